This design comes from an exercise in tuning for small area and a short achievable clock period on the open sky130 flow, not from production work. The RTL was checked by simulation tests, not by an equivalence proof against the original design. Order is by start time. A run may have started before the one above it ended, and the first run may already hold edits. Not every run is shown, and edits may drop behaviour that the tests do not exercise. Power is estimated from default activity; no workload was simulated.

===== flow/design.v =====
`default_nettype none
package spu_data_pkg;
    parameter int BYTE     = 8;
    parameter int HALFWORD = 2 * BYTE;
    parameter int WORD     = 4 * BYTE;
    parameter int QUADWORD = 16 * BYTE;
    parameter int REG_ADDR_WIDTH = 7;
    parameter int IMM10_WIDTH    = 10;
    parameter int IMM7_WIDTH     = 7;
    typedef logic [REG_ADDR_WIDTH-1:0] reg_addr_t;
    typedef union packed {
        logic [0:QUADWORD/WORD-1][WORD-1:0]         word;
        logic [0:QUADWORD/HALFWORD-1][HALFWORD-1:0] half;
    } quadword_u;
    typedef struct packed {
        logic       reg_wr_en;
        logic [1:0] unit_id;     
        reg_addr_t  rt_addr;
        quadword_u  rt_data;
    } writeback_t;
endpackage
`default_nettype wire
`default_nettype none
package spu_isa_pkg;
    parameter int INTERNAL_OPCODE_SIZE = 6;
    typedef enum logic [INTERNAL_OPCODE_SIZE-1:0] {
        ADD_WORD                      = 6'b0000_00,
        ADD_WORD_IMMEDIATE            = 6'b0000_01,
        ADD_HALFWORD                  = 6'b0000_10,
        ADD_HALFWORD_IMMEDIATE        = 6'b0000_11,
        SUBTRACT_FROM_WORD            = 6'b0001_00,
        SUBTRACT_FROM_WORD_IMMEDIATE  = 6'b0001_01,
        SUBTRACT_FROM_HALFWORD        = 6'b0001_10,
        SUBTRACT_FROM_HALFWORD_IMMEDIATE = 6'b0001_11,
        CARRY_GENERATE                = 6'b0010_00,
        BORROW_GENERATE               = 6'b0011_00,
        AND_REGISTER                  = 6'b0100_00,
        AND_WORD_IMMEDIATE            = 6'b0100_01,
        AND_HALFWORD_IMMEDIATE        = 6'b0100_11,
        AND_WITH_COMPLEMENT           = 6'b0101_00,
        OR_REGISTER                   = 6'b0110_00,
        OR_WORD_IMMEDIATE             = 6'b0110_01,
        OR_HALFWORD_IMMEDIATE         = 6'b0110_11,
        OR_WITH_COMPLEMENT            = 6'b0111_00,
        EXCLUSIVE_OR                  = 6'b1000_00,
        EXCLUSIVE_OR_WORD_IMMEDIATE   = 6'b1000_01,
        EXCLUSIVE_OR_HALFWORD_IMMEDIATE = 6'b1000_11,
        NAND_REGISTER                 = 6'b1001_00,
        NOR_REGISTER                  = 6'b1010_00,
        COMPARE_EQUAL_WORD            = 6'b1011_00,
        COMPARE_EQUAL_WORD_IMMEDIATE  = 6'b1011_01,
        COMPARE_EQUAL_HALFWORD        = 6'b1011_10,
        COMPARE_EQUAL_HALFWORD_IMMEDIATE = 6'b1011_11,
        COMPARE_GREATER_THAN_WORD     = 6'b1100_00,
        COMPARE_GREATER_THAN_WORD_IMMEDIATE = 6'b1100_01,
        COMPARE_GREATER_THAN_HALFWORD = 6'b1100_10,
        COMPARE_GREATER_THAN_HALFWORD_IMMEDIATE = 6'b1100_11,
        COMPARE_LOGICAL_GREATER_THAN_WORD = 6'b1101_00,
        COMPARE_LOGICAL_GREATER_THAN_WORD_IMMEDIATE = 6'b1101_01,
        COMPARE_LOGICAL_GREATER_THAN_HALFWORD = 6'b1101_10,
        COMPARE_LOGICAL_GREATER_THAN_HALFWORD_IMMEDIATE = 6'b1101_11,
        SHIFT_LEFT_WORD               = 6'b1110_00,
        SHIFT_LEFT_WORD_IMMEDIATE     = 6'b1110_01,
        SHIFT_LEFT_HALFWORD           = 6'b1110_10,
        SHIFT_LEFT_HALFWORD_IMMEDIATE = 6'b1110_11,
        ROTATE_WORD                   = 6'b1111_00,
        ROTATE_WORD_IMMEDIATE         = 6'b1111_01,
        ROTATE_HALFWORD               = 6'b1111_10,
        ROTATE_HALFWORD_IMMEDIATE     = 6'b1111_11
    } opcode_e;
    typedef enum logic [1:0] {
        SIMPLE_FIXED_1 = 2'd0,   
        SIMPLE_FIXED_2 = 2'd1,   
        NO_UNIT        = 2'd3
    } unit_id_e;
    typedef enum logic [3:0] {
        ADD, SUB_FROM, CARRY, BORROW, AND, ANDC, OR, ORC, XOR, NAND, NOR, CEQ, CGT, CLGT
    } fx_op_e;
    typedef enum logic [1:0] {
        SHL,
        ROT
    } sr_op_e;
    typedef struct packed {
        logic                    valid;
        unit_id_e                unit_id;
        fx_op_e                  fx_op;
        sr_op_e                  sr_op;
        logic                    halfword;   
        logic [6:0]              rt_addr;   
    } even_ctrl_t;
endpackage
`default_nettype wire
`default_nettype none
`timescale 1ns/100ps
module even_decode (
    input  wire logic                                 clk,
    input  wire logic                                 arst_n,
    input  wire logic                                 issue,
    input  wire spu_isa_pkg::opcode_e                 opcode,
    input  wire spu_data_pkg::quadword_u              ra,
    input  wire spu_data_pkg::quadword_u              rb,
    input  wire logic [spu_data_pkg::IMM10_WIDTH-1:0] imm10,
    input  wire logic [spu_data_pkg::IMM7_WIDTH-1:0]  imm7,
    input  wire spu_data_pkg::reg_addr_t              rt_addr,
    output spu_isa_pkg::even_ctrl_t                   ctrl,
    output spu_data_pkg::quadword_u                   op_a,
    output spu_data_pkg::quadword_u                   op_b
);
    spu_isa_pkg::fx_op_e               op_sel;
    logic                              half;
    logic                              imm;
    logic                              sr_sel;
    logic                              kept;
    logic [spu_data_pkg::HALFWORD-1:0] imm_h;
    logic [spu_data_pkg::WORD-1:0]     imm_w;
    spu_isa_pkg::even_ctrl_t           dec;
    spu_data_pkg::quadword_u           operand_b;
    assign op_sel = spu_isa_pkg::fx_op_e'(opcode[5:2]);
    assign half   = opcode[1];
    assign imm    = opcode[0];
    assign sr_sel = opcode[5:3] == 3'b111;   
    always_comb begin
        case (op_sel)
            spu_isa_pkg::CARRY, spu_isa_pkg::BORROW, spu_isa_pkg::ANDC,
            spu_isa_pkg::ORC, spu_isa_pkg::NAND, spu_isa_pkg::NOR:
                kept = !half && !imm;   
            spu_isa_pkg::AND, spu_isa_pkg::OR, spu_isa_pkg::XOR:
                kept = !half || imm;    
            default:
                kept = 1'b1;
        endcase
    end
    always_comb begin
        dec          = '0;
        dec.valid    = issue && kept;
        dec.halfword = half;
        dec.rt_addr  = rt_addr;
        if (!kept) begin
            dec.unit_id = spu_isa_pkg::NO_UNIT;
        end else if (sr_sel) begin
            dec.unit_id = spu_isa_pkg::SIMPLE_FIXED_2;
        end else begin
            dec.unit_id = spu_isa_pkg::SIMPLE_FIXED_1;
        end
        if (sr_sel) begin
            dec.sr_op = spu_isa_pkg::sr_op_e'({1'b0, opcode[2]});
        end else begin
            dec.fx_op = op_sel;
        end
    end
    always_comb begin
        if (sr_sel) begin
            imm_h = {10'd0, imm7[5:0]};   
            imm_w = {26'd0, imm7[5:0]};
        end else begin
            imm_h = {{6{imm10[9]}}, imm10};
            imm_w = {{22{imm10[9]}}, imm10};
        end
        operand_b = rb;
        if (imm && half) begin
            operand_b.half = {8{imm_h}};
        end else if (imm) begin
            operand_b.word = {4{imm_w}};
        end
    end
    always_ff @(posedge clk or negedge arst_n) begin
        if (!arst_n) begin
            ctrl <= '0;
        end else begin
            ctrl <= dec;
        end
    end
    always_ff @(posedge clk) begin
        op_a <= ra;
        op_b <= operand_b;
    end
endmodule
`default_nettype wire
`default_nettype none
`timescale 1ns/100ps
module even_simple_fixed (
    input  wire logic                    clk,
    input  wire logic                    arst_n,
    input  wire spu_isa_pkg::even_ctrl_t ctrl_in,
    input  wire spu_data_pkg::quadword_u op_a,
    input  wire spu_data_pkg::quadword_u op_b,
    output spu_isa_pkg::even_ctrl_t      ctrl_out,
    output spu_data_pkg::quadword_u      result
);
    spu_data_pkg::quadword_u       res;
    logic [spu_data_pkg::WORD-1:0] lane;
    logic                          sign_ext;
    function automatic logic [spu_data_pkg::WORD-1:0] fx_lane(
        input spu_isa_pkg::fx_op_e           op,
        input logic [spu_data_pkg::WORD-1:0] a,
        input logic [spu_data_pkg::WORD-1:0] b
    );
        logic [spu_data_pkg::WORD:0]   sum;
        logic [spu_data_pkg::WORD-1:0] r;
        sum = {1'b0, a} + {1'b0, b};
        r   = '0;
        case (op)
            spu_isa_pkg::ADD:      r = sum[spu_data_pkg::WORD-1:0];
            spu_isa_pkg::SUB_FROM: r = b - a;
            spu_isa_pkg::CARRY:    r[0] = sum[spu_data_pkg::WORD];
            spu_isa_pkg::BORROW:   r[0] = b >= a;
            spu_isa_pkg::AND:      r = a & b;
            spu_isa_pkg::ANDC:     r = a & ~b;
            spu_isa_pkg::OR:       r = a | b;
            spu_isa_pkg::ORC:      r = a | ~b;
            spu_isa_pkg::XOR:      r = a ^ b;
            spu_isa_pkg::NAND:     r = ~(a & b);
            spu_isa_pkg::NOR:      r = ~(a | b);
            spu_isa_pkg::CEQ:      r[0] = a == b;
            spu_isa_pkg::CGT:      r[0] = $signed(a) > $signed(b);
            spu_isa_pkg::CLGT:     r[0] = a > b;
            default:               r = '0;
        endcase
        fx_lane = r;
    endfunction
    assign sign_ext = ctrl_in.fx_op == spu_isa_pkg::CGT;   
    always_comb begin
        res  = '0;
        lane = '0;
        if (ctrl_in.halfword) begin
            for (int i = 0; i < 8; i++) begin
                lane = fx_lane(ctrl_in.fx_op,
                               {{16{sign_ext & op_a.half[i][15]}}, op_a.half[i]},
                               {{16{sign_ext & op_b.half[i][15]}}, op_b.half[i]});
                res.half[i] = lane[15:0];
            end
        end else begin
            for (int i = 0; i < 4; i++) begin
                res.word[i] = fx_lane(ctrl_in.fx_op, op_a.word[i], op_b.word[i]);
            end
        end
    end
    always_ff @(posedge clk or negedge arst_n) begin
        if (!arst_n) begin
            ctrl_out <= '0;
        end else begin
            ctrl_out <= ctrl_in;
        end
    end
    always_ff @(posedge clk) begin
        result <= res;
    end
endmodule
`default_nettype wire
`default_nettype none
`timescale 1ns/100ps
module even_shift_rotate (
    input  wire logic                    clk,
    input  wire logic                    arst_n,
    input  wire spu_isa_pkg::even_ctrl_t ctrl_in,
    input  wire spu_data_pkg::quadword_u op_a,
    input  wire spu_data_pkg::quadword_u op_b,
    output spu_isa_pkg::even_ctrl_t      ctrl_out,
    output spu_data_pkg::quadword_u      result
);
    spu_data_pkg::quadword_u               res;
    logic [2*spu_data_pkg::HALFWORD-1:0]   rot_h;
    logic [2*spu_data_pkg::WORD-1:0]       rot_w;
    logic                                  rotate;
    assign rotate = ctrl_in.sr_op == spu_isa_pkg::ROT;
    always_comb begin
        res   = '0;
        rot_h = '0;
        rot_w = '0;
        if (ctrl_in.halfword) begin
            for (int i = 0; i < 8; i++) begin
                rot_h       = {op_a.half[i], op_a.half[i]} << op_b.half[i][3:0];
                res.half[i] = rotate ? rot_h[31:16]
                                     : op_a.half[i] << op_b.half[i][4:0];
            end
        end else begin
            for (int i = 0; i < 4; i++) begin
                rot_w       = {op_a.word[i], op_a.word[i]} << op_b.word[i][4:0];
                res.word[i] = rotate ? rot_w[63:32]
                                     : op_a.word[i] << op_b.word[i][5:0];
            end
        end
    end
    always_ff @(posedge clk or negedge arst_n) begin
        if (!arst_n) begin
            ctrl_out <= '0;
        end else begin
            ctrl_out <= ctrl_in;
        end
    end
    always_ff @(posedge clk) begin
        result <= res;
    end
endmodule
`default_nettype wire
`default_nettype none
`timescale 1ns/100ps
module even_result (
    input  wire logic                    clk,
    input  wire logic                    arst_n,
    input  wire spu_isa_pkg::even_ctrl_t fx_ctrl,
    input  wire spu_isa_pkg::even_ctrl_t sr_ctrl,
    input  wire spu_data_pkg::quadword_u fx_result,
    input  wire spu_data_pkg::quadword_u sr_result,
    output spu_data_pkg::writeback_t     wb
);
    spu_isa_pkg::even_ctrl_t  sel_ctrl;
    spu_data_pkg::writeback_t wb_next;
    always_comb begin
        sel_ctrl        = fx_ctrl;
        wb_next         = '0;
        wb_next.rt_data = fx_result;
        if (fx_ctrl.unit_id == spu_isa_pkg::SIMPLE_FIXED_2) begin
            sel_ctrl        = sr_ctrl;
            wb_next.rt_data = sr_result;
        end
        wb_next.reg_wr_en = sel_ctrl.valid;
        wb_next.unit_id   = sel_ctrl.unit_id;
        wb_next.rt_addr   = sel_ctrl.rt_addr;
        if (!sel_ctrl.valid)
            wb_next.rt_data = '0;   
    end
    always_ff @(posedge clk or negedge arst_n) begin
        if (!arst_n) begin
            wb <= '0;
        end else begin
            wb <= wb_next;
        end
    end
endmodule
`default_nettype wire
`default_nettype none
`timescale 1ns/100ps
module even_pipe (
    input  wire logic         clk,
    input  wire logic         arst_n,
    input  wire logic         issue,
    input  wire logic [5:0]   opcode,
    input  wire logic [127:0] ra,
    input  wire logic [127:0] rb,
    input  wire logic [9:0]   imm10,
    input  wire logic [6:0]   imm7,
    input  wire logic [6:0]   rt_addr,
    output logic              wb_reg_wr_en,
    output logic [1:0]        wb_unit_id,
    output logic [6:0]        wb_rt_addr,
    output logic [127:0]      wb_rt_data
);
    spu_data_pkg::writeback_t wb;
    assign wb_reg_wr_en = wb.reg_wr_en;
    assign wb_unit_id   = wb.unit_id;
    assign wb_rt_addr   = wb.rt_addr;
    assign wb_rt_data   = wb.rt_data;
    spu_isa_pkg::even_ctrl_t dec_ctrl;
    spu_isa_pkg::even_ctrl_t fx_ctrl;
    spu_isa_pkg::even_ctrl_t sr_ctrl;
    spu_data_pkg::quadword_u op_a;
    spu_data_pkg::quadword_u op_b;
    spu_data_pkg::quadword_u fx_result;
    spu_data_pkg::quadword_u sr_result;
    even_decode decode_i (
        .clk     (clk),
        .arst_n  (arst_n),
        .issue   (issue),
        .opcode  (spu_isa_pkg::opcode_e'(opcode)),
        .ra      (ra),
        .rb      (rb),
        .imm10   (imm10),
        .imm7    (imm7),
        .rt_addr (rt_addr),
        .ctrl    (dec_ctrl),
        .op_a    (op_a),
        .op_b    (op_b)
    );
    even_simple_fixed simple_fixed_i (
        .clk      (clk),
        .arst_n   (arst_n),
        .ctrl_in  (dec_ctrl),
        .op_a     (op_a),
        .op_b     (op_b),
        .ctrl_out (fx_ctrl),
        .result   (fx_result)
    );
    even_shift_rotate shift_rotate_i (
        .clk      (clk),
        .arst_n   (arst_n),
        .ctrl_in  (dec_ctrl),
        .op_a     (op_a),
        .op_b     (op_b),
        .ctrl_out (sr_ctrl),
        .result   (sr_result)
    );
    even_result result_i (
        .clk       (clk),
        .arst_n    (arst_n),
        .fx_ctrl   (fx_ctrl),
        .sr_ctrl   (sr_ctrl),
        .fx_result (fx_result),
        .sr_result (sr_result),
        .wb        (wb)
    );
endmodule
`default_nettype wire

===== flow/run.sh =====
#!/bin/bash
# synth_recipe.tcl (not shown) runs the flow's synth.tcl, then flattens the netlist and writes it again
# the make line also repeats each setting of config.mk as NAME=value (left out here)
make -C /OpenROAD-flow-scripts/flow DESIGN_CONFIG=/design/flow/config.mk WORK_HOME=/design/flow/orfs CLKGATE_MAP_FILE= SYNTH_SCRIPT=/design/flow/synth_recipe.tcl finish

===== flow/config.mk =====
export PLATFORM = sky130hd
export DESIGN_NAME = even_pipe
export DESIGN_NICKNAME = even_pipe
export VERILOG_FILES = /design/flow/design.v
export SDC_FILE = /design/flow/constraint.sdc
export NUM_CORES = 4
export LEC_CHECK = 0
export CAP_MARGIN = 20
export CORE_MARGIN = 2
export CORE_UTILIZATION = 40
export SLEW_MARGIN = 20

===== flow/constraint.sdc =====
create_clock -name core_clock -period 5.0 [get_ports {clk}]
set_input_delay 1.0000 -clock core_clock [delete_from_list [all_inputs] [get_ports {clk}]]
set_output_delay 1.0000 -clock core_clock [all_outputs]
set_load 0.01 [all_outputs]

==> impl_table.tex, run 1 <==
\begin{tabular}{lr}
\hline
Metric & Value \\
\hline
\multicolumn{2}{l}{\textbf{CTS}} \\
\quad Clock tree sinks & 676 \\
\quad Hold-fix buffers at CTS & 0 \\
\quad Count of instances resized after the clock tree is built & 0 \\
\quad CTS H-tree depth & 3 \\
\quad Clock input transition at the sequential cells of the worst setup and hold paths & 60 ps \\
\quad Clock tree root driver cell & clkbuf\_16 \\
\quad Number of CTS-inserted buffers & 82 \\
\quad Skew-Pair Late Insertion Delay & 720 ps \\
\quad Buffer levels on the longest clock path & 3 \\
\quad Post-CTS setup buffer count & 0 \\
\quad Clock tree from TritonCTS & built \\
\multicolumn{2}{l}{\textbf{Critical path}} \\
\quad Worst reg2reg path depth & 14 \\
\quad Critical path fanouts, max & 11 \\
\quad Start of the worst register-to-register path & decode\_i.op\_a[105] \\
\quad Worst EP arrival & 5010 ps \\
\quad Worst Setup SP & decode\_i.op\_a[105] \\
\quad Type of element launching the critical path & flip-flop \\
\quad Type of element capturing the critical path & flip-flop \\
\quad Worst endpoint required time & 5600 ps \\
\quad Endpoint of the lowest-slack register-to-register path & simple\_fixed\_i.result[96] \\
\quad Endpoint of the most critical setup path & simple\_fixed\_i.result[96] \\
\quad Worst setup path category & reg2reg \\
\quad Register-to-register path setup slack & 590 ps \\
\multicolumn{2}{l}{\textbf{Detailed routing}} \\
\quad Drt pass-1 iters & 9 \\
\quad Via count & 70605 \\
\quad Antenna-violating nets left & 0 \\
\quad Drt first-iter violations & 9311 \\
\quad Number of remaining DRC errors & 0 \\
\quad Wire length per cell after detailed routing & 29.4 um \\
\quad Via-to-Cell Ratio & 6.52 \\
\quad Final wirelength & 319000 um \\
\multicolumn{2}{l}{\textbf{Cells and area}} \\
\quad Number of fill cells in the layout & 15777 \\
\quad Fraction of final layout cells sized beyond drive strength 1 & 7.93\% \\
\quad Layout overhead on the synthesized area & 15.4\% \\
\quad Final Core Density & 46.4\% \\
\quad Total non-filler cell area in the finished layout & 72400 um\^{}2 \\
\quad Final non-filler cell total & 10827 \\
\quad Total number of nets in the final design & 9514 \\
\multicolumn{2}{l}{\textbf{Placement}} \\
\quad Placement Cell Area & 69600 um\^{}2 \\
\quad Detailed-placement wirelength estimate & 235000 um \\
\quad Post-Place Cells & 10649 \\
\quad Setup WS pre-CTS & 639 ps \\
\quad PortBufs & 425 \\
\quad RePlAce Congestion & 1.03 \\
\multicolumn{2}{l}{\textbf{Timing}} \\
\quad Crit path time final & 4410 ps \\
\quad F\_max & 227 MHz \\
\quad Unrepaired setup endpoints after global routing & false \\
\quad Final hold viol count & 0 \\
\quad Slew of the pin with the lowest slew margin & 1150 ps \\
\quad Max Slew Vio Count & 0 \\
\quad Relative max-transition margin & 23.0\% \\
\quad Final worst clock skew & 48.2 ps \\
\quad Final WS setup & 594 ps \\
\quad Worst hold margin & 252 ps \\
\quad Total negative slack for setup checks & 0 ps \\
\quad Final count of negative-setup-slack endpoints & 0 \\
\quad Period Utilization, post-route & 88.1\% \\
\multicolumn{2}{l}{\textbf{Power and ir drop}} \\
\quad Total power of the final layout & 21.6 mW \\
\quad Clock network fraction of total power & 29.3\% \\
\quad Power Dens Cells & 299 nW/um\^{}2 \\
\quad Peak supply drop & 0.245 mV \\
\quad Sequential share of power & 30.1\% \\
\quad Switching pwr & 8.96 mW \\
\quad Fraction of power spent switching nets & 41.4\% \\
\quad Pint & 12.7 mW \\
\quad Combinational Power Share & 40.6\% \\
\quad Leakage power & 30.7 nW \\
\multicolumn{2}{l}{\textbf{Floorplanning}} \\
\quad Ports & 427 \\
\quad Width of the die & 400 um \\
\quad Die Height & 400 um \\
\quad Core Rows & 145 \\
\quad Die footprint & 160000 um\^{}2 \\
\quad Floorplan core area & 156000 um\^{}2 \\
\quad Effective utilization at floorplan & 40.2\% \\
\multicolumn{2}{l}{\textbf{Synthesis}} \\
\quad Primary FF master, synth & dfxtp\_1 \\
\quad Share of synthesized flip-flops with an asynchronous set or reset & 24.3\% \\
\quad FF+latch count, synth & 676 \\
\quad Post-Synthesis Net Count & 9342 \\
\quad Gate count of the mapped netlist & 8503 \\
\quad Number of warnings reported in the yosys synthesis log & 4 \\
\quad Average size of a mapped cell & 7.38 um\^{}2 \\
\quad Sequential element share of the synthesized area & 22.9\% \\
\quad Number of synthesized flops with an enable pin & 0 \\
\quad Post-synth cell types & 107 \\
\quad Cell Area, Synth & 62800 um\^{}2 \\
\multicolumn{2}{l}{\textbf{Status}} \\
\quad Run status & no timing/DRC/antenna violations \\
\multicolumn{2}{l}{\textbf{Global routing}} \\
\quad Gr ovfl total & 0 \\
\quad Global-route usage over all layers & 38.1\% \\
\quad Number of antenna violations at the first check in global routing & 31 \\
\quad First-pass GRT wire length & 456000 um \\
\quad Largest net degree at the start of global routing & 88 \\
\quad Number of global-route vias before repair & 65623 \\
\multicolumn{2}{l}{\textbf{Flow run}} \\
\quad Maxcap violations & 0 \\
\multicolumn{2}{l}{\textbf{Hold path}} \\
\quad Worst min-delay path class & in2async \\
\hline
\end{tabular}
-- layout make-up --
class / instances / area [um^2] / share of cell area, %
Multi-Input combinational cell: 6635 / 43900 / 60.5
Sequential cell: 676 / 14400 / 19.9
Tap cell: 2058 / 2570 / 3.55
Inverter: 573 / 2150 / 2.97
Antenna cell: 26 / 65.1 / 0.0898
Clock buffer: 105 / 2250 / 3.11
Timing Repair Buffer: 707 / 6600 / 9.11
Clock inverter: 47 / 549 / 0.758
-- logic make-up (layout without fill, tap and decap cells) --
family          after synthesis  in the layout  synth area share, %
compound gates             3156           3156                 32.6
xor+xnor                     98             98                 1.37
fa+ha+maj                   550            550                 11.2
buf+inv                    1192           1432                 7.50
flops                       676            676                 22.9
mux                         339            339                 7.57
other cells                   0             26                    0
simple gates               2492           2492                 16.9
-- metal layers --
metal	routed length [um]	share of wire (%)	vias up	global-route usage [%]
met5	164	0.051	-	0
met4	22200	7.0	26	24.0
met3	34500	11	985	8.64
met2	136000	43	4663	57.2
met1	126000	40	33868	49.2
li1	-	-	31063	-
-- placed cells by master (no fill, tap or decap), types with 84 or more instances in the layout --
master	instances
a21oi_1	752
a21boi_0	149
a22oi_1	118
nand3_1	129
buf_4	264
nor3_1	130
inv_1	537
clkbuf_16	84
nand2_1	1127
nor2_1	753
a221oi_1	107
ha_1	532
xnor2_1	88
o22ai_1	184
dfxtp_1	500
a21o_1	95
mux2i_1	206
a211oi_1	117
mux4_2	106
o21ai_0	773
o21bai_1	101
o221ai_1	86
dfrtp_1	159
clkdlybuf4s50_1	423
-- worst max-delay path, stage by stage, from the launching register on --
cell and delay (ps):
dfxtp_1 520, inv_1 120, ha_1 570, nand2b_1 170, a21oi_1 60, o21ai_0 310
a221o_1 230, a41oi_1 280, or2_2 420, fa_1 570, a221oi_1 60, a31o_1 210
a2111oi_1 510, a21oi_1 80, o21a_1 190
-- synth_stat cells, drive strengths merged (158+ instances only) --
| cell type | count | area share (%) |
|---|---|---|
| ha | 532 | 11 |
| mux2i | 206 | 3.3 |
| a21oi | 755 | 6.0 |
| buf | 162 | 1.1 |
| dfrtp | 164 | 6.5 |
| inv | 552 | 3.3 |
| clkbuf | 456 | 3.0 |
| a21boi | 158 | 1.9 |
| dfxtp | 512 | 16 |
| nand2 | 1132 | 6.8 |
| nor2 | 762 | 4.6 |
| o22ai | 184 | 1.8 |
| o21ai | 810 | 6.5 |
-- how the worst min path moves through the flow --
stage	cells after the start	slack, ps	to	startpoint
2_1_floorplan	0	330	result_i.wb[128]	shift_rotate_i.ctrl_out[0]
6_report	1	250	shift_rotate_i.ctrl_out[16]	arst_n
5_1_grt	1	300	shift_rotate_i.ctrl_out[16]	arst_n
4_1_cts	1	260	result_i.wb[122]	arst_n
3_3_place_gp	0	330	shift_rotate_i.ctrl_out[14]	decode_i.ctrl[14]
3_5_place_dp	0	330	result_i.wb[128]	shift_rotate_i.ctrl_out[0]
-- flip-flops by register name (all words and copies together) (netlist names) --
name and cells:
shift_rotate_i.ctrl_out 10, decode_i.ctrl 16, result_i.wb 138, shift_rotate_i.result 128, decode_i.op_a 128, simple_fixed_i.result 128, decode_i.op_b 128
-- power groups by stage --
stage                     clock network [mW]  logic, mW  registers (mW)
final                                   6.35       8.78            6.51
after floorplan                            0       5.32            6.45
after global routing                    6.66       9.32            6.55
after global placement                     0       8.42            6.59
after CTS                               6.45       8.48            6.49
after detailed placement                   0       8.43            6.60
==> run 2: changes to the inputs <==
==> flow/design.v (replaced) <==
`default_nettype none
package spu_data_pkg;
    parameter int BYTE     = 8;
    parameter int HALFWORD = 2 * BYTE;
    parameter int WORD     = 4 * BYTE;
    parameter int QUADWORD = 16 * BYTE;
    parameter int REG_ADDR_WIDTH = 7;
    parameter int IMM10_WIDTH    = 10;
    parameter int IMM7_WIDTH     = 7;
    typedef logic [REG_ADDR_WIDTH-1:0] reg_addr_t;
    typedef union packed {
        logic [0:QUADWORD/WORD-1][WORD-1:0]         word;
        logic [0:QUADWORD/HALFWORD-1][HALFWORD-1:0] half;
    } quadword_u;
    typedef struct packed {
        logic       reg_wr_en;
        logic [1:0] unit_id;     
        reg_addr_t  rt_addr;
        quadword_u  rt_data;
    } writeback_t;
endpackage
`default_nettype wire
`default_nettype none
package spu_isa_pkg;
    parameter int INTERNAL_OPCODE_SIZE = 6;
    typedef enum logic [INTERNAL_OPCODE_SIZE-1:0] {
        ADD_WORD                      = 6'b0000_00,
        ADD_WORD_IMMEDIATE            = 6'b0000_01,
        ADD_HALFWORD                  = 6'b0000_10,
        ADD_HALFWORD_IMMEDIATE        = 6'b0000_11,
        SUBTRACT_FROM_WORD            = 6'b0001_00,
        SUBTRACT_FROM_WORD_IMMEDIATE  = 6'b0001_01,
        SUBTRACT_FROM_HALFWORD        = 6'b0001_10,
        SUBTRACT_FROM_HALFWORD_IMMEDIATE = 6'b0001_11,
        CARRY_GENERATE                = 6'b0010_00,
        BORROW_GENERATE               = 6'b0011_00,
        AND_REGISTER                  = 6'b0100_00,
        AND_WORD_IMMEDIATE            = 6'b0100_01,
        AND_HALFWORD_IMMEDIATE        = 6'b0100_11,
        AND_WITH_COMPLEMENT           = 6'b0101_00,
        OR_REGISTER                   = 6'b0110_00,
        OR_WORD_IMMEDIATE             = 6'b0110_01,
        OR_HALFWORD_IMMEDIATE         = 6'b0110_11,
        OR_WITH_COMPLEMENT            = 6'b0111_00,
        EXCLUSIVE_OR                  = 6'b1000_00,
        EXCLUSIVE_OR_WORD_IMMEDIATE   = 6'b1000_01,
        EXCLUSIVE_OR_HALFWORD_IMMEDIATE = 6'b1000_11,
        NAND_REGISTER                 = 6'b1001_00,
        NOR_REGISTER                  = 6'b1010_00,
        COMPARE_EQUAL_WORD            = 6'b1011_00,
        COMPARE_EQUAL_WORD_IMMEDIATE  = 6'b1011_01,
        COMPARE_EQUAL_HALFWORD        = 6'b1011_10,
        COMPARE_EQUAL_HALFWORD_IMMEDIATE = 6'b1011_11,
        COMPARE_GREATER_THAN_WORD     = 6'b1100_00,
        COMPARE_GREATER_THAN_WORD_IMMEDIATE = 6'b1100_01,
        COMPARE_GREATER_THAN_HALFWORD = 6'b1100_10,
        COMPARE_GREATER_THAN_HALFWORD_IMMEDIATE = 6'b1100_11,
        COMPARE_LOGICAL_GREATER_THAN_WORD = 6'b1101_00,
        COMPARE_LOGICAL_GREATER_THAN_WORD_IMMEDIATE = 6'b1101_01,
        COMPARE_LOGICAL_GREATER_THAN_HALFWORD = 6'b1101_10,
        COMPARE_LOGICAL_GREATER_THAN_HALFWORD_IMMEDIATE = 6'b1101_11,
        SHIFT_LEFT_WORD               = 6'b1110_00,
        SHIFT_LEFT_WORD_IMMEDIATE     = 6'b1110_01,
        SHIFT_LEFT_HALFWORD           = 6'b1110_10,
        SHIFT_LEFT_HALFWORD_IMMEDIATE = 6'b1110_11,
        ROTATE_WORD                   = 6'b1111_00,
        ROTATE_WORD_IMMEDIATE         = 6'b1111_01,
        ROTATE_HALFWORD               = 6'b1111_10,
        ROTATE_HALFWORD_IMMEDIATE     = 6'b1111_11
    } opcode_e;
    typedef enum logic [1:0] {
        SIMPLE_FIXED_1 = 2'd0,   
        SIMPLE_FIXED_2 = 2'd1,   
        NO_UNIT        = 2'd3
    } unit_id_e;
    typedef enum logic [3:0] {
        ADD, SUB_FROM, CARRY, BORROW, AND, ANDC, OR, ORC, XOR, NAND, NOR, CEQ, CGT, CLGT
    } fx_op_e;
    typedef enum logic [1:0] {
        SHL,
        ROT
    } sr_op_e;
    typedef struct packed {
        logic                    valid;
        unit_id_e                unit_id;
        fx_op_e                  fx_op;
        sr_op_e                  sr_op;
        logic                    halfword;   
        logic [6:0]              rt_addr;   
    } even_ctrl_t;
endpackage
`default_nettype wire
`default_nettype none
`timescale 1ns/100ps
module even_pipe (
    input  wire logic         clk,
    input  wire logic         arst_n,
    input  wire logic         issue,
    input  wire logic [5:0]   opcode,
    input  wire logic [127:0] ra,
    input  wire logic [127:0] rb,
    input  wire logic [9:0]   imm10,
    input  wire logic [6:0]   imm7,
    input  wire logic [6:0]   rt_addr,
    output logic              wb_reg_wr_en,
    output logic [1:0]        wb_unit_id,
    output logic [6:0]        wb_rt_addr,
    output logic [127:0]      wb_rt_data
);
    logic [3:0] op;
    logic       hw, im, sr, kept;
    assign op = opcode[5:2];
    assign hw = opcode[1];
    assign im = opcode[0];
    assign sr = op[3:1] == 3'b111;
    always_comb begin
        case (op)
            4'd2, 4'd3, 4'd5, 4'd7, 4'd9, 4'd10: kept = !hw && !im;
            4'd4, 4'd6, 4'd8:                    kept = !hw || im;
            default:                             kept = 1'b1;
        endcase
    end
    logic invb, kg, kp, kc, inv0, cgt, neg, cmp, ceq, cinv;
    always_comb begin
        invb = 1'b0; kg = 1'b0; kp = 1'b0; kc = 1'b0; inv0 = 1'b0;
        cgt  = 1'b0; neg = 1'b0; cmp = 1'b0; ceq = 1'b0; cinv = 1'b0;
        case (op)
            4'd0:  begin kp = 1'b1; kc = 1'b1; end                            
            4'd1:  begin kp = 1'b1; kc = 1'b1; invb = 1'b1; neg = 1'b1; end   
            4'd2:  begin kp = 1'b1; kc = 1'b1; cmp = 1'b1; end                
            4'd3:  begin kp = 1'b1; kc = 1'b1; invb = 1'b1; cmp = 1'b1; cinv = 1'b1; end
            4'd4:  begin kg = 1'b1; end                                       
            4'd5:  begin kg = 1'b1; invb = 1'b1; end                          
            4'd6:  begin kg = 1'b1; kp = 1'b1; end                            
            4'd7:  begin kg = 1'b1; kp = 1'b1; invb = 1'b1; end               
            4'd8:  begin kp = 1'b1; end                                       
            4'd9:  begin kg = 1'b1; inv0 = 1'b1; end                          
            4'd10: begin kg = 1'b1; kp = 1'b1; inv0 = 1'b1; end               
            4'd11: begin kp = 1'b1; kc = 1'b1; invb = 1'b1; cmp = 1'b1; ceq = 1'b1; end
            4'd12: begin kp = 1'b1; kc = 1'b1; invb = 1'b1; cmp = 1'b1; cgt = 1'b1; end
            4'd13: begin kp = 1'b1; kc = 1'b1; invb = 1'b1; cmp = 1'b1; end
            default: ;
        endcase
    end
    logic [15:0]  imm_lo, imm_hi;
    logic [127:0] b;
    assign imm_lo = sr ? {10'd0, imm7[5:0]} : {{6{imm10[9]}}, imm10};
    assign imm_hi = hw ? imm_lo : {16{!sr && imm10[9]}};
    assign b      = im ? {4{imm_hi, imm_lo}} : rb;
    logic [127:0] x, y, g, p;
    always_comb begin
        x = ra;
        y = b ^ {128{invb}};
        for (int w = 0; w < 4; w++) begin
            x[32*w+31] = ra[32*w+31] ^ cgt;
            y[32*w+31] = b[32*w+31] ^ invb ^ cgt;
            x[32*w+15] = ra[32*w+15] ^ (cgt && hw);
            y[32*w+15] = b[32*w+15] ^ invb ^ (cgt && hw);
        end
        g = x & y;
        p = x ^ y;
    end
    logic [127:0] xa;
    logic [31:0]  blk_g;
    always_comb begin
        logic [4:0] c;
        for (int k = 0; k < 32; k++) begin
            c[0] = 1'b0;
            for (int t = 0; t < 4; t++)
                c[t+1] = g[4*k+t] | (p[4*k+t] & c[t]);
            for (int t = 0; t < 4; t++)
                xa[4*k+t] = ((kg & g[4*k+t]) | (kp & p[4*k+t])) ^ (kc & c[t]) ^ inv0;
            blk_g[k] = kc & c[4];
        end
    end
    logic         rot;
    logic [127:0] xs;
    logic [31:0]  sh_side;
    assign rot = opcode[2];
    always_comb begin
        logic n0;
        for (int j = 0; j < 8; j++) begin
            n0 = hw ? b[16*j] : b[32*(j/2)];
            for (int t = 0; t < 16; t++) begin
                if (!n0)
                    xs[16*j+t] = ra[16*j+t];
                else if (t >= 1)
                    xs[16*j+t] = ra[16*j+t-1];
                else if (j % 2 == 1)
                    xs[16*j+t] = hw ? (ra[16*j+15] & rot) : ra[16*j-1];
                else
                    xs[16*j+t] = hw ? (ra[16*j+15] & rot) : (ra[16*j+31] & rot);
            end
            if (hw) begin
                sh_side[4*j +: 3] = b[16*j+1 +: 3];
                sh_side[4*j+3]    = !rot & b[16*j+4];
            end else begin
                sh_side[4*j +: 3] = b[32*(j/2)+1 +: 3];
                sh_side[4*j+3]    = (j % 2 == 0) ? b[32*(j/2)+4] : (!rot & b[32*(j/2)+5]);
            end
        end
    end
    logic         r1_valid;
    logic [127:0] r1_x;
    logic [31:0]  r1_side;
    logic         r1_sr, r1_hw, r1_rot, r1_neg, r1_cmp, r1_ceq, r1_cinv;
    logic [6:0]   r1_addr;
    always_ff @(posedge clk or negedge arst_n) begin
        if (!arst_n) r1_valid <= 1'b0;
        else         r1_valid <= issue && kept;
    end
    always_ff @(posedge clk) begin
        r1_x    <= sr ? xs : xa;
        r1_side <= sr ? sh_side : blk_g;
        r1_sr   <= sr;
        r1_hw   <= hw;
        r1_rot  <= rot;
        r1_neg  <= neg;
        r1_cmp  <= cmp;
        r1_ceq  <= ceq;
        r1_cinv <= cinv;
        r1_addr <= rt_addr;
    end
    logic [127:0] ar;
    logic [127:0] cres;
    always_comb begin
        logic [7:0] bp, bg;
        logic [8:0] c;
        logic       c4raw, eq_lo, eq_hi;
        logic       pre;
        cres = '0;
        for (int w = 0; w < 4; w++) begin
            for (int k = 0; k < 8; k++) begin
                bp[k] = &r1_x[32*w+4*k +: 4];
                bg[k] = r1_side[8*w+k];
            end
            c[0] = 1'b0;
            for (int k = 0; k < 8; k++)
                c[k+1] = bg[k] | (bp[k] & c[k]);
            c4raw = c[4];
            c[4]  = r1_hw ? 1'b0 : c4raw;
            for (int k = 4; k < 8; k++)
                c[k+1] = bg[k] | (bp[k] & c[k]);
            for (int k = 0; k < 8; k++) begin
                pre = c[k];
                for (int t = 0; t < 4; t++) begin
                    ar[32*w+4*k+t] = r1_x[32*w+4*k+t] ^ r1_neg ^ pre;
                    pre = pre & r1_x[32*w+4*k+t];
                end
            end
            eq_lo = &bp[3:0];
            eq_hi = &bp[7:4];
            if (r1_hw) begin
                cres[32*w]    = r1_ceq ? eq_lo : (c4raw ^ r1_cinv);
                cres[32*w+16] = r1_ceq ? eq_hi : (c[8] ^ r1_cinv);
            end else begin
                cres[32*w]    = r1_ceq ? (eq_lo & eq_hi) : (c[8] ^ r1_cinv);
            end
        end
    end
    logic [127:0] srr;
    always_comb begin
        logic [127:0] v, nv;
        logic         n;
        v = r1_x;
        for (int l = 1; l < 4; l++) begin
            for (int j = 0; j < 8; j++) begin
                n = r1_side[4*j+l-1];
                for (int t = 0; t < 16; t++) begin
                    if (!n)
                        nv[16*j+t] = v[16*j+t];
                    else if (t >= (1 << l))
                        nv[16*j+t] = v[16*j+t-(1<<l)];
                    else if (j % 2 == 1)
                        nv[16*j+t] = r1_hw ? (v[16*j+t-(1<<l)+16] & r1_rot) : v[16*j+t-(1<<l)];
                    else
                        nv[16*j+t] = r1_hw ? (v[16*j+t-(1<<l)+16] & r1_rot)
                                           : (v[16*j+t-(1<<l)+32] & r1_rot);
                end
            end
            v = nv;
        end
        for (int w = 0; w < 4; w++) begin
            n = !r1_hw && r1_side[8*w+3];
            for (int t = 0; t < 32; t++) begin
                if (!n)
                    nv[32*w+t] = v[32*w+t];
                else if (t >= 16)
                    nv[32*w+t] = v[32*w+t-16];
                else
                    nv[32*w+t] = v[32*w+t+16] & r1_rot;
            end
        end
        for (int j = 0; j < 8; j++) begin
            n = (j % 2 == 1) ? r1_side[4*j+3] : (r1_hw ? r1_side[4*j+3] : r1_side[4*j+7]);
            srr[16*j +: 16] = n ? 16'd0 : nv[16*j +: 16];
        end
    end
    logic         r2_valid, r3_valid;
    logic [127:0] r2_data, r3_data;
    logic         r2_sr, r3_sr;
    logic [6:0]   r2_addr, r3_addr;
    always_ff @(posedge clk or negedge arst_n) begin
        if (!arst_n) begin
            r2_valid <= 1'b0;
            r3_valid <= 1'b0;
        end else begin
            r2_valid <= r1_valid;
            r3_valid <= r2_valid;
        end
    end
    always_ff @(posedge clk) begin
        r2_data <= r1_sr ? srr : (r1_cmp ? cres : ar);
        r2_sr   <= r1_sr;
        r2_addr <= r1_addr;
        r3_data <= r2_data;
        r3_sr   <= r2_sr;
        r3_addr <= r2_addr;
    end
    assign wb_reg_wr_en = r3_valid;
    assign wb_unit_id   = {1'b0, r3_sr};
    assign wb_rt_addr   = r3_addr;
    assign wb_rt_data   = r3_data;
endmodule
`default_nettype wire
==> impl_table.tex, run 2 <==
\begin{tabular}{lr}
\hline
Metric & Value \\
\hline
\multicolumn{2}{l}{\textbf{Power and ir drop}} \\
\quad Combinational Power Share & 46.4\% (+5.8 points) \\
\quad Sequential share of power & 34.0\% (+3.9 points) \\
\quad Leakage power & 15.9 nW (-48\%) \\
\quad Switching pwr & 7.27 mW (-19\%) \\
\quad Power Dens Cells & 452 nW/um\^{}2 (+51\%) \\
\quad Peak supply drop & 0.290 mV (+18\%) \\
\quad Clock network fraction of total power & 19.7\% (-9.6 points) \\
\quad Pint & 10.6 mW (-17\%) \\
\quad Fraction of power spent switching nets & 40.8\% (-0.62 points) \\
\multicolumn{2}{l}{\textbf{Timing}} \\
\quad Crit path time final & 4050 ps (-358 ps) \\
\quad Period Utilization, post-route & 80.9\% (-7.2 points) \\
\quad Unrepaired setup endpoints after global routing & false \\
\quad Final count of negative-setup-slack endpoints & 0 (unchanged) \\
\quad F\_max & 247 MHz (+8.9\%) \\
\quad Max Slew Vio Count & 0 (unchanged) \\
\quad Slew of the pin with the lowest slew margin & 1090 ps (-56.8 ps) \\
\quad Total negative slack for setup checks & 0 ps (unchanged) \\
\quad Final worst clock skew & 30.9 ps (-17.4 ps) \\
\quad Relative max-transition margin & 27.0\% (+4.0 points) \\
\quad Final hold viol count & 0 (unchanged) \\
\multicolumn{2}{l}{\textbf{Synthesis}} \\
\quad Cell Area, Synth & 32700 um\^{}2 (-48\%) \\
\quad Count leader, synth & dfxtp\_1 \\
\quad Post-Synthesis Net Count & 4367 (-53\%) \\
\quad Number of warnings reported in the yosys synthesis log & 1 (-3) \\
\quad Primary FF master, synth & dfxtp\_1 \\
\quad Sequential element share of the synthesized area & 27.5\% (+4.7 points) \\
\quad Top area cells in the synthesized netlist & dfxtp\_1 27\%, xnor2\_1 11\%, mux2i\_1 8.8\% \\
\quad Number of synthesized flops with an enable pin & 0 (unchanged) \\
\quad Commonest cells in the synthesized netlist & 446 x dfxtp\_1, 412 x xnor2\_1, 379 x nand2\_1 \\
\quad FF+latch count, synth & 449 (-34\%) \\
\quad Gate count of the mapped netlist & 3946 (-54\%) \\
\quad Post-synth cell types & 78 (-27\%) \\
\quad Share of the synthesized area in the top cell type & 27.3\% (+11 points) \\
\quad Share of synthesized flip-flops with an asynchronous set or reset & 0.668\% (-24 points) \\
\quad Cell type with the largest total area after synthesis & dfxtp\_1 \\
\quad Average size of a mapped cell & 8.28 um\^{}2 (+12\%) \\
\multicolumn{2}{l}{\textbf{Detailed routing}} \\
\quad Antenna-violating nets left & 0 (unchanged) \\
\quad Via-to-Cell Ratio & 5.92 (-9.3\%) \\
\quad Via count & 31315 (-56\%) \\
\quad Number of remaining DRC errors & 0 (unchanged) \\
\quad Drt first-iter violations & 3666 (-61\%) \\
\quad Drt pass-1 iters & 6 (-3) \\
\quad Wire length per cell after detailed routing & 25.1 um (-15\%) \\
\quad Final wirelength & 133000 um (-58\%) \\
\multicolumn{2}{l}{\textbf{Global routing}} \\
\quad First-pass GRT wire length & 193000 um (-58\%) \\
\quad Most Used Layer, Global Route & met1 \\
\quad Grt met1 use & 44.7\% (-4.5 points) \\
\quad Number of global-route vias before repair & 28461 (-57\%) \\
\quad Routing usage on met2 & 44.1\% (-13 points) \\
\quad Gr ovfl total & 0 (unchanged) \\
\quad Largest net degree at the start of global routing & 129 (+47\%) \\
\quad Number of antenna violations at the first check in global routing & 14 (-55\%) \\
\quad Met3 Resource Use GR & 5.22\% (-3.4 points) \\
\quad Global-route usage over all layers & 30.1\% (-8.0 points) \\
\multicolumn{2}{l}{\textbf{CTS}} \\
\quad Clock input transition at the sequential cells of the worst setup and hold paths & 60 ps (about the same) \\
\quad Count of instances resized after the clock tree is built & 0 (unchanged) \\
\quad Clock tree root driver cell & clkbuf\_16 \\
\quad Number of CTS-inserted buffers & 47 (-43\%) \\
\quad Buffer levels on the longest clock path & 3 (unchanged) \\
\quad Post-CTS setup buffer count & 0 (unchanged) \\
\quad Skew-Pair Late Insertion Delay & 600 ps (-120 ps) \\
\quad Clock tree sinks & 449 (-34\%) \\
\quad Clock tree from TritonCTS & built \\
\quad CTS H-tree depth & 2 (-1) \\
\quad Hold-fix buffers at CTS & 0 (unchanged) \\
\multicolumn{2}{l}{\textbf{Critical path}} \\
\quad Worst EP arrival & 4470 ps (-540 ps) \\
\quad Start of the worst register-to-register path & r1\_side[14] \\
\quad Type of element launching the critical path & input port \\
\quad Type of element capturing the critical path & flip-flop \\
\quad Endpoint of the lowest-slack register-to-register path & r2\_data[32] \\
\quad Worst Setup SP & opcode[3] \\
\quad Worst reg2reg path depth & 6 (-8) \\
\quad Register-to-register path setup slack & 1680 ps (+1090 ps) \\
\quad Worst endpoint required time & 5420 ps (-180 ps) \\
\quad Critical path fanouts, max & 44 (+33) \\
\quad Worst setup path category & in2reg \\
\multicolumn{2}{l}{\textbf{Flow run}} \\
\quad Maxcap violations & 0 (unchanged) \\
\multicolumn{2}{l}{\textbf{Cells and area}} \\
\quad Fraction of final layout cells sized beyond drive strength 1 & 7.57\% (-0.36 points) \\
\quad Final Core Density & 48.9\% (+2.5 points) \\
\quad Layout overhead on the synthesized area & 20.7\% \\
\quad Leading cell type in the layout, fill and taps excluded & dfxtp\_1 \\
\quad Total number of nets in the final design & 4612 (-52\%) \\
\quad Most frequent cells in the layout & 443 x dfxtp\_1, 422 x clkdlybuf4s50\_1, 412 x xnor2\_1, 378 x nand2\_1, 312 x nor2\_1 \\
\quad Largest registers & r1\_x (128), r2\_data (128), r3\_data (128) \\
\multicolumn{2}{l}{\textbf{Floorplanning}} \\
\quad Ports & 427 (unchanged) \\
\quad Width of the die & 290 um (-28\%) \\
\quad Core Rows & 104 (-28\%) \\
\quad Die footprint & 84000 um\^{}2 (-48\%) \\
\quad Die Height & 290 um (-28\%) \\
\quad Floorplan core area & 80700 um\^{}2 (-48\%) \\
\quad Effective utilization at floorplan & 40.5\% (+0.30 points) \\
\multicolumn{2}{l}{\textbf{Status}} \\
\quad Run status & no timing/DRC/antenna violations \\
\multicolumn{2}{l}{\textbf{Hold path}} \\
\quad Worst min-delay path class & reg2reg \\
\quad Hold Path Origin & r2\_data[99] \\
\quad Worst min-delay path endpoint & r3\_data[99] \\
\quad Number of cells on the worst hold path & 0 \\
\multicolumn{2}{l}{\textbf{Placement}} \\
\quad Detailed-placement wirelength estimate & 101000 um (-57\%) \\
\quad PortBufs & 424 (-0.24\%) \\
\quad RePlAce Congestion & 0.990 (-4.2\%) \\
\hline
\end{tabular}
-- run 2: per-stage QoR --
stage,setup slack (ps),hold slack [ps],power [mW],cells,area (um^2)
floorplan,1340,310,10.8,3946,32700
global placement,506,310,14.1,5202,37900
detailed placement,494,312,14.1,5202,37900
CTS,1100,323,17.7,5287,39400
global route,851,328,18.7,5288,39500
finish,953,324,17.8,5293,39500
-- run 2: worst max path at each step --
stage	to	slack, ps	cells past startpoint
floorplan	r1_x[35]	1340	16
global placement	r1_x[39]	510	13
detailed placement	r1_x[58]	490	13
CTS	r1_x[58]	1100	13
global route	r1_x[58]	850	13
finish	r1_x[38]	950	13
-- run 2: cells by family (layout without fill, tap and decap cells) --
family                     after synthesis  after routing  share of synthesized area (%)
other                                    1              7                         0.0115
adders and majority gates              132            132                           5.05
DFF                                    449            449                           27.5
AOI/OAI and AO/OA                     1124           1124                           21.7
muxes                                  374            374                           12.1
and+or+nand+nor                        924            924                           12.4
buffers and inverters                  367            648                           4.53
xor gates and xnor gates               575            575                           16.7
-- run 2: per-layer routing --
layer	routed length [um]	vias to the layer above
met5	37	-
met2	55200	1845
met3	13800	198
met1	60000	14679
met4	4020	6
li1	-	14587
-- run 2: area by class of cell --
type / count / area, um^2
inverter: 37 / 144
tap: 1060 / 1330
multi-input combinational: 3130 / 22300
clock buffer: 63 / 1350
timing repair buffer: 526 / 5140
fill: 7813 / 41200
clock inverter: 22 / 206
sequential: 449 / 9010
antenna: 6 / 15.0
-- run 2: critical path: stages --
cell	delay (ps)
clkdlybuf4s50_1	710
ha_1	360
mux2i_1	170
a21oi_4	380
buf_12	340
xnor2_1	170
ha_1	260
a21o_1	170
nand2_1	80
xor2_1	170
xnor2_1	140
nor2_1	50
a31oi_1	410
-- run 2: power groups by stage --
stage,combinational [mW],clock [mW],sequential [mW]
3_3_place_gp,8.04,0,6.04
2_1_floorplan,5.24,0,5.57
6_report,8.26,3.51,6.06
4_1_cts,8.11,3.59,5.98
3_5_place_dp,8.07,0,6.06
5_1_grt,8.87,3.73,6.13
==> run 3: changes to the inputs <==
--- a/flow/design.v
+++ b/flow/design.v
@@ -148,61 +148,19 @@
     assign imm_hi = hw ? imm_lo : {16{!sr && imm10[9]}};
     assign b      = im ? {4{imm_hi, imm_lo}} : rb;
-    logic [127:0] x, y, g, p;
+    logic [127:0] x0, y0;
     always_comb begin
-        x = ra;
-        y = b ^ {128{invb}};
+        x0 = ra;
+        y0 = b ^ {128{invb}};
         for (int w = 0; w < 4; w++) begin
-            x[32*w+31] = ra[32*w+31] ^ cgt;
-            y[32*w+31] = b[32*w+31] ^ invb ^ cgt;
-            x[32*w+15] = ra[32*w+15] ^ (cgt && hw);
-            y[32*w+15] = b[32*w+15] ^ invb ^ (cgt && hw);
-        end
-        g = x & y;
-        p = x ^ y;
-    end
-    logic [127:0] xa;
-    logic [31:0]  blk_g;
-    always_comb begin
-        logic [4:0] c;
-        for (int k = 0; k < 32; k++) begin
-            c[0] = 1'b0;
-            for (int t = 0; t < 4; t++)
-                c[t+1] = g[4*k+t] | (p[4*k+t] & c[t]);
-            for (int t = 0; t < 4; t++)
-                xa[4*k+t] = ((kg & g[4*k+t]) | (kp & p[4*k+t])) ^ (kc & c[t]) ^ inv0;
-            blk_g[k] = kc & c[4];
-        end
-    end
-    logic         rot;
-    logic [127:0] xs;
-    logic [31:0]  sh_side;
-    assign rot = opcode[2];
-    always_comb begin
-        logic n0;
-        for (int j = 0; j < 8; j++) begin
-            n0 = hw ? b[16*j] : b[32*(j/2)];
-            for (int t = 0; t < 16; t++) begin
-                if (!n0)
-                    xs[16*j+t] = ra[16*j+t];
-                else if (t >= 1)
-                    xs[16*j+t] = ra[16*j+t-1];
-                else if (j % 2 == 1)
-                    xs[16*j+t] = hw ? (ra[16*j+15] & rot) : ra[16*j-1];
-                else
-                    xs[16*j+t] = hw ? (ra[16*j+15] & rot) : (ra[16*j+31] & rot);
-            end
-            if (hw) begin
-                sh_side[4*j +: 3] = b[16*j+1 +: 3];
-                sh_side[4*j+3]    = !rot & b[16*j+4];
-            end else begin
-                sh_side[4*j +: 3] = b[32*(j/2)+1 +: 3];
-                sh_side[4*j+3]    = (j % 2 == 0) ? b[32*(j/2)+4] : (!rot & b[32*(j/2)+5]);
-            end
+            x0[32*w+31] = ra[32*w+31] ^ cgt;
+            y0[32*w+31] = b[32*w+31] ^ invb ^ cgt;
+            x0[32*w+15] = ra[32*w+15] ^ (cgt && hw);
+            y0[32*w+15] = b[32*w+15] ^ invb ^ (cgt && hw);
         end
     end
     logic         r1_valid;
-    logic [127:0] r1_x;
-    logic [31:0]  r1_side;
-    logic         r1_sr, r1_hw, r1_rot, r1_neg, r1_cmp, r1_ceq, r1_cinv;
+    logic [127:0] r1_x, r1_y;
+    logic         r1_sr, r1_hw, r1_rot, r1_kg, r1_kp, r1_kc, r1_inv0;
+    logic         r1_neg, r1_cmp, r1_ceq, r1_cinv;
     logic [6:0]   r1_addr;
     always_ff @(posedge clk or negedge arst_n) begin
@@ -211,9 +169,13 @@
     end
     always_ff @(posedge clk) begin
-        r1_x    <= sr ? xs : xa;
-        r1_side <= sr ? sh_side : blk_g;
+        r1_x    <= x0;
+        r1_y    <= y0;
         r1_sr   <= sr;
         r1_hw   <= hw;
-        r1_rot  <= rot;
+        r1_rot  <= opcode[2];
+        r1_kg   <= kg;
+        r1_kp   <= kp;
+        r1_kc   <= kc;
+        r1_inv0 <= inv0;
         r1_neg  <= neg;
         r1_cmp  <= cmp;
@@ -222,49 +184,29 @@
         r1_addr <= rt_addr;
     end
-    logic [127:0] ar;
-    logic [127:0] cres;
+    logic [127:0] g, p;
+    assign g = r1_x & r1_y;
+    assign p = r1_x ^ r1_y;
+    logic [127:0] xa;
+    logic [15:0]  blk_g;
     always_comb begin
-        logic [7:0] bp, bg;
         logic [8:0] c;
-        logic       c4raw, eq_lo, eq_hi;
-        logic       pre;
-        cres = '0;
-        for (int w = 0; w < 4; w++) begin
-            for (int k = 0; k < 8; k++) begin
-                bp[k] = &r1_x[32*w+4*k +: 4];
-                bg[k] = r1_side[8*w+k];
-            end
+        for (int k = 0; k < 16; k++) begin
             c[0] = 1'b0;
-            for (int k = 0; k < 8; k++)
-                c[k+1] = bg[k] | (bp[k] & c[k]);
-            c4raw = c[4];
-            c[4]  = r1_hw ? 1'b0 : c4raw;
-            for (int k = 4; k < 8; k++)
-                c[k+1] = bg[k] | (bp[k] & c[k]);
-            for (int k = 0; k < 8; k++) begin
-                pre = c[k];
-                for (int t = 0; t < 4; t++) begin
-                    ar[32*w+4*k+t] = r1_x[32*w+4*k+t] ^ r1_neg ^ pre;
-                    pre = pre & r1_x[32*w+4*k+t];
-                end
-            end
-            eq_lo = &bp[3:0];
-            eq_hi = &bp[7:4];
-            if (r1_hw) begin
-                cres[32*w]    = r1_ceq ? eq_lo : (c4raw ^ r1_cinv);
-                cres[32*w+16] = r1_ceq ? eq_hi : (c[8] ^ r1_cinv);
-            end else begin
-                cres[32*w]    = r1_ceq ? (eq_lo & eq_hi) : (c[8] ^ r1_cinv);
-            end
+            for (int t = 0; t < 8; t++)
+                c[t+1] = g[8*k+t] | (p[8*k+t] & c[t]);
+            for (int t = 0; t < 8; t++)
+                xa[8*k+t] = ((r1_kg & g[8*k+t]) | (r1_kp & p[8*k+t])) ^ (r1_kc & c[t]) ^ r1_inv0;
+            blk_g[k] = r1_kc & c[8];
         end
     end
-    logic [127:0] srr;
+    logic [127:0] xs;
+    logic [15:0]  sh_side;
     always_comb begin
         logic [127:0] v, nv;
         logic         n;
         v = r1_x;
-        for (int l = 1; l < 4; l++) begin
+        for (int l = 0; l < 3; l++) begin
             for (int j = 0; j < 8; j++) begin
-                n = r1_side[4*j+l-1];
+                n = r1_hw ? r1_y[16*j+l] : r1_y[32*(j/2)+l];
                 for (int t = 0; t < 16; t++) begin
                     if (!n)
@@ -281,6 +223,92 @@
             v = nv;
         end
+        xs = v;
+        for (int j = 0; j < 8; j++) begin
+            if (r1_hw) begin
+                sh_side[2*j]   = r1_y[16*j+3];
+                sh_side[2*j+1] = !r1_rot & r1_y[16*j+4];
+            end else begin
+                sh_side[2*j]   = r1_y[32*(j/2)+3];
+                sh_side[2*j+1] = (j % 2 == 0) ? r1_y[32*(j/2)+4] : (!r1_rot & r1_y[32*(j/2)+5]);
+            end
+        end
+    end
+    logic         r2_valid;
+    logic [127:0] r2_x;
+    logic [15:0]  r2_side;
+    logic         r2_sr, r2_hw, r2_rot, r2_neg, r2_cmp, r2_ceq, r2_cinv;
+    logic [6:0]   r2_addr;
+    always_ff @(posedge clk or negedge arst_n) begin
+        if (!arst_n) r2_valid <= 1'b0;
+        else         r2_valid <= r1_valid;
+    end
+    always_ff @(posedge clk) begin
+        r2_x    <= r1_sr ? xs : xa;
+        r2_side <= r1_sr ? sh_side : blk_g;
+        r2_sr   <= r1_sr;
+        r2_hw   <= r1_hw;
+        r2_rot  <= r1_rot;
+        r2_neg  <= r1_neg;
+        r2_cmp  <= r1_cmp;
+        r2_ceq  <= r1_ceq;
+        r2_cinv <= r1_cinv;
+        r2_addr <= r1_addr;
+    end
+    logic [127:0] ar;
+    logic [127:0] cres;
+    always_comb begin
+        logic [3:0] bp, bg;
+        logic [4:0] c;
+        logic       c2raw, eq_lo, eq_hi;
+        logic       pre;
+        cres = '0;
         for (int w = 0; w < 4; w++) begin
-            n = !r1_hw && r1_side[8*w+3];
+            for (int k = 0; k < 4; k++) begin
+                bp[k] = &r2_x[32*w+8*k +: 8];
+                bg[k] = r2_side[4*w+k];
+            end
+            c[0] = 1'b0;
+            c[1] = bg[0];
+            c[2] = bg[1] | (bp[1] & c[1]);
+            c2raw = c[2];
+            if (r2_hw) c[2] = 1'b0;
+            c[3] = bg[2] | (bp[2] & c[2]);
+            c[4] = bg[3] | (bp[3] & c[3]);
+            for (int k = 0; k < 4; k++) begin
+                pre = c[k];
+                for (int t = 0; t < 8; t++) begin
+                    ar[32*w+8*k+t] = r2_x[32*w+8*k+t] ^ r2_neg ^ pre;
+                    pre = pre & r2_x[32*w+8*k+t];
+                end
+            end
+            eq_lo = bp[0] & bp[1];
+            eq_hi = bp[2] & bp[3];
+            if (r2_hw) begin
+                cres[32*w]    = r2_ceq ? eq_lo : (c2raw ^ r2_cinv);
+                cres[32*w+16] = r2_ceq ? eq_hi : (c[4] ^ r2_cinv);
+            end else begin
+                cres[32*w]    = r2_ceq ? (eq_lo & eq_hi) : (c[4] ^ r2_cinv);
+            end
+        end
+    end
+    logic [127:0] srr;
+    always_comb begin
+        logic [127:0] v, nv;
+        logic         n;
+        for (int j = 0; j < 8; j++) begin
+            n = r2_side[2*j];
+            for (int t = 0; t < 16; t++) begin
+                if (!n)
+                    v[16*j+t] = r2_x[16*j+t];
+                else if (t >= 8)
+                    v[16*j+t] = r2_x[16*j+t-8];
+                else if (j % 2 == 1)
+                    v[16*j+t] = r2_hw ? (r2_x[16*j+t+8] & r2_rot) : r2_x[16*j+t-8];
+                else
+                    v[16*j+t] = r2_hw ? (r2_x[16*j+t+8] & r2_rot) : (r2_x[16*j+t+24] & r2_rot);
+            end
+        end
+        for (int w = 0; w < 4; w++) begin
+            n = !r2_hw && r2_side[4*w+1];
             for (int t = 0; t < 32; t++) begin
                 if (!n)
@@ -289,30 +317,22 @@
                     nv[32*w+t] = v[32*w+t-16];
                 else
-                    nv[32*w+t] = v[32*w+t+16] & r1_rot;
+                    nv[32*w+t] = v[32*w+t+16] & r2_rot;
             end
         end
         for (int j = 0; j < 8; j++) begin
-            n = (j % 2 == 1) ? r1_side[4*j+3] : (r1_hw ? r1_side[4*j+3] : r1_side[4*j+7]);
+            n = (j % 2 == 1) ? r2_side[2*j+1] : (r2_hw ? r2_side[2*j+1] : r2_side[2*j+3]);
             srr[16*j +: 16] = n ? 16'd0 : nv[16*j +: 16];
         end
     end
-    logic         r2_valid, r3_valid;
-    logic [127:0] r2_data, r3_data;
-    logic         r2_sr, r3_sr;
-    logic [6:0]   r2_addr, r3_addr;
+    logic         r3_valid;
+    logic [127:0] r3_data;
+    logic         r3_sr;
+    logic [6:0]   r3_addr;
     always_ff @(posedge clk or negedge arst_n) begin
-        if (!arst_n) begin
-            r2_valid <= 1'b0;
-            r3_valid <= 1'b0;
-        end else begin
-            r2_valid <= r1_valid;
-            r3_valid <= r2_valid;
-        end
+        if (!arst_n) r3_valid <= 1'b0;
+        else         r3_valid <= r2_valid;
     end
     always_ff @(posedge clk) begin
-        r2_data <= r1_sr ? srr : (r1_cmp ? cres : ar);
-        r2_sr   <= r1_sr;
-        r2_addr <= r1_addr;
-        r3_data <= r2_data;
+        r3_data <= r2_sr ? srr : (r2_cmp ? cres : ar);
         r3_sr   <= r2_sr;
         r3_addr <= r2_addr;
==> impl_table.tex, run 3 <==
\begin{tabular}{lr}
\hline
Metric & Value \\
\hline
\multicolumn{2}{l}{\textbf{Timing}} \\
\quad Crit path time final & 3390 ps (-661 ps) \\
\quad Period Utilization, post-route & 67.7\% (-13 points) \\
\quad Relative max-transition margin & 26.8\% (-0.25 points) \\
\quad F\_max & 295 MHz (+20\%) \\
\quad Max Slew Vio Count & 0 (unchanged) \\
\quad Unrepaired setup endpoints after global routing & false \\
\quad Final count of negative-setup-slack endpoints & 0 (unchanged) \\
\quad Slew of the pin with the lowest slew margin & 1090 ps (-3.62 ps) \\
\quad Final worst clock skew & 29.6 ps (-1.20 ps) \\
\quad Total negative slack for setup checks & 0 ps (unchanged) \\
\quad Final hold viol count & 0 (unchanged) \\
\multicolumn{2}{l}{\textbf{Synthesis}} \\
\quad Top area cells in the synthesized netlist & dfxtp\_1 31\%, xnor2\_1 10\%, mux4\_2 5.9\% \\
\quad Commonest cells in the synthesized netlist & 568 x dfxtp\_1, 419 x xnor2\_1, 300 x nand2\_1 \\
\quad Gate count of the mapped netlist & 4111 (+4.2\%) \\
\quad Post-Synthesis Net Count & 4533 (+3.8\%) \\
\quad Number of warnings reported in the yosys synthesis log & 1 (unchanged) \\
\quad Count leader, synth & dfxtp\_1 \\
\quad Primary FF master, synth & dfxtp\_1 \\
\quad Xor-xnor portion of the synthesized cell area & 12.7\% (-4.0 points) \\
\quad Share of synthesized cell area in and, or, nand and nor gates & 12.0\% (-0.39 points) \\
\quad Average size of a mapped cell & 8.86 um\^{}2 (+6.9\%) \\
\quad Number of synthesized flops with an enable pin & 0 (unchanged) \\
\quad Share of cell area taken by muxes after synthesis & 13.3\% (+1.2 points) \\
\quad Share of synthesized flip-flops with an asynchronous set or reset & 0.525\% (-0.14 points) \\
\quad Post-synthesis compound-gate area fraction & 21.2\% (-0.42 points) \\
\quad Cell type with the largest total area after synthesis & dfxtp\_1 \\
\quad Post-synth cell types & 87 (+12\%) \\
\quad Cell Area, Synth & 36400 um\^{}2 (+11\%) \\
\quad Dominant combinational cell family by area after synthesis & compound AO/OA/AOI/OAI gates \\
\quad Share of the synthesized area in the top cell type & 31.2\% (+3.9 points) \\
\quad Sequential element share of the synthesized area & 31.4\% (+3.9 points) \\
\quad Adder-Cell Fraction of Synth Area & 4.57\% (-0.48 points) \\
\quad FF+latch count, synth & 571 (+27\%) \\
\multicolumn{2}{l}{\textbf{CTS}} \\
\quad Clock tree from TritonCTS & built \\
\quad Hold-fix buffers at CTS & 0 (unchanged) \\
\quad Count of instances resized after the clock tree is built & 0 (unchanged) \\
\quad Post-CTS setup buffer count & 0 (unchanged) \\
\quad CTS H-tree depth & 3 (+1) \\
\quad Number of CTS-inserted buffers & 68 (+45\%) \\
\quad Clock tree root driver cell & clkbuf\_16 \\
\quad Buffer levels on the longest clock path & 3 (unchanged) \\
\quad Skew-Pair Late Insertion Delay & 630 ps (+30 ps) \\
\quad Clock input transition at the sequential cells of the worst setup and hold paths & 50 ps (about the same) \\
\quad Clock tree sinks & 571 (+27\%) \\
\multicolumn{2}{l}{\textbf{Placement}} \\
\quad PortBufs & 424 (unchanged) \\
\quad Post-Place Cells & 5419 (+4.2\%) \\
\quad Placement Cell Area & 41200 um\^{}2 (+8.8\%) \\
\quad RePlAce Congestion & 0.981 (-0.91\%) \\
\quad Detailed-placement wirelength estimate & 103000 um (+1.3\%) \\
\multicolumn{2}{l}{\textbf{Global routing}} \\
\quad Largest net degree at the start of global routing & 129 (unchanged) \\
\quad Met3 Resource Use GR & 6.59\% (+1.4 points) \\
\quad Most Used Layer, Global Route & met1 \\
\quad Global-route usage over all layers & 28.1\% (-2.0 points) \\
\quad First-pass GRT wire length & 201000 um (+4.1\%) \\
\quad Number of global-route vias before repair & 30378 (+6.7\%) \\
\quad Gr ovfl total & 0 (unchanged) \\
\quad Routing usage on met2 & 39.3\% (-4.8 points) \\
\quad Grt met1 use & 42.6\% (-2.1 points) \\
\quad Number of antenna violations at the first check in global routing & 8 (-6) \\
\multicolumn{2}{l}{\textbf{Floorplanning}} \\
\quad Die Height & 306 um (+5.5\%) \\
\quad Die footprint & 93500 um\^{}2 (+11\%) \\
\quad Width of the die & 306 um (+5.5\%) \\
\quad Floorplan core area & 90100 um\^{}2 (+12\%) \\
\quad Core Rows & 110 (+5.8\%) \\
\quad Ports & 427 (unchanged) \\
\quad Effective utilization at floorplan & 40.4\% (-0.12 points) \\
\multicolumn{2}{l}{\textbf{Critical path}} \\
\quad Worst EP arrival & 3870 ps (-600 ps) \\
\quad Type of element launching the critical path & input port \\
\quad Worst setup path category & in2reg \\
\quad Type of element capturing the critical path & flip-flop \\
\quad Critical path fanouts, max & 15 (-66\%) \\
\quad Worst endpoint required time & 5480 ps (+60 ps) \\
\multicolumn{2}{l}{\textbf{Power and ir drop}} \\
\quad Peak supply drop & 0.269 mV (-7.5\%) \\
\quad Leakage power & 16.8 nW (+5.5\%) \\
\quad Power Dens Cells & 457 nW/um\^{}2 (+1.2\%) \\
\multicolumn{2}{l}{\textbf{Detailed routing}} \\
\quad Via count & 33308 (+6.4\%) \\
\quad Drt first-iter violations & 4140 (+13\%) \\
\quad Antenna-violating nets left & 0 (unchanged) \\
\quad Drt pass-1 iters & 6 (unchanged) \\
\quad Wire length per cell after detailed routing & 24.7 um (-1.7\%) \\
\quad Final wirelength & 137000 um (+2.9\%) \\
\quad Via-to-Cell Ratio & 6.01 (+1.6\%) \\
\quad Number of remaining DRC errors & 0 (unchanged) \\
\multicolumn{2}{l}{\textbf{Status}} \\
\quad Run status & no timing/DRC/antenna violations \\
\multicolumn{2}{l}{\textbf{Cells and area}} \\
\quad Fraction of final layout cells sized beyond drive strength 1 & 9.44\% (+1.9 points) \\
\quad Layout overhead on the synthesized area & 19.7\% \\
\quad Most frequent cells in the layout & 557 x dfxtp\_1, 423 x clkdlybuf4s50\_1, 419 x xnor2\_1, 299 x o21ai\_0, 299 x nand2\_1 \\
\quad Final non-filler cell total & 5541 (+4.7\%) \\
\quad Leading cell type in the layout, fill and taps excluded & dfxtp\_1 \\
\quad Final Core Density & 48.4\% (-0.56 points) \\
\quad Total non-filler cell area in the finished layout & 43600 um\^{}2 (+10\%) \\
\quad Total number of nets in the final design & 4735 (+2.7\%) \\
\multicolumn{2}{l}{\textbf{Flow run}} \\
\quad Maxcap violations & 0 (unchanged) \\
\multicolumn{2}{l}{\textbf{Hold path}} \\
\quad Worst min-delay path class & reg2reg \\
\hline
\end{tabular}
run 3: power by group:
| part | internal, mW | switching, mW |
|---|---|---|
| Clock | 3.12 | 2.04 |
| Sequential | 5.59 | 1.57 |
| Combinational | 3.63 | 3.97 |
run 3: layout make-up:
| type | instances | area, um^2 |
|---|---|---|
| diodes | 1 | 2.50 |
| flip-flops and latches | 571 | 11500 |
| well taps | 1176 | 1470 |
| inverters | 64 | 240 |
| fillers | 8509 | 46600 |
| clock inverters | 34 | 405 |
| clock buffers | 87 | 1940 |
| multi-input cells | 3121 | 23300 |
| repair buffers | 487 | 4800 |
run 3: worst paths after layout:
kind                       depth (start not counted)       start          end  slack, ps
min in group asynchronous                          1      arst_n     r2_valid        560
setup reg to reg                                   7       r2_hw  r3_data[96]       1730
hold / removal                                     0  r2_addr[5]   r3_addr[5]        320
hold reg to reg                                    0  r2_addr[5]   r3_addr[5]        320
max in group asynchronous                          1      arst_n     r1_valid       4310
setup / recovery                                   7   opcode[5]     r1_y[84]       1610
run 3: routing by layer:
layer / up-vias / part of all wire, %
met4: 2 / 2.3
li1: 15496 / -
met1: 15777 / 46
met5: - / 0.0095
met2: 1859 / 40
met3: 174 / 11
run 3: worst max-delay path, cell delays in order:
cell and delay, ps:
clkdlybuf4s50_1 840, nand3_1 470, inv_1 340, nand2_1 120
a41oi_1 630, o21ai_0 270, xnor2_1 180
run 3: kinds of logic after synthesis:
kind of cell             Yosys count
AO/OA/AOI/OAI                   1186
AND/OR/NAND/NOR                  927
flip-flops                       571
XOR/XNOR                         529
buffers and inverters            419
multiplexers                     345
adder cells (fa/ha/maj)          133
other                              1
run 3: per-stage QoR:
| stage | hold slack (ps) | power [mW] | setup WS, ps |
|---|---|---|---|
| after global placement | 310 | 14.6 | 1100 |
| final | 324 | 19.9 | 1610 |
| after floorplan | 310 | 11.6 | 2570 |
| after CTS | 327 | 19.8 | 1720 |
| after global routing | 331 | 20.9 | 1500 |
| after detailed placement | 314 | 14.6 | 1070 |
==> run 4: changes to the inputs <==
--- a/flow/config.mk
+++ b/flow/config.mk
@@ -9,3 +9,4 @@
 export CORE_MARGIN = 2
 export CORE_UTILIZATION = 40
+export SETUP_SLACK_MARGIN = 2.3
 export SLEW_MARGIN = 20
==> impl_table.tex, run 4 <==
\begin{tabular}{lr}
\hline
Metric & Value \\
\hline
\multicolumn{2}{l}{\textbf{Placement}} \\
\quad Detailed-placement wirelength estimate & 103000 um (unchanged) \\
\quad Post-Place Cells & 5419 (unchanged) \\
\quad RePlAce Congestion & 0.981 (unchanged) \\
\quad PortBufs & 424 (unchanged) \\
\multicolumn{2}{l}{\textbf{Timing}} \\
\quad Worst hold margin & 324 ps (+0.00600 ps) \\
\quad Max Slew Vio Count & 0 (unchanged) \\
\quad Total negative slack for setup checks & 0 ps (unchanged) \\
\quad Unrepaired setup endpoints after global routing & false \\
\quad Relative max-transition margin & 27.8\% (+1.0 points) \\
\quad Final hold viol count & 0 (unchanged) \\
\quad Final worst clock skew & 29.9 ps (+0.222 ps) \\
\quad F\_max & 370 MHz (+25\%) \\
\quad Final count of negative-setup-slack endpoints & 0 (unchanged) \\
\quad Crit path time final & 2700 ps (-686 ps) \\
\quad Period Utilization, post-route & 54.0\% (-14 points) \\
\quad Slew of the pin with the lowest slew margin & 1080 ps (-15.4 ps) \\
\multicolumn{2}{l}{\textbf{Hold path}} \\
\quad Worst min-delay path class & reg2reg \\
\multicolumn{2}{l}{\textbf{CTS}} \\
\quad Hold-fix buffers at CTS & 0 (unchanged) \\
\quad Clock tree from TritonCTS & built \\
\quad Clock tree sinks & 571 (unchanged) \\
\quad Skew-Pair Late Insertion Delay & 630 ps (about the same) \\
\quad CTS H-tree depth & 3 (unchanged) \\
\quad Number of CTS-inserted buffers & 68 (unchanged) \\
\quad Clock input transition at the sequential cells of the worst setup and hold paths & 60 ps (about the same) \\
\quad Clock tree root driver cell & clkbuf\_16 \\
\quad Buffer levels on the longest clock path & 3 (unchanged) \\
\multicolumn{2}{l}{\textbf{Floorplanning}} \\
\quad Die Height & 306 um (unchanged) \\
\quad Ports & 427 (unchanged) \\
\quad Core Rows & 110 (unchanged) \\
\quad Effective utilization at floorplan & 40.4\% (unchanged) \\
\quad Die footprint & 93500 um\^{}2 (unchanged) \\
\quad Floorplan core area & 90100 um\^{}2 (unchanged) \\
\quad Width of the die & 306 um (unchanged) \\
\multicolumn{2}{l}{\textbf{Synthesis}} \\
\quad Post-Synthesis Net Count & 4533 (unchanged) \\
\quad Cell Area, Synth & 36400 um\^{}2 (unchanged) \\
\quad Cell type with the largest total area after synthesis & dfxtp\_1 \\
\quad Number of warnings reported in the yosys synthesis log & 1 (unchanged) \\
\quad Commonest cells in the synthesized netlist & 568 x dfxtp\_1, 419 x xnor2\_1, 300 x nand2\_1 \\
\quad Primary FF master, synth & dfxtp\_1 \\
\quad Post-synth cell types & 87 (unchanged) \\
\quad Sequential element share of the synthesized area & 31.4\% (unchanged) \\
\quad Average size of a mapped cell & 8.86 um\^{}2 (unchanged) \\
\quad Count leader, synth & dfxtp\_1 \\
\quad Gate count of the mapped netlist & 4111 (unchanged) \\
\quad Share of synthesized flip-flops with an asynchronous set or reset & 0.525\% (unchanged) \\
\quad FF+latch count, synth & 571 (unchanged) \\
\quad Top area cells in the synthesized netlist & dfxtp\_1 31\%, xnor2\_1 10\%, mux4\_2 5.9\% \\
\quad Number of synthesized flops with an enable pin & 0 (unchanged) \\
\quad Share of the synthesized area in the top cell type & 31.2\% (unchanged) \\
\multicolumn{2}{l}{\textbf{Status}} \\
\quad Run status & no timing/DRC/antenna violations \\
\multicolumn{2}{l}{\textbf{Critical path}} \\
\quad Slowest cell on crit path & clkdlybuf4s50\_1 \\
\quad Buffer and inverter count on the worst path & 1 (-1) \\
\quad Worst setup path category & in2reg \\
\quad Cells along the critical path & clkdlybuf4s50\_1 -> a211oi\_4 -> a31oi\_1 -> o21ai\_0 -> xnor2\_1 \\
\quad Category of cells accounting for the largest share of critical-path delay & compound AO/OA/AOI/OAI gates \\
\quad Type of element capturing the critical path & flip-flop \\
\quad Worst EP arrival & 3190 ps (-680 ps) \\
\quad Type of element launching the critical path & input port \\
\quad Slowest stage delay, CP & 970 ps (+130 ps) \\
\quad Critical path fanouts, max & 13 (-2) \\
\quad Worst endpoint required time & 5490 ps (about the same) \\
\multicolumn{2}{l}{\textbf{Detailed routing}} \\
\quad Antenna-violating nets left & 0 (unchanged) \\
\quad Final wirelength & 138000 um (+1.0\%) \\
\quad Drt first-iter violations & 4356 (+5.2\%) \\
\quad Via count & 33547 (+0.72\%) \\
\quad Drt pass-1 iters & 6 (unchanged) \\
\quad Number of remaining DRC errors & 0 (unchanged) \\
\quad Wire length per cell after detailed routing & 24.9 um (+0.62\%) \\
\quad Via-to-Cell Ratio & 6.03 (+0.30\%) \\
\multicolumn{2}{l}{\textbf{Cells and area}} \\
\quad Layout overhead on the synthesized area & 20.8\% \\
\quad Most frequent cells in the layout & 551 x dfxtp\_1, 420 x clkdlybuf4s50\_1, 419 x xnor2\_1, 299 x nand2\_1, 297 x o21ai\_0 \\
\quad Fraction of final layout cells sized beyond drive strength 1 & 10.4\% (+0.98 points) \\
\quad Total number of nets in the final design & 4758 (+0.49\%) \\
\quad Final non-filler cell total & 5564 (+0.42\%) \\
\quad Leading cell type in the layout, fill and taps excluded & dfxtp\_1 \\
\multicolumn{2}{l}{\textbf{Global routing}} \\
\quad Largest net degree at the start of global routing & 129 (unchanged) \\
\quad Number of global-route vias before repair & 30548 (+0.56\%) \\
\quad Global-route usage over all layers & 28.3\% (+0.22 points) \\
\quad Grt met1 use & 42.6\% (about the same) \\
\quad Most Used Layer, Global Route & met1 \\
\quad First-pass GRT wire length & 202000 um (+0.71\%) \\
\quad Routing usage on met2 & 39.7\% (+0.45 points) \\
\quad Number of antenna violations at the first check in global routing & 8 (unchanged) \\
\quad Gr ovfl total & 0 (unchanged) \\
\quad Met3 Resource Use GR & 7.03\% (+0.44 points) \\
\multicolumn{2}{l}{\textbf{Power and ir drop}} \\
\quad Power Dens Cells & 455 nW/um\^{}2 (-0.55\%) \\
\quad Peak supply drop & 0.269 mV (about the same) \\
\quad Leakage power & 17.0 nW (+1.0\%) \\
\multicolumn{2}{l}{\textbf{Flow run}} \\
\quad Maxcap violations & 0 (unchanged) \\
\hline
\end{tabular}
[run 4: cells by family (layout without fill, tap and decap cells)]
family / count (synthesis) / after routing / synth area share, %
AO/OA/AOI/OAI: 1186 / 1186 / 21.2
AND/OR/NAND/NOR: 927 / 927 / 12.0
flip-flops: 571 / 571 / 31.4
XOR/XNOR: 529 / 529 / 12.7
buffers and inverters: 419 / 695 / 4.76
multiplexers: 345 / 345 / 13.3
adder cells (fa/ha/maj): 133 / 133 / 4.57
other: 1 / 2 / 0.0103
[run 4: cell type report]
class,count,area (um^2)
Fill cell,8472,46200
Multi-Input combinational cell,3121,23400
Sequential cell,571,11500
Timing Repair Buffer,510,5070
Clock buffer,87,1940
Tap cell,1176,1470
Clock inverter,34,405
Inverter,64,240
Antenna cell,1,2.50
[run 4: timing repair]
| item | CTS | global route |
|---|---|---|
| pin swaps | 1 | 3 |
| hold endpoints to repair | 0 | 0 |
| setup endpoints to repair | 246 | 156 |
| cloned | 1 | 0 |
| gates resized for setup | 20 | 18 |
| setup buffers | 14 | 8 |
[run 4: metrics by stage]
stage	total power [mW]	util [%]	instance area (um^2)	setup slack [ps]
2_1_floorplan	11.6	-	36400	2570
3_3_place_gp	14.6	45.7	41200	1100
3_5_place_dp	14.6	45.7	41200	1070
4_1_cts	19.9	48.6	43800	2180
5_1_grt	21.0	48.8	44000	2310
6_report	20.0	48.8	44000	2300
[run 4: path summary, 6_finish.rpt]
check                                 from    endpoint  slack, ps  depth (start not counted)
max in group asynchronous           arst_n    r1_valid       4310                          1
worst min register to register  r2_addr[5]  r3_addr[5]        320                          0
min in group asynchronous           arst_n    r2_valid        560                          1
worst max register to register      r1_rot   r2_x[114]       2340                          6
worst min-delay path            r2_addr[5]  r3_addr[5]        320                          0
worst max-delay path             opcode[1]    r1_y[23]       2300                          5
[run 4: layer usage]
metal	vias up	share of wire [%]	wire, um
met5	-	0.020	27
met1	15877	46	63700
li1	15548	-	-
met2	1931	40	55700
met3	187	11	15700
met4	4	2.3	3120
[run 4: power breakdown]
group          internal [mW]  total (mW)  switching (mW)
Sequential              5.59        7.16            1.57
Clock                   3.12        5.16            2.04
Combinational           3.67        7.67            4.00
==> run 5: changes to the inputs <==
==> flow/flow/run.sh (new file) <==
#!/bin/bash
set -euo pipefail
export BUFFER_PORTS_ARGS="-buffer_cell sky130_fd_sc_hd__buf_1"
bash standard.sh > standard.log 2>&1
==> flow/standard.sh (new file) <==
#!/bin/bash
# synth_recipe.tcl (not shown) runs the flow's synth.tcl, then flattens the netlist and writes it again
# the make line also repeats each setting of config.mk as NAME=value (left out here)
make -C /OpenROAD-flow-scripts/flow DESIGN_CONFIG=/design/flow/config.mk WORK_HOME=/design/flow/orfs CLKGATE_MAP_FILE= SYNTH_SCRIPT=/design/flow/synth_recipe.tcl "${@:-finish}"
removed: flow/run.sh
==> impl_table.tex, run 5 <==
\begin{tabular}{lr}
\hline
Metric & Value \\
\hline
\multicolumn{2}{l}{\textbf{Status}} \\
\quad Run status & no timing/DRC/antenna violations \\
\multicolumn{2}{l}{\textbf{Power and ir drop}} \\
\quad Power Dens Cells & 469 nW/um\^{}2 (+3.3\%) \\
\quad Pint & 11.7 mW (-5.9\%) \\
\quad Peak supply drop & 0.249 mV (-7.2\%) \\
\quad Clock network fraction of total power & 26.0\% (+0.2 points) \\
\quad Leakage power & 15.8 nW (-7.0\%) \\
\quad Combinational Power Share & 36.9\% (-1.5 points) \\
\quad Fraction of power spent switching nets & 39.7\% (+1.7 points) \\
\quad Sequential share of power & 37.0\% (+1.2 points) \\
\quad Switching pwr & 7.68 mW (+0.97\%) \\
\multicolumn{2}{l}{\textbf{Detailed routing}} \\
\quad Final wirelength & 139000 um (+0.21\%) \\
\quad Drt pass-1 iters & 6 (unchanged) \\
\quad Via-to-Cell Ratio & 6.04 (+0.16\%) \\
\quad Via count & 33590 (+0.13\%) \\
\quad Antenna-violating nets left & 0 (unchanged) \\
\quad Drt first-iter violations & 4062 (-6.7\%) \\
\quad Number of remaining DRC errors & 0 (unchanged) \\
\quad Wire length per cell after detailed routing & 24.9 um (+0.25\%) \\
\multicolumn{2}{l}{\textbf{Floorplanning}} \\
\quad Die Height & 306 um (unchanged) \\
\quad Ports & 427 (unchanged) \\
\quad Die footprint & 93500 um\^{}2 (unchanged) \\
\quad Width of the die & 306 um (unchanged) \\
\quad Effective utilization at floorplan & 40.4\% (unchanged) \\
\quad Core Rows & 110 (unchanged) \\
\quad Floorplan core area & 90100 um\^{}2 (unchanged) \\
\multicolumn{2}{l}{\textbf{Global routing}} \\
\quad Number of antenna violations at the first check in global routing & 8 (unchanged) \\
\quad Number of global-route vias before repair & 30316 (-0.76\%) \\
\quad First-pass GRT wire length & 202000 um (about the same) \\
\quad Largest net degree at the start of global routing & 132 (+2.3\%) \\
\quad Gr ovfl total & 0 (unchanged) \\
\quad Global-route usage over all layers & 28.4\% (+0.094 points) \\
\multicolumn{2}{l}{\textbf{Cells and area}} \\
\quad Number of fill cells in the layout & 8730 (+3.0\%) \\
\quad Multi-input logic area & 23400 um\^{}2 (about the same) \\
\quad Total non-filler cell area in the finished layout & 41200 um\^{}2 (-6.3\%) \\
\quad Fraction of final layout cells sized beyond drive strength 1 & 10.2\% (-0.25 points) \\
\quad Layout overhead on the synthesized area & 13.1\% \\
\quad Most frequent cells in the layout & 556 x dfxtp\_1, 422 x buf\_1, 419 x xnor2\_1, 300 x nand2\_1, 299 x o21ai\_0 \\
\quad Leading cell type in the layout, fill and taps excluded & dfxtp\_1 \\
\quad FF/Latch Area & 11500 um\^{}2 (about the same) \\
\quad Total number of nets in the final design & 4758 (unchanged) \\
\multicolumn{2}{l}{\textbf{Synthesis}} \\
\quad FF+latch count, synth & 571 (unchanged) \\
\quad Number of warnings reported in the yosys synthesis log & 1 (unchanged) \\
\quad Commonest cells in the synthesized netlist & 568 x dfxtp\_1, 419 x xnor2\_1, 300 x nand2\_1 \\
\quad Post-Synthesis Net Count & 4533 (unchanged) \\
\quad Cell type with the largest total area after synthesis & dfxtp\_1 \\
\quad Sequential element share of the synthesized area & 31.4\% (unchanged) \\
\quad Share of synthesized flip-flops with an asynchronous set or reset & 0.525\% (unchanged) \\
\quad Gate count of the mapped netlist & 4111 (unchanged) \\
\quad Post-synth cell types & 87 (unchanged) \\
\quad Number of synthesized flops with an enable pin & 0 (unchanged) \\
\quad Count leader, synth & dfxtp\_1 \\
\quad Primary FF master, synth & dfxtp\_1 \\
\quad Cell Area, Synth & 36400 um\^{}2 (unchanged) \\
\quad Share of the synthesized area in the top cell type & 31.2\% (unchanged) \\
\quad Average size of a mapped cell & 8.86 um\^{}2 (unchanged) \\
\quad Top area cells in the synthesized netlist & dfxtp\_1 31\%, xnor2\_1 10\%, mux4\_2 5.9\% \\
\multicolumn{2}{l}{\textbf{Timing}} \\
\quad Unrepaired setup endpoints after global routing & true \\
\quad Final hold viol count & 0 (unchanged) \\
\quad Period Utilization, post-route & 52.4\% (-1.7 points) \\
\quad Total negative slack for setup checks & 0 ps (unchanged) \\
\quad Max Slew Vio Count & 0 (unchanged) \\
\quad Relative max-transition margin & 23.7\% (-4.1 points) \\
\quad Crit path time final & 2620 ps (-82.8 ps) \\
\quad Final worst clock skew & 29.9 ps (-0.000800 ps) \\
\quad F\_max & 382 MHz (+3.2\%) \\
\quad Slew of the pin with the lowest slew margin & 1140 ps (+59.5 ps) \\
\quad Final count of negative-setup-slack endpoints & 0 (unchanged) \\
\multicolumn{2}{l}{\textbf{CTS}} \\
\quad Buffer levels on the longest clock path & 3 (unchanged) \\
\quad Skew-Pair Late Insertion Delay & 640 ps (about the same) \\
\quad CTS H-tree depth & 3 (unchanged) \\
\quad Clock tree sinks & 571 (unchanged) \\
\quad Clock tree root driver cell & clkbuf\_16 \\
\quad Clock input transition at the sequential cells of the worst setup and hold paths & 60 ps (about the same) \\
\quad Number of CTS-inserted buffers & 67 (-1.5\%) \\
\quad Clock tree from TritonCTS & built \\
\multicolumn{2}{l}{\textbf{Placement}} \\
\quad Detailed-placement wirelength estimate & 103000 um (+0.33\%) \\
\quad PortBufs & 424 (unchanged) \\
\quad Placement Cell Area & 38600 um\^{}2 (-6.5\%) \\
\quad RePlAce Congestion & 0.942 (-4.0\%) \\
\multicolumn{2}{l}{\textbf{Critical path}} \\
\quad Type of element capturing the critical path & flip-flop \\
\quad Worst setup path category & reg2reg \\
\quad Type of element launching the critical path & flip-flop \\
\quad Worst EP arrival & 3100 ps (-90 ps) \\
\quad Critical path fanouts, max & 46 (+33) \\
\quad Worst endpoint required time & 5480 ps (about the same) \\
\multicolumn{2}{l}{\textbf{Hold path}} \\
\quad Worst min-delay path class & in2async \\
\multicolumn{2}{l}{\textbf{Flow run}} \\
\quad Maxcap violations & 0 (unchanged) \\
\hline
\end{tabular}
## run 5: worst paths after layout
path / start / endpoint / slack, ps / cells after the start
setup / recovery: r1_hw / r2_x[3] / 2380 / 6
hold / removal: arst_n / r3_valid / 170 / 1
setup reg to reg: r1_hw / r2_x[3] / 2380 / 6
hold reg to reg: r1_addr[6] / r2_addr[6] / 320 / 0
max in group asynchronous: arst_n / r1_valid / 4680 / 1
min in group core_clock: r1_addr[6] / r2_addr[6] / 320 / 0
## run 5: cells by family after synthesis
logic type / count (synthesis) / synth area share [%]
XOR/XNOR: 529 / 12.7
AND/OR/NAND/NOR: 927 / 12.0
flip-flops: 571 / 31.4
AO/OA/AOI/OAI: 1186 / 21.2
other: 1 / 0.0103
adder cells (fa/ha/maj): 133 / 4.57
buffers and inverters: 419 / 4.76
multiplexers: 345 / 13.3
## run 5: timing repair
action,CTS,global route
pin swaps,2,3
hold buffers,0,0
setup buffers,10,14
gates resized for setup,16,16
gates cloned,1,0
endpoints found under the setup margin,88,61
## run 5: cell type report
| type | instances | area share (%) |
|---|---|---|
| repair inverters | 1 | 0.0122 |
| inverters | 64 | 0.592 |
| clock inverters | 37 | 1.08 |
| multi-input cells | 3121 | 56.7 |
| well taps | 1176 | 3.57 |
| diodes | 1 | 0.00608 |
| flip-flops and latches | 571 | 27.9 |
| clock buffers | 81 | 4.37 |
| repair buffers | 510 | 5.78 |
## run 5: per-stage QoR
stage	instances	setup slack (ps)	power, mW	hold WS (ps)	utilization, %
final	5562	2380	19.3	167	45.7
after global routing	5561	2280	20.3	173	45.7
after CTS	5547	2240	19.2	139	45.5
after detailed placement	5418	1530	14.1	312	42.8
after global placement	5418	1590	14.0	310	42.8
after floorplan	4111	2570	11.6	310	-
## run 5: power by group through the flow
stage / combinational, mW / clock (mW) / sequential, mW
global placement: 6.85 / 0 / 7.16
floorplan: 5.23 / 0 / 6.40
finish: 7.14 / 5.04 / 7.16
global route: 7.78 / 5.31 / 7.21
detailed placement: 6.92 / 0 / 7.16
CTS: 7.00 / 5.14 / 7.06
## run 5: critical path: stages (launching register included)
cell and delay [ps]:
dfxtp_4 440, buf_8 350, mux2_2 550, mux4_2 390
mux2_2 290, a311oi_1 370, a21oi_1 70
## run 5: layer usage
| metal | global-route usage, % | wire (um) | vias to the layer above |
|---|---|---|---|
| met1 | 43.5 | 64800 | 15916 |
| li1 | - | - | 15552 |
| met5 | 0 | 13 | - |
| met4 | 6.87 | 3200 | 2 |
| met2 | 39.9 | 55600 | 1941 |
| met3 | 6.25 | 15000 | 179 |
==> run 6: changes to the inputs <==
--- a/flow/design.v
+++ b/flow/design.v
@@ -158,4 +158,12 @@
             y0[32*w+15] = b[32*w+15] ^ invb ^ (cgt && hw);
         end
+        if (sr) begin
+            for (int j = 0; j < 8; j++) begin
+                if (hw)
+                    y0[16*j +: 6] = {!opcode[2] && b[16*j+4], 1'b0, b[16*j +: 4]};
+                else
+                    y0[16*j +: 6] = {!opcode[2] && b[32*(j/2)+5], b[32*(j/2) +: 5]};
+            end
+        end
     end
     logic         r1_valid;
@@ -208,5 +216,5 @@
         for (int l = 0; l < 3; l++) begin
             for (int j = 0; j < 8; j++) begin
-                n = r1_hw ? r1_y[16*j+l] : r1_y[32*(j/2)+l];
+                n = r1_y[16*j+l];
                 for (int t = 0; t < 16; t++) begin
                     if (!n)
@@ -225,11 +233,6 @@
         xs = v;
         for (int j = 0; j < 8; j++) begin
-            if (r1_hw) begin
-                sh_side[2*j]   = r1_y[16*j+3];
-                sh_side[2*j+1] = !r1_rot & r1_y[16*j+4];
-            end else begin
-                sh_side[2*j]   = r1_y[32*(j/2)+3];
-                sh_side[2*j+1] = (j % 2 == 0) ? r1_y[32*(j/2)+4] : (!r1_rot & r1_y[32*(j/2)+5]);
-            end
+            sh_side[2*j]   = r1_y[16*j+3];
+            sh_side[2*j+1] = (j % 2 == 0 && !r1_hw) ? r1_y[16*j+4] : r1_y[16*j+5];
         end
     end
--- a/flow/config.mk
+++ b/flow/config.mk
@@ -9,4 +9,4 @@
 export CORE_MARGIN = 2
 export CORE_UTILIZATION = 40
-export SETUP_SLACK_MARGIN = 2.3
+export SETUP_SLACK_MARGIN = 2.8
 export SLEW_MARGIN = 20
==> impl_table.tex, run 6 <==
\begin{tabular}{lr}
\hline
Metric & Value \\
\hline
\multicolumn{2}{l}{\textbf{Placement}} \\
\quad RePlAce Congestion & 0.948 (+0.69\%) \\
\quad Detailed-placement wirelength estimate & 100000 um (-2.7\%) \\
\quad PortBufs & 424 (unchanged) \\
\multicolumn{2}{l}{\textbf{Synthesis}} \\
\quad Cell type with the largest total area after synthesis & dfxtp\_1 \\
\quad Commonest cells in the synthesized netlist & 568 x dfxtp\_1, 458 x xnor2\_1, 316 x o21ai\_0 \\
\quad Count leader, synth & dfxtp\_1 \\
\quad Gate count of the mapped netlist & 4143 (+0.78\%) \\
\quad Post-Synthesis Net Count & 4565 (+0.71\%) \\
\quad FF+latch count, synth & 571 (unchanged) \\
\quad Post-synth cell types & 71 (-18\%) \\
\quad Sequential element share of the synthesized area & 31.9\% (+0.44 points) \\
\quad Number of warnings reported in the yosys synthesis log & 1 (unchanged) \\
\quad Cell Area, Synth & 35900 um\^{}2 (-1.4\%) \\
\quad Share of the synthesized area in the top cell type & 31.7\% (+0.44 points) \\
\quad Average size of a mapped cell & 8.67 um\^{}2 (-2.1\%) \\
\quad Top area cells in the synthesized netlist & dfxtp\_1 32\%, xnor2\_1 11\%, mux2i\_1 8.6\% \\
\quad Share of synthesized flip-flops with an asynchronous set or reset & 0.525\% (unchanged) \\
\quad Primary FF master, synth & dfxtp\_1 \\
\quad Number of synthesized flops with an enable pin & 0 (unchanged) \\
\multicolumn{2}{l}{\textbf{Timing}} \\
\quad Slew of the pin with the lowest slew margin & 981 ps (-155 ps) \\
\quad Final worst clock skew & 28.3 ps (-1.54 ps) \\
\quad Final hold viol count & 0 (unchanged) \\
\quad Crit path time final & 2210 ps (-406 ps) \\
\quad Final count of negative-setup-slack endpoints & 0 (unchanged) \\
\quad Unrepaired setup endpoints after global routing & true \\
\quad Worst hold margin & 176 ps (+9.34 ps) \\
\quad Total negative slack for setup checks & 0 ps (unchanged) \\
\quad Relative max-transition margin & 34.6\% (+11 points) \\
\quad F\_max & 452 MHz (+18\%) \\
\quad Period Utilization, post-route & 44.2\% (-8.1 points) \\
\quad Max Slew Vio Count & 0 (unchanged) \\
\multicolumn{2}{l}{\textbf{Critical path}} \\
\quad Worst EP arrival & 2690 ps (-410 ps) \\
\quad Type of element launching the critical path & flip-flop \\
\quad Worst reg2reg path depth & 6 (unchanged) \\
\quad Start of the worst register-to-register path & r2\_side[10] \\
\quad Endpoint of the most critical setup path & r3\_data[64] \\
\quad Worst Setup SP & r2\_side[10] \\
\quad Register-to-register path setup slack & 2790 ps (+410 ps) \\
\quad Worst setup path category & reg2reg \\
\quad Type of element capturing the critical path & flip-flop \\
\quad Worst endpoint required time & 5480 ps (about the same) \\
\quad Endpoint of the lowest-slack register-to-register path & r3\_data[64] \\
\quad Critical path fanouts, max & 20 (-57\%) \\
\multicolumn{2}{l}{\textbf{Floorplanning}} \\
\quad Effective utilization at floorplan & 40.5\% (+0.12 points) \\
\quad Ports & 427 (unchanged) \\
\quad Die Height & 304 um (-0.68\%) \\
\quad Width of the die & 304 um (-0.68\%) \\
\quad Die footprint & 92200 um\^{}2 (-1.4\%) \\
\quad Core Rows & 109 (-0.91\%) \\
\quad Floorplan core area & 88600 um\^{}2 (-1.7\%) \\
\multicolumn{2}{l}{\textbf{Cells and area}} \\
\quad Number of fill cells in the layout & 8643 (-1.0\%) \\
\quad Final Core Density & 47.7\% (+2.0 points) \\
\quad Leading cell type in the layout, fill and taps excluded & dfxtp\_1 \\
\quad Fraction of final layout cells sized beyond drive strength 1 & 12.8\% (+2.6 points) \\
\quad Layout overhead on the synthesized area & 17.7\% \\
\quad Total number of nets in the final design & 4861 (+2.2\%) \\
\quad Most frequent cells in the layout & 493 x dfxtp\_1, 456 x xnor2\_1, 402 x buf\_1, 304 x mux2i\_1, 303 x o21ai\_0 \\
\multicolumn{2}{l}{\textbf{CTS}} \\
\quad Clock input transition at the sequential cells of the worst setup and hold paths & 60 ps (about the same) \\
\quad Buffer levels on the longest clock path & 3 (unchanged) \\
\quad Clock tree root driver cell & clkbuf\_16 \\
\quad Skew-Pair Late Insertion Delay & 630 ps (about the same) \\
\quad Number of CTS-inserted buffers & 68 (+1.5\%) \\
\quad CTS H-tree depth & 3 (unchanged) \\
\quad Clock tree sinks & 571 (unchanged) \\
\quad Clock tree from TritonCTS & built \\
\multicolumn{2}{l}{\textbf{Power and ir drop}} \\
\quad Clock network fraction of total power & 25.8\% (-0.2 points) \\
\quad Leakage power & 16.4 nW (+4.0\%) \\
\quad Power Dens Cells & 454 nW/um\^{}2 (-3.3\%) \\
\quad Combinational Power Share & 37.0\% (about the same) \\
\quad Fraction of power spent switching nets & 39.3\% (-0.44 points) \\
\quad Peak supply drop & 0.240 mV (-3.7\%) \\
\quad Pint & 11.6 mW (about the same) \\
\quad Sequential share of power & 37.2\% (+0.2 points) \\
\quad Switching pwr & 7.53 mW (-1.9\%) \\
\multicolumn{2}{l}{\textbf{Global routing}} \\
\quad Largest net degree at the start of global routing & 108 (-18\%) \\
\quad Number of antenna violations at the first check in global routing & 5 (-3) \\
\quad Number of global-route vias before repair & 30033 (-0.93\%) \\
\quad First-pass GRT wire length & 197000 um (-2.8\%) \\
\quad Gr ovfl total & 0 (unchanged) \\
\quad Global-route usage over all layers & 27.8\% (-0.66 points) \\
\multicolumn{2}{l}{\textbf{Detailed routing}} \\
\quad Drt first-iter violations & 4317 (+6.3\%) \\
\quad Final wirelength & 138000 um (-0.75\%) \\
\quad Drt pass-1 iters & 7 (+1) \\
\quad Via-to-Cell Ratio & 5.89 (-2.5\%) \\
\quad Via count & 33294 (-0.88\%) \\
\quad Wire length per cell after detailed routing & 24.3 um (-2.4\%) \\
\quad Number of remaining DRC errors & 0 (unchanged) \\
\quad Antenna-violating nets left & 0 (unchanged) \\
\multicolumn{2}{l}{\textbf{Status}} \\
\quad Run status & no timing/DRC/antenna violations \\
\multicolumn{2}{l}{\textbf{Hold path}} \\
\quad Worst min-delay path class & in2async \\
\multicolumn{2}{l}{\textbf{Flow run}} \\
\quad Maxcap violations & 0 (unchanged) \\
\hline
\end{tabular}
-- run 6: cell count changes after synthesis, moves of 22 or more --
| cell | change |
|---|---|
| a21oi_1 | +57 |
| a31oi_1 | -34 |
| and3_1 | -26 |
| buf_2 | -31 |
| mux2i_1 | +145 |
| mux4_2 | -71 |
| nand2_1 | -51 |
| nand4_1 | -26 |
| nor2_1 | +22 |
| nor2b_1 | +66 |
| o211ai_1 | +37 |
| xnor2_1 | +39 |
-- run 6: cell families after synthesis --
family,Yosys count,share of synthesized area (%)
AOI/OAI and AO/OA,1187,20.9
xor gates and xnor gates,570,13.9
adders and majority gates,133,4.63
buffers and inverters,407,4.51
DFF,571,31.9
muxes,428,13.1
other,1,0.0104
and+or+nand+nor,846,11.0
-- run 6: worst min path at each step --
stage,end,slack [ps],cells past startpoint
after floorplan,r2_addr[0],310,0
after global placement,r3_addr[2],310,0
after detailed placement,r2_addr[4],310,0
after CTS,r1_valid,140,1
after global routing,r3_valid,160,1
final,r3_valid,180,1
-- run 6: repair_timing --
item | in CTS | in global routing
endpoints found under the setup margin | 340 | 140
pin swaps | 14 | 33
hold endpoints to repair | 0 | 0
setup buffers | 21 | 31
resized for setup | 131 | 155
hold buffers | 0 | 0
cloned | 3 | 11
-- run 6: power groups by stage --
stage	clock, mW	sequential [mW]	combinational [mW]
5_1_grt	5.23	7.20	7.70
2_1_floorplan	0	6.45	4.93
6_report	4.95	7.14	7.10
4_1_cts	5.06	7.02	6.75
3_3_place_gp	0	7.10	6.51
3_5_place_dp	0	7.11	6.58
-- run 6: per-layer routing --
layer	routed length, um	part of all wire [%]	global-route usage, %
met1	62500	45	41.4
met2	57200	42	40.4
met3	13100	9.6	4.27
met4	4740	3.4	9.38
met5	0	0	0
-- run 6: layout make-up --
class / count / area (um^2) / share of cell area [%]
Inverter: 76 / 312 / 0.737
Clock buffer: 85 / 1900 / 4.49
Tap cell: 1165 / 1460 / 3.45
Clock inverter: 33 / 329 / 0.779
Antenna cell: 3 / 7.51 / 0.0178
Multi-Input combinational cell: 3168 / 23400 / 55.4
Sequential cell: 571 / 11600 / 27.5
Timing Repair Buffer: 554 / 3220 / 7.62
-- run 6: critical path, cell delays in order, from the launching register on --
cell     delay [ps]
dfxtp_1         310
buf_4           300
mux2_2          370
a21oi_1         170
o32ai_1         130
or4_1           530
o32a_1          250
-- run 6: per-stage QoR --
stage / worst slack [ps] / total power, mW / cell area [um^2] / instances
after global placement: 1610 / 13.6 / 38300 / 5467
after global routing: 2710 / 20.1 / 42300 / 5652
after floorplan: 2760 / 11.4 / 36100 / 4143
final: 2790 / 19.2 / 42300 / 5655
after CTS: 2690 / 18.8 / 41200 / 5610
after detailed placement: 1590 / 13.7 / 38400 / 5468
==> run 7: changes to the inputs <==
--- a/flow/design.v
+++ b/flow/design.v
@@ -121,13 +121,13 @@
         endcase
     end
-    logic invb, kg, kp, kc, inv0, cgt, neg, cmp, ceq, cinv;
+    logic inva, invb, cin, kg, kp, kc, cgt, cmp, ceq, cinv;
     always_comb begin
-        invb = 1'b0; kg = 1'b0; kp = 1'b0; kc = 1'b0; inv0 = 1'b0;
-        cgt  = 1'b0; neg = 1'b0; cmp = 1'b0; ceq = 1'b0; cinv = 1'b0;
+        inva = 1'b0; invb = 1'b0; cin = 1'b0; kg = 1'b0; kp = 1'b0; kc = 1'b0;
+        cgt  = 1'b0; cmp = 1'b0; ceq = 1'b0; cinv = 1'b0;
         case (op)
             4'd0:  begin kp = 1'b1; kc = 1'b1; end                            
-            4'd1:  begin kp = 1'b1; kc = 1'b1; invb = 1'b1; neg = 1'b1; end   
+            4'd1:  begin kp = 1'b1; kc = 1'b1; inva = 1'b1; cin = 1'b1; end   
             4'd2:  begin kp = 1'b1; kc = 1'b1; cmp = 1'b1; end                
-            4'd3:  begin kp = 1'b1; kc = 1'b1; invb = 1'b1; cmp = 1'b1; cinv = 1'b1; end
+            4'd3:  begin kp = 1'b1; kc = 1'b1; inva = 1'b1; cin = 1'b1; cmp = 1'b1; end
             4'd4:  begin kg = 1'b1; end                                       
             4'd5:  begin kg = 1'b1; invb = 1'b1; end                          
@@ -135,9 +135,9 @@
             4'd7:  begin kg = 1'b1; kp = 1'b1; invb = 1'b1; end               
             4'd8:  begin kp = 1'b1; end                                       
-            4'd9:  begin kg = 1'b1; inv0 = 1'b1; end                          
-            4'd10: begin kg = 1'b1; kp = 1'b1; inv0 = 1'b1; end               
-            4'd11: begin kp = 1'b1; kc = 1'b1; invb = 1'b1; cmp = 1'b1; ceq = 1'b1; end
-            4'd12: begin kp = 1'b1; kc = 1'b1; invb = 1'b1; cmp = 1'b1; cgt = 1'b1; end
-            4'd13: begin kp = 1'b1; kc = 1'b1; invb = 1'b1; cmp = 1'b1; end
+            4'd9:  begin kg = 1'b1; kp = 1'b1; inva = 1'b1; invb = 1'b1; end  
+            4'd10: begin kg = 1'b1; inva = 1'b1; invb = 1'b1; end             
+            4'd11: begin kp = 1'b1; kc = 1'b1; inva = 1'b1; cmp = 1'b1; ceq = 1'b1; end
+            4'd12: begin kp = 1'b1; kc = 1'b1; inva = 1'b1; cin = 1'b1; cmp = 1'b1; cgt = 1'b1; cinv = 1'b1; end
+            4'd13: begin kp = 1'b1; kc = 1'b1; inva = 1'b1; cin = 1'b1; cmp = 1'b1; cinv = 1'b1; end
             default: ;
         endcase
@@ -150,10 +150,10 @@
     logic [127:0] x0, y0;
     always_comb begin
-        x0 = ra;
+        x0 = ra ^ {128{inva}};
         y0 = b ^ {128{invb}};
         for (int w = 0; w < 4; w++) begin
-            x0[32*w+31] = ra[32*w+31] ^ cgt;
+            x0[32*w+31] = ra[32*w+31] ^ inva ^ cgt;
             y0[32*w+31] = b[32*w+31] ^ invb ^ cgt;
-            x0[32*w+15] = ra[32*w+15] ^ (cgt && hw);
+            x0[32*w+15] = ra[32*w+15] ^ inva ^ (cgt && hw);
             y0[32*w+15] = b[32*w+15] ^ invb ^ (cgt && hw);
         end
@@ -169,6 +169,6 @@
     logic         r1_valid;
     logic [127:0] r1_x, r1_y;
-    logic         r1_sr, r1_hw, r1_rot, r1_kg, r1_kp, r1_kc, r1_inv0;
-    logic         r1_neg, r1_cmp, r1_ceq, r1_cinv;
+    logic         r1_sr, r1_hw, r1_rot, r1_cin, r1_kg, r1_kp, r1_kc;
+    logic         r1_cmp, r1_ceq, r1_cinv;
     logic [6:0]   r1_addr;
     always_ff @(posedge clk or negedge arst_n) begin
@@ -182,9 +182,8 @@
         r1_hw   <= hw;
         r1_rot  <= opcode[2];
+        r1_cin  <= cin;
         r1_kg   <= kg;
         r1_kp   <= kp;
         r1_kc   <= kc;
-        r1_inv0 <= inv0;
-        r1_neg  <= neg;
         r1_cmp  <= cmp;
         r1_ceq  <= ceq;
@@ -200,9 +199,9 @@
         logic [8:0] c;
         for (int k = 0; k < 16; k++) begin
-            c[0] = 1'b0;
+            c[0] = (k % 4 == 0 || (k % 4 == 2 && r1_hw)) ? r1_cin : 1'b0;
             for (int t = 0; t < 8; t++)
                 c[t+1] = g[8*k+t] | (p[8*k+t] & c[t]);
             for (int t = 0; t < 8; t++)
-                xa[8*k+t] = ((r1_kg & g[8*k+t]) | (r1_kp & p[8*k+t])) ^ (r1_kc & c[t]) ^ r1_inv0;
+                xa[8*k+t] = ((r1_kg & g[8*k+t]) | (r1_kp & p[8*k+t])) ^ (r1_kc & c[t]);
             blk_g[k] = r1_kc & c[8];
         end
@@ -240,5 +239,5 @@
     logic [127:0] r2_x;
     logic [15:0]  r2_side;
-    logic         r2_sr, r2_hw, r2_rot, r2_neg, r2_cmp, r2_ceq, r2_cinv;
+    logic         r2_sr, r2_hw, r2_rot, r2_cmp, r2_ceq, r2_cinv;
     logic [6:0]   r2_addr;
     always_ff @(posedge clk or negedge arst_n) begin
@@ -252,5 +251,4 @@
         r2_hw   <= r1_hw;
         r2_rot  <= r1_rot;
-        r2_neg  <= r1_neg;
         r2_cmp  <= r1_cmp;
         r2_ceq  <= r1_ceq;
@@ -264,5 +262,4 @@
         logic [4:0] c;
         logic       c2raw, eq_lo, eq_hi;
-        logic       pre;
         cres = '0;
         for (int w = 0; w < 4; w++) begin
@@ -279,9 +276,7 @@
             c[4] = bg[3] | (bp[3] & c[3]);
             for (int k = 0; k < 4; k++) begin
-                pre = c[k];
-                for (int t = 0; t < 8; t++) begin
-                    ar[32*w+8*k+t] = r2_x[32*w+8*k+t] ^ r2_neg ^ pre;
-                    pre = pre & r2_x[32*w+8*k+t];
-                end
+                ar[32*w+8*k] = r2_x[32*w+8*k] ^ c[k];
+                for (int t = 1; t < 8; t++)
+                    ar[32*w+8*k+t] = r2_x[32*w+8*k+t] ^ (c[k] & (&(r2_x[32*w+8*k +: 8] | ~((8'd1 << t) - 8'd1))));
             end
             eq_lo = bp[0] & bp[1];
==> impl_table.tex, run 7 <==
\begin{tabular}{lr}
\hline
Metric & Value \\
\hline
\multicolumn{2}{l}{\textbf{Synthesis}} \\
\quad Primary FF master, synth & dfxtp\_1 \\
\quad Gate count of the mapped netlist & 3945 (-4.8\%) \\
\quad Top area cells in the synthesized netlist & dfxtp\_1 33\%, mux2i\_1 8.1\%, xnor2\_1 6.2\% \\
\quad FF+latch count, synth & 569 (-0.35\%) \\
\quad Share of synthesized flip-flops with an asynchronous set or reset & 0.527\% (+0.0018 points) \\
\quad Commonest cells in the synthesized netlist & 566 x dfxtp\_1, 360 x nand2\_1, 356 x o21ai\_0 \\
\quad Average size of a mapped cell & 8.74 um\^{}2 (+0.87\%) \\
\quad Sequential element share of the synthesized area & 33.1\% (+1.2 points) \\
\quad Number of warnings reported in the yosys synthesis log & 1 (unchanged) \\
\quad Share of the synthesized area in the top cell type & 32.8\% (+1.2 points) \\
\quad Post-Synthesis Net Count & 4380 (-4.1\%) \\
\quad Cell type with the largest total area after synthesis & dfxtp\_1 \\
\quad Number of synthesized flops with an enable pin & 0 (unchanged) \\
\quad Count leader, synth & dfxtp\_1 \\
\quad Post-synth cell types & 73 (+2.8\%) \\
\quad Cell Area, Synth & 34500 um\^{}2 (-4.0\%) \\
\multicolumn{2}{l}{\textbf{Placement}} \\
\quad Detailed-placement wirelength estimate & 96700 um (-3.7\%) \\
\quad PortBufs & 424 (unchanged) \\
\quad RePlAce Congestion & 0.955 (+0.75\%) \\
\multicolumn{2}{l}{\textbf{Floorplanning}} \\
\quad Core Rows & 107 (-1.8\%) \\
\quad Width of the die & 298 um (-2.0\%) \\
\quad Die Height & 298 um (-2.0\%) \\
\quad Floorplan core area & 85300 um\^{}2 (-3.8\%) \\
\quad Die footprint & 88600 um\^{}2 (-3.9\%) \\
\quad Effective utilization at floorplan & 40.5\% (-0.064 points) \\
\quad Ports & 427 (unchanged) \\
\multicolumn{2}{l}{\textbf{Power and ir drop}} \\
\quad Clock network fraction of total power & 24.7\% (-1.1 points) \\
\quad Leakage power & 16.4 nW (about the same) \\
\quad Combinational Power Share & 38.0\% (+1.0 points) \\
\quad Peak supply drop & 0.257 mV (+6.8\%) \\
\quad Pint & 11.9 mW (+2.5\%) \\
\quad Total power of the final layout & 19.9 mW (+3.9\%) \\
\quad Power Dens Cells & 485 nW/um\^{}2 (+6.8\%) \\
\quad Fraction of power spent switching nets & 40.1\% (+0.85 points) \\
\quad Sequential share of power & 37.3\% (about the same) \\
\quad Switching pwr & 8.00 mW (+6.2\%) \\
\multicolumn{2}{l}{\textbf{Hold path}} \\
\quad Worst min-delay path class & in2async \\
\multicolumn{2}{l}{\textbf{Global routing}} \\
\quad Gr ovfl total & 0 (unchanged) \\
\quad Global-route usage over all layers & 28.5\% (+0.67 points) \\
\quad Largest net degree at the start of global routing & 121 (+12\%) \\
\quad Number of antenna violations at the first check in global routing & 5 (unchanged) \\
\quad First-pass GRT wire length & 192000 um (-2.1\%) \\
\quad Number of global-route vias before repair & 28935 (-3.7\%) \\
\multicolumn{2}{l}{\textbf{CTS}} \\
\quad CTS H-tree depth & 3 (unchanged) \\
\quad Buffer levels on the longest clock path & 3 (unchanged) \\
\quad Clock input transition at the sequential cells of the worst setup and hold paths & 60 ps (about the same) \\
\quad Clock tree root driver cell & clkbuf\_16 \\
\quad Skew-Pair Late Insertion Delay & 630 ps (about the same) \\
\quad Clock tree from TritonCTS & built \\
\quad Hold-fix buffers at CTS & 0 (unchanged) \\
\quad Number of CTS-inserted buffers & 66 (-2.9\%) \\
\quad Clock tree sinks & 569 (-0.35\%) \\
\multicolumn{2}{l}{\textbf{Critical path}} \\
\quad Worst EP arrival & 2760 ps (+70 ps) \\
\quad Worst setup path category & reg2reg \\
\quad Endpoint of the lowest-slack register-to-register path & r2\_x[6] \\
\quad Worst reg2reg path depth & 7 (+1) \\
\quad Type of element capturing the critical path & flip-flop \\
\quad Critical path fanouts, max & 4 (-80\%) \\
\quad Worst endpoint required time & 5480 ps (about the same) \\
\quad Start of the worst register-to-register path & r1\_x[0] \\
\quad Type of element launching the critical path & flip-flop \\
\quad Register-to-register path setup slack & 2720 ps (-60 ps) \\
\multicolumn{2}{l}{\textbf{Timing}} \\
\quad Period Utilization, post-route & 45.5\% (+1.3 points) \\
\quad Slew of the pin with the lowest slew margin & 915 ps (-65.5 ps) \\
\quad Max Slew Vio Count & 0 (unchanged) \\
\quad Relative max-transition margin & 39.0\% (+4.4 points) \\
\quad F\_max & 439 MHz (-2.8\%) \\
\quad Final count of negative-setup-slack endpoints & 0 (unchanged) \\
\quad Crit path time final & 2280 ps (+63.7 ps) \\
\quad Final worst clock skew & 26.3 ps (-2.04 ps) \\
\quad Total negative slack for setup checks & 0 ps (unchanged) \\
\quad Unrepaired setup endpoints after global routing & true \\
\quad Final hold viol count & 0 (unchanged) \\
\multicolumn{2}{l}{\textbf{Flow run}} \\
\quad Maxcap violations & 0 (unchanged) \\
\multicolumn{2}{l}{\textbf{Detailed routing}} \\
\quad Via count & 32163 (-3.4\%) \\
\quad Via-to-Cell Ratio & 5.89 (about the same) \\
\quad Wire length per cell after detailed routing & 24.7 um (+1.7\%) \\
\quad Antenna-violating nets left & 0 (unchanged) \\
\quad Drt pass-1 iters & 6 (-1) \\
\quad Number of remaining DRC errors & 0 (unchanged) \\
\quad Drt first-iter violations & 3824 (-11\%) \\
\quad Final wirelength & 135000 um (-1.8\%) \\
\multicolumn{2}{l}{\textbf{Cells and area}} \\
\quad Multi-input logic area & 22300 um\^{}2 (-4.9\%) \\
\quad FF/Latch Area & 11500 um\^{}2 (-0.81\%) \\
\quad Leading cell type in the layout, fill and taps excluded & dfxtp\_1 \\
\quad Layout overhead on the synthesized area & 19.2\% \\
\quad Number of fill cells in the layout & 8252 (-4.5\%) \\
\quad Fraction of final layout cells sized beyond drive strength 1 & 14.2\% (+1.4 points) \\
\quad Most frequent cells in the layout & 506 x dfxtp\_1, 407 x buf\_1, 356 x nand2\_1, 292 x o21ai\_0, 279 x mux2i\_1 \\
\quad Final Core Density & 48.2\% (+0.54 points) \\
\quad Total number of nets in the final design & 4701 (-3.3\%) \\
\multicolumn{2}{l}{\textbf{Status}} \\
\quad Run status & no timing/DRC/antenna violations \\
\hline
\end{tabular}
-- run 7: cell types whose count changed in the layout (fill, tap and decap cells not counted), sizes merged, moves of 23 or more --
cell / before / now
o211ai: 53 / 15
a21oi: 276 / 248
mux2i: 310 / 279
nand2: 249 / 361
a21o: 22 / 47
xnor2: 458 / 246
xor2: 112 / 186
a211oi: 40 / 17
mux4: 24 / 50
o21ai: 316 / 357
nor2b: 90 / 29
nor2: 264 / 208
-- run 7: worst max path at each step --
| stage | start | end |
|---|---|---|
| after floorplan | opcode[0] | r1_y[101] |
| after global placement | opcode[4] | r1_y[117] |
| after detailed placement | opcode[4] | r1_y[21] |
| after CTS | r1_x[89] | r2_x[94] |
| after global routing | r2_ceq | r3_data[32] |
| final | r1_x[0] | r2_x[6] |
-- run 7: cell type report --
class	instances	area share, %
inverters	83	0.813
multi-input cells	2995	54.2
diodes	2	0.0122
repair buffers	551	8.17
clock inverters	30	0.752
clock buffers	84	4.56
well taps	1144	3.48
flip-flops and latches	569	28.0
-- run 7: what timing repair did --
action,CTS,global route
gates cloned,11,8
pin swaps,16,32
setup endpoints to repair,496,350
setup buffers,30,27
resized for setup,173,150
-- run 7: cell families after synthesis --
kind of cell    count (synthesis)  share of synthesized area (%)
compound gates               1166                           21.1
mux                           426                           14.5
simple gates                  819                           10.6
xor+xnor                      432                           11.0
other cells                     1                         0.0109
fa+ha+maj                     146                           5.30
buf+inv                       386                           4.46
flops                         569                           33.1
-- run 7: stage by stage --
| step | hold slack [ps] | std cells | setup WS, ps | instance area [um^2] |
|---|---|---|---|---|
| final | 178 | 5458 | 2720 | 41100 |
| after global routing | 192 | 5456 | 2720 | 41100 |
| after CTS | 149 | 5421 | 2720 | 40200 |
| after detailed placement | 312 | 5266 | 1280 | 36900 |
| after global placement | 310 | 5266 | 1300 | 36900 |
| after floorplan | 310 | 3945 | 2690 | 34900 |
-- run 7: power by group through the flow --
stage | sequential, mW | combinational [mW] | clock [mW]
5_1_grt | 7.51 | 8.23 | 5.17
4_1_cts | 7.32 | 7.17 | 5.01
3_5_place_dp | 7.41 | 6.89 | 0
3_3_place_gp | 7.41 | 6.84 | 0
6_report | 7.44 | 7.58 | 4.91
2_1_floorplan | 6.68 | 5.09 | 0
-- run 7: metal layers --
metal / vias up / global-route usage [%] / part of all wire [%]
met2: 1913 / 40.9 / 41
li1: 14908 / - / -
met3: 223 / 4.50 / 10
met1: 15117 / 43.1 / 46
met4: 2 / 8.48 / 3.0
met5: - / 0 / 0.0096
-- run 7: worst max-delay path, stage by stage, from the launching register on --
cell and delay (ps):
dfxtp_1 560, ha_1 350, a211oi_2 260, o21a_1 240, nor3b_1 70, o21ai_0 200, xnor2_1 110, mux2i_1 320
==> run 8: changes to the inputs <==
--- a/flow/config.mk
+++ b/flow/config.mk
@@ -9,4 +9,6 @@
 export CORE_MARGIN = 2
 export CORE_UTILIZATION = 40
+export CTS_CLUSTER_DIAMETER = 100
+export CTS_CLUSTER_SIZE = 30
 export SETUP_SLACK_MARGIN = 2.8
 export SLEW_MARGIN = 20
==> impl_table.tex, run 8 <==
\begin{tabular}{lr}
\hline
Metric & Value \\
\hline
\multicolumn{2}{l}{\textbf{Status}} \\
\quad Run status & no timing/DRC/antenna violations \\
\multicolumn{2}{l}{\textbf{Power and ir drop}} \\
\quad Switching pwr & 7.77 mW (-2.8\%) \\
\quad Fraction of power spent switching nets & 42.6\% (+2.4 points) \\
\quad Clock network fraction of total power & 17.4\% (-7.3 points) \\
\quad Combinational Power Share & 41.8\% (+3.8 points) \\
\quad Pint & 10.5 mW (-12\%) \\
\quad Peak supply drop & 0.333 mV (+30\%) \\
\quad Power Dens Cells & 455 nW/um\^{}2 (-6.1\%) \\
\quad Sequential share of power & 40.8\% (+3.5 points) \\
\quad Leakage power & 16.0 nW (-2.5\%) \\
\quad Total power of the final layout & 18.3 mW (-8.3\%) \\
\multicolumn{2}{l}{\textbf{Timing}} \\
\quad Crit path time final & 2250 ps (-25.8 ps) \\
\quad Slew of the pin with the lowest slew margin & 940 ps (+25.3 ps) \\
\quad Period Utilization, post-route & 45.0\% (-0.52 points) \\
\quad F\_max & 444 MHz (+1.1\%) \\
\quad Max Slew Vio Count & 0 (unchanged) \\
\quad Unrepaired setup endpoints after global routing & true \\
\quad Final worst clock skew & 48.8 ps (+22.6 ps) \\
\quad Final hold viol count & 0 (unchanged) \\
\quad Final count of negative-setup-slack endpoints & 0 (unchanged) \\
\quad Relative max-transition margin & 36.6\% (-2.3 points) \\
\quad Total negative slack for setup checks & 0 ps (unchanged) \\
\multicolumn{2}{l}{\textbf{Critical path}} \\
\quad Start of the worst register-to-register path & r1\_y[1] \\
\quad Type of element capturing the critical path & flip-flop \\
\quad Worst EP arrival & 2770 ps (about the same) \\
\quad Worst setup path category & reg2reg \\
\quad Worst Setup SP & r1\_y[1] \\
\quad Slowest cell on crit path & ha\_2 \\
\quad Worst endpoint required time & 5520 ps (+40 ps) \\
\quad Type of element launching the critical path & flip-flop \\
\quad Category of cells accounting for the largest share of critical-path delay & compound AO/OA/AOI/OAI gates \\
\quad Cells along the critical path & buf\_8 -> ha\_2 -> o21ai\_1 -> o21a\_2 -> nor3b\_1 -> o21ai\_0 -> xnor2\_1 -> mux2i\_1 \\
\quad Slowest stage delay, CP & 370 ps (-190 ps) \\
\quad Critical path fanouts, max & 21 (+17) \\
\quad Buffer and inverter count on the worst path & 1 (+1) \\
\multicolumn{2}{l}{\textbf{Detailed routing}} \\
\quad Final wirelength & 133000 um (-1.6\%) \\
\quad Number of remaining DRC errors & 0 (unchanged) \\
\quad Via-to-Cell Ratio & 5.88 (-0.21\%) \\
\quad Via count & 31678 (-1.5\%) \\
\quad Wire length per cell after detailed routing & 24.7 um (-0.27\%) \\
\quad Drt first-iter violations & 3493 (-8.7\%) \\
\quad Antenna-violating nets left & 0 (unchanged) \\
\quad Drt pass-1 iters & 6 (unchanged) \\
\multicolumn{2}{l}{\textbf{Floorplanning}} \\
\quad Width of the die & 298 um (unchanged) \\
\quad Die Height & 298 um (unchanged) \\
\quad Floorplan core area & 85300 um\^{}2 (unchanged) \\
\quad Effective utilization at floorplan & 40.5\% (unchanged) \\
\quad Die footprint & 88600 um\^{}2 (unchanged) \\
\quad Core Rows & 107 (unchanged) \\
\quad Ports & 427 (unchanged) \\
\multicolumn{2}{l}{\textbf{Cells and area}} \\
\quad Total number of nets in the final design & 4654 (-1.0\%) \\
\quad Number of fill cells in the layout & 8313 (+0.74\%) \\
\quad Layout overhead on the synthesized area & 16.4\% \\
\quad Leading cell type in the layout, fill and taps excluded & dfxtp\_1 \\
\quad Fraction of final layout cells sized beyond drive strength 1 & 14.4\% (+0.21 points) \\
\quad Most frequent cells in the layout & 488 x dfxtp\_1, 361 x buf\_1, 358 x nand2\_1, 289 x o21ai\_0, 278 x mux2i\_1 \\
\multicolumn{2}{l}{\textbf{Synthesis}} \\
\quad Primary FF master, synth & dfxtp\_1 \\
\quad FF+latch count, synth & 569 (unchanged) \\
\quad Commonest cells in the synthesized netlist & 566 x dfxtp\_1, 360 x nand2\_1, 356 x o21ai\_0 \\
\quad Top area cells in the synthesized netlist & dfxtp\_1 33\%, mux2i\_1 8.1\%, xnor2\_1 6.2\% \\
\quad Post-synth cell types & 73 (unchanged) \\
\quad Gate count of the mapped netlist & 3945 (unchanged) \\
\quad Post-Synthesis Net Count & 4380 (unchanged) \\
\quad Number of synthesized flops with an enable pin & 0 (unchanged) \\
\quad Sequential element share of the synthesized area & 33.1\% (unchanged) \\
\quad Cell Area, Synth & 34500 um\^{}2 (unchanged) \\
\quad Share of synthesized flip-flops with an asynchronous set or reset & 0.527\% (unchanged) \\
\quad Average size of a mapped cell & 8.74 um\^{}2 (unchanged) \\
\quad Cell type with the largest total area after synthesis & dfxtp\_1 \\
\quad Number of warnings reported in the yosys synthesis log & 1 (unchanged) \\
\quad Share of the synthesized area in the top cell type & 32.8\% (unchanged) \\
\quad Count leader, synth & dfxtp\_1 \\
\multicolumn{2}{l}{\textbf{Global routing}} \\
\quad Number of global-route vias before repair & 28450 (-1.7\%) \\
\quad Gr ovfl total & 0 (unchanged) \\
\quad Largest net degree at the start of global routing & 121 (unchanged) \\
\quad Number of antenna violations at the first check in global routing & 6 (+1) \\
\quad Global-route usage over all layers & 27.8\% (-0.66 points) \\
\quad First-pass GRT wire length & 189000 um (-2.0\%) \\
\multicolumn{2}{l}{\textbf{Hold path}} \\
\quad Worst min-delay path class & in2async \\
\multicolumn{2}{l}{\textbf{Placement}} \\
\quad Detailed-placement wirelength estimate & 96700 um (unchanged) \\
\quad RePlAce Congestion & 0.955 (unchanged) \\
\quad PortBufs & 424 (unchanged) \\
\multicolumn{2}{l}{\textbf{CTS}} \\
\quad Clock tree from TritonCTS & built \\
\quad Clock input transition at the sequential cells of the worst setup and hold paths & 120 ps (+60 ps) \\
\quad Number of CTS-inserted buffers & 31 (-53\%) \\
\quad Clock tree root driver cell & clkbuf\_16 \\
\quad CTS H-tree depth & 1 (-2) \\
\quad Hold-fix buffers at CTS & 0 (unchanged) \\
\quad Clock tree sinks & 569 (unchanged) \\
\quad Buffer levels on the longest clock path & 3 (unchanged) \\
\quad Skew-Pair Late Insertion Delay & 680 ps (+50 ps) \\
\multicolumn{2}{l}{\textbf{Flow run}} \\
\quad Maxcap violations & 0 (unchanged) \\
\hline
\end{tabular}
-- run 8: repair_timing --
item / 4_1_cts / 5_1_grt
setup buffers: 27 / 22
gates cloned: 7 / 8
endpoints found under the setup margin: 536 / 296
gates resized for setup: 238 / 171
pin swaps: 18 / 30
-- run 8: cell type report --
cell class              instances  area, um^2  share of cell area (%)
clock inverters                20         377                   0.938
well taps                    1144        1430                    3.57
inverters                      83         338                   0.842
clock buffers                  35         791                    1.97
flip-flops and latches        569       11600                    28.8
repair buffers                541        3310                    8.25
diodes                          2        5.00                  0.0125
multi-input cells            2993       22300                    55.6
-- run 8: metrics by stage --
step                std cells  cell area [um^2]  hold slack (ps)  utilization [%]  worst slack [ps]
floorplan                3945             34900              310                -              2690
global placement         5266             36900              310             43.3              1300
detailed placement       5266             36900              312             43.3              1280
CTS                      5355             39200             79.2             46.0              2710
global route             5386             40100              119             47.1              2710
finish                   5387             40100              110             47.1              2750
-- run 8: layer usage --
layer / track usage (%) / vias up / part of all wire (%)
met5: 0 / - / 0.0068
met4: 8.60 / 2 / 3.6
met3: 5.58 / 212 / 9.8
met2: 39.2 / 1706 / 41
met1: 41.8 / 14997 / 46
li1: - / 14761 / -
-- run 8: worst paths after layout --
| kind | cells after the start | end | slack, ps |
|---|---|---|---|
| setup / recovery | 8 | r2_x[6] | 2750 |
| hold / removal | 1 | r2_valid | 110 |
| setup reg to reg | 8 | r2_x[6] | 2750 |
| hold reg to reg | 0 | r2_ceq | 330 |
| max in group asynchronous | 1 | r3_valid | 4740 |
| min in group core_clock | 0 | r2_ceq | 330 |
-- run 8: power by group through the flow --
stage	logic, mW	clock network [mW]	registers [mW]
2_1_floorplan	5.09	0	6.68
3_3_place_gp	6.84	0	7.41
3_5_place_dp	6.89	0	7.41
4_1_cts	7.23	3.28	7.33
5_1_grt	8.29	3.41	7.53
6_report	7.63	3.18	7.45
-- run 8: logic make-up (layout without fill, tap and decap cells) --
kind of cell / count (synthesis) / in the layout / share of synthesized area (%)
xor+xnor: 432 / 432 / 11.0
flops: 569 / 569 / 33.1
simple gates: 819 / 822 / 10.6
fa+ha+maj: 146 / 146 / 5.30
compound gates: 1166 / 1166 / 21.1
other cells: 1 / 3 / 0.0109
mux: 426 / 426 / 14.5
buf+inv: 386 / 679 / 4.46
==> run 9: changes to the inputs <==
--- a/flow/config.mk
+++ b/flow/config.mk
@@ -6,9 +6,8 @@
 export NUM_CORES = 4
 export LEC_CHECK = 0
+export ABC_AREA = 1
 export CAP_MARGIN = 20
 export CORE_MARGIN = 2
 export CORE_UTILIZATION = 40
-export CTS_CLUSTER_DIAMETER = 100
-export CTS_CLUSTER_SIZE = 30
 export SETUP_SLACK_MARGIN = 2.8
 export SLEW_MARGIN = 20
==> impl_table.tex, run 9 <==
\begin{tabular}{lr}
\hline
Metric & Value \\
\hline
\multicolumn{2}{l}{\textbf{Timing}} \\
\quad Max Slew Vio Count & 0 (unchanged) \\
\quad Slew of the pin with the lowest slew margin & 766 ps (-175 ps) \\
\quad Unrepaired setup endpoints after global routing & true \\
\quad Total negative slack for setup checks & 0 ps (unchanged) \\
\quad Period Utilization, post-route & 45.0\% (about the same) \\
\quad Crit path time final & 2250 ps (+0.580 ps) \\
\quad Final hold viol count & 0 (unchanged) \\
\quad F\_max & 444 MHz (about the same) \\
\quad Final worst clock skew & 27.4 ps (-21.4 ps) \\
\quad Final WS setup & 2750 ps (-0.580 ps) \\
\quad Final count of negative-setup-slack endpoints & 0 (unchanged) \\
\quad Worst hold margin & 184 ps (+73.9 ps) \\
\quad Relative max-transition margin & 48.4\% (+12 points) \\
\multicolumn{2}{l}{\textbf{CTS}} \\
\quad Number of CTS-inserted buffers & 66 (+110\%) \\
\quad Clock tree root driver cell & clkbuf\_16 \\
\quad Clock tree sinks & 569 (unchanged) \\
\quad Clock tree from TritonCTS & built \\
\quad Hold-fix buffers at CTS & 0 (unchanged) \\
\quad Skew-Pair Late Insertion Delay & 640 ps (-40 ps) \\
\quad Buffer levels on the longest clock path & 3 (unchanged) \\
\quad Clock input transition at the sequential cells of the worst setup and hold paths & 70 ps (-50 ps) \\
\quad CTS H-tree depth & 3 (+2) \\
\multicolumn{2}{l}{\textbf{Synthesis}} \\
\quad Commonest cells in the synthesized netlist & 1370 x nand2\_1, 672 x o21ai\_0, 566 x dfxtp\_1 \\
\quad Sequential element share of the synthesized area & 33.0\% (-0.089 points) \\
\quad Count leader, synth & nand2\_1 \\
\quad Number of warnings reported in the yosys synthesis log & 1 (unchanged) \\
\quad FF+latch count, synth & 569 (unchanged) \\
\quad Gate count of the mapped netlist & 5041 (+28\%) \\
\quad Post-synth cell types & 64 (-12\%) \\
\quad Primary FF master, synth & dfxtp\_1 \\
\quad Share of synthesized flip-flops with an asynchronous set or reset & 0.527\% (unchanged) \\
\quad Cell Area, Synth & 34600 um\^{}2 (+0.27\%) \\
\quad Top area cells in the synthesized netlist & dfxtp\_1 33\%, nand2\_1 15\%, o21ai\_0 9.7\% \\
\quad Number of synthesized flops with an enable pin & 0 (unchanged) \\
\quad Cell type with the largest total area after synthesis & dfxtp\_1 \\
\quad Share of the synthesized area in the top cell type & 32.8\% (-0.088 points) \\
\quad Average size of a mapped cell & 6.86 um\^{}2 (-22\%) \\
\quad Post-Synthesis Net Count & 5476 (+25\%) \\
\multicolumn{2}{l}{\textbf{Power and ir drop}} \\
\quad Total power of the final layout & 19.0 mW (+3.8\%) \\
\quad Power Dens Cells & 463 nW/um\^{}2 (+1.7\%) \\
\quad Peak supply drop & 0.252 mV (-24\%) \\
\quad Leakage power & 18.3 nW (+14\%) \\
\multicolumn{2}{l}{\textbf{Placement}} \\
\quad Detailed-placement wirelength estimate & 105000 um (+8.9\%) \\
\quad Setup WS pre-CTS & 1420 ps (+138 ps) \\
\quad Post-Place Cells & 6356 (+21\%) \\
\quad RePlAce Congestion & 0.949 (-0.61\%) \\
\quad Placement Cell Area & 36800 um\^{}2 (-0.42\%) \\
\quad PortBufs & 424 (unchanged) \\
\multicolumn{2}{l}{\textbf{Critical path}} \\
\quad Type of element capturing the critical path & flip-flop \\
\quad Type of element launching the critical path & flip-flop \\
\quad Start of the worst register-to-register path & r1\_x[89] \\
\quad Endpoint of the lowest-slack register-to-register path & r2\_x[92] \\
\quad Worst reg2reg path depth & 7 (-1) \\
\quad Worst setup path category & reg2reg \\
\quad Worst EP arrival & 2730 ps (-40 ps) \\
\quad Critical path fanouts, max & 3 (-86\%) \\
\quad Register-to-register path setup slack & 2750 ps (about the same) \\
\quad Worst endpoint required time & 5480 ps (-40 ps) \\
\multicolumn{2}{l}{\textbf{Status}} \\
\quad Run status & no timing/DRC/antenna violations \\
\multicolumn{2}{l}{\textbf{Global routing}} \\
\quad First-pass GRT wire length & 207000 um (+9.8\%) \\
\quad Number of global-route vias before repair & 32323 (+14\%) \\
\quad Number of antenna violations at the first check in global routing & 12 (+6) \\
\quad Largest net degree at the start of global routing & 86 (-29\%) \\
\quad Gr ovfl total & 0 (unchanged) \\
\quad Global-route usage over all layers & 30.5\% (+2.7 points) \\
\multicolumn{2}{l}{\textbf{Cells and area}} \\
\quad Total non-filler cell area in the finished layout & 41000 um\^{}2 (+2.1\%) \\
\quad Final non-filler cell total & 6551 (+22\%) \\
\quad Number of fill cells in the layout & 8766 (+5.4\%) \\
\quad Most frequent cells in the layout & 1305 x nand2\_1, 639 x o21ai\_0, 505 x dfxtp\_1, 413 x buf\_1, 399 x inv\_1 \\
\quad Fraction of final layout cells sized beyond drive strength 1 & 10.8\% (-3.6 points) \\
\quad Final Core Density & 48.0\% (+0.94 points) \\
\quad Layout overhead on the synthesized area & 18.5\% \\
\quad Leading cell type in the layout, fill and taps excluded & nand2\_1 \\
\quad Total number of nets in the final design & 5789 (+24\%) \\
\multicolumn{2}{l}{\textbf{Floorplanning}} \\
\quad Effective utilization at floorplan & 40.5\% (+0.045 points) \\
\quad Floorplan core area & 85400 um\^{}2 (+0.16\%) \\
\quad Width of the die & 298 um (+0.13\%) \\
\quad Die footprint & 88800 um\^{}2 (+0.27\%) \\
\quad Core Rows & 107 (unchanged) \\
\quad Ports & 427 (unchanged) \\
\quad Die Height & 298 um (+0.13\%) \\
\multicolumn{2}{l}{\textbf{Detailed routing}} \\
\quad Number of remaining DRC errors & 0 (unchanged) \\
\quad Drt pass-1 iters & 6 (unchanged) \\
\quad Antenna-violating nets left & 0 (unchanged) \\
\quad Via-to-Cell Ratio & 5.58 (-5.1\%) \\
\quad Drt first-iter violations & 4363 (+25\%) \\
\quad Wire length per cell after detailed routing & 21.8 um (-11\%) \\
\quad Via count & 36571 (+15\%) \\
\quad Final wirelength & 143000 um (+7.7\%) \\
\multicolumn{2}{l}{\textbf{Hold path}} \\
\quad Worst min-delay path class & in2async \\
\multicolumn{2}{l}{\textbf{Flow run}} \\
\quad Maxcap violations & 0 (unchanged) \\
\hline
\end{tabular}
## run 9: where the power goes
| part | internal, mW | leakage (nW) | switching, mW |
|---|---|---|---|
| Sequential | 5.65 | 4.81 | 1.26 |
| Combinational | 2.37 | 12.3 | 4.44 |
| Clock | 3.17 | 1.14 | 2.09 |
| Total | 11.2 | 18.3 | 7.78 |
## run 9: what timing repair did
item	in CTS	in global routing
setup buffers	14	46
pin swaps	9	54
endpoints found under the hold margin	0	0
cloned	9	5
gates resized for setup	154	199
endpoints found under the setup margin	486	302
## run 9: layout make-up
class	count	area (um^2)	area share (%)
antenna	1	2.50	0.00610
clock buffer	82	1830	4.47
clock inverter	38	537	1.31
inverter	450	1760	4.30
multi-input combinational	3718	20900	50.9
sequential	569	11500	28.1
tap	1144	1430	3.49
timing repair buffer	546	2990	7.30
timing repair inverter	3	22.5	0.0549
## run 9: worst max path at each step
stage,to,from
2_1_floorplan,r1_y[20],opcode[2]
3_3_place_gp,r1_y[116],opcode[2]
3_5_place_dp,r1_y[20],opcode[2]
4_1_cts,r2_x[32],r1_hw
5_1_grt,r2_x[39],r1_y[32]
6_report,r2_x[92],r1_x[89]
## run 9: worst max-delay path, cell delays in order, from the launching register on
cell	delay, ps
dfxtp_1	330
ha_1	340
a21oi_2	240
o21ai_1	120
a21oi_1	220
nor2_1	80
xnor2_1	220
o21ai_0	550
## run 9: cell families after synthesis
| kind of cell | after synthesis | share of synthesized area, % |
|---|---|---|
| AO/OA/AOI/OAI | 1294 | 21.5 |
| XOR/XNOR | 280 | 7.09 |
| adder cells (fa/ha/maj) | 146 | 5.28 |
| buffers and inverters | 757 | 8.80 |
| flip-flops | 569 | 33.0 |
| multiplexers | 36 | 1.04 |
| other | 1 | 0.0108 |
| AND/OR/NAND/NOR | 1958 | 23.3 |
## run 9: metal layers
| metal | GRT usage, % | wire length, um |
|---|---|---|
| met1 | 45.8 | 64500 |
| met2 | 43.5 | 58400 |
| met3 | 5.99 | 16300 |
| met4 | 8.69 | 3860 |
| met5 | 0 | 77 |
==> run 10: changes to the inputs <==
--- a/flow/config.mk
+++ b/flow/config.mk
@@ -10,4 +10,6 @@
 export CORE_MARGIN = 2
 export CORE_UTILIZATION = 40
+export CTS_CLUSTER_DIAMETER = 80
+export CTS_CLUSTER_SIZE = 30
 export SETUP_SLACK_MARGIN = 2.8
 export SLEW_MARGIN = 20
==> impl_table.tex, run 10 <==
\begin{tabular}{lr}
\hline
Metric & Value \\
\hline
\multicolumn{2}{l}{\textbf{Synthesis}} \\
\quad Count leader, synth & nand2\_1 \\
\quad Cell type with the largest total area after synthesis & dfxtp\_1 \\
\quad Cell Area, Synth & 34600 um\^{}2 (unchanged) \\
\quad Top area cells in the synthesized netlist & dfxtp\_1 33\%, nand2\_1 15\%, o21ai\_0 9.7\% \\
\quad Commonest cells in the synthesized netlist & 1370 x nand2\_1, 672 x o21ai\_0, 566 x dfxtp\_1 \\
\quad Post-synth cell types & 64 (unchanged) \\
\quad Number of warnings reported in the yosys synthesis log & 1 (unchanged) \\
\quad Share of the synthesized area in the top cell type & 32.8\% (unchanged) \\
\quad FF+latch count, synth & 569 (unchanged) \\
\quad Sequential element share of the synthesized area & 33.0\% (unchanged) \\
\quad Average size of a mapped cell & 6.86 um\^{}2 (unchanged) \\
\quad Number of synthesized flops with an enable pin & 0 (unchanged) \\
\quad Share of synthesized flip-flops with an asynchronous set or reset & 0.527\% (unchanged) \\
\quad Post-Synthesis Net Count & 5476 (unchanged) \\
\quad Gate count of the mapped netlist & 5041 (unchanged) \\
\quad Primary FF master, synth & dfxtp\_1 \\
\multicolumn{2}{l}{\textbf{Critical path}} \\
\quad Critical path fanouts, max & 6 (+3) \\
\quad Worst reg2reg path depth & 12 (+5) \\
\quad Worst setup path category & reg2reg \\
\quad Worst endpoint required time & 5470 ps (about the same) \\
\quad Worst EP arrival & 2720 ps (about the same) \\
\quad Start of the worst register-to-register path & r1\_y[32] \\
\quad Endpoint of the lowest-slack register-to-register path & r2\_x[36] \\
\quad Type of element capturing the critical path & flip-flop \\
\quad Type of element launching the critical path & flip-flop \\
\quad Register-to-register path setup slack & 2750 ps (about the same) \\
\multicolumn{2}{l}{\textbf{Timing}} \\
\quad Total negative slack for setup checks & 0 ps (unchanged) \\
\quad Relative max-transition margin & 50.0\% (+1.6 points) \\
\quad Final count of negative-setup-slack endpoints & 0 (unchanged) \\
\quad Max Slew Vio Count & 0 (unchanged) \\
\quad Period Utilization, post-route & 45.0\% (about the same) \\
\quad Final worst clock skew & 40.2 ps (+12.8 ps) \\
\quad F\_max & 444 MHz (about the same) \\
\quad Slew of the pin with the lowest slew margin & 750 ps (-15.5 ps) \\
\quad Crit path time final & 2250 ps (-0.180 ps) \\
\quad Final hold viol count & 0 (unchanged) \\
\quad Unrepaired setup endpoints after global routing & true \\
\multicolumn{2}{l}{\textbf{Cells and area}} \\
\quad Number of fill cells in the layout & 8866 (+1.1\%) \\
\quad Fraction of final layout cells sized beyond drive strength 1 & 10.3\% (-0.48 points) \\
\quad Leading cell type in the layout, fill and taps excluded & nand2\_1 \\
\quad Layout overhead on the synthesized area & 15.9\% \\
\quad Most frequent cells in the layout & 1298 x nand2\_1, 640 x o21ai\_0, 505 x dfxtp\_1, 418 x buf\_1, 401 x inv\_1 \\
\quad FF/Latch Area & 11500 um\^{}2 (unchanged) \\
\quad Multi-input logic area & 20900 um\^{}2 (+0.19\%) \\
\quad Total number of nets in the final design & 5768 (-0.36\%) \\
\multicolumn{2}{l}{\textbf{Detailed routing}} \\
\quad Wire length per cell after detailed routing & 21.9 um (+0.46\%) \\
\quad Via-to-Cell Ratio & 5.55 (-0.54\%) \\
\quad Via count & 36114 (-1.2\%) \\
\quad Drt first-iter violations & 4136 (-5.2\%) \\
\quad Number of remaining DRC errors & 0 (unchanged) \\
\quad Antenna-violating nets left & 0 (unchanged) \\
\quad Final wirelength & 143000 um (-0.26\%) \\
\quad Drt pass-1 iters & 6 (unchanged) \\
\multicolumn{2}{l}{\textbf{Hold path}} \\
\quad Worst min-delay path class & in2async \\
\multicolumn{2}{l}{\textbf{Floorplanning}} \\
\quad Die footprint & 88800 um\^{}2 (unchanged) \\
\quad Floorplan core area & 85400 um\^{}2 (unchanged) \\
\quad Effective utilization at floorplan & 40.5\% (unchanged) \\
\quad Width of the die & 298 um (unchanged) \\
\quad Core Rows & 107 (unchanged) \\
\quad Ports & 427 (unchanged) \\
\quad Die Height & 298 um (unchanged) \\
\multicolumn{2}{l}{\textbf{Global routing}} \\
\quad Gr ovfl total & 0 (unchanged) \\
\quad Global-route usage over all layers & 30.2\% (-0.26 points) \\
\quad Number of antenna violations at the first check in global routing & 3 (-9) \\
\quad Largest net degree at the start of global routing & 86 (unchanged) \\
\quad Number of global-route vias before repair & 31917 (-1.3\%) \\
\quad First-pass GRT wire length & 205000 um (-1.0\%) \\
\multicolumn{2}{l}{\textbf{Status}} \\
\quad Run status & no timing/DRC/antenna violations \\
\multicolumn{2}{l}{\textbf{CTS}} \\
\quad Clock input transition at the sequential cells of the worst setup and hold paths & 100 ps (+30 ps) \\
\quad Hold-fix buffers at CTS & 0 (unchanged) \\
\quad CTS H-tree depth & 2 (-1) \\
\quad Clock tree sinks & 569 (unchanged) \\
\quad Number of CTS-inserted buffers & 37 (-44\%) \\
\quad Clock tree root driver cell & clkbuf\_16 \\
\quad Skew-Pair Late Insertion Delay & 630 ps (about the same) \\
\quad Clock tree from TritonCTS & built \\
\quad Buffer levels on the longest clock path & 3 (unchanged) \\
\multicolumn{2}{l}{\textbf{Power and ir drop}} \\
\quad Switching pwr & 7.70 mW (-1.1\%) \\
\quad Clock network fraction of total power & 21.1\% (-6.6 points) \\
\quad Combinational Power Share & 39.3\% (+3.4 points) \\
\quad Pint & 9.71 mW (-13\%) \\
\quad Total power of the final layout & 17.4 mW (-8.3\%) \\
\quad Peak supply drop & 0.258 mV (+2.3\%) \\
\quad Leakage power & 17.8 nW (-2.5\%) \\
\quad Power Dens Cells & 434 nW/um\^{}2 (-6.2\%) \\
\quad Fraction of power spent switching nets & 44.2\% (+3.2 points) \\
\quad Sequential share of power & 39.6\% (+3.2 points) \\
\multicolumn{2}{l}{\textbf{Placement}} \\
\quad Detailed-placement wirelength estimate & 105000 um (unchanged) \\
\quad PortBufs & 424 (unchanged) \\
\quad RePlAce Congestion & 0.949 (unchanged) \\
\multicolumn{2}{l}{\textbf{Flow run}} \\
\quad Maxcap violations & 0 (unchanged) \\
\hline
\end{tabular}
-- run 10: area by class of cell --
| class | instances | area share (%) |
|---|---|---|
| multi-input combinational | 3717 | 52.2 |
| timing repair buffer | 555 | 7.40 |
| tap | 1144 | 3.57 |
| sequential | 569 | 28.8 |
| inverter | 450 | 4.38 |
| clock buffer | 41 | 2.50 |
| timing repair inverter | 3 | 0.0562 |
| antenna | 1 | 0.00624 |
| clock inverter | 24 | 1.15 |
-- run 10: worst max-delay path by stage --
stage / startpoint / to / slack (ps) / depth (start not counted)
after floorplan: opcode[2] / r1_y[20] / 2780 / 9
after global placement: opcode[2] / r1_y[116] / 1450 / 9
after detailed placement: opcode[2] / r1_y[20] / 1420 / 9
after CTS: opcode[4] / r1_y[19] / 2750 / 12
after global routing: r1_y[0] / r2_x[7] / 2710 / 17
final: r1_y[32] / r2_x[36] / 2750 / 12
-- run 10: cell families after synthesis --
logic type	synth area share (%)
buffers and inverters	8.80
and+or+nand+nor	23.3
adders and majority gates	5.28
DFF	33.0
muxes	1.04
other	0.0108
AOI/OAI and AO/OA	21.5
xor gates and xnor gates	7.09
-- run 10: power by group through the flow --
| stage | clock network [mW] | logic [mW] | registers, mW |
|---|---|---|---|
| after floorplan | 0 | 4.28 | 6.38 |
| after global placement | 0 | 6.08 | 6.94 |
| after detailed placement | 0 | 6.14 | 6.93 |
| after CTS | 3.75 | 6.32 | 6.82 |
| after global routing | 3.93 | 7.56 | 6.96 |
| final | 3.67 | 6.84 | 6.89 |
-- run 10: through the flow --
| step | util (%) | setup WS [ps] | instance area, um^2 | hold WS, ps | instances |
|---|---|---|---|---|---|
| after global placement | 43.1 | 1450 | 36800 | 310 | 6356 |
| after CTS | 45.6 | 2750 | 38900 | 157 | 6449 |
| after floorplan | - | 2780 | 34700 | 310 | 5041 |
| after detailed placement | 43.1 | 1420 | 36800 | 312 | 6356 |
| after global routing | 46.9 | 2710 | 40100 | 165 | 6503 |
| final | 47.0 | 2750 | 40100 | 177 | 6504 |
-- run 10: timing repair --
item / in CTS / in global routing
resized for setup: 150 / 203
pin swaps: 11 / 63
setup buffers: 21 / 48
gates cloned: 7 / 6
endpoints found under the hold margin: 0 / 0
setup endpoints to repair: 499 / 290
-- run 10: metal layers --
metal	global-route usage, %	wire length, um
met5	0.758	108
met1	45.1	64700
met4	8.22	4320
met2	42.9	57900
met3	6.91	15800
-- run 10: critical path, stage by stage, from the launching register on --
cell and delay, ps:
dfxtp_4 360, buf_12 140, ha_4 240, nand2_2 70, nand2_2 70, nand2_2 80
nand2_4 70, a21oi_4 180, o21ai_2 70, buf_4 130, buf_4 120, and3_1 130
o31ai_1 470
==> run 11: changes to the inputs <==
--- a/flow/design.v
+++ b/flow/design.v
@@ -195,25 +195,26 @@
     assign p = r1_x ^ r1_y;
     logic [127:0] xa;
-    logic [15:0]  blk_g;
+    logic [31:0]  blk_g;
     always_comb begin
-        logic [8:0] c;
-        for (int k = 0; k < 16; k++) begin
-            c[0] = (k % 4 == 0 || (k % 4 == 2 && r1_hw)) ? r1_cin : 1'b0;
-            for (int t = 0; t < 8; t++)
-                c[t+1] = g[8*k+t] | (p[8*k+t] & c[t]);
-            for (int t = 0; t < 8; t++)
-                xa[8*k+t] = ((r1_kg & g[8*k+t]) | (r1_kp & p[8*k+t])) ^ (r1_kc & c[t]);
-            blk_g[k] = r1_kc & c[8];
+        logic [4:0] c;
+        for (int k = 0; k < 32; k++) begin
+            c[0] = (k % 8 == 0 || (k % 8 == 4 && r1_hw)) ? r1_cin : 1'b0;
+            for (int t = 0; t < 4; t++)
+                c[t+1] = g[4*k+t] | (p[4*k+t] & c[t]);
+            for (int t = 0; t < 4; t++)
+                xa[4*k+t] = ((r1_kg & g[4*k+t]) | (r1_kp & p[4*k+t]) | (r1_sr & r1_x[4*k+t]))
+                            ^ (r1_kc & c[t]);
+            blk_g[k] = r1_kc & c[4];
         end
     end
     logic [127:0] xs;
-    logic [15:0]  sh_side;
+    logic [31:0]  sh_side;
     always_comb begin
         logic [127:0] v, nv;
         logic         n;
-        v = r1_x;
-        for (int l = 0; l < 3; l++) begin
+        v = xa;
+        for (int l = 0; l < 2; l++) begin
             for (int j = 0; j < 8; j++) begin
-                n = r1_y[16*j+l];
+                n = r1_sr && r1_y[16*j+l];
                 for (int t = 0; t < 16; t++) begin
                     if (!n)
@@ -231,12 +232,13 @@
         end
         xs = v;
+        sh_side = '0;
         for (int j = 0; j < 8; j++) begin
-            sh_side[2*j]   = r1_y[16*j+3];
-            sh_side[2*j+1] = (j % 2 == 0 && !r1_hw) ? r1_y[16*j+4] : r1_y[16*j+5];
+            sh_side[4*j +: 2] = r1_y[16*j+2 +: 2];
+            sh_side[4*j+2]    = (j % 2 == 0 && !r1_hw) ? r1_y[16*j+4] : r1_y[16*j+5];
         end
     end
     logic         r2_valid;
     logic [127:0] r2_x;
-    logic [15:0]  r2_side;
+    logic [31:0]  r2_side;
     logic         r2_sr, r2_hw, r2_rot, r2_cmp, r2_ceq, r2_cinv;
     logic [6:0]   r2_addr;
@@ -246,5 +248,5 @@
     end
     always_ff @(posedge clk) begin
-        r2_x    <= r1_sr ? xs : xa;
+        r2_x    <= xs;
         r2_side <= r1_sr ? sh_side : blk_g;
         r2_sr   <= r1_sr;
@@ -259,32 +261,32 @@
     logic [127:0] cres;
     always_comb begin
-        logic [3:0] bp, bg;
-        logic [4:0] c;
-        logic       c2raw, eq_lo, eq_hi;
+        logic [7:0] bp, bg;
+        logic [8:0] c;
+        logic       c4raw, eq_lo, eq_hi;
         cres = '0;
         for (int w = 0; w < 4; w++) begin
-            for (int k = 0; k < 4; k++) begin
-                bp[k] = &r2_x[32*w+8*k +: 8];
-                bg[k] = r2_side[4*w+k];
+            for (int k = 0; k < 8; k++) begin
+                bp[k] = &r2_x[32*w+4*k +: 4];
+                bg[k] = r2_side[8*w+k];
             end
             c[0] = 1'b0;
-            c[1] = bg[0];
-            c[2] = bg[1] | (bp[1] & c[1]);
-            c2raw = c[2];
-            if (r2_hw) c[2] = 1'b0;
-            c[3] = bg[2] | (bp[2] & c[2]);
-            c[4] = bg[3] | (bp[3] & c[3]);
-            for (int k = 0; k < 4; k++) begin
-                ar[32*w+8*k] = r2_x[32*w+8*k] ^ c[k];
-                for (int t = 1; t < 8; t++)
-                    ar[32*w+8*k+t] = r2_x[32*w+8*k+t] ^ (c[k] & (&(r2_x[32*w+8*k +: 8] | ~((8'd1 << t) - 8'd1))));
+            for (int k = 0; k < 4; k++)
+                c[k+1] = bg[k] | (bp[k] & c[k]);
+            c4raw = c[4];
+            if (r2_hw) c[4] = 1'b0;
+            for (int k = 4; k < 8; k++)
+                c[k+1] = bg[k] | (bp[k] & c[k]);
+            for (int k = 0; k < 8; k++) begin
+                ar[32*w+4*k] = r2_x[32*w+4*k] ^ c[k];
+                for (int t = 1; t < 4; t++)
+                    ar[32*w+4*k+t] = r2_x[32*w+4*k+t] ^ (c[k] & (&(r2_x[32*w+4*k +: 4] | ~((4'd1 << t) - 4'd1))));
             end
-            eq_lo = bp[0] & bp[1];
-            eq_hi = bp[2] & bp[3];
+            eq_lo = &bp[3:0];
+            eq_hi = &bp[7:4];
             if (r2_hw) begin
-                cres[32*w]    = r2_ceq ? eq_lo : (c2raw ^ r2_cinv);
-                cres[32*w+16] = r2_ceq ? eq_hi : (c[4] ^ r2_cinv);
+                cres[32*w]    = r2_ceq ? eq_lo : (c4raw ^ r2_cinv);
+                cres[32*w+16] = r2_ceq ? eq_hi : (c[8] ^ r2_cinv);
             end else begin
-                cres[32*w]    = r2_ceq ? (eq_lo & eq_hi) : (c[4] ^ r2_cinv);
+                cres[32*w]    = r2_ceq ? (eq_lo & eq_hi) : (c[8] ^ r2_cinv);
             end
         end
@@ -294,19 +296,24 @@
         logic [127:0] v, nv;
         logic         n;
-        for (int j = 0; j < 8; j++) begin
-            n = r2_side[2*j];
-            for (int t = 0; t < 16; t++) begin
-                if (!n)
-                    v[16*j+t] = r2_x[16*j+t];
-                else if (t >= 8)
-                    v[16*j+t] = r2_x[16*j+t-8];
-                else if (j % 2 == 1)
-                    v[16*j+t] = r2_hw ? (r2_x[16*j+t+8] & r2_rot) : r2_x[16*j+t-8];
-                else
-                    v[16*j+t] = r2_hw ? (r2_x[16*j+t+8] & r2_rot) : (r2_x[16*j+t+24] & r2_rot);
+        v = r2_x;
+        for (int l = 2; l < 4; l++) begin
+            for (int j = 0; j < 8; j++) begin
+                n = r2_side[4*j+l-2];
+                for (int t = 0; t < 16; t++) begin
+                    if (!n)
+                        nv[16*j+t] = v[16*j+t];
+                    else if (t >= (1 << l))
+                        nv[16*j+t] = v[16*j+t-(1<<l)];
+                    else if (j % 2 == 1)
+                        nv[16*j+t] = r2_hw ? (v[16*j+t-(1<<l)+16] & r2_rot) : v[16*j+t-(1<<l)];
+                    else
+                        nv[16*j+t] = r2_hw ? (v[16*j+t-(1<<l)+16] & r2_rot)
+                                           : (v[16*j+t-(1<<l)+32] & r2_rot);
+                end
             end
+            v = nv;
         end
         for (int w = 0; w < 4; w++) begin
-            n = !r2_hw && r2_side[4*w+1];
+            n = !r2_hw && r2_side[8*w+2];
             for (int t = 0; t < 32; t++) begin
                 if (!n)
@@ -319,5 +326,5 @@
         end
         for (int j = 0; j < 8; j++) begin
-            n = (j % 2 == 1) ? r2_side[2*j+1] : (r2_hw ? r2_side[2*j+1] : r2_side[2*j+3]);
+            n = (j % 2 == 1) ? r2_side[4*j+2] : (r2_hw ? r2_side[4*j+2] : r2_side[4*j+6]);
             srr[16*j +: 16] = n ? 16'd0 : nv[16*j +: 16];
         end
==> impl_table.tex, run 11 <==
\begin{tabular}{lr}
\hline
Metric & Value \\
\hline
\multicolumn{2}{l}{\textbf{Cells and area}} \\
\quad Layout overhead on the synthesized area & 18.6\% \\
\quad Most frequent cells in the layout & 1414 x nand2\_1, 673 x o21ai\_0, 512 x dfxtp\_1, 411 x buf\_1, 307 x inv\_1 \\
\quad Fraction of final layout cells sized beyond drive strength 1 & 10.7\% (+0.34 points) \\
\quad Diode count & 0 (-1) \\
\quad Total non-filler cell area in the finished layout & 40400 um\^{}2 (+0.70\%) \\
\quad Leading cell type in the layout, fill and taps excluded & nand2\_1 \\
\quad Total number of nets in the final design & 5686 (-1.4\%) \\
\multicolumn{2}{l}{\textbf{CTS}} \\
\quad Clock tree from TritonCTS & built \\
\quad Clock tree sinks & 585 (+2.8\%) \\
\quad Number of CTS-inserted buffers & 39 (+5.4\%) \\
\quad Buffer levels on the longest clock path & 3 (unchanged) \\
\quad Clock input transition at the sequential cells of the worst setup and hold paths & 100 ps (about the same) \\
\quad Hold-fix buffers at CTS & 0 (unchanged) \\
\quad CTS H-tree depth & 2 (unchanged) \\
\quad Skew-Pair Late Insertion Delay & 620 ps (about the same) \\
\quad Clock tree root driver cell & clkbuf\_16 \\
\multicolumn{2}{l}{\textbf{Timing}} \\
\quad Period Utilization, post-route & 44.8\% (-0.18 points) \\
\quad Relative max-transition margin & 36.0\% (-14 points) \\
\quad Final count of negative-setup-slack endpoints & 0 (unchanged) \\
\quad Crit path time final & 2240 ps (-9.18 ps) \\
\quad Total negative slack for setup checks & 0 ps (unchanged) \\
\quad Final hold viol count & 0 (unchanged) \\
\quad F\_max & 446 MHz (+0.41\%) \\
\quad Unrepaired setup endpoints after global routing & true \\
\quad Final worst clock skew & 51.8 ps (+11.6 ps) \\
\quad Max Slew Vio Count & 0 (unchanged) \\
\quad Slew of the pin with the lowest slew margin & 950 ps (+200 ps) \\
\multicolumn{2}{l}{\textbf{Flow run}} \\
\quad Maxcap violations & 0 (unchanged) \\
\multicolumn{2}{l}{\textbf{Synthesis}} \\
\quad Cell type with the largest total area after synthesis & dfxtp\_1 \\
\quad Primary FF master, synth & dfxtp\_1 \\
\quad Count leader, synth & nand2\_1 \\
\quad Gate count of the mapped netlist & 4876 (-3.3\%) \\
\quad Cell Area, Synth & 34000 um\^{}2 (-1.6\%) \\
\quad FF+latch count, synth & 585 (+2.8\%) \\
\quad Average size of a mapped cell & 6.98 um\^{}2 (+1.7\%) \\
\quad Sequential element share of the synthesized area & 34.4\% (+1.5 points) \\
\quad Share of synthesized flip-flops with an asynchronous set or reset & 0.513\% (-0.014 points) \\
\quad Commonest cells in the synthesized netlist & 1470 x nand2\_1, 698 x o21ai\_0, 582 x dfxtp\_1 \\
\quad Top area cells in the synthesized netlist & dfxtp\_1 34\%, nand2\_1 16\%, o21ai\_0 10\% \\
\quad Share of the synthesized area in the top cell type & 34.2\% (+1.5 points) \\
\quad Post-synth cell types & 44 (-31\%) \\
\quad Post-Synthesis Net Count & 5327 (-2.7\%) \\
\quad Number of synthesized flops with an enable pin & 0 (unchanged) \\
\quad Number of warnings reported in the yosys synthesis log & 1 (unchanged) \\
\multicolumn{2}{l}{\textbf{Critical path}} \\
\quad Type of element launching the critical path & input port \\
\quad Worst EP arrival & 2700 ps (-20 ps) \\
\quad Critical path fanouts, max & 6 (unchanged) \\
\quad Type of element capturing the critical path & flip-flop \\
\quad Worst setup path category & in2reg \\
\quad Cells along the critical path & buf\_2 -> clkinvlp\_4 -> buf\_4 -> ha\_1 -> a21oi\_2 -> o21ai\_4 -> buf\_4 -> xnor2\_1 \\
\quad Cell repeated most along the worst path & buf\_4 \\
\quad Start of the worst register-to-register path & r2\_hw \\
\quad Worst Setup SP & opcode[3] \\
\quad Slowest stage delay, CP & 420 ps (-50 ps) \\
\quad Slowest cell on crit path & xnor2\_1 \\
\quad Worst endpoint required time & 5460 ps (about the same) \\
\multicolumn{2}{l}{\textbf{Floorplanning}} \\
\quad Core Rows & 106 (-0.93\%) \\
\quad Ports & 427 (unchanged) \\
\quad Die footprint & 87400 um\^{}2 (-1.6\%) \\
\quad Die Height & 296 um (-0.79\%) \\
\quad Effective utilization at floorplan & 40.5\% (+0.049 points) \\
\quad Floorplan core area & 84000 um\^{}2 (-1.7\%) \\
\quad Width of the die & 296 um (-0.79\%) \\
\multicolumn{2}{l}{\textbf{Placement}} \\
\quad PortBufs & 424 (unchanged) \\
\quad RePlAce Congestion & 0.971 (+2.3\%) \\
\quad Placement Cell Area & 36700 um\^{}2 (-0.32\%) \\
\quad Detailed-placement wirelength estimate & 102000 um (-2.6\%) \\
\multicolumn{2}{l}{\textbf{Detailed routing}} \\
\quad Metal-1 WL & 63300 um (-2.1\%) \\
\quad Total length of routed met3 wires & 11400 um (-28\%) \\
\quad Number of remaining DRC errors & 0 (unchanged) \\
\quad Antenna-violating nets left & 0 (unchanged) \\
\quad Met2 layer wire length in the routed design & 57000 um (-1.5\%) \\
\quad Via-to-Cell Ratio & 5.38 (-3.1\%) \\
\quad Drt pass-1 iters & 6 (unchanged) \\
\quad Via count & 34416 (-4.7\%) \\
\quad Top routing layer in use & met5 \\
\quad Drt first-iter violations & 3731 (-9.8\%) \\
\quad Final wirelength & 137000 um (-4.2\%) \\
\quad Wire length per cell after detailed routing & 21.4 um (-2.7\%) \\
\multicolumn{2}{l}{\textbf{Power and ir drop}} \\
\quad Sequential share of power & 39.0\% (-0.6 points) \\
\quad Leakage power & 17.7 nW (-0.65\%) \\
\quad Power Dens Cells & 452 nW/um\^{}2 (+4.2\%) \\
\quad Peak supply drop & 0.230 mV (-11\%) \\
\quad Clock network fraction of total power & 20.8\% (-0.3 points) \\
\quad Switching pwr & 8.08 mW (+5.0\%) \\
\quad Fraction of power spent switching nets & 44.3\% (about the same) \\
\quad Pint & 10.2 mW (+4.9\%) \\
\quad Combinational Power Share & 40.2\% (+0.9 points) \\
\multicolumn{2}{l}{\textbf{Status}} \\
\quad Run status & no timing/DRC/antenna violations \\
\multicolumn{2}{l}{\textbf{Global routing}} \\
\quad Largest net degree at the start of global routing & 76 (-12\%) \\
\quad Global-route usage over all layers & 30.1\% (-0.14 points) \\
\quad Number of antenna violations at the first check in global routing & 3 (unchanged) \\
\quad Gr ovfl total & 0 (unchanged) \\
\quad Number of global-route vias before repair & 31256 (-2.1\%) \\
\quad First-pass GRT wire length & 198000 um (-3.4\%) \\
\multicolumn{2}{l}{\textbf{Hold path}} \\
\quad Worst min-delay path class & in2async \\
\hline
\end{tabular}
[run 11: cell types whose count changed after synthesis, moves of 26 or more]
cell / before / now
a21oi_1: 235 / 207
inv_1: 415 / 334
o21ai_0: 672 / 698
xor2_1: 102 / 182
o22ai_1: 122 / 43
nand2_1: 1370 / 1470
buf_2: 62 / 35
nor2_1: 250 / 171
a22o_1: 30 / 0
[run 11: worst paths after layout]
| kind | cells past startpoint | slack, ps | to |
|---|---|---|---|
| setup reg to reg | 8 | 2800 | r3_data[107] |
| min in group core_clock | 0 | 320 | r2_ceq |
| setup / recovery | 8 | 2760 | r1_x[96] |
| hold / removal | 1 | 170 | r2_valid |
| max in group asynchronous | 1 | 4680 | r1_valid |
| hold reg to reg | 0 | 320 | r2_ceq |
[run 11: logic make-up (layout without fill, tap and decap cells)]
group                      after synthesis  in the layout  synth area share (%)
buffers and inverters                  624           1011                  7.16
xor gates and xnor gates               365            365                  9.39
DFF                                    585            585                  34.4
adders and majority gates              162            162                  5.95
and+or+nand+nor                       1948           1949                  23.2
AOI/OAI and AO/OA                     1170           1171                  19.2
other                                    1              1                0.0110
muxes                                   21             21                 0.618
[run 11: worst max-delay path, delay by kind of cell]
| kind | cells | cell delay [ps] |
|---|---|---|
| AOI/OAI and AO/OA | 2 | 420 |
| xor gates and xnor gates | 1 | 420 |
| adders and majority gates | 1 | 180 |
| buffers and inverters | 4 | 670 |
[run 11: timing repair]
action / CTS / global route
gates resized for setup: 170 / 180
pin swaps: 20 / 33
setup buffers: 46 / 48
gates cloned: 11 / 4
setup endpoints to repair: 510 / 255
[run 11: area by class of cell]
| class | count | area [um^2] |
|---|---|---|
| clock buffers | 42 | 1030 |
| multi-input cells | 3669 | 20800 |
| fillers | 8548 | 43600 |
| repair buffers | 583 | 3280 |
| repair inverters | 7 | 45.0 |
| well taps | 1134 | 1420 |
| inverters | 350 | 1400 |
| clock inverters | 29 | 513 |
| flip-flops and latches | 585 | 11900 |
[run 11: per-stage QoR]
stage / hold slack [ps] / worst slack (ps) / std cells / utilization (%) / power [mW]
global route: 165 / 2720 / 6399 / 48.1 / 19.4
detailed placement: 312 / 1370 / 6219 / 43.7 / 13.8
floorplan: 310 / 2710 / 4876 / - / 11.1
global placement: 310 / 1400 / 6219 / 43.7 / 13.7
finish: 172 / 2760 / 6399 / 48.1 / 18.3
CTS: 150 / 2800 / 6347 / 46.9 / 17.9
[run 11: power groups by stage]
stage / Sequential, mW / Clock [mW] / Combinational [mW]
final: 7.13 / 3.80 / 7.34
after global placement: 7.12 / 0 / 6.63
after global routing: 7.19 / 4.05 / 8.12
after detailed placement: 7.12 / 0 / 6.69
after CTS: 7.03 / 3.90 / 6.99
after floorplan: 6.69 / 0 / 4.44
[run 11: routing by layer]
metal  up-vias  GRT usage, %
met5         -             0
met4         2          9.82
met3       237          4.24
met2      1543          44.7
met1     15901          44.3
li1      16733             -
==> run 12: changes to the inputs <==
==> flow/design.v: back to that of run 7 <==
--- a/flow/config.mk
+++ b/flow/config.mk
@@ -9,5 +9,5 @@
 export CAP_MARGIN = 20
 export CORE_MARGIN = 2
-export CORE_UTILIZATION = 40
+export CORE_UTILIZATION = 60
 export CTS_CLUSTER_DIAMETER = 80
 export CTS_CLUSTER_SIZE = 30
==> impl_table.tex, run 12 <==
\begin{tabular}{lr}
\hline
Metric & Value \\
\hline
\multicolumn{2}{l}{\textbf{Placement}} \\
\quad RePlAce Congestion & 1.02 (+4.5\%) \\
\quad PortBufs & 424 (unchanged) \\
\quad Post-Place Cells & 5967 (-4.1\%) \\
\quad Placement Cell Area & 36200 um\^{}2 (-1.2\%) \\
\quad Detailed-placement wirelength estimate & 93000 um (-9.3\%) \\
\multicolumn{2}{l}{\textbf{Detailed routing}} \\
\quad Via-to-Cell Ratio & 6.02 (+12\%) \\
\quad Drt first-iter violations & 5323 (+43\%) \\
\quad Wire length per cell after detailed routing & 21.2 um (-0.67\%) \\
\quad Antenna-violating nets left & 0 (unchanged) \\
\quad Final wirelength & 129000 um (-5.3\%) \\
\quad Number of remaining DRC errors & 0 (unchanged) \\
\quad Via count & 36745 (+6.8\%) \\
\quad Drt pass-1 iters & 7 (+1) \\
\multicolumn{2}{l}{\textbf{Floorplanning}} \\
\quad Die footprint & 59600 um\^{}2 (-32\%) \\
\quad Effective utilization at floorplan & 60.3\% (+20 points) \\
\quad Width of the die & 244 um (-17\%) \\
\quad Die Height & 244 um (-17\%) \\
\quad Floorplan core area & 57400 um\^{}2 (-32\%) \\
\quad Core Rows & 88 (-17\%) \\
\quad Ports & 427 (unchanged) \\
\multicolumn{2}{l}{\textbf{CTS}} \\
\quad Hold-fix buffers at CTS & 0 (unchanged) \\
\quad Clock tree sinks & 569 (-2.7\%) \\
\quad Number of CTS-inserted buffers & 29 (-26\%) \\
\quad CTS H-tree depth & 1 (-1) \\
\quad Clock tree from TritonCTS & built \\
\quad Skew-Pair Late Insertion Delay & 650 ps (+30 ps) \\
\quad Clock input transition at the sequential cells of the worst setup and hold paths & 110 ps (about the same) \\
\quad Buffer levels on the longest clock path & 3 (unchanged) \\
\quad Clock tree root driver cell & clkbuf\_16 \\
\multicolumn{2}{l}{\textbf{Synthesis}} \\
\quad Post-Synthesis Net Count & 5476 (+2.8\%) \\
\quad Average size of a mapped cell & 6.86 um\^{}2 (-1.7\%) \\
\quad Share of synthesized flip-flops with an asynchronous set or reset & 0.527\% (+0.014 points) \\
\quad Commonest cells in the synthesized netlist & 1370 x nand2\_1, 672 x o21ai\_0, 566 x dfxtp\_1 \\
\quad Primary FF master, synth & dfxtp\_1 \\
\quad Top area cells in the synthesized netlist & dfxtp\_1 33\%, nand2\_1 15\%, o21ai\_0 9.7\% \\
\quad Count leader, synth & nand2\_1 \\
\quad Cell Area, Synth & 34600 um\^{}2 (+1.6\%) \\
\quad Post-synth cell types & 64 (+45\%) \\
\quad Cell type with the largest total area after synthesis & dfxtp\_1 \\
\quad Number of warnings reported in the yosys synthesis log & 1 (unchanged) \\
\quad FF+latch count, synth & 569 (-2.7\%) \\
\quad Sequential element share of the synthesized area & 33.0\% (-1.5 points) \\
\quad Gate count of the mapped netlist & 5041 (+3.4\%) \\
\quad Share of the synthesized area in the top cell type & 32.8\% (-1.5 points) \\
\quad Number of synthesized flops with an enable pin & 0 (unchanged) \\
\multicolumn{2}{l}{\textbf{Cells and area}} \\
\quad Final non-filler cell total & 6101 (-4.7\%) \\
\quad Fraction of final layout cells sized beyond drive strength 1 & 9.24\% (-1.4 points) \\
\quad Total number of nets in the final design & 5751 (+1.1\%) \\
\quad Total non-filler cell area in the finished layout & 38900 um\^{}2 (-3.6\%) \\
\quad Layout overhead on the synthesized area & 12.6\% \\
\quad Leading cell type in the layout, fill and taps excluded & nand2\_1 \\
\quad Most frequent cells in the layout & 1313 x nand2\_1, 638 x o21ai\_0, 511 x dfxtp\_1, 415 x buf\_1, 401 x inv\_1 \\
\multicolumn{2}{l}{\textbf{Critical path}} \\
\quad Type of element capturing the critical path & flip-flop \\
\quad Type of element launching the critical path & flip-flop \\
\quad Worst setup path category & reg2reg \\
\quad Category of cells accounting for the largest share of critical-path delay & compound AO/OA/AOI/OAI gates \\
\quad Cell repeated most along the worst path & a21oi\_2 \\
\quad Critical path fanouts, max & 3 (-3) \\
\quad Slowest cell on crit path & o21ai\_0 \\
\quad Register-to-register path setup slack & 2790 ps (about the same) \\
\quad Start of the worst register-to-register path & r1\_x[89] \\
\quad Worst endpoint required time & 5460 ps (about the same) \\
\quad Endpoint of the lowest-slack register-to-register path & r2\_x[93] \\
\quad Worst EP arrival & 2680 ps (-20 ps) \\
\quad Cells along the critical path & ha\_1 -> a21oi\_2 -> o21ai\_2 -> a21oi\_2 -> o21ai\_1 -> nand3\_1 -> nand2\_1 -> o21ai\_0 \\
\quad Worst reg2reg path depth & 8 (unchanged) \\
\quad Slowest stage delay, CP & 620 ps (+200 ps) \\
\quad Buffer and inverter count on the worst path & 0 (-4) \\
\multicolumn{2}{l}{\textbf{Timing}} \\
\quad Worst hold margin & 137 ps (-34.7 ps) \\
\quad Unrepaired setup endpoints after global routing & true \\
\quad Slew of the pin with the lowest slew margin & 1040 ps (+93.3 ps) \\
\quad Period Utilization, post-route & 44.3\% (-0.54 points) \\
\quad Relative max-transition margin & 30.3\% (-5.6 points) \\
\quad Max Slew Vio Count & 0 (unchanged) \\
\quad Total negative slack for setup checks & 0 ps (unchanged) \\
\quad Final worst clock skew & 35.9 ps (-15.9 ps) \\
\quad Final hold viol count & 0 (unchanged) \\
\quad Final count of negative-setup-slack endpoints & 0 (unchanged) \\
\quad F\_max & 452 MHz (+1.2\%) \\
\quad Crit path time final & 2210 ps (-26.9 ps) \\
\multicolumn{2}{l}{\textbf{Power and ir drop}} \\
\quad Leakage power & 17.5 nW (-1.1\%) \\
\quad Power Dens Cells & 423 nW/um\^{}2 (-6.4\%) \\
\quad Peak supply drop & 0.370 mV (+61\%) \\
\multicolumn{2}{l}{\textbf{Global routing}} \\
\quad Largest net degree at the start of global routing & 81 (+6.6\%) \\
\quad Gr ovfl total & 0 (unchanged) \\
\quad Number of global-route vias before repair & 31158 (-0.31\%) \\
\quad Number of antenna violations at the first check in global routing & 8 (+5) \\
\quad First-pass GRT wire length & 188000 um (-5.1\%) \\
\quad Global-route usage over all layers & 40.6\% (+11 points) \\
\multicolumn{2}{l}{\textbf{Flow run}} \\
\quad Maxcap violations & 0 (unchanged) \\
\multicolumn{2}{l}{\textbf{Status}} \\
\quad Run status & no timing/DRC/antenna violations \\
\multicolumn{2}{l}{\textbf{Hold path}} \\
\quad Worst min-delay path class & in2async \\
\hline
\end{tabular}
-- run 12: cell families (layout without fill, tap and decap cells) --
logic type	Yosys count	after routing	share of synthesized area (%)
AND/OR/NAND/NOR	1958	1960	23.3
AO/OA/AOI/OAI	1294	1294	21.5
buffers and inverters	757	1049	8.80
flip-flops	569	569	33.0
XOR/XNOR	280	280	7.09
adder cells (fa/ha/maj)	146	146	5.28
multiplexers	36	36	1.04
other	1	2	0.0108
-- run 12: per-stage QoR --
stage,power (mW),setup WS (ps),utilization [%]
2_1_floorplan,10.7,2780,-
3_3_place_gp,12.8,1600,63.1
3_5_place_dp,12.8,1550,63.1
4_1_cts,15.8,2740,66.1
5_1_grt,17.4,2730,67.9
6_report,16.5,2790,67.9
-- run 12: what timing repair did --
action,4_1_cts,5_1_grt
endpoints found under the setup margin,460,220
setup buffers,31,36
gates cloned,10,6
pin swaps,3,59
resized for setup,123,198
-- run 12: layout make-up --
cell class              instances  area (um^2)
multi-input cells            3717        20800
fillers                      5108        18400
flip-flops and latches        569        11500
repair buffers                542         2840
inverters                     450         1770
well taps                     765          957
clock buffers                  33          751
clock inverters                17          278
repair inverters                7         50.0
diodes                          1         2.50
-- run 12: layer usage --
metal | GRT usage (%) | up-vias | wire length, um
li1 | - | 17270 | -
met1 | 60.0 | 16358 | 53100
met2 | 57.1 | 2746 | 51300
met3 | 10.1 | 369 | 19500
met4 | 13.6 | 2 | 5550
met5 | 0 | - | 13
-- run 12: worst max path at each step --
stage,from,end,cells past startpoint
after floorplan,opcode[2],r1_y[20],9
after global placement,opcode[2],r1_y[116],9
after detailed placement,opcode[2],r1_y[20],9
after CTS,r1_kc,r2_x[80],5
after global routing,r1_y[80],r2_x[87],18
final,r1_x[89],r2_x[93],8
-- run 12: power by group --
group          switching (mW)  internal (mW)
combinational            4.33           2.34
clock                    1.67           1.23
sequential               1.28           5.63
==> run 13: changes to the inputs <==
==> flow/design.v: back to that of run 11 <==
--- a/flow/config.mk
+++ b/flow/config.mk
@@ -6,8 +6,7 @@
 export NUM_CORES = 4
 export LEC_CHECK = 0
-export ABC_AREA = 1
 export CAP_MARGIN = 20
 export CORE_MARGIN = 2
-export CORE_UTILIZATION = 60
+export CORE_UTILIZATION = 40
 export CTS_CLUSTER_DIAMETER = 80
 export CTS_CLUSTER_SIZE = 30
==> impl_table.tex, run 13 <==
\begin{tabular}{lr}
\hline
Metric & Value \\
\hline
\multicolumn{2}{l}{\textbf{Status}} \\
\quad Run status & no timing/DRC/antenna violations \\
\multicolumn{2}{l}{\textbf{Timing}} \\
\quad Period Utilization, post-route & 44.8\% (+0.48 points) \\
\quad Slew of the pin with the lowest slew margin & 850 ps (-193 ps) \\
\quad Crit path time final & 2240 ps (+24.1 ps) \\
\quad Final hold viol count & 0 (unchanged) \\
\quad F\_max & 447 MHz (-1.1\%) \\
\quad Relative max-transition margin & 43.1\% (+13 points) \\
\quad Total negative slack for setup checks & 0 ps (unchanged) \\
\quad Max Slew Vio Count & 0 (unchanged) \\
\quad Final worst clock skew & 38.6 ps (+2.71 ps) \\
\quad Final count of negative-setup-slack endpoints & 0 (unchanged) \\
\quad Final WS setup & 2760 ps (-24.1 ps) \\
\quad Unrepaired setup endpoints after global routing & true \\
\multicolumn{2}{l}{\textbf{Critical path}} \\
\quad Register-to-register path setup slack & 2760 ps (-20 ps) \\
\quad Critical path fanouts, max & 6 (+3) \\
\quad Slowest stage delay, CP & 420 ps (-200 ps) \\
\quad Worst endpoint required time & 5450 ps (about the same) \\
\quad Worst EP arrival & 2690 ps (about the same) \\
\quad Type of element launching the critical path & flip-flop \\
\quad Endpoint of the lowest-slack register-to-register path & r3\_data[87] \\
\quad Type of element capturing the critical path & flip-flop \\
\quad Slowest cell on crit path & a2111o\_1 \\
\quad Category of cells accounting for the largest share of critical-path delay & compound AO/OA/AOI/OAI gates \\
\quad Buffer and inverter count on the worst path & 1 (+1) \\
\quad Cells along the critical path & and4\_4 -> a2111o\_1 -> buf\_4 -> a41oi\_2 -> nand2b\_1 -> xor2\_1 -> o22ai\_1 \\
\quad Worst setup path category & reg2reg \\
\quad Start of the worst register-to-register path & r2\_x[68] \\
\quad Worst reg2reg path depth & 7 (-1) \\
\multicolumn{2}{l}{\textbf{Synthesis}} \\
\quad Commonest cells in the synthesized netlist & 582 x dfxtp\_1, 343 x nor2\_1, 330 x nand2\_1 \\
\quad Primary FF master, synth & dfxtp\_1 \\
\quad Share of cell area taken by muxes after synthesis & 11.0\% (+10 points) \\
\quad Post-synth cell types & 71 (+11\%) \\
\quad Cell Area, Synth & 33600 um\^{}2 (-2.8\%) \\
\quad Count leader, synth & dfxtp\_1 \\
\quad Number of warnings reported in the yosys synthesis log & 1 (unchanged) \\
\quad Sequential element share of the synthesized area & 34.9\% (+1.9 points) \\
\quad Cell type with the largest total area after synthesis & dfxtp\_1 \\
\quad Dominant combinational cell family by area after synthesis & compound AO/OA/AOI/OAI gates \\
\quad Share of the synthesized area in the top cell type & 34.7\% (+1.9 points) \\
\quad Average size of a mapped cell & 8.71 um\^{}2 (+27\%) \\
\quad Post-synthesis compound-gate area fraction & 21.6\% (+0.18 points) \\
\quad Adder-Cell Fraction of Synth Area & 6.03\% (+0.75 points) \\
\quad Post-Synthesis Net Count & 4312 (-21\%) \\
\quad Share of synthesized flip-flops with an asynchronous set or reset & 0.513\% (-0.014 points) \\
\quad Xor-xnor portion of the synthesized cell area & 10.4\% (+3.3 points) \\
\quad FF+latch count, synth & 585 (+2.8\%) \\
\quad Number of synthesized flops with an enable pin & 0 (unchanged) \\
\quad Top area cells in the synthesized netlist & dfxtp\_1 35\%, mux2i\_1 8.4\%, ha\_1 6.0\% \\
\quad Share of synthesized cell area in and, or, nand and nor gates & 11.9\% (-11 points) \\
\quad Gate count of the mapped netlist & 3861 (-23\%) \\
\multicolumn{2}{l}{\textbf{Floorplanning}} \\
\quad Effective utilization at floorplan & 40.3\% (-20 points) \\
\quad Width of the die & 294 um (+20\%) \\
\quad Ports & 427 (unchanged) \\
\quad Floorplan core area & 83400 um\^{}2 (+45\%) \\
\quad Core Rows & 106 (+20\%) \\
\quad Die footprint & 86400 um\^{}2 (+45\%) \\
\quad Die Height & 294 um (+20\%) \\
\multicolumn{2}{l}{\textbf{Cells and area}} \\
\quad FF/Latch Area & 11900 um\^{}2 (+2.9\%) \\
\quad Leading cell type in the layout, fill and taps excluded & dfxtp\_1 \\
\quad Most frequent cells in the layout & 514 x dfxtp\_1, 414 x buf\_1, 339 x nor2\_1, 323 x nand2\_1, 278 x mux2i\_1 \\
\quad Fraction of final layout cells sized beyond drive strength 1 & 11.8\% (+2.6 points) \\
\quad Total number of nets in the final design & 4614 (-20\%) \\
\quad Layout overhead on the synthesized area & 16.5\% \\
\quad Number of fill cells in the layout & 8156 (+60\%) \\
\quad Multi-input logic area & 21300 um\^{}2 (+2.7\%) \\
\multicolumn{2}{l}{\textbf{Placement}} \\
\quad Detailed-placement wirelength estimate & 96800 um (+4.2\%) \\
\quad PortBufs & 424 (unchanged) \\
\quad Setup WS pre-CTS & 1400 ps (-146 ps) \\
\quad RePlAce Congestion & 0.961 (-5.3\%) \\
\multicolumn{2}{l}{\textbf{Global routing}} \\
\quad First-pass GRT wire length & 189000 um (+0.65\%) \\
\quad Gr ovfl total & 0 (unchanged) \\
\quad Number of global-route vias before repair & 28422 (-8.8\%) \\
\quad Number of antenna violations at the first check in global routing & 4 (-4) \\
\quad Largest net degree at the start of global routing & 65 (-20\%) \\
\quad Global-route usage over all layers & 29.0\% (-12 points) \\
\multicolumn{2}{l}{\textbf{CTS}} \\
\quad Clock tree root driver cell & clkbuf\_16 \\
\quad Buffer levels on the longest clock path & 3 (unchanged) \\
\quad Number of CTS-inserted buffers & 35 (+21\%) \\
\quad Clock input transition at the sequential cells of the worst setup and hold paths & 90 ps (-20 ps) \\
\quad Skew-Pair Late Insertion Delay & 620 ps (-30 ps) \\
\quad Clock tree sinks & 585 (+2.8\%) \\
\quad CTS H-tree depth & 2 (+1) \\
\quad Clock tree from TritonCTS & built \\
\multicolumn{2}{l}{\textbf{Power and ir drop}} \\
\quad Peak supply drop & 0.258 mV (-30\%) \\
\quad Leakage power & 15.9 nW (-9.2\%) \\
\quad Power Dens Cells & 486 nW/um\^{}2 (+15\%) \\
\multicolumn{2}{l}{\textbf{Detailed routing}} \\
\quad Final wirelength & 133000 um (+2.4\%) \\
\quad Via-to-Cell Ratio & 5.99 (-0.57\%) \\
\quad Wire length per cell after detailed routing & 25.2 um (+19\%) \\
\quad Drt pass-1 iters & 12 (+5) \\
\quad Number of remaining DRC errors & 0 (unchanged) \\
\quad Drt first-iter violations & 3978 (-25\%) \\
\quad Antenna-violating nets left & 0 (unchanged) \\
\quad Via count & 31564 (-14\%) \\
\multicolumn{2}{l}{\textbf{Flow run}} \\
\quad Maxcap violations & 0 (unchanged) \\
\multicolumn{2}{l}{\textbf{Hold path}} \\
\quad Worst min-delay path class & in2async \\
\hline
\end{tabular}
-- run 13: changes by cell type after synthesis, sizes merged, moves of 62 or more --
| cell | before | now |
|---|---|---|
| o21ai | 707 | 270 |
| xor2 | 102 | 206 |
| nor2 | 264 | 343 |
| a21o | 2 | 64 |
| nand3 | 233 | 58 |
| nand2 | 1391 | 330 |
| mux2i | 36 | 281 |
| inv | 440 | 48 |
| a222oi | 0 | 120 |
| mux2 | 0 | 79 |
-- run 13: cells by family after synthesis --
logic type,after synthesis
muxes,360
DFF,585
adders and majority gates,162
buffers and inverters,342
xor gates and xnor gates,399
AOI/OAI and AO/OA,1095
other,1
and+or+nand+nor,917
-- run 13: timing repair --
item                                   in CTS  in global routing
endpoints found under the hold margin       0                  0
hold buffers                                0                  0
setup endpoints to repair                 532                289
gates cloned                                6                  6
pin swaps                                  11                 42
gates resized for setup                   156                127
setup buffers                              31                 36
-- run 13: worst max path at each step --
stage / start / endpoint / cells after the start
4_1_cts: r2_side[0] / r3_data[16] / 8
6_report: r2_x[68] / r3_data[87] / 7
3_5_place_dp: opcode[3] / r1_y[117] / 7
5_1_grt: r1_kc / r2_x[48] / 8
2_1_floorplan: opcode[5] / r1_y[69] / 9
3_3_place_gp: opcode[3] / r1_y[117] / 7
-- run 13: through the flow --
stage / power (mW) / utilization (%) / hold slack (ps) / cell area (um^2) / std cells
6_report: 19.0 / 46.9 / 200 / 39200 / 5271
5_1_grt: 20.0 / 46.9 / 204 / 39200 / 5269
4_1_cts: 18.6 / 45.9 / 181 / 38300 / 5227
3_5_place_dp: 14.9 / 43.1 / 312 / 36000 / 5127
3_3_place_gp: 14.8 / 43.1 / 310 / 36000 / 5127
2_1_floorplan: 12.1 / - / 310 / 33900 / 3861
-- run 13: metal layers --
| metal | global-route usage (%) | up-vias | share of wire [%] |
|---|---|---|---|
| li1 | - | 14661 | - |
| met1 | 43.4 | 14962 | 46 |
| met2 | 42.9 | 1729 | 42 |
| met3 | 2.98 | 210 | 8.5 |
| met4 | 9.92 | 2 | 3.6 |
| met5 | 0 | - | 0.015 |
-- run 13: final cells by class --
| class | count | area share, % |
|---|---|---|
| multi-input combinational | 2938 | 54.5 |
| clock buffer | 36 | 2.25 |
| timing repair buffer | 551 | 7.89 |
| inverter | 52 | 0.559 |
| tap | 1080 | 3.45 |
| antenna | 2 | 0.0128 |
| sequential | 585 | 30.3 |
| clock inverter | 27 | 1.06 |
-- run 13: worst reg2reg max path, cell delays in order (launching register included) --
cell      delay, ps
dfxtp_4         400
and4_4          190
a2111o_1        430
buf_4           160
a41oi_2         290
nand2b_1        170
xor2_1           70
o22ai_1         380
-- run 13: report_power, final --
part	total [mW]	switching, mW	internal (mW)
Sequential	7.56	1.59	5.97
Combinational	8.02	4.73	3.29
Clock	3.44	1.91	1.53
==> run 14: changes to the inputs <==
--- a/flow/config.mk
+++ b/flow/config.mk
@@ -8,5 +8,5 @@
 export CAP_MARGIN = 20
 export CORE_MARGIN = 2
-export CORE_UTILIZATION = 40
+export CORE_UTILIZATION = 60
 export CTS_CLUSTER_DIAMETER = 80
 export CTS_CLUSTER_SIZE = 30
==> impl_table.tex, run 14 <==
\begin{tabular}{lr}
\hline
Metric & Value \\
\hline
\multicolumn{2}{l}{\textbf{Timing}} \\
\quad Unrepaired setup endpoints after global routing & true \\
\quad Slew of the pin with the lowest slew margin & 890 ps (+40.0 ps) \\
\quad Final worst clock skew & 34.9 ps (-3.74 ps) \\
\quad Final count of negative-setup-slack endpoints & 0 (unchanged) \\
\quad Total negative slack for setup checks & 0 ps (unchanged) \\
\quad Max Slew Vio Count & 0 (unchanged) \\
\quad Final WS setup & 2450 ps (-312 ps) \\
\quad Final hold viol count & 0 (unchanged) \\
\quad Crit path time final & 2550 ps (+312 ps) \\
\quad Period Utilization, post-route & 51.0\% (+6.2 points) \\
\quad F\_max & 392 MHz (-12\%) \\
\quad Relative max-transition margin & 40.6\% (-2.5 points) \\
\multicolumn{2}{l}{\textbf{Global routing}} \\
\quad Number of global-route vias before repair & 31256 (+10\%) \\
\quad Largest net degree at the start of global routing & 80 (+23\%) \\
\quad Number of antenna violations at the first check in global routing & 12 (+8) \\
\quad Gr ovfl total & 0 (unchanged) \\
\quad First-pass GRT wire length & 194000 um (+2.8\%) \\
\quad Global-route usage over all layers & 44.0\% (+15 points) \\
\multicolumn{2}{l}{\textbf{Cells and area}} \\
\quad Total number of nets in the final design & 4606 (-0.17\%) \\
\quad Layout overhead on the synthesized area & 14.9\% \\
\quad Most frequent cells in the layout & 511 x dfxtp\_1, 412 x buf\_1, 337 x nor2\_1, 326 x nand2\_1, 280 x mux2i\_1 \\
\quad FF/Latch Area & 11900 um\^{}2 (about the same) \\
\quad Multi-input logic area & 21400 um\^{}2 (+0.30\%) \\
\quad Fraction of final layout cells sized beyond drive strength 1 & 11.7\% (-0.080 points) \\
\quad Number of fill cells in the layout & 4093 (-50\%) \\
\quad Leading cell type in the layout, fill and taps excluded & dfxtp\_1 \\
\multicolumn{2}{l}{\textbf{Detailed routing}} \\
\quad Via count & 34900 (+11\%) \\
\quad Antenna-violating nets left & 0 (unchanged) \\
\quad Drt pass-1 iters & 12 (unchanged) \\
\quad Number of remaining DRC errors & 0 (unchanged) \\
\quad Final wirelength & 141000 um (+6.0\%) \\
\quad Wire length per cell after detailed routing & 28.5 um (+13\%) \\
\quad Drt first-iter violations & 6450 (+62\%) \\
\quad Via-to-Cell Ratio & 7.08 (+18\%) \\
\multicolumn{2}{l}{\textbf{Synthesis}} \\
\quad Share of the synthesized area in the top cell type & 34.7\% (unchanged) \\
\quad Primary FF master, synth & dfxtp\_1 \\
\quad Cell type with the largest total area after synthesis & dfxtp\_1 \\
\quad Post-Synthesis Net Count & 4312 (unchanged) \\
\quad Sequential element share of the synthesized area & 34.9\% (unchanged) \\
\quad Post-synth cell types & 71 (unchanged) \\
\quad Number of warnings reported in the yosys synthesis log & 1 (unchanged) \\
\quad FF+latch count, synth & 585 (unchanged) \\
\quad Count leader, synth & dfxtp\_1 \\
\quad Cell Area, Synth & 33600 um\^{}2 (unchanged) \\
\quad Commonest cells in the synthesized netlist & 582 x dfxtp\_1, 343 x nor2\_1, 330 x nand2\_1 \\
\quad Average size of a mapped cell & 8.71 um\^{}2 (unchanged) \\
\quad Number of synthesized flops with an enable pin & 0 (unchanged) \\
\quad Share of synthesized flip-flops with an asynchronous set or reset & 0.513\% (unchanged) \\
\quad Gate count of the mapped netlist & 3861 (unchanged) \\
\quad Top area cells in the synthesized netlist & dfxtp\_1 35\%, mux2i\_1 8.4\%, ha\_1 6.0\% \\
\multicolumn{2}{l}{\textbf{Floorplanning}} \\
\quad Die Height & 241 um (-18\%) \\
\quad Ports & 427 (unchanged) \\
\quad Die footprint & 57900 um\^{}2 (-33\%) \\
\quad Width of the die & 241 um (-18\%) \\
\quad Floorplan core area & 55200 um\^{}2 (-34\%) \\
\quad Core Rows & 86 (-19\%) \\
\quad Effective utilization at floorplan & 60.9\% (+21 points) \\
\multicolumn{2}{l}{\textbf{Power and ir drop}} \\
\quad Pint & 10.7 mW (-1.3\%) \\
\quad Power Dens Cells & 495 nW/um\^{}2 (+1.8\%) \\
\quad Fraction of power spent switching nets & 44.2\% (+0.96 points) \\
\quad Combinational Power Share & 43.8\% (+1.6 points) \\
\quad Peak supply drop & 0.376 mV (+46\%) \\
\quad Clock network fraction of total power & 16.4\% (-1.7 points) \\
\quad Total power of the final layout & 19.1 mW (+0.41\%) \\
\quad Leakage power & 15.8 nW (-0.73\%) \\
\quad Switching pwr & 8.45 mW (+2.6\%) \\
\quad Sequential share of power & 39.9\% (+0.2 points) \\
\multicolumn{2}{l}{\textbf{CTS}} \\
\quad Clock tree sinks & 585 (unchanged) \\
\quad Number of CTS-inserted buffers & 30 (-14\%) \\
\quad Hold-fix buffers at CTS & 0 (unchanged) \\
\quad Clock input transition at the sequential cells of the worst setup and hold paths & 120 ps (+30 ps) \\
\quad Clock tree from TritonCTS & built \\
\quad Skew-Pair Late Insertion Delay & 660 ps (+40 ps) \\
\quad CTS H-tree depth & 1 (-1) \\
\quad Buffer levels on the longest clock path & 3 (unchanged) \\
\quad Clock tree root driver cell & clkbuf\_16 \\
\multicolumn{2}{l}{\textbf{Critical path}} \\
\quad Start of the worst register-to-register path & r1\_x[63] \\
\quad Type of element launching the critical path & flip-flop \\
\quad Worst setup path category & reg2reg \\
\quad Worst Setup SP & r1\_x[63] \\
\quad Worst endpoint required time & 5560 ps (+110 ps) \\
\quad Worst EP arrival & 3110 ps (+420 ps) \\
\quad Critical path fanouts, max & 3 (-3) \\
\quad Type of element capturing the critical path & flip-flop \\
\multicolumn{2}{l}{\textbf{Placement}} \\
\quad Detailed-placement wirelength estimate & 95900 um (-0.93\%) \\
\quad Setup WS pre-CTS & 1520 ps (+116 ps) \\
\quad PortBufs & 424 (unchanged) \\
\quad RePlAce Congestion & 1.02 (+6.0\%) \\
\multicolumn{2}{l}{\textbf{Hold path}} \\
\quad Worst min-delay path class & in2async \\
\multicolumn{2}{l}{\textbf{Status}} \\
\quad Run status & no timing/DRC/antenna violations \\
\multicolumn{2}{l}{\textbf{Flow run}} \\
\quad Maxcap violations & 0 (unchanged) \\
\hline
\end{tabular}
-- run 14: changes by cell type in the layout (fill, tap and decap cells not counted), sizes merged --
| cell | delta |
|---|---|
| diode | +3 |
| clkinv | -7 |
| buf | -1 |
| clkinvlp | -1 |
| bufbuf | -1 |
| inv | -2 |
| a22o | -1 |
| or2 | -1 |
-- run 14: what timing repair did --
item / CTS / global route
pin swaps: 20 / 51
setup buffers: 30 / 39
cloned: 5 / 3
endpoints found under the setup margin: 527 / 199
resized for setup: 143 / 157
-- run 14: final timing paths --
check	endpoint	slack [ps]	depth (start not counted)
worst max-delay path	r2_x[33]	2450	6
worst min-delay path	r3_valid	130	1
worst max register to register	r2_x[33]	2450	6
worst min register to register	r2_addr[6]	350	0
max in group asynchronous	r1_valid	4720	1
min in group core_clock	r2_addr[6]	350	0
-- run 14: logic make-up (layout without fill, tap and decap cells) --
| group | after synthesis | after routing | synth area share (%) |
|---|---|---|---|
| and+or+nand+nor | 917 | 918 | 11.9 |
| buffers and inverters | 342 | 654 | 4.16 |
| adders and majority gates | 162 | 162 | 6.03 |
| muxes | 360 | 360 | 11.0 |
| DFF | 585 | 585 | 34.9 |
| xor gates and xnor gates | 399 | 399 | 10.4 |
| AOI/OAI and AO/OA | 1095 | 1096 | 21.6 |
| other | 1 | 6 | 0.0112 |
-- run 14: routing by layer --
metal | track usage [%] | vias to the layer above | part of all wire, %
li1 | - | 14646 | -
met1 | 60.6 | 16004 | 38
met2 | 62.4 | 3326 | 39
met3 | 11.1 | 912 | 15
met4 | 25.1 | 12 | 8.2
met5 | 0 | - | 0.13
-- run 14: power by group through the flow --
stage          logic, mW  clock network, mW  registers (mW)
6_report            8.36               3.13            7.62
3_5_place_dp        7.33                  0            7.55
4_1_cts             7.66               3.09            7.42
5_1_grt             8.87               3.24            7.65
3_3_place_gp        7.11                  0            7.48
2_1_floorplan       5.17                  0            6.91
-- run 14: metrics by stage --
stage	hold slack (ps)	instance area [um^2]	utilization [%]	instances
final	133	38600	69.9	4928
after global routing	150	38600	69.9	4926
after CTS	134	37600	68.1	4881
after detailed placement	316	35500	64.4	4794
after global placement	315	35500	64.4	4794
after floorplan	310	33900	-	3861
-- run 14: critical path, cell delays in order (launching register included) --
cell and delay, ps:
dfxtp_2 410, ha_4 230, a222oi_1 710, xor2_2 290, mux2_2 380, and2_1 180
o31ai_2 240
-- run 14: cell type report --
type | instances | area share (%)
Inverter | 52 | 0.570
Tap cell | 748 | 2.42
Timing Repair Buffer | 550 | 7.94
Clock inverter | 17 | 0.784
Sequential cell | 585 | 30.8
Clock buffer | 35 | 2.10
Multi-Input combinational cell | 2936 | 55.4
Antenna cell | 5 | 0.0324
==> run 15: changes to the inputs <==
--- a/flow/config.mk
+++ b/flow/config.mk
@@ -8,5 +8,5 @@
 export CAP_MARGIN = 20
 export CORE_MARGIN = 2
-export CORE_UTILIZATION = 60
+export CORE_UTILIZATION = 70
 export CTS_CLUSTER_DIAMETER = 80
 export CTS_CLUSTER_SIZE = 30
==> impl_table.tex, run 15 <==
\begin{tabular}{lr}
\hline
Metric & Value \\
\hline
\multicolumn{2}{l}{\textbf{Status}} \\
\quad Run status & aborted with a tool error \\
\quad Stopping stage & global routing (5\_1\_grt) \\
\quad First reported error & [ERROR GRT-0232] Routing congestion too high. Check the congestion heatmap in the GUI. \\
\multicolumn{2}{l}{\textbf{Synthesis}} \\
\quad Cell Area, Synth & 33600 um\^{}2 (unchanged) \\
\quad Count leader, synth & dfxtp\_1 \\
\quad Primary FF master, synth & dfxtp\_1 \\
\quad Number of synthesized flops with an enable pin & 0 (unchanged) \\
\quad FF+latch count, synth & 585 (unchanged) \\
\quad Post-synth cell types & 71 (unchanged) \\
\quad Top area cells in the synthesized netlist & dfxtp\_1 35\%, mux2i\_1 8.4\%, ha\_1 6.0\% \\
\quad Cell type with the largest total area after synthesis & dfxtp\_1 \\
\quad Sequential element share of the synthesized area & 34.9\% (unchanged) \\
\quad Share of the synthesized area in the top cell type & 34.7\% (unchanged) \\
\quad Average size of a mapped cell & 8.71 um\^{}2 (unchanged) \\
\quad Number of warnings reported in the yosys synthesis log & 1 (unchanged) \\
\quad Gate count of the mapped netlist & 3861 (unchanged) \\
\quad Share of synthesized flip-flops with an asynchronous set or reset & 0.513\% (unchanged) \\
\quad Post-Synthesis Net Count & 4312 (unchanged) \\
\quad Commonest cells in the synthesized netlist & 582 x dfxtp\_1, 343 x nor2\_1, 330 x nand2\_1 \\
\multicolumn{2}{l}{\textbf{Placement}} \\
\quad Detailed-placement wirelength estimate & 91400 um (-4.7\%) \\
\quad Placement Cell Area & 35300 um\^{}2 (-0.64\%) \\
\quad Setup WS pre-CTS & 1380 ps (-135 ps) \\
\quad Post-Place Cells & 4657 (-2.9\%) \\
\quad RePlAce Congestion & 1.07 (+5.1\%) \\
\quad PortBufs & 424 (unchanged) \\
\multicolumn{2}{l}{\textbf{CTS}} \\
\quad Buffer levels on the longest clock path & 3 (unchanged) \\
\quad CTS H-tree depth & 1 (unchanged) \\
\quad Number of CTS-inserted buffers & 30 (unchanged) \\
\quad Clock tree sinks & 585 (unchanged) \\
\quad Clock tree root driver cell & clkbuf\_16 \\
\quad Hold-fix buffers at CTS & 0 (unchanged) \\
\multicolumn{2}{l}{\textbf{Global routing}} \\
\quad Gr ovfl total & 83 \\
\quad Global-route usage over all layers & 76.7\% \\
\quad Largest net degree at the start of global routing & 56 \\
\quad Number of antenna violations at the first check in global routing & 35 \\
\multicolumn{2}{l}{\textbf{Floorplanning}} \\
\quad Width of the die & 223 um (-7.3\%) \\
\quad Ports & 427 (unchanged) \\
\quad Core Rows & 80 (-7.0\%) \\
\quad Die Height & 223 um (-7.3\%) \\
\quad Effective utilization at floorplan & 70.7\% (+9.8 points) \\
\multicolumn{2}{l}{\textbf{Timing}} \\
\quad Worst endpoint kind after the last repair & sequential cell input \\
\quad Worst-slack endpoint at the end of global-route timing repair & r1\_y[81]\$\_DFF\_P\_/D \\
\hline
\end{tabular}
-- run 15: cell counts after synthesis --
No cell type changed its count.
-- run 15: metrics by stage --
| stage | util (%) | hold WS [ps] |
|---|---|---|
| CTS | 78.2 | 168 |
| detailed placement | 74.2 | 313 |
| global placement | 74.2 | 310 |
| floorplan | - | 310 |
-- run 15: power by group through the flow --
stage	logic [mW]	registers, mW	clock network [mW]
after floorplan	5.17	6.91	0
after global placement	6.95	7.44	0
after CTS	7.53	7.37	3.02
after detailed placement	7.21	7.50	0
-- run 15: cells by family after synthesis --
group	Yosys count	share of synthesized area, %
simple gates	917	11.9
fa+ha+maj	162	6.03
mux	360	11.0
compound gates	1095	21.6
flops	585	34.9
xor+xnor	399	10.4
buf+inv	342	4.16
other cells	1	0.0112
-- run 15: layer usage --
layer	global-route usage, %	GRT overflow
met4	67.2	39
met1	79.7	3
met3	67.6	5
met5	46.7	0
met2	87.6	36
-- run 15: how the worst max path moves through the flow --
stage | to | slack, ps
detailed placement | r1_y[101] | 1380
CTS | r3_data[93] | 2780
floorplan | r1_y[69] | 2720
global placement | r1_y[53] | 1460
-- run 15: repair_timing --
item                                    in CTS
gates cloned                                 3
pin swaps                                    9
endpoints found under the setup margin     527
hold endpoints to repair                     0
setup buffers                               27
gates resized for setup                    134
==> run 16: changes to the inputs <==
--- a/flow/config.mk
+++ b/flow/config.mk
@@ -8,5 +8,5 @@
 export CAP_MARGIN = 20
 export CORE_MARGIN = 2
-export CORE_UTILIZATION = 70
+export CORE_UTILIZATION = 50
 export CTS_CLUSTER_DIAMETER = 80
 export CTS_CLUSTER_SIZE = 30
==> impl_table.tex, run 16 <==
\begin{tabular}{lr}
\hline
Metric & Value \\
\hline
\multicolumn{2}{l}{\textbf{Power and ir drop}} \\
\quad Power Dens Cells & 481 nW/um\^{}2 \\
\quad Peak supply drop & 0.325 mV \\
\quad Leakage power & 15.7 nW \\
\multicolumn{2}{l}{\textbf{CTS}} \\
\quad Clock tree sinks & 585 (unchanged) \\
\quad Clock tree root driver cell & clkbuf\_16 \\
\quad Number of CTS-inserted buffers & 31 (+3.3\%) \\
\quad Buffer levels on the longest clock path & 3 (unchanged) \\
\quad Clock tree from TritonCTS & built \\
\quad Skew-Pair Late Insertion Delay & 650 ps \\
\quad CTS H-tree depth & 1 (unchanged) \\
\quad Clock input transition at the sequential cells of the worst setup and hold paths & 100 ps \\
\multicolumn{2}{l}{\textbf{Floorplanning}} \\
\quad Core Rows & 95 (+19\%) \\
\quad Ports & 427 (unchanged) \\
\quad Floorplan core area & 66900 um\^{}2 \\
\quad Die Height & 263 um (+18\%) \\
\quad Die footprint & 69300 um\^{}2 \\
\quad Width of the die & 263 um (+18\%) \\
\quad Effective utilization at floorplan & 50.2\% (-20 points) \\
\multicolumn{2}{l}{\textbf{Critical path}} \\
\quad Slowest cell on crit path & dfxtp\_1 \\
\quad Category of cells accounting for the largest share of critical-path delay & compound AO/OA/AOI/OAI gates \\
\quad Cells along the critical path & nand4\_1 -> a2bb2oi\_2 -> nand3\_4 -> inv\_2 -> ha\_4 -> a222oi\_1 -> o21ai\_1 \\
\quad Start of the worst register-to-register path & r2\_x[40] \\
\quad Worst endpoint required time & 5510 ps \\
\quad Type of element capturing the critical path & flip-flop \\
\quad Worst Setup SP & r2\_x[40] \\
\quad Worst setup path category & reg2reg \\
\quad Endpoint of the most critical setup path & r3\_data[48] \\
\quad Slowest stage delay, CP & 520 ps \\
\quad Endpoint of the lowest-slack register-to-register path & r3\_data[48] \\
\quad Type of element launching the critical path & flip-flop \\
\quad Worst reg2reg path depth & 7 \\
\quad Buffer and inverter count on the worst path & 1 \\
\quad Register-to-register path setup slack & 2720 ps \\
\quad Worst EP arrival & 2790 ps \\
\quad Total number of cells along the worst setup path & 7 \\
\quad Critical path fanouts, max & 5 \\
\multicolumn{2}{l}{\textbf{Synthesis}} \\
\quad Commonest cells in the synthesized netlist & 582 x dfxtp\_1, 343 x nor2\_1, 330 x nand2\_1 \\
\quad Post-Synthesis Net Count & 4312 (unchanged) \\
\quad Cell Area, Synth & 33600 um\^{}2 (unchanged) \\
\quad Post-synth cell types & 71 (unchanged) \\
\quad Primary FF master, synth & dfxtp\_1 \\
\quad Sequential element share of the synthesized area & 34.9\% (unchanged) \\
\quad Number of warnings reported in the yosys synthesis log & 1 (unchanged) \\
\quad Number of synthesized flops with an enable pin & 0 (unchanged) \\
\quad FF+latch count, synth & 585 (unchanged) \\
\quad Share of the synthesized area in the top cell type & 34.7\% (unchanged) \\
\quad Count leader, synth & dfxtp\_1 \\
\quad Average size of a mapped cell & 8.71 um\^{}2 (unchanged) \\
\quad Top area cells in the synthesized netlist & dfxtp\_1 35\%, mux2i\_1 8.4\%, ha\_1 6.0\% \\
\quad Gate count of the mapped netlist & 3861 (unchanged) \\
\quad Share of synthesized flip-flops with an asynchronous set or reset & 0.513\% (unchanged) \\
\quad Cell type with the largest total area after synthesis & dfxtp\_1 \\
\multicolumn{2}{l}{\textbf{Timing}} \\
\quad Relative max-transition margin & 42.8\% \\
\quad Period Utilization, post-route & 45.6\% \\
\quad Slew of the pin with the lowest slew margin & 859 ps \\
\quad Final count of negative-setup-slack endpoints & 0 \\
\quad Worst hold margin & 123 ps \\
\quad Final hold viol count & 0 \\
\quad Crit path time final & 2280 ps \\
\quad Max Slew Vio Count & 0 \\
\quad F\_max & 439 MHz \\
\quad Final worst clock skew & 21.5 ps \\
\quad Unrepaired setup endpoints after global routing & true \\
\quad Total negative slack for setup checks & 0 ps \\
\multicolumn{2}{l}{\textbf{Cells and area}} \\
\quad FF/Latch Area & 11800 um\^{}2 \\
\quad Number of fill cells in the layout & 6175 \\
\quad Final Core Density & 57.2\% \\
\quad Fraction of final layout cells sized beyond drive strength 1 & 10.2\% \\
\quad Most frequent cells in the layout & 533 x dfxtp\_1, 408 x buf\_1, 340 x nor2\_1, 323 x nand2\_1, 276 x mux2i\_1 \\
\quad Multi-input logic area & 21100 um\^{}2 \\
\quad Leading cell type in the layout, fill and taps excluded & dfxtp\_1 \\
\quad Total number of nets in the final design & 4589 \\
\quad Layout overhead on the synthesized area & 13.9\% \\
\multicolumn{2}{l}{\textbf{Detailed routing}} \\
\quad Drt first-iter violations & 4564 \\
\quad Number of remaining DRC errors & 0 \\
\quad Final wirelength & 127000 um \\
\quad Via count & 31483 \\
\quad Wire length per cell after detailed routing & 25.1 um \\
\quad Via-to-Cell Ratio & 6.26 \\
\quad Antenna-violating nets left & 0 \\
\quad Drt pass-1 iters & 13 \\
\multicolumn{2}{l}{\textbf{Hold path}} \\
\quad Worst min-delay path class & in2async \\
\multicolumn{2}{l}{\textbf{Placement}} \\
\quad PortBufs & 424 (unchanged) \\
\quad RePlAce Congestion & 0.960 (-10\%) \\
\quad Detailed-placement wirelength estimate & 91500 um (about the same) \\
\multicolumn{2}{l}{\textbf{Global routing}} \\
\quad Gr ovfl total & 0 \\
\quad Largest net degree at the start of global routing & 61 \\
\quad Number of global-route vias before repair & 28250 \\
\quad Global-route usage over all layers & 34.3\% \\
\quad First-pass GRT wire length & 183000 um \\
\quad Number of antenna violations at the first check in global routing & 2 \\
\multicolumn{2}{l}{\textbf{Status}} \\
\quad Run status & no timing/DRC/antenna violations \\
\multicolumn{2}{l}{\textbf{Flow run}} \\
\quad Maxcap violations & 0 \\
\hline
\end{tabular}
-- run 16: worst min-delay path by stage --
stage | start | to | slack, ps | depth (start not counted)
after floorplan | r1_addr[0] | r2_addr[0] | 310 | 0
after global placement | r1_addr[3] | r2_addr[3] | 310 | 0
after detailed placement | r1_addr[6] | r2_addr[6] | 310 | 0
after CTS | arst_n | r2_valid | 120 | 1
after global routing | arst_n | r2_valid | 120 | 1
final | arst_n | r2_valid | 120 | 1
-- run 16: per-layer routing --
metal	vias to the layer above	track usage, %	routed length [um]
met5	-	0	0
met4	0	10.6	4480
met3	196	4.98	12900
met2	1861	50.1	52400
met1	14841	51.7	56800
li1	14585	-	-
-- run 16: per-stage QoR --
stage / power [mW] / setup WS, ps / instance area (um^2) / std cells
CTS: 17.9 / 2650 / 37500 / 5000
detailed placement: 14.7 / 1470 / 35700 / 4922
global route: 19.4 / 2720 / 38300 / 5033
floorplan: 12.1 / 2720 / 33900 / 3861
finish: 18.4 / 2720 / 38300 / 5033
global placement: 14.7 / 1490 / 35700 / 4922
-- run 16: repair_timing --
action                                  CTS  global route
endpoints found under the setup margin  539           305
setup buffers                            20            29
pin swaps                                 9            42
hold buffers                              0             0
resized for setup                       114           112
cloned                                    4             3
-- run 16: logic make-up after synthesis --
kind of cell | count (synthesis) | synth area share (%)
DFF | 585 | 34.9
muxes | 360 | 11.0
xor gates and xnor gates | 399 | 10.4
and+or+nand+nor | 917 | 11.9
adders and majority gates | 162 | 6.03
buffers and inverters | 342 | 4.16
other | 1 | 0.0112
AOI/OAI and AO/OA | 1095 | 21.6
-- run 16: final cells by class --
| cell class | count | share of cell area, % |
|---|---|---|
| Antenna cell | 1 | 0.00654 |
| Clock buffer | 33 | 2.13 |
| Clock inverter | 21 | 0.788 |
| Inverter | 52 | 0.601 |
| Multi-Input combinational cell | 2937 | 55.2 |
| Sequential cell | 585 | 30.9 |
| Tap cell | 873 | 2.85 |
| Timing Repair Buffer | 531 | 7.53 |
-- run 16: power by group --
group          total, mW  switching [mW]  internal, mW
Clock               3.08            1.78          1.29
Sequential          7.45            1.50          5.95
Combinational       7.87            4.66          3.22
Total               18.4            7.94          10.5
==> run 17: changes to the inputs <==
--- a/flow/config.mk
+++ b/flow/config.mk
@@ -8,5 +8,5 @@
 export CAP_MARGIN = 20
 export CORE_MARGIN = 2
-export CORE_UTILIZATION = 50
+export CORE_UTILIZATION = 45
 export CTS_CLUSTER_DIAMETER = 80
 export CTS_CLUSTER_SIZE = 30
==> impl_table.tex, run 17 <==
\begin{tabular}{lr}
\hline
Metric & Value \\
\hline
\multicolumn{2}{l}{\textbf{Timing}} \\
\quad Final count of negative-setup-slack endpoints & 0 (unchanged) \\
\quad Final worst clock skew & 43.9 ps (+22.3 ps) \\
\quad Relative max-transition margin & 43.0\% (+0.22 points) \\
\quad Max Slew Vio Count & 0 (unchanged) \\
\quad Total negative slack for setup checks & 0 ps (unchanged) \\
\quad Final hold viol count & 0 (unchanged) \\
\quad Period Utilization, post-route & 44.9\% (-0.72 points) \\
\quad Unrepaired setup endpoints after global routing & true \\
\quad Slew of the pin with the lowest slew margin & 853 ps (-5.41 ps) \\
\quad Crit path time final & 2240 ps (-35.9 ps) \\
\quad F\_max & 446 MHz (+1.6\%) \\
\multicolumn{2}{l}{\textbf{Cells and area}} \\
\quad Layout overhead on the synthesized area & 15.5\% \\
\quad Leading cell type in the layout, fill and taps excluded & dfxtp\_1 \\
\quad Most frequent cells in the layout & 518 x dfxtp\_1, 419 x buf\_1, 340 x nor2\_1, 324 x nand2\_1, 276 x mux2i\_1 \\
\quad Total number of nets in the final design & 4592 (+0.065\%) \\
\quad Fraction of final layout cells sized beyond drive strength 1 & 10.7\% (+0.46 points) \\
\quad Total non-filler cell area in the finished layout & 38800 um\^{}2 (+1.4\%) \\
\multicolumn{2}{l}{\textbf{Global routing}} \\
\quad Gr ovfl total & 0 (unchanged) \\
\quad Global-route usage over all layers & 31.2\% (-3.1 points) \\
\quad Number of antenna violations at the first check in global routing & 3 (+1) \\
\quad First-pass GRT wire length & 183000 um (about the same) \\
\quad Largest net degree at the start of global routing & 102 (+67\%) \\
\quad Number of global-route vias before repair & 28065 (-0.65\%) \\
\multicolumn{2}{l}{\textbf{Synthesis}} \\
\quad Primary FF master, synth & dfxtp\_1 \\
\quad Number of synthesized flops with an enable pin & 0 (unchanged) \\
\quad Commonest cells in the synthesized netlist & 582 x dfxtp\_1, 343 x nor2\_1, 330 x nand2\_1 \\
\quad Number of warnings reported in the yosys synthesis log & 1 (unchanged) \\
\quad Top area cells in the synthesized netlist & dfxtp\_1 35\%, mux2i\_1 8.4\%, ha\_1 6.0\% \\
\quad Sequential element share of the synthesized area & 34.9\% (unchanged) \\
\quad Gate count of the mapped netlist & 3861 (unchanged) \\
\quad Cell Area, Synth & 33600 um\^{}2 (unchanged) \\
\quad Count leader, synth & dfxtp\_1 \\
\quad Cell type with the largest total area after synthesis & dfxtp\_1 \\
\quad Average size of a mapped cell & 8.71 um\^{}2 (unchanged) \\
\quad FF+latch count, synth & 585 (unchanged) \\
\quad Share of the synthesized area in the top cell type & 34.7\% (unchanged) \\
\quad Post-Synthesis Net Count & 4312 (unchanged) \\
\quad Post-synth cell types & 71 (unchanged) \\
\quad Share of synthesized flip-flops with an asynchronous set or reset & 0.513\% (unchanged) \\
\multicolumn{2}{l}{\textbf{Critical path}} \\
\quad Type of element launching the critical path & input port \\
\quad Critical path fanouts, max & 13 (+8) \\
\quad Type of element capturing the critical path & flip-flop \\
\quad Worst EP arrival & 2780 ps (about the same) \\
\quad Endpoint of the lowest-slack register-to-register path & r3\_data[112] \\
\quad Worst endpoint required time & 5530 ps (+20 ps) \\
\quad Register-to-register path setup slack & 2800 ps (+80 ps) \\
\quad Start of the worst register-to-register path & r2\_x[100] \\
\quad Worst setup path category & in2reg \\
\quad Worst reg2reg path depth & 7 (unchanged) \\
\multicolumn{2}{l}{\textbf{Hold path}} \\
\quad Worst min-delay path class & in2async \\
\multicolumn{2}{l}{\textbf{Status}} \\
\quad Run status & no timing/DRC/antenna violations \\
\multicolumn{2}{l}{\textbf{Placement}} \\
\quad PortBufs & 424 (unchanged) \\
\quad Placement Cell Area & 35800 um\^{}2 (+0.29\%) \\
\quad RePlAce Congestion & 0.971 (+1.2\%) \\
\quad Detailed-placement wirelength estimate & 93800 um (+2.5\%) \\
\multicolumn{2}{l}{\textbf{Detailed routing}} \\
\quad Drt first-iter violations & 3712 (-19\%) \\
\quad Via count & 31244 (-0.76\%) \\
\quad Drt pass-1 iters & 9 (-4) \\
\quad Wire length per cell after detailed routing & 25.1 um (-0.19\%) \\
\quad Final wirelength & 129000 um (+1.9\%) \\
\quad Antenna-violating nets left & 0 (unchanged) \\
\quad Via-to-Cell Ratio & 6.08 (-2.8\%) \\
\quad Number of remaining DRC errors & 0 (unchanged) \\
\multicolumn{2}{l}{\textbf{CTS}} \\
\quad Hold-fix buffers at CTS & 0 (unchanged) \\
\quad Clock tree from TritonCTS & built \\
\quad Clock tree root driver cell & clkbuf\_16 \\
\quad Number of CTS-inserted buffers & 36 (+16\%) \\
\quad CTS H-tree depth & 2 (+1) \\
\quad Buffer levels on the longest clock path & 3 (unchanged) \\
\quad Clock input transition at the sequential cells of the worst setup and hold paths & 90 ps (about the same) \\
\quad Skew-Pair Late Insertion Delay & 620 ps (-30 ps) \\
\quad Clock tree sinks & 585 (unchanged) \\
\multicolumn{2}{l}{\textbf{Power and ir drop}} \\
\quad Leakage power & 15.8 nW (+0.85\%) \\
\quad Power Dens Cells & 490 nW/um\^{}2 (+1.9\%) \\
\quad Peak supply drop & 0.317 mV (-2.4\%) \\
\multicolumn{2}{l}{\textbf{Floorplanning}} \\
\quad Die footprint & 76900 um\^{}2 (+11\%) \\
\quad Core Rows & 100 (+5.3\%) \\
\quad Floorplan core area & 74200 um\^{}2 (+11\%) \\
\quad Die Height & 277 um (+5.3\%) \\
\quad Ports & 427 (unchanged) \\
\quad Width of the die & 277 um (+5.3\%) \\
\quad Effective utilization at floorplan & 45.3\% (-4.9 points) \\
\multicolumn{2}{l}{\textbf{Flow run}} \\
\quad Maxcap violations & 0 (unchanged) \\
\hline
\end{tabular}
[run 17: how the worst max path moves through the flow]
stage / startpoint / end / slack [ps] / cells past startpoint
after floorplan: opcode[5] / r1_y[69] / 2720 / 9
after global placement: opcode[3] / r1_x[31] / 1360 / 9
after detailed placement: opcode[3] / r1_x[95] / 1250 / 9
after CTS: opcode[2] / r1_x[15] / 2650 / 8
after global routing: r2_x[100] / r3_data[112] / 2720 / 7
final: opcode[2] / r1_x[70] / 2760 / 9
[run 17: cells by family (layout without fill, tap and decap cells)]
family                   Yosys count  count (layout)  share of synthesized area [%]
AO/OA/AOI/OAI                   1095            1096                           21.6
AND/OR/NAND/NOR                  917             919                           11.9
flip-flops                       585             585                           34.9
XOR/XNOR                         399             399                           10.4
multiplexers                     360             360                           11.0
buffers and inverters            342             646                           4.16
adder cells (fa/ha/maj)          162             162                           6.03
other                              1               3                         0.0112
[run 17: report_power, final]
part / internal (mW) / switching, mW / total, mW
clock: 1.66 / 1.96 / 3.62
combinational: 3.22 / 4.63 / 7.85
sequential: 5.97 / 1.58 / 7.54
total: 10.9 / 8.16 / 19.0
[run 17: final cells by class]
class | count | area (um^2)
diodes | 2 | 5.00
flip-flops and latches | 585 | 11900
clock buffers | 43 | 1000
multi-input cells | 2937 | 21200
fillers | 6976 | 35400
clock inverters | 22 | 448
repair buffers | 529 | 2840
inverters | 52 | 223
well taps | 969 | 1210
[run 17: timing repair]
action / CTS / global route
pin swaps: 12 / 41
gates resized for setup: 120 / 144
gates cloned: 2 / 7
setup endpoints to repair: 515 / 314
setup buffers: 19 / 30
[run 17: critical path: stages]
cell	delay, ps
clkbuf_4	220
clkinvlp_4	170
ha_2	200
nand2_1	50
o21ai_1	110
o21ai_4	310
buf_6	230
buf_6	280
xor2_1	200
[run 17: through the flow]
stage               hold WS, ps  setup WS (ps)  instances  util (%)  total power, mW
finish                      208           2760       5139      52.3             19.0
global route                209           2720       5138      52.3             20.0
CTS                         183           2650       5100      51.1             18.6
detailed placement          312           1250       5014      48.3             14.8
global placement            310           1360       5014      48.3             14.7
floorplan                   310           2720       3861         -             12.1
[run 17: per-layer routing]
metal  part of all wire, %  up-vias  track usage, %
met5                 0.010        -               0
met3                   9.9      220            6.09
met1                    44    14656            45.1
li1                      -    14581               -
met2                    42     1785            45.6
met4                   4.2        2            11.9

-- afterwards: timing with drivers on the ports --
The flow's constraints put no driver on any port. The routed layouts listed below were extracted and timed again, unchanged, in two steps. Step 1 (the two cells are an assumption about what drives the block):
set clk [get_ports {clk}]
set_driving_cell -lib_cell sky130_fd_sc_hd__clkbuf_16 $clk
set_driving_cell -lib_cell sky130_fd_sc_hd__buf_2 [delete_from_list [all_inputs] $clk]
Step 2 also shifts input and output timing later by t, the mid clock arrival at the registers, as if the neighbouring blocks saw the same clock. Slacks: ideal / step 1 / step 2; pairs: ideal / step 1.
run | t, ns | setup slack, ns | worst setup path at the end | clock arrival spread, ns | worst slew at a driven data input, ns
run 1 | 0.777 | 0.594 / 0.594 / 0.594 | register to register | 0.052 / 0.052 | 0.12
run 2 | 0.647 | 0.953 / 0.983 / 0.337 | input to register | 0.031 / 0.031 | 0.18
run 3 | 0.686 | 1.613 / 1.625 / 0.939 | input to register | 0.037 / 0.036 | 0.08
run 4 | 0.687 | 2.299 / 2.305 / 1.660 | input to register | 0.036 / 0.036 | 0.08
run 5 | 0.702 | 2.382 / 2.382 / 1.736 | input to register | 0.034 / 0.035 | 0.11
run 6 | 0.689 | 2.788 / 2.739 / 2.169 | input to register | 0.038 / 0.039 | 0.08
run 7 | 0.677 | 2.724 / 2.724 / 2.163 | input to register | 0.031 / 0.032 | 0.07
run 8 | 0.717 | 2.750 / 2.750 / 2.111 | input to register | 0.050 / 0.050 | 0.08
run 9 | 0.701 | 2.750 / 2.750 / 2.212 | input to register | 0.032 / 0.032 | 0.07
run 10 | 0.686 | 2.750 / 2.750 / 2.251 | input to register | 0.042 / 0.042 | 0.06
run 11 | 0.657 | 2.759 / 2.759 / 2.102 | input to register | 0.054 / 0.054 | 0.08
run 12 | 0.694 | 2.786 / 2.741 / 2.164 | input to register | 0.037 / 0.037 | 0.05
run 13 | 0.671 | 2.762 / 2.762 / 2.204 | input to register | 0.045 / 0.046 | 0.09
run 14 | 0.704 | 2.450 / 2.450 / 1.852 | input to register | 0.040 / 0.040 | 0.12
run 16 | 0.714 | 2.720 / 2.720 / 2.151 | input to register | 0.031 / 0.031 | 0.12
run 17 | 0.663 | 2.756 / 2.792 / 2.129 | input to register | 0.058 / 0.058 | 0.10
After both steps every run listed still meets setup and hold. For run 3, which loses most, drivers alone change the setup slack by +0.012 ns; drivers and shift together by -0.674 ns.
